From an optimization exercise on the open Yosys and OpenROAD flow, aimed at small area, a short achievable clock period and few clock cycles per item; shortcuts taken in it are not production practice.
In this exercise RTL edits were held to simulation tests only and were not proved equivalent to the original.
Order is by start time. A run may have started before the one above it ended, and the first run may already hold edits.
Not every run is shown, and edits may drop behaviour that the tests do not exercise.

**flow/run.sh**
```bash
#!/bin/bash
# synth_recipe.tcl (not shown) runs the flow's synth.tcl, then flattens the netlist and writes it again
# the make line also repeats each setting of config.mk as NAME=value (left out here)
make -C /OpenROAD-flow-scripts/flow DESIGN_CONFIG=/design/flow/config.mk WORK_HOME=/design/flow/orfs CLKGATE_MAP_FILE= SYNTH_SCRIPT=/design/flow/synth_recipe.tcl finish
```
**flow/config.mk**
```make
export PLATFORM = sky130hd
export DESIGN_NAME = track_point_simplifier
export DESIGN_NICKNAME = track_point_simplifier
export VERILOG_FILES = /design/flow/design.v
export SDC_FILE = /design/flow/constraint.sdc
export NUM_CORES = 4
export LEC_CHECK = 0
export CAP_MARGIN = 20
export CORE_MARGIN = 2
export CORE_UTILIZATION = 40
export SLEW_MARGIN = 20
```
**flow/constraint.sdc**
```tcl
create_clock -name core_clock -period 10.0 [get_ports {clk}]
set_input_delay 2.0000 -clock core_clock [delete_from_list [all_inputs] [get_ports {clk}]]
set_output_delay 2.0000 -clock core_clock [all_outputs]
set_load 0.01 [all_outputs]
```
**flow/design.v**
```verilog
`default_nettype none
package tps_pkg;
    typedef enum logic [3:0] {
        MUL_AX,    
        MUL_BY,    
        MUL_VV,    
        MUL_TT,    
        MUL_AA,    
        MUL_BB,    
        MUL_ST,    
        MUL_D1,    
        MUL_D2,    
        MUL_LX,    
        MUL_LY     
    } mul_src_t;
    typedef enum logic [1:0] {
        OUT_NONE,
        OUT_IN,
        OUT_PREV,
        OUT_TAIL
    } out_sel_t;
    typedef struct packed {
        logic     latch;
        logic     start;
        mul_src_t src;
        logic     add;
        logic     add_c;
        logic     cap_lhs;
        logic     cap_t2;
        logic     set_ab;
        logic     set_c;
        logic     advance;
        logic     clear_seen;
        logic     out_load;
        out_sel_t out_sel;
        logic     out_acc;
        logic     out_last;
    } tps_cmd_t;
    typedef struct packed {
        logic       mul_done;
        logic       off_break;
        logic       acc_neg;
        logic       eq_prev;
        logic       tail_eq_prev;
        logic       opcode;
        logic [1:0] seen;
        logic       out_free;
    } tps_status_t;
    localparam logic OP_PUSH = 1'b0;
    localparam logic OP_END  = 1'b1;
endpackage
`default_nettype wire
`default_nettype none
module tps_ctrl (
    input  wire                       clk,
    input  wire                       rst_n,
    input  wire                       in_valid,
    output logic                      in_ready,
    input  wire                       second_filter_mode,
    input  wire tps_pkg::tps_status_t st,
    output tps_pkg::tps_cmd_t         cmd
);
    typedef enum logic [23:0] {
        S_IDLE     = 24'h000001,
        S_DISPATCH = 24'h000002,
        S_MWAIT    = 24'h000004,
        S_V_BY     = 24'h000008,
        S_V_C      = 24'h000010,
        S_V_SQ     = 24'h000020,
        S_T_SQ     = 24'h000040,
        S_S_AA     = 24'h000080,
        S_S_BB     = 24'h000100,
        S_R_ST     = 24'h000200,
        S_CMP      = 24'h000400,
        S_D_2      = 24'h000800,
        S_D_CHK    = 24'h001000,
        S_EM_TAIL  = 24'h002000,
        S_EM_PREV  = 24'h004000,
        S_EM_ADV   = 24'h008000,
        S_EM_STAT0 = 24'h010000,
        S_EM_STAT1 = 24'h020000,
        S_EM_FIRST = 24'h040000,
        S_EM_END   = 24'h080000,
        S_LINE_AB  = 24'h100000,
        S_L_AX     = 24'h200000,
        S_L_BY     = 24'h400000,
        S_L_C      = 24'h800000
    } state_t;
    state_t state_reg, state_next;
    state_t ret_reg, ret_next;
    always_ff @(posedge clk or negedge rst_n)
    begin
        if (!rst_n)
        begin
            state_reg <= S_IDLE;
            ret_reg   <= S_IDLE;
        end
        else
        begin
            state_reg <= state_next;
            ret_reg   <= ret_next;
        end
    end
    always_comb
    begin
        state_next = state_reg;
        ret_next   = ret_reg;
        cmd        = '0;
        cmd.src    = tps_pkg::MUL_AX;
        cmd.out_sel = tps_pkg::OUT_NONE;
        in_ready   = 1'b0;
        case (state_reg)
            S_IDLE:
            begin
                in_ready = 1'b1;
                if (in_valid)
                begin
                    cmd.latch  = 1'b1;
                    state_next = S_DISPATCH;
                end
            end
            S_DISPATCH:
            begin
                if (st.opcode == tps_pkg::OP_END)
                    state_next = S_EM_END;
                else if (st.seen == 2'd0)
                    state_next = S_EM_FIRST;
                else if (st.seen == 2'd1)
                    state_next = st.eq_prev ? S_EM_STAT0 : S_EM_STAT1;
                else
                begin
                    cmd.start  = 1'b1;
                    cmd.src    = tps_pkg::MUL_AX;
                    ret_next   = S_V_BY;
                    state_next = S_MWAIT;
                end
            end
            S_MWAIT:
            begin
                if (st.mul_done)
                    state_next = ret_reg;
            end
            S_V_BY:
            begin
                cmd.start  = 1'b1;
                cmd.src    = tps_pkg::MUL_BY;
                cmd.add    = 1'b1;
                ret_next   = S_V_C;
                state_next = S_MWAIT;
            end
            S_V_C:
            begin
                cmd.add_c  = 1'b1;
                state_next = S_V_SQ;
            end
            S_V_SQ:
            begin
                cmd.start  = 1'b1;
                cmd.src    = tps_pkg::MUL_VV;
                ret_next   = S_T_SQ;
                state_next = S_MWAIT;
            end
            S_T_SQ:
            begin
                cmd.cap_lhs = 1'b1;
                cmd.start   = 1'b1;
                cmd.src     = tps_pkg::MUL_TT;
                ret_next    = S_S_AA;
                state_next  = S_MWAIT;
            end
            S_S_AA:
            begin
                cmd.cap_t2 = 1'b1;
                cmd.start  = 1'b1;
                cmd.src    = tps_pkg::MUL_AA;
                ret_next   = S_S_BB;
                state_next = S_MWAIT;
            end
            S_S_BB:
            begin
                cmd.start  = 1'b1;
                cmd.src    = tps_pkg::MUL_BB;
                cmd.add    = 1'b1;
                ret_next   = S_R_ST;
                state_next = S_MWAIT;
            end
            S_R_ST:
            begin
                cmd.start  = 1'b1;
                cmd.src    = tps_pkg::MUL_ST;
                ret_next   = S_CMP;
                state_next = S_MWAIT;
            end
            S_CMP:
            begin
                if (st.off_break)
                    state_next = second_filter_mode ? S_EM_TAIL : S_EM_PREV;
                else if (st.tail_eq_prev)
                    state_next = S_EM_STAT0;
                else
                begin
                    cmd.start  = 1'b1;
                    cmd.src    = tps_pkg::MUL_D1;
                    ret_next   = S_D_2;
                    state_next = S_MWAIT;
                end
            end
            S_D_2:
            begin
                cmd.start  = 1'b1;
                cmd.src    = tps_pkg::MUL_D2;
                cmd.add    = 1'b1;
                ret_next   = S_D_CHK;
                state_next = S_MWAIT;
            end
            S_D_CHK:
            begin
                if (st.acc_neg)
                    state_next = second_filter_mode ? S_EM_TAIL : S_EM_PREV;
                else
                    state_next = S_EM_ADV;
            end
            S_EM_TAIL:
            begin
                if (st.out_free)
                begin
                    cmd.out_load = 1'b1;
                    cmd.out_sel  = tps_pkg::OUT_TAIL;
                    state_next   = S_EM_PREV;
                end
            end
            S_EM_PREV:
            begin
                if (st.out_free)
                begin
                    cmd.out_load = 1'b1;
                    cmd.out_sel  = tps_pkg::OUT_PREV;
                    cmd.out_acc  = !st.eq_prev;
                    cmd.out_last = 1'b1;
                    state_next   = st.eq_prev ? S_IDLE : S_LINE_AB;
                end
            end
            S_EM_ADV:
            begin
                if (st.out_free)
                begin
                    cmd.out_load = 1'b1;
                    cmd.out_last = 1'b1;
                    cmd.advance  = 1'b1;
                    state_next   = S_IDLE;
                end
            end
            S_EM_STAT0:
            begin
                if (st.out_free)
                begin
                    cmd.out_load = 1'b1;
                    cmd.out_last = 1'b1;
                    state_next   = S_IDLE;
                end
            end
            S_EM_STAT1:
            begin
                if (st.out_free)
                begin
                    cmd.out_load = 1'b1;
                    cmd.out_acc  = 1'b1;
                    cmd.out_last = 1'b1;
                    state_next   = S_LINE_AB;
                end
            end
            S_EM_FIRST:
            begin
                if (st.out_free)
                begin
                    cmd.out_load = 1'b1;
                    cmd.out_sel  = tps_pkg::OUT_IN;
                    cmd.out_acc  = 1'b1;
                    cmd.out_last = 1'b1;
                    cmd.advance  = 1'b1;
                    state_next   = S_IDLE;
                end
            end
            S_EM_END:
            begin
                if (st.out_free)
                begin
                    cmd.out_load   = 1'b1;
                    cmd.out_sel    = tps_pkg::OUT_PREV;
                    cmd.out_last   = 1'b1;
                    cmd.clear_seen = 1'b1;
                    state_next     = S_IDLE;
                end
            end
            S_LINE_AB:
            begin
                cmd.set_ab = 1'b1;
                state_next = S_L_AX;
            end
            S_L_AX:
            begin
                cmd.start  = 1'b1;
                cmd.src    = tps_pkg::MUL_LX;
                ret_next   = S_L_BY;
                state_next = S_MWAIT;
            end
            S_L_BY:
            begin
                cmd.start  = 1'b1;
                cmd.src    = tps_pkg::MUL_LY;
                cmd.add    = 1'b1;
                ret_next   = S_L_C;
                state_next = S_MWAIT;
            end
            S_L_C:
            begin
                cmd.set_c   = 1'b1;
                cmd.advance = 1'b1;
                state_next  = S_IDLE;
            end
            default:
            begin
                state_next = S_IDLE;
            end
        endcase
    end
endmodule
`default_nettype wire
`default_nettype none
module tps_dp #(
    parameter int COORD_BITS = 24
) (
    input  wire                          clk,
    input  wire                          rst_n,
    input  wire tps_pkg::tps_cmd_t       cmd,
    output tps_pkg::tps_status_t         st,
    input  wire [15:0]                   offset_threshold,
    input  wire                          in_opcode,
    input  wire signed [COORD_BITS-1:0]  in_x,
    input  wire signed [COORD_BITS-1:0]  in_y,
    output logic                         out_valid,
    input  wire                          out_ready,
    output logic                         out_is_point,
    output logic signed [COORD_BITS-1:0] out_x,
    output logic signed [COORD_BITS-1:0] out_y,
    output logic                         out_accepted,
    output logic                         out_last
);
    localparam int N    = COORD_BITS;
    localparam int AW   = N + 1;
    localparam int CW   = 2 * N + 2;
    localparam int OPW  = (2 * N + 4 > 32) ? 2 * N + 4 : 32;
    localparam int OW   = OPW + 1;
    localparam int PW   = 2 * OPW + 2;
    localparam int NIT  = (OPW + 3) / 4;
    localparam int CNTW = $clog2(NIT);
    logic               op_reg;
    logic signed [N-1:0] px_reg, py_reg;
    logic signed [N-1:0] prev_x_reg, prev_y_reg, tail_x_reg, tail_y_reg;
    logic signed [AW-1:0] a_reg, b_reg;
    logic signed [CW-1:0] c_reg;
    logic [1:0]          seen_reg;
    logic signed [PW-1:0] acc_reg, lhs_reg;
    logic signed [OW-1:0] t2_reg;
    logic [PW-1:0]       ma_reg, prod_reg;
    logic [OPW-1:0]      mb_reg;
    logic                neg_reg, add_reg, busy_reg, fin_reg;
    logic [CNTW-1:0]     cnt_reg;
    logic signed [OW-1:0] op_a, op_b, mag_a, mag_b;
    logic signed [AW-1:0] dx_pt, dy_pt, dx_pp, dy_pp;
    logic signed [PW-1:0] mul_res;
    always_ff @(posedge clk)
    begin
        if (cmd.latch)
        begin
            op_reg <= in_opcode;
            px_reg <= in_x;
            py_reg <= in_y;
        end
        if (cmd.cap_lhs)
            lhs_reg <= acc_reg;
        if (cmd.cap_t2)
            t2_reg <= acc_reg[OW-1:0];
    end
    always_ff @(posedge clk or negedge rst_n)
    begin
        if (!rst_n)
        begin
            prev_x_reg <= '0;
            prev_y_reg <= '0;
            tail_x_reg <= '0;
            tail_y_reg <= '0;
            a_reg      <= '0;
            b_reg      <= '0;
            c_reg      <= '0;
            seen_reg   <= '0;
        end
        else
        begin
            if (cmd.set_ab)
            begin
                a_reg <= AW'(py_reg) - AW'(prev_y_reg);
                b_reg <= AW'(prev_x_reg) - AW'(px_reg);
            end
            if (cmd.set_c)
                c_reg <= CW'(-acc_reg);
            if (cmd.advance)
            begin
                tail_x_reg <= prev_x_reg;
                tail_y_reg <= prev_y_reg;
                prev_x_reg <= px_reg;
                prev_y_reg <= py_reg;
                if (seen_reg != 2'd2)
                    seen_reg <= seen_reg + 2'd1;
            end
            if (cmd.clear_seen)
                seen_reg <= '0;
        end
    end
    assign dx_pp = AW'(prev_x_reg) - AW'(tail_x_reg);
    assign dy_pp = AW'(prev_y_reg) - AW'(tail_y_reg);
    assign dx_pt = AW'(px_reg) - AW'(prev_x_reg);
    assign dy_pt = AW'(py_reg) - AW'(prev_y_reg);
    always_comb
    begin
        case (cmd.src)
            tps_pkg::MUL_AX:  begin op_a = OW'(a_reg); op_b = OW'(px_reg); end
            tps_pkg::MUL_BY:  begin op_a = OW'(b_reg); op_b = OW'(py_reg); end
            tps_pkg::MUL_VV:  begin op_a = acc_reg[OW-1:0]; op_b = acc_reg[OW-1:0]; end
            tps_pkg::MUL_TT:
            begin
                op_a = OW'($signed({1'b0, offset_threshold}));
                op_b = OW'($signed({1'b0, offset_threshold}));
            end
            tps_pkg::MUL_AA:  begin op_a = OW'(a_reg); op_b = OW'(a_reg); end
            tps_pkg::MUL_BB:  begin op_a = OW'(b_reg); op_b = OW'(b_reg); end
            tps_pkg::MUL_ST:  begin op_a = acc_reg[OW-1:0]; op_b = t2_reg; end
            tps_pkg::MUL_D1:  begin op_a = OW'(dx_pp); op_b = OW'(dx_pt); end
            tps_pkg::MUL_D2:  begin op_a = OW'(dy_pp); op_b = OW'(dy_pt); end
            tps_pkg::MUL_LX:  begin op_a = OW'(a_reg); op_b = OW'(prev_x_reg); end
            tps_pkg::MUL_LY:  begin op_a = OW'(b_reg); op_b = OW'(prev_y_reg); end
            default: begin op_a = '0; op_b = '0; end
        endcase
    end
    assign mag_a   = op_a[OW-1] ? -op_a : op_a;
    assign mag_b   = op_b[OW-1] ? -op_b : op_b;
    assign mul_res = neg_reg ? -$signed(prod_reg) : $signed(prod_reg);
    always_ff @(posedge clk or negedge rst_n)
    begin
        if (!rst_n)
        begin
            busy_reg <= 1'b0;
            fin_reg  <= 1'b0;
            cnt_reg  <= '0;
        end
        else
        begin
            fin_reg <= 1'b0;
            if (cmd.start)
            begin
                busy_reg <= 1'b1;
                cnt_reg  <= '0;
            end
            else if (busy_reg)
            begin
                cnt_reg <= cnt_reg + CNTW'(1);
                if (cnt_reg == CNTW'(NIT - 1))
                begin
                    busy_reg <= 1'b0;
                    fin_reg  <= 1'b1;
                end
            end
        end
    end
    always_ff @(posedge clk)
    begin
        if (cmd.start)
        begin
            ma_reg   <= PW'(mag_a[OPW-1:0]);
            mb_reg   <= mag_b[OPW-1:0];
            neg_reg  <= op_a[OW-1] ^ op_b[OW-1];
            add_reg  <= cmd.add;
            prod_reg <= '0;
        end
        else if (busy_reg)
        begin
            prod_reg <= prod_reg + ma_reg * PW'(mb_reg[3:0]);
            ma_reg   <= ma_reg << 4;
            mb_reg   <= mb_reg >> 4;
        end
        if (fin_reg)
            acc_reg <= add_reg ? acc_reg + mul_res : mul_res;
        else if (cmd.add_c)
            acc_reg <= acc_reg + PW'(c_reg);
    end
    always_ff @(posedge clk or negedge rst_n)
    begin
        if (!rst_n)
            out_valid <= 1'b0;
        else if (cmd.out_load)
            out_valid <= 1'b1;
        else if (out_ready)
            out_valid <= 1'b0;
    end
    always_ff @(posedge clk)
    begin
        if (cmd.out_load)
        begin
            out_accepted <= cmd.out_acc;
            out_last     <= cmd.out_last;
            case (cmd.out_sel)
                tps_pkg::OUT_IN:   begin out_is_point <= 1'b1; out_x <= px_reg; out_y <= py_reg; end
                tps_pkg::OUT_PREV:
                begin
                    out_is_point <= 1'b1;
                    out_x        <= prev_x_reg;
                    out_y        <= prev_y_reg;
                end
                tps_pkg::OUT_TAIL:
                begin
                    out_is_point <= 1'b1;
                    out_x        <= tail_x_reg;
                    out_y        <= tail_y_reg;
                end
                default:  begin out_is_point <= 1'b0; out_x <= '0; out_y <= '0; end
            endcase
        end
    end
    assign st.mul_done     = fin_reg;
    assign st.off_break    = lhs_reg > acc_reg;
    assign st.acc_neg      = acc_reg[PW-1];
    assign st.eq_prev      = (px_reg == prev_x_reg) && (py_reg == prev_y_reg);
    assign st.tail_eq_prev = (tail_x_reg == prev_x_reg) && (tail_y_reg == prev_y_reg);
    assign st.opcode       = op_reg;
    assign st.seen         = seen_reg;
    assign st.out_free     = !out_valid || out_ready;
endmodule
`default_nettype wire
`default_nettype none
module track_point_simplifier #(
    parameter int COORD_BITS = 24
) (
    input  wire          clk,
    input  wire          rst_n,
    input  wire                         in_valid,
    output logic                        in_ready,
    input  wire                         in_opcode,
    input  wire signed [COORD_BITS-1:0] in_x,
    input  wire signed [COORD_BITS-1:0] in_y,
    output logic                        out_valid,
    input  wire                         out_ready,
    output logic                        out_is_point,
    output logic signed [COORD_BITS-1:0] out_x,
    output logic signed [COORD_BITS-1:0] out_y,
    output logic                        out_accepted,
    output logic                        out_last,
    input  wire          psel,
    input  wire          penable,
    input  wire          pwrite,
    input  wire [2:0]    paddr,
    input  wire [31:0]   pwdata,
    output logic [31:0]  prdata,
    output logic         pready
);
    localparam logic REG_THRESHOLD = 1'b0;
    localparam logic REG_MODE      = 1'b1;
    logic [15:0] offset_threshold_reg;
    logic        second_filter_mode_reg;
    logic        cfg_write;
    tps_pkg::tps_cmd_t    cmd;
    tps_pkg::tps_status_t st;
    assign pready    = 1'b1;
    assign cfg_write = psel && penable && pwrite;
    always_ff @(posedge clk or negedge rst_n)
    begin
        if (!rst_n)
        begin
            offset_threshold_reg   <= '0;
            second_filter_mode_reg <= 1'b0;
        end
        else if (cfg_write)
        begin
            case (paddr[2])
                REG_THRESHOLD: offset_threshold_reg   <= pwdata[15:0];
                REG_MODE:      second_filter_mode_reg <= pwdata[0];
                default:       offset_threshold_reg   <= offset_threshold_reg;
            endcase
        end
    end
    always_comb
    begin
        case (paddr[2])
            REG_THRESHOLD: prdata = {16'd0, offset_threshold_reg};
            REG_MODE:      prdata = {31'd0, second_filter_mode_reg};
            default:       prdata = '0;
        endcase
    end
    tps_ctrl u_ctrl (
        .clk                (clk),
        .rst_n              (rst_n),
        .in_valid           (in_valid),
        .in_ready           (in_ready),
        .second_filter_mode (second_filter_mode_reg),
        .st                 (st),
        .cmd                (cmd)
    );
    tps_dp #(
        .COORD_BITS (COORD_BITS)
    ) u_dp (
        .clk              (clk),
        .rst_n            (rst_n),
        .cmd              (cmd),
        .st               (st),
        .offset_threshold (offset_threshold_reg),
        .in_opcode        (in_opcode),
        .in_x             (in_x),
        .in_y             (in_y),
        .out_valid        (out_valid),
        .out_ready        (out_ready),
        .out_is_point     (out_is_point),
        .out_x            (out_x),
        .out_y            (out_y),
        .out_accepted     (out_accepted),
        .out_last         (out_last)
    );
endmodule
`default_nettype wire
```
==> results.toml, run 1 <==
[sta]
finClkSkew_ns = 0.07754
setup_violations = 0
period_share_pct = 89.45
final_max_slew_viol_count = 0
grt_setup_unrepaired = "no"
hold-worst-slack_ns = 0.4697
hold_viol_final = 0
fmax_mhz = 111.8
fin_tns_setup_ns = 0
worst_pin_slew_ns = 1.240
relSlewSlack_pct = 16.48
min_period_ns = 8.945

[yosys]
synth_area_mm2 = 0.07874
synth_seq_area_share_pct = 30.23
ys_warn_count = 3
synth_edf_count = 471
synthArstFlopShare_pct = 29.02
synthCells = 9091
ys_types = 106
synth-main-ff-cell = "edfxtp_1"
ys_ff_latch = 889
postSynthAreaPerCell_um2 = 8.662

[cts]
clock-root-buffer = "clkbuf_16"
postCtsSetupRepairBufs = 0
cts_buffers = 109
cts.htree.levels = 3
clock_latency_ns = 0.82
cts_buffer_depth = 3
cts.clk_slew.worst_paths_ns = 0.06
cts_hold_buffers = 0
cts_tree = "built"
cts.sinks = 889
cts_resized = 0

[setup_path]
crit_family = "simple AND/OR/NAND/NOR gates"
cp.depth = 24
reg2reg_depth = 24
cp_slowest_cell = "or4_1"
crit_buf_inv = 1
arrival_ns = 9.55
r2r_start = "u_dp.prod_reg[33]"
end_kind = "flop"
worstSetupPathType = "flop to flop"
worstPathRequired_ns = 10.61
r2r-end = "u_dp.acc_reg[102]"
start_kind = "flop"
reg2reg_slack_ns = 1.05
cp_slowest_stage_delay_ns = 0.62
cpMostUsedCell = "or4_1"
crit_chain = "or4_1, or4_1, or4b_1, or4_1, or3_1, nor3_2, nand3_1, o31ai_1, xnor2_1, ha_1, nand2_1, or4_1, a31oi_1, o21ai_0, a2111oi_0, buf_4, o21a_1, a41o_1, o221a_2, a221o_1, a21o_1, or4b_2, mux2_2, o221ai_1"
crit_fanout = 7

[flow_run]
maxCapViolCount = 0

[layout]
drive_above_1_share_pct = 5.403
fin_nets = 9987
fillers = 19020
area_delta_synth_final_pct = 10.28

[detailed_routing]
firstDrtPassIters = 9
route.vias.total = 70270
drt_iter0_drc = 7038
drc = 0
ant_nets = 0
routed_via_density = 5.978
wl_um = 284800
wl_per_cell_um = 24.23

[global_routing]
grt.overflow.total = 0
met1_usage_pct = 36.26
grt_pass1_vias = 68060
busiest_layer = "met2"
met3_usage_pct = 4.333
grt_pass1_wl_um = 425000
use_met2_pct = 44.59
antenna_found_initial = 12
grt_util_all_layers_pct = 27.83
grt_max_degree = 152

[die]
io_pins = 177
core-area_mm2 = 0.1952
start_util_pct = 40.34
dieHeight_um = 447.7
die_w_um = 447.7
dieArea_mm2 = 0.2004
row_count = 162

[place]
dp_hpwl_um = 220800
gp_congestion = 1.044
portBuffers = 141

[min_path]
whs_endpoint = "u_ctrl.ret_reg[11]"
min_from = "u_ctrl.ret_reg[11]"
whs_path_depth = 2
hp-class = "flop to flop"

[run_status]
status = "no timing/DRC/antenna violations"
## metrics by stage
step / area, um^2 / cells / setup slack, ns / util (%)
finish: 86840 / 11750 / 1.055 / 44.49
global route: 86830 / 11750 / 0.7777 / 44.48
detailed placement: 82930 / 11540 / 1.195 / 42.48
global placement: 82900 / 11540 / 1.331 / 42.47
floorplan: 78800 / 9106 / 2.572 / -
CTS: 86810 / 11750 / 1.184 / 44.48
## Yosys cell counts, types with 160 or more instances
library cell  instances  area [um^2]
fa_1                315         6306
nand3_1             170        850.8
a21o_1              279         2095
dfrtp_1             256         6406
a21oi_1             585         2928
nand2_1            1200         4504
and2_1              175         1095
ha_1                554         6932
clkbuf_1            428         1607
edfxtp_1            471        14140
xor2_1              208         1822
inv_1               616         2312
o21ai_0             710         3553
nor2_1              527         1978
dfxtp_1             160         3203
xnor2_1             412         3608
## worst reg2reg max path, delay by kind of cell, from the launching register on
kind                       cells  cell delay, ns
DFF                            1            0.38
adders and majority gates      1            0.43
xor gates and xnor gates       1            0.14
AOI/OAI and AO/OA             10            2.68
buffers and inverters          1            0.22
and+or+nand+nor               10            4.62
muxes                          1            0.30
## per-layer routing
metal / up-vias / part of all wire (%)
li1: 32460 / -
met1: 34210 / 42
met2: 2893 / 45
met3: 694 / 7.6
met4: 8 / 5.9
met5: - / 0.016
## placed cells by master (no fill, tap or decap), drive strengths merged, types with 42 or more instances in the layout
cell type      count
nand2           1200
o21ai            723
inv              621
a21oi            585
ha               554
nor2             528
edfxtp           471
xnor2            412
fa               315
a21o             279
dfrtp            256
xor2             208
and2             175
nand3            171
dfxtp            160
mux2i            154
buf              148
nand4            147
clkbuf           146
nor3             145
clkdlybuf4s50    140
o211ai           124
nor2b            102
nand2b            78
a222oi            78
a211oi            78
a31oi             77
o21bai            76
o31ai             71
and3              69
nor4              64
a22oi             60
or3               54
a221oi            51
o21a              48
clkinv            42
## cell type report
cell class | count | area, um^2 | share of cell area, %
Antenna cell | 5 | 12.51 | 0.01441
Clock buffer | 146 | 3122 | 3.595
Clock inverter | 62 | 767.0 | 0.8833
Inverter | 621 | 2333 | 2.687
Multi-Input combinational cell | 7118 | 50960 | 58.68
Sequential cell | 889 | 23810 | 27.42
Tap cell | 2624 | 3283 | 3.781
Timing Repair Buffer | 288 | 2547 | 2.934
## how the worst max path moves through the flow
stage	start	to	slack [ns]
finish	u_dp.prod_reg[33]	u_dp.acc_reg[102]	1.05
global route	u_dp.prod_reg[33]	u_dp.acc_reg[102]	0.78
CTS	u_dp.prod_reg[33]	u_dp.acc_reg[102]	1.18
detailed placement	u_dp.prod_reg[33]	u_dp.acc_reg[102]	1.19
global placement	u_dp.prod_reg[33]	u_dp.acc_reg[102]	1.33
floorplan	u_dp.prod_reg[33]	u_dp.acc_reg[102]	2.57
## logic make-up (layout without fill, tap and decap cells)
| kind of cell | count (synthesis) | after routing | share of synthesized area (%) |
|---|---|---|---|
| and+or+nand+nor | 2881 | 2881 | 17.32 |
| AOI/OAI and AO/OA | 2542 | 2542 | 20.88 |
| buffers and inverters | 1099 | 1117 | 5.388 |
| DFF | 889 | 889 | 30.23 |
| adders and majority gates | 869 | 869 | 16.81 |
| xor gates and xnor gates | 620 | 620 | 6.896 |
| muxes | 189 | 189 | 2.458 |
| other | 2 | 22 | 0.009537 |
Testbench counts, summed over its fixed seeds: cycles 496,609, items 4,144.
Power of run 1 is not shown: the default activity estimate is doubtful for this run.
==> run 2, diff against run 1 <==
==> flow/design.v (replaced) <==
`default_nettype none
package tps_pkg;
    localparam logic OP_PUSH = 1'b0;
    localparam logic OP_END  = 1'b1;
endpackage
`default_nettype wire
`default_nettype none
module track_point_simplifier #(
    parameter int COORD_BITS = 24
) (
    input  wire          clk,
    input  wire          rst_n,
    input  wire                         in_valid,
    output logic                        in_ready,
    input  wire                         in_opcode,
    input  wire signed [COORD_BITS-1:0] in_x,
    input  wire signed [COORD_BITS-1:0] in_y,
    output logic                        out_valid,
    input  wire                         out_ready,
    output logic                        out_is_point,
    output logic signed [COORD_BITS-1:0] out_x,
    output logic signed [COORD_BITS-1:0] out_y,
    output logic                        out_accepted,
    output logic                        out_last,
    input  wire          psel,
    input  wire          penable,
    input  wire          pwrite,
    input  wire [2:0]    paddr,
    input  wire [31:0]   pwdata,
    output logic [31:0]  prdata,
    output logic         pready
);
    localparam logic [3:0] PH_RUN  = 4'd0;   
    localparam logic [3:0] PH_RS1  = 4'd1;   
    localparam logic [3:0] PH_RS2  = 4'd2;   
    localparam logic [3:0] PH_HV   = 4'd3;   
    localparam logic [3:0] PH_VADD = 4'd4;   
    localparam logic [3:0] PH_HD   = 4'd5;   
    localparam logic [3:0] PH_E    = 4'd6;   
    localparam logic [3:0] PH_HR   = 4'd7;   
    localparam logic [3:0] PH_RADD = 4'd8;   
    localparam logic [3:0] PH_GC   = 4'd9;   
    logic [15:0] thr;
    logic        mode;
    logic        cfg_write;
    assign pready    = 1'b1;
    assign cfg_write = psel && penable && pwrite;
    assign prdata    = paddr[2] ? {31'd0, mode} : {16'd0, thr};
    logic               ir_v, ir_op;
    logic signed [23:0] ir_x, ir_y;
    logic signed [24:0] ir_dx, ir_dy;
    logic               q_v, q_op, q_dn, q_fit, q_eq;
    logic signed [23:0] q_x, q_y;
    logic signed [24:0] q_dx, q_dy;
    logic signed [25:0] q_vv;
    logic signed [23:0] px, py, tx, ty;
    logic signed [24:0] dpx, dpy;
    logic signed [24:0] la, lb;
    logic signed [50:0] vp;
    logic [1:0]         seen;
    logic [39:0]        rr_a;
    logic [19:0]        rr_b, rr_c;
    logic               r_valid, l_fast;
    logic [3:0]         ph;
    logic               hh;
    logic [6:0]         cnt;
    logic signed [52:0] ga;
    logic signed [26:0] gs;
    logic [16:0]        gt;
    logic               sbit, tsbit, g_off, g_dot;
    logic               pend2, pend_ok;
    logic tpe;         
    logic               pred_t;
    logic signed [23:0] ppx, ppy;
    logic signed [24:0] pdx, pdy;
    logic signed [25:0] pvp;
    logic               pvp_fit;
    logic signed [24:0] dx, dy, dxd, dyd;
    logic signed [23:0] lx, ly;
    assign lx = ir_v ? ir_x : q_x;
    assign ly = ir_v ? ir_y : q_y;
    assign pred_t  = q_v && !q_op && ((seen != 2'd2) ? !((seen == 2'd1) && q_eq) : !tpe);
    assign ppx     = pred_t ? q_x  : px;
    assign ppy     = pred_t ? q_y  : py;
    assign pdx     = pred_t ? q_dx : dpx;
    assign pdy     = pred_t ? q_dy : dpy;
    assign pvp     = pred_t ? q_vv : vp[25:0];
    assign pvp_fit = pred_t ? (q_vv[25:23] == {3{q_vv[23]}}) : (vp[50:23] == {28{vp[23]}});
    assign dxd     = {ir_x[23], ir_x} - {px[23], px};
    assign dyd     = {ir_y[23], ir_y} - {py[23], py};
    assign dx      = pred_t ? ir_dx : dxd;
    assign dy      = pred_t ? ir_dy : dyd;
    logic fit_dx, fit_dy, fit_px, fit_py, fit_a, fit_b, s1_fit;
    assign fit_dx = (dx[24:10]  == {15{dx[10]}});
    assign fit_dy = (dy[24:10]  == {15{dy[10]}});
    assign fit_px = (pdx[24:10] == {15{pdx[10]}});
    assign fit_py = (pdy[24:10] == {15{pdy[10]}});
    assign fit_a  = (la[24:10]  == {15{la[10]}});
    assign fit_b  = (lb[24:10]  == {15{lb[10]}});
    assign s1_fit = fit_dx && fit_dy && fit_px && fit_py && pvp_fit;
    logic signed [10:0] m1a, m1b, m2a, m2b, m3a, m3b, m4a, m4b;
    logic signed [21:0] m1, m2, m3, m4;
    logic [9:0]         s0, s1, t0, t1;
    assign s0 = ga[9:0];
    assign s1 = ga[19:10];
    assign t0 = ga[31:22];
    assign t1 = ga[41:32];
    always_comb
    begin
        m1a = la[10:0];  m1b = dx[10:0];
        m2a = lb[10:0];  m2b = dy[10:0];
        m3a = pdx[10:0]; m3b = dx[10:0];
        m4a = pdy[10:0]; m4b = dy[10:0];
        if (ph == PH_RS1)
        begin
            m1b = la[10:0];
            m2b = lb[10:0];
            m3a = {1'b0, thr[9:0]};
            m3b = {1'b0, thr[9:0]};
        end
        else if (ph == PH_RS2)
        begin
            m1a = {1'b0, t0}; m1b = {1'b0, s0};
            m2a = {1'b0, t1}; m2b = {1'b0, s0};
            m3a = {1'b0, t0}; m3b = {1'b0, s1};
            m4a = {1'b0, t1}; m4b = {1'b0, s1};
        end
    end
    assign m1 = m1a * m1b;
    assign m2 = m2a * m2b;
    assign m3 = m3a * m3b;
    assign m4 = m4a * m4b;
    logic signed [25:0] vf;
    logic signed [22:0] dotf;
    assign vf   = {{2{pvp[23]}}, pvp[23:0]} + {{4{m1[21]}}, m1} + {{4{m2[21]}}, m2};
    assign dotf = {m3[21], m3} + {m4[21], m4};
    logic [21:0] s_sum;
    logic        lf_new;
    assign s_sum  = m1[21:0] + m2[21:0];
    assign lf_new = fit_a && fit_b && (thr[15:10] == 6'd0) && (s_sum[21:20] == 2'd0);
    logic               v_big;
    logic signed [16:0] v17;
    logic signed [41:0] vsq_r;
    logic               f_off;
    assign v_big = !(q_vv[25:16] == {10{q_vv[16]}});
    assign v17   = q_vv[16:0];
    assign vsq_r = v17 * v17 - $signed({2'b0, rr_a}) - $signed({12'b0, rr_b, 10'b0})
                 - $signed({12'b0, rr_c, 10'b0}) - 42'sd1;
    assign f_off = !vsq_r[41];
    logic out_free, simple, commit, gen, advance, inval;
    logic off, dneg, d_drop, d_brk, d_ok;
    assign out_free = (!out_valid || out_ready) && !pend2;
    assign simple   = q_op || (seen != 2'd2);
    assign gen      = (ph == PH_GC);
    assign commit   = q_v && out_free &&
                      (gen || ((ph == PH_RUN) && (simple || (r_valid && q_fit && l_fast && !v_big))));
    assign off    = gen ? g_off : f_off;
    assign dneg   = gen ? g_dot : q_dn;
    assign d_drop = !off && tpe;
    assign d_brk  = off || (!tpe && dneg);
    assign d_ok   = !q_eq;
    assign inval   = !q_op && (((seen == 2'd1) && !q_eq) || ((seen == 2'd2) && d_brk));
    assign advance = (ph == PH_RUN) && ir_v && (!q_v || (commit && !gen && !inval));
    assign in_ready = !ir_v || advance;
    logic [4:0]         idx;
    logic               xbit, ybit, abit, bbit, vbit;
    logic [6:0]         vi;
    logic signed [52:0] ga_a, ga_b, ga_sum;
    logic               ga_sub;
    logic signed [26:0] gs_b, gs_sum;
    logic               gs_sub;
    logic [16:0]        gt_sum;
    logic               hor;
    assign idx  = cnt[4:0];
    assign xbit = q_dx[idx];
    assign ybit = q_dy[idx];
    assign abit = (cnt <= 7'd24) && la[idx];
    assign bbit = (cnt <= 7'd24) && lb[idx];
    assign vi   = cnt - 7'd2;
    assign vbit = (cnt >= 7'd2) && (vi <= 7'd50) && vp[vi[5:0]];
    assign hor  = (ph == PH_HV) || (ph == PH_HD) || (ph == PH_HR);
    always_comb
    begin
        ga_a   = ga;
        ga_b   = '0;
        ga_sub = 1'b0;
        if (hor)
        begin
            if (!hh)
            begin
                ga_a = ga <<< 1;
                if (xbit)
                    ga_b = (ph == PH_HD) ? 53'(dpx) : 53'(la);
            end
            else if (ybit)
                ga_b = (ph == PH_HD) ? 53'(dpy) : 53'(lb);
            ga_sub = (idx == 5'd24) ^ (ph == PH_HR);
        end
        else if ((ph == PH_VADD) || (ph == PH_RADD))
            ga_b = 53'(vp);
        else if (ph == PH_E)
        begin
            if (!hh)
                ga_b = tsbit ? 53'($signed({1'b0, thr})) : '0;
            else
            begin
                ga_b   = vbit ? 53'(vp) : '0;
                ga_sub = (vi != 7'd50);
            end
        end
    end
    assign ga_sum = ga_a + (ga_b ^ {53{ga_sub}}) + 53'(ga_sub);
    always_comb
    begin
        gs_b = '0;
        if (!hh)
        begin
            if (abit) gs_b = 27'(la);
        end
        else if (bbit)
            gs_b = 27'(lb);
    end
    assign gs_sub = (cnt == 7'd24);
    assign gs_sum = gs + (gs_b ^ {27{gs_sub}}) + 27'(gs_sub);
    assign gt_sum = gt + (sbit ? {1'b0, thr} : 17'd0);
    always_ff @(posedge clk or negedge rst_n)
    begin
        if (!rst_n)
        begin
            thr       <= '0;
            mode      <= 1'b0;
            ir_v      <= 1'b0;
            q_v       <= 1'b0;
            px        <= '0;
            py        <= '0;
            tx        <= '0;
            ty        <= '0;
            dpx       <= '0;
            dpy       <= '0;
            la        <= '0;
            lb        <= '0;
            vp        <= '0;
            seen      <= '0;
            tpe       <= 1'b1;
            r_valid   <= 1'b0;
            ph        <= PH_RUN;
            out_valid <= 1'b0;
            pend2     <= 1'b0;
        end
        else
        begin
            if (cfg_write)
            begin
                if (paddr[2])
                    mode <= pwdata[0];
                else
                begin
                    thr     <= pwdata[15:0];
                    r_valid <= 1'b0;
                end
            end
            if (in_valid && in_ready)
                ir_v <= 1'b1;
            else if (advance)
                ir_v <= 1'b0;
            if (advance)
                q_v <= 1'b1;
            else if (commit)
                q_v <= 1'b0;
            if (commit || (pend2 && out_ready))
                out_valid <= 1'b1;
            else if (out_ready)
                out_valid <= 1'b0;
            if (pend2 && out_ready)
                pend2 <= 1'b0;
            case (ph)
                PH_RUN:
                    if (q_v && !simple)
                    begin
                        if (!r_valid)
                            ph <= PH_RS1;
                        else if (!(q_fit && l_fast && !v_big))
                            ph <= PH_HV;
                    end
                PH_RS1:
                    ph <= PH_RS2;
                PH_RS2:
                begin
                    r_valid <= 1'b1;
                    ph      <= PH_RUN;
                end
                PH_HV, PH_HD, PH_HR:
                    if (hh && (cnt == 7'd0))
                        ph <= (ph == PH_HV) ? PH_VADD : (ph == PH_HD) ? PH_E : PH_RADD;
                PH_VADD:
                begin
                    vp <= ga_sum[50:0];
                    ph <= PH_HD;
                end
                PH_E:
                    if (hh && (cnt == 7'd67))
                        ph <= (tpe && !ga_sum[52]) ? PH_HR : PH_GC;
                PH_RADD:
                begin
                    vp <= ga_sum[50:0];
                    ph <= PH_GC;
                end
                PH_GC:
                    if (commit)
                        ph <= PH_RUN;
                default:
                    ph <= PH_RUN;
            endcase
            if (commit)
            begin
                if (q_op)
                    seen <= 2'd0;
                else if ((seen != 2'd2) ? !(seen == 2'd1 && q_eq)
                                        : !d_drop && (!d_brk || d_ok))
                begin
                    tx  <= px;
                    ty  <= py;
                    px  <= q_x;
                    py  <= q_y;
                    dpx <= q_dx;
                    dpy <= q_dy;
                    tpe <= q_eq;
                    if (seen != 2'd2)
                        seen <= seen + 2'd1;
                    if ((seen == 2'd1) || ((seen == 2'd2) && d_brk))
                    begin
                        la      <= q_dy;
                        lb      <= -q_dx;
                        vp      <= '0;
                        r_valid <= 1'b0;
                    end
                    else if ((seen == 2'd2) && !gen)
                        vp <= 51'(q_vv);
                end
                if (!q_op && (seen == 2'd2) && !d_drop && d_brk && mode)
                    pend2 <= 1'b1;
            end
        end
    end
    always_ff @(posedge clk)
    begin
        if (in_valid && in_ready)
        begin
            ir_op <= in_opcode;
            ir_x  <= in_x;
            ir_y  <= in_y;
            ir_dx <= {in_x[23], in_x} - {lx[23], lx};
            ir_dy <= {in_y[23], in_y} - {ly[23], ly};
        end
        if (advance)
        begin
            q_op  <= ir_op;
            q_x   <= ir_x;
            q_y   <= ir_y;
            q_dx  <= dx;
            q_dy  <= dy;
            q_eq  <= (ir_x == ppx) && (ir_y == ppy);
            q_vv  <= vf;
            q_dn  <= dotf[22];
            q_fit <= s1_fit;
        end
        if (pend2 && out_ready)
        begin
            out_is_point <= 1'b1;
            out_x        <= pend_ok ? tx : px;
            out_y        <= pend_ok ? ty : py;
            out_accepted <= pend_ok;
            out_last     <= 1'b1;
        end
        else if (commit)
        begin
            out_is_point <= 1'b0;
            out_x        <= '0;
            out_y        <= '0;
            out_accepted <= 1'b0;
            out_last     <= 1'b1;
            pend_ok      <= d_ok;
            if (q_op)
            begin
                out_is_point <= 1'b1;
                out_x        <= px;
                out_y        <= py;
            end
            else if (seen == 2'd0)
            begin
                out_is_point <= 1'b1;
                out_x        <= q_x;
                out_y        <= q_y;
                out_accepted <= 1'b1;
            end
            else if (seen == 2'd1)
                out_accepted <= !q_eq;
            else if (!d_drop && d_brk)
            begin
                out_is_point <= 1'b1;
                if (mode)
                begin
                    out_x    <= tx;
                    out_y    <= ty;
                    out_last <= 1'b0;
                end
                else
                begin
                    out_x        <= px;
                    out_y        <= py;
                    out_accepted <= d_ok;
                end
            end
        end
        case (ph)
            PH_RUN:
            begin
                ga  <= '0;
                cnt <= 7'd24;
                hh  <= 1'b0;
            end
            PH_RS1:
            begin
                ga        <= '0;
                ga[21:0]  <= s_sum;
                ga[41:22] <= m3[19:0];
                l_fast    <= lf_new;
            end
            PH_RS2:
            begin
                rr_a <= {m4[19:0], m1[19:0]};
                rr_b <= m2[19:0];
                rr_c <= m3[19:0];
            end
            PH_HV, PH_HD, PH_HR:
            begin
                ga <= ga_sum;
                hh <= !hh;
                if (hh)
                begin
                    cnt <= cnt - 7'd1;
                    if (cnt == 7'd0)
                    begin
                        if (ph == PH_HD)
                        begin
                            g_dot <= ga_sum[52];
                            ga    <= '0;
                            gs    <= '0;
                            gt    <= '0;
                            sbit  <= 1'b0;
                            tsbit <= 1'b0;
                            cnt   <= 7'd0;
                        end
                    end
                end
            end
            PH_VADD:
            begin
                ga  <= '0;
                cnt <= 7'd24;
                hh  <= 1'b0;
            end
            PH_E:
            begin
                hh <= !hh;
                if (!hh)
                begin
                    ga <= ga_sum;
                    gs <= gs_sum;
                end
                else
                begin
                    ga    <= ga_sum >>> 1;
                    gs    <= gs_sum >>> 1;
                    sbit  <= gs_sum[0];
                    gt    <= gt_sum >> 1;
                    tsbit <= gt_sum[0];
                    cnt   <= cnt + 7'd1;
                    if (cnt == 7'd67)
                    begin
                        g_off <= ga_sum[52];
                        ga    <= '0;
                        cnt   <= 7'd24;
                    end
                end
            end
            default:
            begin
            end
        endcase
    end
endmodule
`default_nettype wire
==> run 2 against run 1 <==
The layout now fails its checks (negative setup slack). Setup slack lost 1.2 ns. Synthesized cell count fell by 7.5%. Highest routed layer unchanged. Largest cell class unchanged. First-iteration DRC count decreased by 21%.
==> results.toml, run 2 <==
[yosys]
postSynthAreaPerCell_um2 = 9.551
synth_area_mm2 = 0.08033
synth_xor_area_share_pct = 4.858
ys_warn_count = 1
ys_top_cells_by_area = "fa_1 22%, edfxtp_1 17%, ha_1 8.8%"
ys_types = 106
synthCells = 8411
synthAdderAreaFrac_pct = 31.11
synth_top_area_share_pct = 22.33
synth_edf_count = 466
synth-main-ff-cell = "edfxtp_1"
yosys.area_share.simple_pct = 13.10
synth_mux_area_share_pct = 5.581
ys_top_cells_by_count = "1,195 x inv_1, 1,002 x nand2_1, 896 x fa_1"
synth_most_common_cell = "inv_1"
synthArstFlopShare_pct = 37.10
synth_compound_area_share_pct = 11.88
synth_seq_area_share_pct = 26.07
synth_comb_area_leader = "adder cells"
yosys.area.top_type = "fa_1"
ys_ff_latch = 744

[global_routing]
grt_max_degree = 130
antenna_found_initial = 16
grt_pass1_vias = 65760
grt_pass1_wl_um = 413400
grt.overflow.total = 0
grt_util_all_layers_pct = 26.76

[detailed_routing]
ant_nets = 0
wl_per_cell_um = 23.52
route.vias.total = 64390
firstDrtPassIters = 7
drt_iter0_drc = 5533
routed_via_density = 5.536
drc = 0
wl_um = 273600

[setup_path]
reg2reg_slack_ns = 0.47
crit_fanout = 5
cpMostUsedCell = "fa_1"
cp_slowest_cell = "fa_2"
r2r_start = "ir_y[0]"
arrival_ns = 8.19
cp-startpoint = "q_vv[16]"
start_kind = "flop"
end_kind = "primary output"
worstPathRequired_ns = 8.00
worstSetupPathType = "flop to primary output"
cp_slowest_stage_delay_ns = 0.63
crit_buf_inv = 10
crit_family = "adder cells"

[layout]
final_cell_area_mm2 = 0.09192
final_cell_mix = "1,190 x inv_1, 995 x nand2_1, 893 x fa_1, 613 x nor2_1, 558 x ha_1"
final_core_util_pct = 46.04
fin_cells = 11630
largest_reg_flops = 53
fin_nets = 10450
final_common_cell = "inv_1"
reg_top3 = "ga x53, vp x51, rr_a x40"
regMostFlops = "ga"
drive_above_1_share_pct = 11.93
area_delta_synth_final_pct = 14.42

[place]
portBuffers = 141
dp_hpwl_um = 220200
post-place-cells = 11440
place_area_mm2 = 0.08831
gp_congestion = 0.9986

[sta]
setup_violations = 1
fmax_mhz = 98.18
worst_pin_slew_ns = 1.130
setup_slack_ns = -0.1856
period_share_pct = 101.9
min_period_ns = 10.19
grt_setup_unrepaired = "yes"
final_max_slew_viol_count = 0
finClkSkew_ns = 0.04773
hold_viol_final = 0
relSlewSlack_pct = 22.54

[die]
row_count = 164
start_util_pct = 40.23
dieHeight_um = 452.1
dieArea_mm2 = 0.2044
die_w_um = 452.1
core-area_mm2 = 0.1997
io_pins = 177

[cts]
cts_buffer_depth = 3
cts_buffers = 87
cts_hold_buffers = 0
clock_latency_ns = 0.75
clock-root-buffer = "clkbuf_16"
cts.htree.levels = 3
cts.clk_slew.worst_paths_ns = 0.07
cts_tree = "built"
cts.sinks = 744

[flow_run]
maxCapViolCount = 0

[min_path]
min_from = "ir_op"
hp-class = "flop to flop"

[run_status]
so_faults = "negative setup slack"
status = "failed layout checks"
## run 2: per-layer routing
metal  GRT usage (%)  vias to the layer above  wire length, um
li1                -                    29100                -
met1           35.62                    32530           115300
met2           43.23                     2260           125800
met3           4.085                      495            18480
met4           11.65                        8            14010
met5               0                        -               55
## run 2: cell families after synthesis
logic type / Yosys count
compound gates: 1485
fa+ha+maj: 1460
mux: 386
simple gates: 2348
xor+xnor: 444
buf+inv: 1542
flops: 744
other cells: 2
## run 2: path summary, 6_finish.rpt
kind                            endpoint  cells past startpoint
worst max-delay path            in_ready                     29
worst min-delay path                q_op                      0
worst max register to register  q_vv[23]                     42
worst min register to register      q_op                      0
max in group asynchronous         vp[33]                      2
min in group asynchronous         tx[14]                      1
## run 2: cell type report
cell class / count / area, um^2
Antenna cell: 5 / 12.51
Clock buffer: 124 / 2551
Clock inverter: 39 / 510.5
Fill cell: 18930 / 107700
Inverter: 1202 / 4517
Multi-Input combinational cell: 6140 / 53990
Sequential cell: 744 / 20950
Tap cell: 2656 / 3323
Timing Repair Buffer: 722 / 6067
## run 2: through the flow
stage                     setup WS (ns)  hold slack (ns)  setup TNS [ns]
after floorplan                 0.03305           0.4003               0
after global routing            -0.4804           0.4604         -0.5393
after global placement          -0.5111           0.4483         -0.8266
final                           -0.1856           0.4586         -0.1856
after CTS                       -0.2400           0.4655         -0.2400
after detailed placement        -0.5448           0.4443         -0.9108
## run 2: timing repair
action	4_1_cts	5_1_grt
endpoints found under the hold margin	0	0
resized for setup	27	65
endpoints found under the setup margin	6	17
setup buffers	12	16
pin swaps	26	17
Testbench counts for the RTL of run 2, summed over its fixed seeds: cycles 6,475, items 4,144.
Power of run 2 is not shown: default switching activity piles up to over one toggle a cycle in this logic, so the estimate is an artifact.
==> run 3, diff against run 2 <==
--- a/flow/design.v
+++ b/flow/design.v
@@ -40,6 +40,7 @@
     localparam logic [3:0] PH_HR   = 4'd7;   
     localparam logic [3:0] PH_RADD = 4'd8;   
     localparam logic [3:0] PH_GC   = 4'd9;   
+    localparam logic [3:0] PH_RDO  = 4'd10;  
     logic [15:0] thr;
     logic        mode;
     logic        cfg_write;
@@ -49,7 +50,7 @@
     logic               ir_v, ir_op;
     logic signed [23:0] ir_x, ir_y;
     logic signed [24:0] ir_dx, ir_dy;
-    logic               q_v, q_op, q_dn, q_fit, q_eq;
+    logic               q_v, q_st, q_op, q_dn, q_fit, q_eq;
     logic signed [23:0] q_x, q_y;
     logic signed [24:0] q_dx, q_dy;
     logic signed [25:0] q_vv;
@@ -61,6 +62,8 @@
     logic [39:0]        rr_a;
     logic [19:0]        rr_b, rr_c;
     logic               r_valid, l_fast;
+    logic [19:0]        t2;
+    logic               t2_valid;
     logic [3:0]         ph;
     logic               hh;
     logic [6:0]         cnt;
@@ -70,24 +73,26 @@
     logic               sbit, tsbit, g_off, g_dot;
     logic               pend2, pend_ok;
     logic tpe;         
-    logic               pred_t;
+    logic               pred_t, pred_r, pred_n, s1_eq;
     logic signed [23:0] ppx, ppy;
     logic signed [24:0] pdx, pdy;
     logic signed [25:0] pvp;
     logic               pvp_fit;
     logic signed [24:0] dx, dy, dxd, dyd;
-    logic signed [23:0] lx, ly;
+    logic signed [23:0] lx, ly, sx, sy;
     assign lx = ir_v ? ir_x : q_x;
     assign ly = ir_v ? ir_y : q_y;
-    assign pred_t  = q_v && !q_op && ((seen != 2'd2) ? !((seen == 2'd1) && q_eq) : !tpe);
+    assign pred_t  = pred_r && !q_st;
     assign ppx     = pred_t ? q_x  : px;
     assign ppy     = pred_t ? q_y  : py;
     assign pdx     = pred_t ? q_dx : dpx;
     assign pdy     = pred_t ? q_dy : dpy;
     assign pvp     = pred_t ? q_vv : vp[25:0];
     assign pvp_fit = pred_t ? (q_vv[25:23] == {3{q_vv[23]}}) : (vp[50:23] == {28{vp[23]}});
-    assign dxd     = {ir_x[23], ir_x} - {px[23], px};
-    assign dyd     = {ir_y[23], ir_y} - {py[23], py};
+    assign sx      = q_st ? q_x : ir_x;
+    assign sy      = q_st ? q_y : ir_y;
+    assign dxd     = {sx[23], sx} - {px[23], px};
+    assign dyd     = {sy[23], sy} - {py[23], py};
     assign dx      = pred_t ? ir_dx : dxd;
     assign dy      = pred_t ? ir_dy : dyd;
     logic fit_dx, fit_dy, fit_px, fit_py, fit_a, fit_b, s1_fit;
@@ -103,22 +108,25 @@
     logic [9:0]         s0, s1, t0, t1;
     assign s0 = ga[9:0];
     assign s1 = ga[19:10];
-    assign t0 = ga[31:22];
-    assign t1 = ga[41:32];
+    assign t0 = t2[9:0];
+    assign t1 = t2[19:10];
     always_comb
     begin
         m1a = la[10:0];  m1b = dx[10:0];
         m2a = lb[10:0];  m2b = dy[10:0];
         m3a = pdx[10:0]; m3b = dx[10:0];
         m4a = pdy[10:0]; m4b = dy[10:0];
+        if ((ph == PH_RS1) || (ph == PH_RDO))
+        begin
+            m3a = la[10:0]; m3b = la[10:0];
+            m4a = lb[10:0]; m4b = lb[10:0];
+        end
         if (ph == PH_RS1)
         begin
-            m1b = la[10:0];
-            m2b = lb[10:0];
-            m3a = {1'b0, thr[9:0]};
-            m3b = {1'b0, thr[9:0]};
+            m1a = {1'b0, thr[9:0]};
+            m1b = {1'b0, thr[9:0]};
         end
-        else if (ph == PH_RS2)
+        if (ph == PH_RS2)
         begin
             m1a = {1'b0, t0}; m1b = {1'b0, s0};
             m2a = {1'b0, t1}; m2b = {1'b0, s0};
@@ -136,7 +144,7 @@
     assign dotf = {m3[21], m3} + {m4[21], m4};
     logic [21:0] s_sum;
     logic        lf_new;
-    assign s_sum  = m1[21:0] + m2[21:0];
+    assign s_sum  = m3[21:0] + m4[21:0];
     assign lf_new = fit_a && fit_b && (thr[15:10] == 6'd0) && (s_sum[21:20] == 2'd0);
     logic               v_big;
     logic signed [16:0] v17;
@@ -152,15 +160,45 @@
     assign out_free = (!out_valid || out_ready) && !pend2;
     assign simple   = q_op || (seen != 2'd2);
     assign gen      = (ph == PH_GC);
-    assign commit   = q_v && out_free &&
+    assign commit   = q_v && !q_st && out_free &&
                       (gen || ((ph == PH_RUN) && (simple || (r_valid && q_fit && l_fast && !v_big))));
     assign off    = gen ? g_off : f_off;
     assign dneg   = gen ? g_dot : q_dn;
     assign d_drop = !off && tpe;
     assign d_brk  = off || (!tpe && dneg);
     assign d_ok   = !q_eq;
+    logic redo, s1_load;
+    logic nq_v, nq_op, nq_eq, ntpe;
+    logic [1:0] nseen;
     assign inval   = !q_op && (((seen == 2'd1) && !q_eq) || ((seen == 2'd2) && d_brk));
-    assign advance = (ph == PH_RUN) && ir_v && (!q_v || (commit && !gen && !inval));
+    assign advance = (ph == PH_RUN) && ir_v && (!q_v || (commit && !gen));
+    assign redo    = q_st && ((ph == PH_RUN) || (ph == PH_RDO));
+    assign s1_load = advance || redo;
+    assign s1_eq   = (sx == ppx) && (sy == ppy);
+    assign nq_v  = advance || (q_v && !commit);
+    assign nq_op = advance ? ir_op : q_op;
+    assign nq_eq = s1_load ? s1_eq : q_eq;
+    always_comb
+    begin
+        nseen = seen;
+        ntpe  = tpe;
+        if (commit)
+        begin
+            if (q_op)
+                nseen = 2'd0;
+            else if (seen == 2'd2)
+                ntpe = tpe || q_eq;
+            else if (!((seen == 2'd1) && q_eq))
+            begin
+                nseen = seen + 2'd1;
+                ntpe  = q_eq;
+            end
+        end
+    end
+    assign pred_n = nq_v && !nq_op && ((nseen != 2'd2) ? !((nseen == 2'd1) && nq_eq) : !ntpe);
+    logic rdo_go;
+    assign rdo_go = commit && !gen && (ph == PH_RUN) && inval && pred_t && ir_v && t2_valid
+                 && ((seen == 2'd1) || d_ok);
     assign in_ready = !ir_v || advance;
     logic [4:0]         idx;
     logic               xbit, ybit, abit, bbit, vbit;
@@ -231,6 +269,8 @@
             mode      <= 1'b0;
             ir_v      <= 1'b0;
             q_v       <= 1'b0;
+            q_st      <= 1'b0;
+            pred_r    <= 1'b0;
             px        <= '0;
             py        <= '0;
             tx        <= '0;
@@ -243,6 +283,7 @@
             seen      <= '0;
             tpe       <= 1'b1;
             r_valid   <= 1'b0;
+            t2_valid  <= 1'b0;
             ph        <= PH_RUN;
             out_valid <= 1'b0;
             pend2     <= 1'b0;
@@ -255,8 +296,9 @@
                     mode <= pwdata[0];
                 else
                 begin
-                    thr     <= pwdata[15:0];
-                    r_valid <= 1'b0;
+                    thr      <= pwdata[15:0];
+                    r_valid  <= 1'b0;
+                    t2_valid <= 1'b0;
                 end
             end
             if (in_valid && in_ready)
@@ -267,6 +309,11 @@
                 q_v <= 1'b1;
             else if (commit)
                 q_v <= 1'b0;
+            pred_r <= pred_n;
+            if (advance)
+                q_st <= commit && inval;
+            else if (redo)
+                q_st <= 1'b0;
             if (commit || (pend2 && out_ready))
                 out_valid <= 1'b1;
             else if (out_ready)
@@ -275,7 +322,9 @@
                 pend2 <= 1'b0;
             case (ph)
                 PH_RUN:
-                    if (q_v && !simple)
+                    if (rdo_go)
+                        ph <= PH_RDO;
+                    else if (q_v && !q_st && !simple)
                     begin
                         if (!r_valid)
                             ph <= PH_RS1;
@@ -283,6 +332,11 @@
                             ph <= PH_HV;
                     end
                 PH_RS1:
+                begin
+                    t2_valid <= 1'b1;
+                    ph       <= PH_RS2;
+                end
+                PH_RDO:
                     ph <= PH_RS2;
                 PH_RS2:
                 begin
@@ -357,12 +411,16 @@
             q_op  <= ir_op;
             q_x   <= ir_x;
             q_y   <= ir_y;
+        end
+        if (s1_load)
+        begin
             q_dx  <= dx;
             q_dy  <= dy;
-            q_eq  <= (ir_x == ppx) && (ir_y == ppy);
+            q_eq  <= s1_eq;
             q_vv  <= vf;
-            q_dn  <= dotf[22];
             q_fit <= s1_fit;
+            if (ph != PH_RDO)
+                q_dn <= dotf[22];
         end
         if (pend2 && out_ready)
         begin
@@ -419,12 +477,13 @@
                 cnt <= 7'd24;
                 hh  <= 1'b0;
             end
-            PH_RS1:
+            PH_RS1, PH_RDO:
             begin
-                ga        <= '0;
-                ga[21:0]  <= s_sum;
-                ga[41:22] <= m3[19:0];
-                l_fast    <= lf_new;
+                ga       <= '0;
+                ga[21:0] <= s_sum;
+                l_fast   <= lf_new;
+                if (ph == PH_RS1)
+                    t2 <= m1[19:0];
             end
             PH_RS2:
             begin
==> run 3 against run 2 <==
Now clean on timing, DRC and antenna. Clock skew up 0.0023 ns. First-iteration DRC count rose by 7.3%. Synthesized cell count grew 5.9%. Routed wire length is 1.9% lower. Critical path depth increased by 14. Register-to-register slack got worse by 0.23 ns. Via count increased by 3.2%. Clock-buffer cell count grew 9. Core utilization increased by 0.14 points. Hold slack improved by 0.017 ns.
==> results.toml, run 3 <==
[run_status]
status = "no timing/DRC/antenna violations"

[min_path]
whs_endpoint = "q_x[0]"
min_from = "ir_x[0]"
whs_path_depth = 0
hp-class = "flop to flop"

[cts]
cts_hold_buffers = 0
cts.clk_slew.worst_paths_ns = 0.06
cts_buffer_depth = 3
cts_tree = "built"
clock_latency_ns = 0.77
cts.htree.levels = 3
cts_buffers = 93
cts.sinks = 767
clock-root-buffer = "clkbuf_16"

[sta]
finClkSkew_ns = 0.05008
hold_viol_final = 0
min_period_ns = 9.758
fmax_mhz = 102.5
relSlewSlack_pct = 26.08
grt_setup_unrepaired = "yes"
worst_pin_slew_ns = 1.104
final_max_slew_viol_count = 0
setup_slack_ns = 0.2419
period_share_pct = 97.58
setup_violations = 0

[detailed_routing]
wl_um = 268300
ant_nets = 0
route.vias.total = 66460
wl_per_cell_um = 22.13
drt_iter0_drc = 5938
firstDrtPassIters = 7
drc = 0
routed_via_density = 5.482

[yosys]
synth-main-ff-cell = "edfxtp_1"
synthArstFlopShare_pct = 36.38
ys_top_cells_by_count = "1,303 x inv_1, 1,208 x nand2_1, 895 x fa_1"
synth_seq_area_share_pct = 26.54
synth_most_common_cell = "inv_1"
synth_area_mm2 = 0.08137
synth_top_area_share_pct = 22.02
synthCells = 8904
ys_ff_latch = 767
ys_top_cells_by_area = "fa_1 22%, edfxtp_1 18%, dfrtp_1 8.5%"
ys_types = 99
synth_edf_count = 484
ys_warn_count = 1
yosys.area.top_type = "fa_1"
postSynthAreaPerCell_um2 = 9.138

[place]
post-place-cells = 11930
dp_hpwl_um = 214200
portBuffers = 141
dp_slack_ns = -0.2275
gp_congestion = 1.007

[global_routing]
grt.overflow.total = 0
antenna_found_initial = 5
grt_pass1_wl_um = 407700
grt_util_all_layers_pct = 25.90
grt_pass1_vias = 66790
grt_max_degree = 115

[setup_path]
end_kind = "flop"
arrival_ns = 10.25
r2r_start = "q_st"
reg2reg_depth = 43
worstSetupPathType = "flop to flop"
r2r-end = "q_vv[22]"
worstPathRequired_ns = 10.49
crit_fanout = 4
cp_slowest_stage_delay_ns = 0.58
reg2reg_slack_ns = 0.24
start_kind = "flop"
cp_slowest_cell = "fa_2"

[die]
io_pins = 177
dieArea_mm2 = 0.2070
core-area_mm2 = 0.2021
start_util_pct = 40.26
die_w_um = 455.0
row_count = 165
dieHeight_um = 455.0

[layout]
fin_nets = 10900
fin_cells = 12120
reg_top3 = "ga x53, vp x51, rr_a x40"
regMostFlops = "ga"
area_delta_synth_final_pct = 14.70
final_common_cell = "inv_1"
largest_reg_flops = 53
final_cell_mix = "1,298 x inv_1, 1,202 x nand2_1, 893 x fa_1, 806 x nor2_1, 565 x buf_4"
drive_above_1_share_pct = 10.95

[flow_run]
maxCapViolCount = 0
[run 3: area by class of cell]
class / instances / area (um^2)
inverters: 1305 / 4905
flip-flops and latches: 767 / 21600
repair buffers: 735 / 6216
clock inverters: 42 / 501.7
well taps: 2672 / 3343
clock buffers: 133 / 2641
multi-input cells: 6468 / 54110
fillers: 19240 / 108800
diodes: 2 / 5.005
[run 3: metal layers]
metal	track usage (%)	vias up	share of wire, %
li1	-	30370	-
met1	35.20	33010	42
met2	41.00	2603	45
met3	4.034	475	7.5
met4	11.17	2	5.0
met5	0	-	0.0048
[run 3: how the worst max path moves through the flow]
| stage | from | end | slack [ns] | depth (start not counted) |
|---|---|---|---|---|
| 6_report | q_st | q_vv[22] | 0.24 | 43 |
| 2_1_floorplan | q_st | q_vv[25] | 0.31 | 45 |
| 3_5_place_dp | q_st | ga[21] | -0.23 | 43 |
| 5_1_grt | q_st | q_vv[22] | -0.12 | 42 |
| 3_3_place_gp | q_st | ga[21] | -0.07 | 43 |
| 4_1_cts | q_st | q_vv[25] | 0.0009 | 42 |
[run 3: logic make-up after synthesis]
logic type	after synthesis	share of synthesized area, %
xor+xnor	458	4.939
simple gates	2735	14.61
mux	227	3.398
other cells	2	0.009230
fa+ha+maj	1437	30.35
buf+inv	1684	7.930
compound gates	1594	12.22
flops	767	26.54
[run 3: per-stage QoR]
stage                     area [um^2]  utilization, %  hold slack, ns   TNS, ns
after global placement          89430           44.25          0.4573  -0.07151
after global routing            93330           46.18          0.4877   -0.4271
after detailed placement        89450           44.26          0.4613   -0.7653
after floorplan                 81430               -          0.4219         0
after CTS                       92650           45.84          0.4745         0
final                           93330           46.18          0.4751         0
[run 3: worst max-delay path, delay by kind of cell (launching register included)]
| kind | cells | cell delay, ns |
|---|---|---|
| xor gates and xnor gates | 3 | 0.35 |
| and+or+nand+nor | 2 | 0.50 |
| AOI/OAI and AO/OA | 16 | 2.69 |
| muxes | 2 | 0.26 |
| buffers and inverters | 10 | 1.08 |
| DFF | 1 | 0.41 |
| adders and majority gates | 10 | 4.17 |
[run 3: timing repair]
item	in CTS	in global routing
setup endpoints to repair	9	19
endpoints found under the hold margin	0	0
setup buffers	2	12
gates resized for setup	9	131
pin swaps	0	55
Testbench counts for the RTL of run 3, summed over its fixed seeds: cycles 5,582, items 4,144.
Power of run 3 is left out for the same reason.
==> run 4, diff against run 3 <==
--- a/flow/design.v
+++ b/flow/design.v
@@ -49,10 +49,13 @@
     assign prdata    = paddr[2] ? {31'd0, mode} : {16'd0, thr};
     logic               ir_v, ir_op;
     logic signed [23:0] ir_x, ir_y;
-    logic signed [24:0] ir_dx, ir_dy;
+    logic signed [24:0] ir_dx, ir_dy;    
+    logic signed [24:0] ir_ex, ir_ey;    
+    logic               ir_pok;          
     logic               q_v, q_st, q_op, q_dn, q_fit, q_eq;
     logic signed [23:0] q_x, q_y;
     logic signed [24:0] q_dx, q_dy;
+    logic signed [24:0] q_tx, q_ty;      
     logic signed [25:0] q_vv;
     logic signed [23:0] px, py, tx, ty;
     logic signed [24:0] dpx, dpy;
@@ -74,12 +77,13 @@
     logic               pend2, pend_ok;
     logic tpe;         
     logic               pred_t, pred_r, pred_n, s1_eq;
+    logic               dsel_r, dsel_n, dx_ok;
     logic signed [23:0] ppx, ppy;
     logic signed [24:0] pdx, pdy;
     logic signed [25:0] pvp;
     logic               pvp_fit;
-    logic signed [24:0] dx, dy, dxd, dyd;
-    logic signed [23:0] lx, ly, sx, sy;
+    logic signed [24:0] dx, dy;
+    logic signed [23:0] lx, ly, ex, ey;
     assign lx = ir_v ? ir_x : q_x;
     assign ly = ir_v ? ir_y : q_y;
     assign pred_t  = pred_r && !q_st;
@@ -89,12 +93,9 @@
     assign pdy     = pred_t ? q_dy : dpy;
     assign pvp     = pred_t ? q_vv : vp[25:0];
     assign pvp_fit = pred_t ? (q_vv[25:23] == {3{q_vv[23]}}) : (vp[50:23] == {28{vp[23]}});
-    assign sx      = q_st ? q_x : ir_x;
-    assign sy      = q_st ? q_y : ir_y;
-    assign dxd     = {sx[23], sx} - {px[23], px};
-    assign dyd     = {sy[23], sy} - {py[23], py};
-    assign dx      = pred_t ? ir_dx : dxd;
-    assign dy      = pred_t ? ir_dy : dyd;
+    assign dx      = q_st ? q_tx : dsel_r ? ir_dx : ir_ex;
+    assign dy      = q_st ? q_ty : dsel_r ? ir_dy : ir_ey;
+    assign dx_ok   = q_st || dsel_r || ir_pok;
     logic fit_dx, fit_dy, fit_px, fit_py, fit_a, fit_b, s1_fit;
     assign fit_dx = (dx[24:10]  == {15{dx[10]}});
     assign fit_dy = (dy[24:10]  == {15{dy[10]}});
@@ -171,10 +172,10 @@
     logic nq_v, nq_op, nq_eq, ntpe;
     logic [1:0] nseen;
     assign inval   = !q_op && (((seen == 2'd1) && !q_eq) || ((seen == 2'd2) && d_brk));
-    assign advance = (ph == PH_RUN) && ir_v && (!q_v || (commit && !gen));
+    assign advance = (ph == PH_RUN) && ir_v && (!q_v || (commit && !gen)) && dx_ok;
     assign redo    = q_st && ((ph == PH_RUN) || (ph == PH_RDO));
     assign s1_load = advance || redo;
-    assign s1_eq   = (sx == ppx) && (sy == ppy);
+    assign s1_eq   = (dx == 25'd0) && (dy == 25'd0);
     assign nq_v  = advance || (q_v && !commit);
     assign nq_op = advance ? ir_op : q_op;
     assign nq_eq = s1_load ? s1_eq : q_eq;
@@ -196,6 +197,13 @@
         end
     end
     assign pred_n = nq_v && !nq_op && ((nseen != 2'd2) ? !((nseen == 2'd1) && nq_eq) : !ntpe);
+    assign dsel_n = nq_v && (nq_op || !((nseen == 2'd2) && ntpe));
+    logic take, px_move;
+    assign take    = commit && !q_op && ((seen != 2'd2) ? !((seen == 2'd1) && q_eq)
+                                                          : (!d_drop && (!d_brk || d_ok)));
+    assign px_move = take && !q_eq;
+    assign ex      = (in_valid && in_ready) ? in_x : ir_x;
+    assign ey      = (in_valid && in_ready) ? in_y : ir_y;
     logic rdo_go;
     assign rdo_go = commit && !gen && (ph == PH_RUN) && inval && pred_t && ir_v && t2_valid
                  && ((seen == 2'd1) || d_ok);
@@ -271,6 +279,7 @@
             q_v       <= 1'b0;
             q_st      <= 1'b0;
             pred_r    <= 1'b0;
+            dsel_r    <= 1'b0;
             px        <= '0;
             py        <= '0;
             tx        <= '0;
@@ -310,6 +319,7 @@
             else if (commit)
                 q_v <= 1'b0;
             pred_r <= pred_n;
+            dsel_r <= dsel_n;
             if (advance)
                 q_st <= commit && inval;
             else if (redo)
@@ -406,11 +416,16 @@
             ir_dx <= {in_x[23], in_x} - {lx[23], lx};
             ir_dy <= {in_y[23], in_y} - {ly[23], ly};
         end
+        ir_ex  <= {ex[23], ex} - {px[23], px};
+        ir_ey  <= {ey[23], ey} - {py[23], py};
+        ir_pok <= !px_move;
         if (advance)
         begin
             q_op  <= ir_op;
             q_x   <= ir_x;
             q_y   <= ir_y;
+            q_tx  <= ir_dx;
+            q_ty  <= ir_dy;
         end
         if (s1_load)
         begin
==> run 4 against run 3 <==
Fmax is 3.0% higher. Core utilization is 1.5 points lower. Highest routed layer unchanged. Non-clock buffer count is 279 lower. Cell count is 3.7% lower. Sequential cell count is 102 higher. Final area is 1.1% lower.
==> results.toml, run 4 <==
[yosys]
ys_warn_count = 1
synth_area_mm2 = 0.08291
ys_top_cells_by_count = "1,266 x inv_1, 1,127 x nand2_1, 900 x fa_1"
synthArstFlopShare_pct = 32.22
synthCells = 8696
yosys.area.top_type = "fa_1"
synth_edf_count = 486
synth_seq_area_share_pct = 28.54
ys_top_cells_by_area = "fa_1 22%, edfxtp_1 18%, dfrtp_1 8.4%"
synth_most_common_cell = "inv_1"
synth_top_area_share_pct = 21.73
synth-main-ff-cell = "edfxtp_1"
postSynthAreaPerCell_um2 = 9.535
ys_types = 104
ys_ff_latch = 869

[layout]
final_common_cell = "inv_1"
multi_input_area_mm2 = 0.05312
regMostFlops = "ga"
seqCellArea_mm2 = 0.02367
reg_top3 = "ga x53, vp x51, rr_a x40"
fin_nets = 10420
final_cell_mix = "1,263 x inv_1, 1,121 x nand2_1, 900 x fa_1, 642 x nor2_1, 541 x ha_1"
area_delta_synth_final_pct = 11.30
largest_reg_flops = 53
fillers = 19770
final_cell_area_mm2 = 0.09228
drive_above_1_share_pct = 8.459

[global_routing]
antenna_found_initial = 13
grt_pass1_vias = 66020
grt_max_degree = 124
grt.overflow.total = 0
grt_pass1_wl_um = 403600
grt_util_all_layers_pct = 25.07

[setup_path]
start_kind = "flop"
worstPathRequired_ns = 10.49
r2r_start = "q_st"
worstSetupPathType = "flop to flop"
arrival_ns = 9.96
crit_fanout = 40
cp_slowest_stage_delay_ns = 0.55
cp_slowest_cell = "fa_1"
cp-startpoint = "q_st"
cpMostUsedCell = "fa_1"
end_kind = "flop"

[cts]
postCtsSetupRepairBufs = 0
cts_tree = "built"
cts.clk_slew.worst_paths_ns = 0.06
cts.htree.levels = 3
cts_buffer_depth = 3
clock-root-buffer = "clkbuf_16"
clock_latency_ns = 0.78
cts_buffers = 101
cts.sinks = 869

[detailed_routing]
firstDrtPassIters = 6
ant_nets = 0
drc = 0
routed_via_density = 5.504
drt_iter0_drc = 5445
route.vias.total = 64280
wl_um = 263100
wl_per_cell_um = 22.53

[place]
gp_congestion = 1.008
dp_hpwl_um = 210100
dp_slack_ns = 0.1667
portBuffers = 141
place_area_mm2 = 0.08876

[die]
start_util_pct = 40.12
die_w_um = 459.3
row_count = 167
dieArea_mm2 = 0.2109
io_pins = 177
core-area_mm2 = 0.2067
dieHeight_um = 459.3

[sta]
final_max_slew_viol_count = 0
min_period_ns = 9.471
fmax_mhz = 105.6
period_share_pct = 94.71
setup_violations = 0
relSlewSlack_pct = 25.45
finClkSkew_ns = 0.04953
worst_pin_slew_ns = 1.116
grt_setup_unrepaired = "no"
setup_slack_ns = 0.5292
hold_viol_final = 0
fin_tns_setup_ns = 0

[flow_run]
maxCapViolCount = 0

[min_path]
hp-class = "flop to flop"
min_from = "ir_dy[6]"

[run_status]
status = "no timing/DRC/antenna violations"
run 4: cell count changes in the layout (fill, tap and decap cells not counted), moves of 49 or more:
cell / delta
dfxtp_1: +99
nor2_1: -164
xnor2_1: -49
nand2_1: -81
buf_4: -258
mux2_2: +95
run 4: per-stage QoR:
step	utilization (%)	hold WS [ns]	std cells
after floorplan	-	0.4244	8711
after global placement	42.95	0.4282	11490
after detailed placement	42.95	0.4326	11490
after CTS	44.62	0.4254	11680
after global routing	44.66	0.4385	11680
final	44.66	0.4348	11680
run 4: final timing paths:
check                           end  slack [ns]  cells after the start
max in group asynchronous     vp[1]        6.75                      3
max                        q_vv[24]        0.53                     33
min in group asynchronous    tx[18]        1.17                      1
max reg2reg                q_vv[24]        0.53                     33
min reg2reg                 q_ty[6]        0.43                      0
min                         q_ty[6]        0.43                      0
run 4: repair_timing:
action / 4_1_cts / 5_1_grt
gates resized for setup: 0 / 21
endpoints found under the setup margin: 0 / 9
hold buffers: 0 / 0
run 4: area by class of cell:
| type | count | area share [%] |
|---|---|---|
| Multi-Input combinational cell | 6188 | 57.56 |
| Sequential cell | 869 | 25.65 |
| Inverter | 1269 | 5.171 |
| Timing Repair Buffer | 456 | 4.206 |
| Tap cell | 2704 | 3.666 |
| Clock buffer | 138 | 3.010 |
| Clock inverter | 53 | 0.7267 |
| Antenna cell | 2 | 0.005423 |
run 4: logic make-up after synthesis:
group / count (synthesis) / share of synthesized area (%)
buf+inv: 1654 / 7.701
flops: 869 / 28.54
other cells: 2 / 0.009058
fa+ha+maj: 1442 / 29.91
compound gates: 1495 / 11.42
mux: 340 / 4.941
xor+xnor: 393 / 4.151
simple gates: 2501 / 13.33
run 4: critical path, delay by kind of cell, from the launching register on:
kind	cells	cell delay (ns)
buf+inv	8	1.23
compound gates	14	3.09
fa+ha+maj	8	3.56
simple gates	1	0.14
xor+xnor	2	0.60
flops	1	0.53
run 4: layer usage:
layer / wire length (um) / share of wire [%] / global-route usage [%] / up-vias
met2: 118000 / 45 / 39.77 / 2293
met5: 86 / 0.033 / 0 / -
met4: 12240 / 4.7 / 10.07 / 14
li1: - / - / - / 29330
met3: 20670 / 7.9 / 5.048 / 521
met1: 112100 / 43 / 33.54 / 32130
Testbench counts for the RTL of run 4, summed over its fixed seeds: cycles 5,582, items 4,144.
Power of run 4 is left out for the same reason.
==> run 5, diff against run 4 <==
--- a/flow/design.v
+++ b/flow/design.v
@@ -41,6 +41,7 @@
     localparam logic [3:0] PH_RADD = 4'd8;   
     localparam logic [3:0] PH_GC   = 4'd9;   
     localparam logic [3:0] PH_RDO  = 4'd10;  
+    localparam logic [3:0] PH_RS3  = 4'd11;  
     logic [15:0] thr;
     logic        mode;
     logic        cfg_write;
@@ -62,8 +63,8 @@
     logic signed [24:0] la, lb;
     logic signed [50:0] vp;
     logic [1:0]         seen;
-    logic [39:0]        rr_a;
-    logic [19:0]        rr_b, rr_c;
+    logic [19:0]        rr_lo, rr_hi;
+    logic [20:0]        rr_mid;      
     logic               r_valid, l_fast;
     logic [19:0]        t2;
     logic               t2_valid;
@@ -106,6 +107,7 @@
     assign s1_fit = fit_dx && fit_dy && fit_px && fit_py && pvp_fit;
     logic signed [10:0] m1a, m1b, m2a, m2b, m3a, m3b, m4a, m4b;
     logic signed [21:0] m1, m2, m3, m4;
+    logic signed [25:0] vx;
     logic [9:0]         s0, s1, t0, t1;
     assign s0 = ga[9:0];
     assign s1 = ga[19:10];
@@ -126,35 +128,42 @@
         begin
             m1a = {1'b0, thr[9:0]};
             m1b = {1'b0, thr[9:0]};
+            m2b = '0;
         end
         if (ph == PH_RS2)
         begin
-            m1a = {1'b0, t0}; m1b = {1'b0, s0};
-            m2a = {1'b0, t1}; m2b = {1'b0, s0};
-            m3a = {1'b0, t0}; m3b = {1'b0, s1};
-            m4a = {1'b0, t1}; m4b = {1'b0, s1};
+            m1a = {1'b0, t1}; m1b = {1'b0, s0};
+            m2a = {1'b0, t0}; m2b = {1'b0, s1};
+            m3a = {1'b0, t0}; m3b = {1'b0, s0};
+            m4b = '0;
+        end
+        if (ph == PH_RS3)
+        begin
+            m1a = {1'b0, t1}; m1b = {1'b0, s1};
+            m2b = '0;
         end
     end
+    assign vx = ((ph == PH_RUN) || (ph == PH_RDO)) ? {{2{pvp[23]}}, pvp[23:0]} : 26'sd0;
     assign m1 = m1a * m1b;
     assign m2 = m2a * m2b;
     assign m3 = m3a * m3b;
     assign m4 = m4a * m4b;
     logic signed [25:0] vf;
     logic signed [22:0] dotf;
-    assign vf   = {{2{pvp[23]}}, pvp[23:0]} + {{4{m1[21]}}, m1} + {{4{m2[21]}}, m2};
+    assign vf   = vx + {{4{m1[21]}}, m1} + {{4{m2[21]}}, m2};
     assign dotf = {m3[21], m3} + {m4[21], m4};
     logic [21:0] s_sum;
     logic        lf_new;
-    assign s_sum  = m3[21:0] + m4[21:0];
+    assign s_sum  = dotf[21:0];
     assign lf_new = fit_a && fit_b && (thr[15:10] == 6'd0) && (s_sum[21:20] == 2'd0);
     logic               v_big;
-    logic signed [16:0] v17;
+    logic signed [15:0] v16;
     logic signed [41:0] vsq_r;
     logic               f_off;
-    assign v_big = !(q_vv[25:16] == {10{q_vv[16]}});
-    assign v17   = q_vv[16:0];
-    assign vsq_r = v17 * v17 - $signed({2'b0, rr_a}) - $signed({12'b0, rr_b, 10'b0})
-                 - $signed({12'b0, rr_c, 10'b0}) - 42'sd1;
+    assign v_big = !(q_vv[25:15] == {11{q_vv[15]}});
+    assign v16   = q_vv[15:0];
+    assign vsq_r = v16 * v16 - $signed({2'b0, rr_hi, rr_lo}) - $signed({11'b0, rr_mid, 10'b0})
+                 - 42'sd1;
     assign f_off = !vsq_r[41];
     logic out_free, simple, commit, gen, advance, inval;
     logic off, dneg, d_drop, d_brk, d_ok;
@@ -282,15 +291,7 @@
             dsel_r    <= 1'b0;
             px        <= '0;
             py        <= '0;
-            tx        <= '0;
-            ty        <= '0;
-            dpx       <= '0;
-            dpy       <= '0;
-            la        <= '0;
-            lb        <= '0;
-            vp        <= '0;
             seen      <= '0;
-            tpe       <= 1'b1;
             r_valid   <= 1'b0;
             t2_valid  <= 1'b0;
             ph        <= PH_RUN;
@@ -349,6 +350,14 @@
                 PH_RDO:
                     ph <= PH_RS2;
                 PH_RS2:
+                    if ((t1 == 10'd0) || (s1 == 10'd0))
+                    begin
+                        r_valid <= 1'b1;
+                        ph      <= PH_RUN;
+                    end
+                    else
+                        ph <= PH_RS3;
+                PH_RS3:
                 begin
                     r_valid <= 1'b1;
                     ph      <= PH_RUN;
@@ -357,18 +366,12 @@
                     if (hh && (cnt == 7'd0))
                         ph <= (ph == PH_HV) ? PH_VADD : (ph == PH_HD) ? PH_E : PH_RADD;
                 PH_VADD:
-                begin
-                    vp <= ga_sum[50:0];
                     ph <= PH_HD;
-                end
                 PH_E:
                     if (hh && (cnt == 7'd67))
                         ph <= (tpe && !ga_sum[52]) ? PH_HR : PH_GC;
                 PH_RADD:
-                begin
-                    vp <= ga_sum[50:0];
                     ph <= PH_GC;
-                end
                 PH_GC:
                     if (commit)
                         ph <= PH_RUN;
@@ -379,27 +382,14 @@
             begin
                 if (q_op)
                     seen <= 2'd0;
-                else if ((seen != 2'd2) ? !(seen == 2'd1 && q_eq)
-                                        : !d_drop && (!d_brk || d_ok))
+                else if (take)
                 begin
-                    tx  <= px;
-                    ty  <= py;
                     px  <= q_x;
                     py  <= q_y;
-                    dpx <= q_dx;
-                    dpy <= q_dy;
-                    tpe <= q_eq;
                     if (seen != 2'd2)
                         seen <= seen + 2'd1;
                     if ((seen == 2'd1) || ((seen == 2'd2) && d_brk))
-                    begin
-                        la      <= q_dy;
-                        lb      <= -q_dx;
-                        vp      <= '0;
                         r_valid <= 1'b0;
-                    end
-                    else if ((seen == 2'd2) && !gen)
-                        vp <= 51'(q_vv);
                 end
                 if (!q_op && (seen == 2'd2) && !d_drop && d_brk && mode)
                     pend2 <= 1'b1;
@@ -419,6 +409,24 @@
         ir_ex  <= {ex[23], ex} - {px[23], px};
         ir_ey  <= {ey[23], ey} - {py[23], py};
         ir_pok <= !px_move;
+        if ((ph == PH_VADD) || (ph == PH_RADD))
+            vp <= ga_sum[50:0];
+        if (take)
+        begin
+            tx  <= px;
+            ty  <= py;
+            dpx <= q_dx;
+            dpy <= q_dy;
+            tpe <= q_eq;
+            if ((seen == 2'd1) || ((seen == 2'd2) && d_brk))
+            begin
+                la <= q_dy;
+                lb <= -q_dx;
+                vp <= '0;
+            end
+            else if ((seen == 2'd2) && !gen)
+                vp <= 51'(q_vv);
+        end
         if (advance)
         begin
             q_op  <= ir_op;
@@ -498,14 +506,16 @@
                 ga[21:0] <= s_sum;
                 l_fast   <= lf_new;
                 if (ph == PH_RS1)
-                    t2 <= m1[19:0];
+                    t2 <= vf[19:0];
             end
             PH_RS2:
             begin
-                rr_a <= {m4[19:0], m1[19:0]};
-                rr_b <= m2[19:0];
-                rr_c <= m3[19:0];
+                rr_lo  <= dotf[19:0];
+                rr_mid <= vf[20:0];
+                rr_hi  <= '0;
             end
+            PH_RS3:
+                rr_hi <= vf[19:0];
             PH_HV, PH_HD, PH_HR:
             begin
                 ga <= ga_sum;
==> run 5 against run 4 <==
Via count down 6.3%. Sequential share of layout area up 1.1 points. Synthesized area down 4.3%. Critical path type unchanged. Register-to-register slack worse by 0.15 ns. Global-route usage down 1.1 points. Sequential cell count down 19. Cell count down 4.1%. Die area down 4.3%.
==> results.toml, run 5 <==
[yosys]
ys_top_cells_by_area = "edfxtp_1 23%, fa_1 22%, ha_1 8.2%"
ys_types = 94
yosys.area.top_type = "edfxtp_1"
synth-main-ff-cell = "edfxtp_1"
ys_top_cells_by_count = "1,329 x inv_1, 1,046 x nand2_1, 877 x fa_1"
synth_top_area_share_pct = 23.31
synth_area_mm2 = 0.07936
synthCells = 8319
synthArstFlopShare_pct = 9.412
synth_most_common_cell = "inv_1"
postSynthAreaPerCell_um2 = 9.539
synth_edf_count = 616
synth_seq_area_share_pct = 29.72
ys_ff_latch = 850
ys_warn_count = 1

[cts]
clock_latency_ns = 0.76
cts_hold_buffers = 0
cts.htree.levels = 3
cts_tree = "built"
cts.clk_slew.worst_paths_ns = 0.06
cts_buffers = 95
cts_buffer_depth = 3
cts.sinks = 850
clock-root-buffer = "clkbuf_16"

[global_routing]
grt_pass1_wl_um = 374000
grt.overflow.total = 0
grt_util_all_layers_pct = 23.98
grt_max_degree = 105
grt_pass1_vias = 61300
antenna_found_initial = 4

[setup_path]
end_kind = "flop"
cp_slowest_stage_delay_ns = 0.80
worstPathRequired_ns = 10.40
cp_slowest_cell = "o21ai_0"
start_kind = "flop"
reg2reg_slack_ns = 0.38
crit_fanout = 9
worstSetupPathType = "flop to flop"
arrival_ns = 10.03
r2r-end = "ga[21]"
reg2reg_depth = 37
r2r_start = "ph[3]"

[sta]
setup_violations = 0
min_period_ns = 9.625
hold-worst-slack_ns = 0.4413
hold_viol_final = 0
worst_pin_slew_ns = 1.115
period_share_pct = 96.25
finClkSkew_ns = 0.07072
fmax_mhz = 103.9
final_max_slew_viol_count = 0
relSlewSlack_pct = 24.88
grt_setup_unrepaired = "yes"

[run_status]
status = "no timing/DRC/antenna violations"

[place]
portBuffers = 141
dp_hpwl_um = 192400
gp_congestion = 0.9779

[detailed_routing]
drc = 0
route.vias.total = 60230
drt_iter0_drc = 4952
routed_via_density = 5.379
wl_um = 243600
wl_per_cell_um = 21.76
firstDrtPassIters = 6
ant_nets = 0

[layout]
final_common_cell = "inv_1"
reg_top3 = "ga x53, vp x51, gs x27"
final_core_util_pct = 44.73
regMostFlops = "ga"
largest_reg_flops = 53
area_delta_synth_final_pct = 11.16
fin_nets = 9959
drive_above_1_share_pct = 7.180
final_cell_mix = "1,324 x inv_1, 1,037 x nand2_1, 877 x fa_1, 688 x nor2_1, 616 x edfxtp_1"

[die]
dieArea_mm2 = 0.2020
row_count = 163
start_util_pct = 40.24
core-area_mm2 = 0.1972
dieHeight_um = 449.4
io_pins = 177
die_w_um = 449.4

[min_path]
hp-class = "flop to flop"
whs_path_depth = 0
min_from = "ir_dx[20]"
whs_endpoint = "q_tx[20]"

[flow_run]
maxCapViolCount = 0
[run 5: cell types whose count changed after synthesis, sizes merged, moves of 23 or more]
cell / previous run / this run
a21oi: 411 / 434
dfrtp: 279 / 80
dfxtp: 103 / 154
edfxtp: 486 / 616
fa: 900 / 877
inv: 1268 / 1334
mux2: 169 / 68
nand2: 1127 / 1046
nor2: 649 / 696
nor2b: 102 / 71
o21ai: 357 / 311
xnor2: 277 / 253
[run 5: repair_timing]
item	4_1_cts	5_1_grt
resized for setup	2	30
endpoints found under the setup margin	1	109
pin swaps	0	2
setup buffers	0	5
[run 5: worst max-delay path, delay by kind of cell (launching register included)]
family,cells,cell delay (ns)
AO/OA/AOI/OAI,17,4.00
adder cells (fa/ha/maj),8,3.23
AND/OR/NAND/NOR,5,0.79
buffers and inverters,6,0.50
flip-flops,1,0.44
XOR/XNOR,1,0.34
[run 5: per-layer routing]
metal	GRT usage, %	wire length (um)	vias up
met5	0	0	-
met4	8.076	9363	0
met3	3.290	15670	392
met2	39.38	113600	1983
met1	32.56	105000	30070
li1	-	-	27790
[run 5: cell type report]
type | count | area [um^2]
flip-flops and latches | 850 | 23600
clock buffers | 129 | 2658
inverters | 1337 | 5031
fillers | 19020 | 109000
clock inverters | 49 | 598.1
multi-input cells | 5797 | 49610
repair buffers | 390 | 3402
diodes | 6 | 15.01
well taps | 2640 | 3303
[run 5: worst max path at each step]
stage,cells after the start,end,startpoint,slack (ns)
2_1_floorplan,29,ir_ex[23],out_ready,0.06
3_3_place_gp,40,ga[21],ph[0],-0.02
3_5_place_dp,40,ga[21],ph[0],-0.06
4_1_cts,39,ga[21],ph[3],0.01
5_1_grt,39,ga[21],ph[0],-0.08
6_report,37,ga[21],ph[3],0.38
[run 5: metrics by stage]
| step | setup slack, ns | cells | TNS (ns) | cell area [um^2] |
|---|---|---|---|---|
| CTS | 0.01139 | 11190 | 0 | 88060 |
| detailed placement | -0.05808 | 11010 | -0.05808 | 84800 |
| global route | -0.07903 | 11190 | -0.07903 | 88200 |
| finish | 0.3750 | 11200 | 0 | 88210 |
| floorplan | 0.06114 | 8334 | 0 | 79430 |
| global placement | -0.01914 | 11010 | -0.01914 | 84800 |
[run 5: cell families after synthesis]
group	synth area share, %
AO/OA/AOI/OAI	11.07
XOR/XNOR	3.907
adder cells (fa/ha/maj)	30.32
buffers and inverters	8.107
flip-flops	29.72
multiplexers	3.844
other	0.009464
AND/OR/NAND/NOR	13.02
Testbench counts for the RTL of run 5, summed over its fixed seeds: cycles 5,730, items 4,144.
Power of run 5 is left out for the same reason.
==> run 6, diff against run 5 <==
--- a/flow/design.v
+++ b/flow/design.v
@@ -41,7 +41,6 @@
     localparam logic [3:0] PH_RADD = 4'd8;   
     localparam logic [3:0] PH_GC   = 4'd9;   
     localparam logic [3:0] PH_RDO  = 4'd10;  
-    localparam logic [3:0] PH_RS3  = 4'd11;  
     logic [15:0] thr;
     logic        mode;
     logic        cfg_write;
@@ -63,8 +62,8 @@
     logic signed [24:0] la, lb;
     logic signed [50:0] vp;
     logic [1:0]         seen;
-    logic [19:0]        rr_lo, rr_hi;
-    logic [20:0]        rr_mid;      
+    logic [39:0]        rr_a;
+    logic [19:0]        rr_b, rr_c;
     logic               r_valid, l_fast;
     logic [19:0]        t2;
     logic               t2_valid;
@@ -107,7 +106,6 @@
     assign s1_fit = fit_dx && fit_dy && fit_px && fit_py && pvp_fit;
     logic signed [10:0] m1a, m1b, m2a, m2b, m3a, m3b, m4a, m4b;
     logic signed [21:0] m1, m2, m3, m4;
-    logic signed [25:0] vx;
     logic [9:0]         s0, s1, t0, t1;
     assign s0 = ga[9:0];
     assign s1 = ga[19:10];
@@ -128,29 +126,22 @@
         begin
             m1a = {1'b0, thr[9:0]};
             m1b = {1'b0, thr[9:0]};
-            m2b = '0;
         end
         if (ph == PH_RS2)
         begin
-            m1a = {1'b0, t1}; m1b = {1'b0, s0};
-            m2a = {1'b0, t0}; m2b = {1'b0, s1};
-            m3a = {1'b0, t0}; m3b = {1'b0, s0};
-            m4b = '0;
-        end
-        if (ph == PH_RS3)
-        begin
-            m1a = {1'b0, t1}; m1b = {1'b0, s1};
-            m2b = '0;
+            m1a = {1'b0, t0}; m1b = {1'b0, s0};
+            m2a = {1'b0, t1}; m2b = {1'b0, s0};
+            m3a = {1'b0, t0}; m3b = {1'b0, s1};
+            m4a = {1'b0, t1}; m4b = {1'b0, s1};
         end
     end
-    assign vx = ((ph == PH_RUN) || (ph == PH_RDO)) ? {{2{pvp[23]}}, pvp[23:0]} : 26'sd0;
     assign m1 = m1a * m1b;
     assign m2 = m2a * m2b;
     assign m3 = m3a * m3b;
     assign m4 = m4a * m4b;
     logic signed [25:0] vf;
     logic signed [22:0] dotf;
-    assign vf   = vx + {{4{m1[21]}}, m1} + {{4{m2[21]}}, m2};
+    assign vf   = {{2{pvp[23]}}, pvp[23:0]} + {{4{m1[21]}}, m1} + {{4{m2[21]}}, m2};
     assign dotf = {m3[21], m3} + {m4[21], m4};
     logic [21:0] s_sum;
     logic        lf_new;
@@ -162,8 +153,8 @@
     logic               f_off;
     assign v_big = !(q_vv[25:15] == {11{q_vv[15]}});
     assign v16   = q_vv[15:0];
-    assign vsq_r = v16 * v16 - $signed({2'b0, rr_hi, rr_lo}) - $signed({11'b0, rr_mid, 10'b0})
-                 - 42'sd1;
+    assign vsq_r = v16 * v16 - $signed({2'b0, rr_a}) - $signed({12'b0, rr_b, 10'b0})
+                 - $signed({12'b0, rr_c, 10'b0}) - 42'sd1;
     assign f_off = !vsq_r[41];
     logic out_free, simple, commit, gen, advance, inval;
     logic off, dneg, d_drop, d_brk, d_ok;
@@ -350,14 +341,6 @@
                 PH_RDO:
                     ph <= PH_RS2;
                 PH_RS2:
-                    if ((t1 == 10'd0) || (s1 == 10'd0))
-                    begin
-                        r_valid <= 1'b1;
-                        ph      <= PH_RUN;
-                    end
-                    else
-                        ph <= PH_RS3;
-                PH_RS3:
                 begin
                     r_valid <= 1'b1;
                     ph      <= PH_RUN;
@@ -506,16 +489,14 @@
                 ga[21:0] <= s_sum;
                 l_fast   <= lf_new;
                 if (ph == PH_RS1)
-                    t2 <= vf[19:0];
+                    t2 <= m1[19:0];
             end
             PH_RS2:
             begin
-                rr_lo  <= dotf[19:0];
-                rr_mid <= vf[20:0];
-                rr_hi  <= '0;
+                rr_a <= {m4[19:0], m1[19:0]};
+                rr_b <= m2[19:0];
+                rr_c <= m3[19:0];
             end
-            PH_RS3:
-                rr_hi <= vf[19:0];
             PH_HV, PH_HD, PH_HR:
             begin
                 ga <= ga_sum;
--- a/flow/config.mk
+++ b/flow/config.mk
@@ -5,7 +5,7 @@
 export SDC_FILE = /design/flow/constraint.sdc
 export NUM_CORES = 4
 export LEC_CHECK = 0
-export CAP_MARGIN = 20
+export CAP_MARGIN = 5
 export CORE_MARGIN = 2
-export CORE_UTILIZATION = 40
-export SLEW_MARGIN = 20
+export CORE_UTILIZATION = 55
+export SLEW_MARGIN = 5
==> run 6 against run 5 <==
Critical endpoint is now vp[39]. Clock skew increased by 0.036 ns. Sequential cell count increased by 19. Cell count decreased by 5.0%. Fmax decreased by 0.26%. Core utilization increased by 16 points. Critical path depth decreased by 13. Final area increased by 2.1%. Clock-buffer cell count decreased by 4. Die area decreased by 25%. Non-clock buffer count increased by 36.
==> results.toml, run 6 <==
[layout]
final_cell_mix = "1,200 x inv_1, 990 x nand2_1, 855 x fa_1, 665 x nor2_1, 635 x edfxtp_1"
area_delta_synth_final_pct = 10.64
largest_reg_flops = 53
reg_top3 = "ga x53, vp x51, rr_a x40"
final_common_cell = "inv_1"
final_cell_area_mm2 = 0.09003
fin_nets = 10140
regMostFlops = "ga"
fillers = 12660
drive_above_1_share_pct = 8.131

[global_routing]
grt_max_degree = 76
met3_usage_pct = 6.280
grt_util_all_layers_pct = 33.85
antenna_found_initial = 8
grt_pass1_vias = 63180
use_met2_pct = 53.47
met1_usage_pct = 45.89
busiest_layer = "met2"
grt.overflow.total = 0
grt_pass1_wl_um = 387000

[flow_run]
maxCapViolCount = 0

[setup_path]
arrival_ns = 10.25
start_kind = "flop"
reg2reg_slack_ns = 0.35
cp_slowest_cell = "edfxtp_1"
worstSetupPathType = "flop to flop"
crit_family = "adder cells"
r2r-end = "vp[39]"
end_kind = "flop"
cp-startpoint = "q_vv[8]"
worstPathRequired_ns = 10.60
crit_path_end = "vp[39]"
crit_fanout = 19
cpMostUsedCell = "fa_1"
cp.depth = 24
crit_chain = "and2_1, fa_1, inv_1, fa_1, fa_1, inv_1, fa_1, fa_1, fa_1, ha_1, ha_1, a21o_1, a21o_1, a211oi_1, o31ai_1, a211oi_1, o21ai_0, a211o_1, a22oi_1, a311oi_1, or2_2, nor2_2, buf_4, a211oi_1"
r2r_start = "q_vv[8]"
reg2reg_depth = 24
cp_slowest_stage_delay_ns = 0.92
crit_buf_inv = 3

[cts]
cts_buffers = 101
clock_latency_ns = 0.78
cts.clk_slew.worst_paths_ns = 0.06
clock-root-buffer = "clkbuf_16"
cts_buffer_depth = 3
cts.sinks = 869
cts.htree.levels = 3
postCtsSetupRepairBufs = 0
cts_tree = "built"
cts_hold_buffers = 0

[sta]
hold_viol_final = 0
min_period_ns = 9.650
setup_slack_ns = 0.3504
setup_violations = 0
finClkSkew_ns = 0.1063
period_share_pct = 96.50
fmax_mhz = 103.6
fin_tns_setup_ns = 0
worst_pin_slew_ns = 1.254
grt_setup_unrepaired = "no"
final_max_slew_viol_count = 0
relSlewSlack_pct = 15.72

[yosys]
ys_top_cells_by_area = "edfxtp_1 23%, fa_1 21%, ha_1 8.8%"
postSynthAreaPerCell_um2 = 9.679
synthArstFlopShare_pct = 9.206
ys_types = 91
synth_area_mm2 = 0.08137
synth_most_common_cell = "inv_1"
synth-main-ff-cell = "edfxtp_1"
ys_top_cells_by_count = "1,205 x inv_1, 997 x nand2_1, 855 x fa_1"
synth_edf_count = 635
yosys.area.top_type = "edfxtp_1"
ys_warn_count = 1
synth_seq_area_share_pct = 29.68
synth_top_area_share_pct = 23.43
ys_ff_latch = 869
synthCells = 8407

[place]
dp_slack_ns = 0.3812
place_area_mm2 = 0.08632
portBuffers = 141
dp_hpwl_um = 203700
gp_congestion = 1.027

[die]
io_pins = 177
dieArea_mm2 = 0.1510
die_w_um = 388.6
core-area_mm2 = 0.1473
row_count = 141
dieHeight_um = 388.6
start_util_pct = 55.24

[detailed_routing]
firstDrtPassIters = 6
routed_via_density = 5.925
wl_um = 255400
wl_per_cell_um = 23.99
ant_nets = 0
route.vias.total = 63050
drc = 0
drt_iter0_drc = 5672

[run_status]
status = "no timing/DRC/antenna violations"

[min_path]
min_from = "ir_dy[0]"
hp-class = "flop to flop"
==> run 6: cell count changes in the layout (fill, tap and decap cells not counted), moves of 18 or more <==
cell / before / now
inv_1: 1324 / 1200
mux2_2: 68 / 120
ha_1: 519 / 569
nand2_1: 1037 / 990
buf_4: 239 / 278
xor2_1: 100 / 127
a31oi_1: 35 / 61
nand3_1: 73 / 98
nor2_1: 688 / 665
fa_1: 877 / 855
o22ai_1: 123 / 101
edfxtp_1: 616 / 635
nand4_1: 50 / 68
==> run 6: logic make-up (layout without fill, tap and decap cells) <==
family | Yosys count | after routing | share of synthesized area [%]
AOI/OAI and AO/OA | 1471 | 1471 | 11.53
xor gates and xnor gates | 395 | 395 | 4.252
adders and majority gates | 1425 | 1425 | 29.80
buffers and inverters | 1539 | 1824 | 7.223
DFF | 869 | 869 | 29.68
muxes | 291 | 291 | 4.287
other | 2 | 22 | 0.009230
and+or+nand+nor | 2415 | 2415 | 13.21
==> run 6: worst min path at each step <==
stage,to,slack [ns],cells after the start
floorplan,q_x[10],0.42,0
global placement,q_tx[2],0.43,0
detailed placement,q_tx[19],0.43,0
CTS,q_y[1],0.42,0
global route,q_y[1],0.42,0
finish,q_ty[0],0.42,0
==> run 6: worst reg2reg max path: stages, from the launching register on <==
cell and delay, ns:
edfxtp_1 0.92, and2_1 0.31, fa_1 0.43, inv_1 0.09
fa_1 0.43, fa_1 0.51, inv_1 0.05, fa_1 0.56
fa_1 0.43, fa_1 0.44, ha_1 0.29, ha_1 0.30
a21o_1 0.16, a21o_1 0.17, a211oi_1 0.23, o31ai_1 0.17
a211oi_1 0.18, o21ai_0 0.30, a211o_1 0.53, a22oi_1 0.70
a311oi_1 0.51, or2_2 0.56, nor2_2 0.87, buf_4 0.34
a211oi_1 0.07
==> run 6: area by class of cell <==
cell class / instances / area (um^2) / area share (%)
timing repair buffer: 426 / 3649 / 4.053
multi-input combinational: 6014 / 51580 / 57.30
clock inverter: 65 / 934.6 / 1.038
antenna: 5 / 12.51 / 0.01390
inverter: 1208 / 4561 / 5.066
tap: 1930 / 2415 / 2.682
sequential: 869 / 24160 / 26.84
clock buffer: 125 / 2710 / 3.010
==> run 6: what timing repair did <==
item                                    CTS  global route
endpoints found under the hold margin     0             0
endpoints found under the setup margin    0            11
resized for setup                         0            13
==> run 6: per-stage QoR <==
| step | util (%) | cells | hold slack, ns |
|---|---|---|---|
| final | 61.11 | 10640 | 0.4220 |
| after global routing | 61.11 | 10640 | 0.4195 |
| after CTS | 61.07 | 10640 | 0.4247 |
| after detailed placement | 58.60 | 10450 | 0.4325 |
| after global placement | 58.60 | 10450 | 0.4284 |
| after floorplan | - | 8422 | 0.4244 |
==> run 6: routing by layer <==
metal / routed length [um] / up-vias
li1: - / 28730
met1: 106800 / 31240
met2: 114900 / 2550
met3: 20850 / 527
met4: 12710 / 6
met5: 35 / -
Testbench counts for the RTL of run 6, summed over its fixed seeds: cycles 5,582, items 4,144.
Power of run 6 is left out for the same reason.
==> run 7, diff against run 6 <==
--- a/flow/design.v
+++ b/flow/design.v
@@ -5,6 +5,194 @@
 endpackage
 `default_nettype wire
 `default_nettype none
+module tps_mac_v (
+    input  wire [10:0] a0,
+    input  wire [10:0] b0,
+    input  wire [10:0] a1,
+    input  wire [10:0] b1,
+    input  wire [25:0] x,
+    output wire [25:0] y
+);
+    wire [25:0] r0_0 = {x[25], x[24], x[23], x[22], x[21], (a0[10] & b0[10]), ~(a0[10] & b0[9]), ~(a0[10] & b0[8]), ~(a0[10] & b0[7]), ~(a0[10] & b0[6]), ~(a0[10] & b0[5]), ~(a0[10] & b0[4]), ~(a0[10] & b0[3]), ~(a0[10] & b0[2]), ~(a0[10] & b0[1]), ~(a0[10] & b0[0]), (a0[9] & b0[0]), (a0[8] & b0[0]), (a0[7] & b0[0]), (a0[6] & b0[0]), (a0[5] & b0[0]), (a0[4] & b0[0]), (a0[3] & b0[0]), (a0[2] & b0[0]), (a0[1] & b0[0]), (a0[0] & b0[0])};
+    wire [25:0] r0_1 = {1'b1, 1'b1, 1'b1, 1'b1, 1'b0, (a1[10] & b1[10]), ~(a0[9] & b0[10]), (a0[9] & b0[9]), (a0[9] & b0[8]), (a0[9] & b0[7]), (a0[9] & b0[6]), (a0[9] & b0[5]), (a0[9] & b0[4]), (a0[9] & b0[3]), (a0[9] & b0[2]), (a0[9] & b0[1]), (a0[8] & b0[1]), (a0[7] & b0[1]), (a0[6] & b0[1]), (a0[5] & b0[1]), (a0[4] & b0[1]), (a0[3] & b0[1]), (a0[2] & b0[1]), (a0[1] & b0[1]), (a0[0] & b0[1]), (a1[0] & b1[0])};
+    wire [25:0] r0_2 = {1'b0, 1'b0, 1'b0, 1'b0, 1'b0, x[20], ~(a1[10] & b1[9]), ~(a0[8] & b0[10]), (a0[8] & b0[9]), (a0[8] & b0[8]), (a0[8] & b0[7]), (a0[8] & b0[6]), (a0[8] & b0[5]), (a0[8] & b0[4]), (a0[8] & b0[3]), (a0[8] & b0[2]), (a0[7] & b0[2]), (a0[6] & b0[2]), (a0[5] & b0[2]), (a0[4] & b0[2]), (a0[3] & b0[2]), (a0[2] & b0[2]), (a0[1] & b0[2]), (a0[0] & b0[2]), (a1[1] & b1[0]), x[0]};
+    wire [25:0] r0_3 = {1'b0, 1'b0, 1'b0, 1'b0, 1'b0, 1'b0, ~(a1[9] & b1[10]), ~(a1[10] & b1[8]), ~(a0[7] & b0[10]), (a0[7] & b0[9]), (a0[7] & b0[8]), (a0[7] & b0[7]), (a0[7] & b0[6]), (a0[7] & b0[5]), (a0[7] & b0[4]), (a0[7] & b0[3]), (a0[6] & b0[3]), (a0[5] & b0[3]), (a0[4] & b0[3]), (a0[3] & b0[3]), (a0[2] & b0[3]), (a0[1] & b0[3]), (a0[0] & b0[3]), (a1[2] & b1[0]), (a1[0] & b1[1]), 1'b0};
+    wire [25:0] r0_4 = {1'b0, 1'b0, 1'b0, 1'b0, 1'b0, 1'b0, x[19], (a1[9] & b1[9]), ~(a1[10] & b1[7]), ~(a0[6] & b0[10]), (a0[6] & b0[9]), (a0[6] & b0[8]), (a0[6] & b0[7]), (a0[6] & b0[6]), (a0[6] & b0[5]), (a0[6] & b0[4]), (a0[5] & b0[4]), (a0[4] & b0[4]), (a0[3] & b0[4]), (a0[2] & b0[4]), (a0[1] & b0[4]), (a0[0] & b0[4]), (a1[3] & b1[0]), (a1[1] & b1[1]), x[1], 1'b0};
+    wire [25:0] r0_5 = {1'b0, 1'b0, 1'b0, 1'b0, 1'b0, 1'b0, 1'b0, ~(a1[8] & b1[10]), (a1[9] & b1[8]), ~(a1[10] & b1[6]), ~(a0[5] & b0[10]), (a0[5] & b0[9]), (a0[5] & b0[8]), (a0[5] & b0[7]), (a0[5] & b0[6]), (a0[5] & b0[5]), (a0[4] & b0[5]), (a0[3] & b0[5]), (a0[2] & b0[5]), (a0[1] & b0[5]), (a0[0] & b0[5]), (a1[4] & b1[0]), (a1[2] & b1[1]), (a1[0] & b1[2]), 1'b0, 1'b0};
+    wire [25:0] r0_6 = {1'b0, 1'b0, 1'b0, 1'b0, 1'b0, 1'b0, 1'b0, x[18], (a1[8] & b1[9]), (a1[9] & b1[7]), ~(a1[10] & b1[5]), ~(a0[4] & b0[10]), (a0[4] & b0[9]), (a0[4] & b0[8]), (a0[4] & b0[7]), (a0[4] & b0[6]), (a0[3] & b0[6]), (a0[2] & b0[6]), (a0[1] & b0[6]), (a0[0] & b0[6]), (a1[5] & b1[0]), (a1[3] & b1[1]), (a1[1] & b1[2]), x[2], 1'b0, 1'b0};
+    wire [25:0] r0_7 = {1'b0, 1'b0, 1'b0, 1'b0, 1'b0, 1'b0, 1'b0, 1'b0, ~(a1[7] & b1[10]), (a1[8] & b1[8]), (a1[9] & b1[6]), ~(a1[10] & b1[4]), ~(a0[3] & b0[10]), (a0[3] & b0[9]), (a0[3] & b0[8]), (a0[3] & b0[7]), (a0[2] & b0[7]), (a0[1] & b0[7]), (a0[0] & b0[7]), (a1[6] & b1[0]), (a1[4] & b1[1]), (a1[2] & b1[2]), (a1[0] & b1[3]), 1'b0, 1'b0, 1'b0};
+    wire [25:0] r0_8 = {1'b0, 1'b0, 1'b0, 1'b0, 1'b0, 1'b0, 1'b0, 1'b0, x[17], (a1[7] & b1[9]), (a1[8] & b1[7]), (a1[9] & b1[5]), ~(a1[10] & b1[3]), ~(a0[2] & b0[10]), (a0[2] & b0[9]), (a0[2] & b0[8]), (a0[1] & b0[8]), (a0[0] & b0[8]), (a1[7] & b1[0]), (a1[5] & b1[1]), (a1[3] & b1[2]), (a1[1] & b1[3]), x[3], 1'b0, 1'b0, 1'b0};
+    wire [25:0] r0_9 = {1'b0, 1'b0, 1'b0, 1'b0, 1'b0, 1'b0, 1'b0, 1'b0, 1'b0, ~(a1[6] & b1[10]), (a1[7] & b1[8]), (a1[8] & b1[6]), (a1[9] & b1[4]), ~(a1[10] & b1[2]), ~(a0[1] & b0[10]), (a0[1] & b0[9]), (a0[0] & b0[9]), (a1[8] & b1[0]), (a1[6] & b1[1]), (a1[4] & b1[2]), (a1[2] & b1[3]), (a1[0] & b1[4]), 1'b0, 1'b0, 1'b0, 1'b0};
+    wire [25:0] r0_10 = {1'b0, 1'b0, 1'b0, 1'b0, 1'b0, 1'b0, 1'b0, 1'b0, 1'b0, x[16], (a1[6] & b1[9]), (a1[7] & b1[7]), (a1[8] & b1[5]), (a1[9] & b1[3]), ~(a1[10] & b1[1]), ~(a0[0] & b0[10]), (a1[9] & b1[0]), (a1[7] & b1[1]), (a1[5] & b1[2]), (a1[3] & b1[3]), (a1[1] & b1[4]), x[4], 1'b0, 1'b0, 1'b0, 1'b0};
+    wire [25:0] r0_11 = {1'b0, 1'b0, 1'b0, 1'b0, 1'b0, 1'b0, 1'b0, 1'b0, 1'b0, 1'b0, ~(a1[5] & b1[10]), (a1[6] & b1[8]), (a1[7] & b1[6]), (a1[8] & b1[4]), (a1[9] & b1[2]), ~(a1[10] & b1[0]), (a1[8] & b1[1]), (a1[6] & b1[2]), (a1[4] & b1[3]), (a1[2] & b1[4]), (a1[0] & b1[5]), 1'b0, 1'b0, 1'b0, 1'b0, 1'b0};
+    wire [25:0] r0_12 = {1'b0, 1'b0, 1'b0, 1'b0, 1'b0, 1'b0, 1'b0, 1'b0, 1'b0, 1'b0, x[15], (a1[5] & b1[9]), (a1[6] & b1[7]), (a1[7] & b1[5]), (a1[8] & b1[3]), (a1[9] & b1[1]), (a1[7] & b1[2]), (a1[5] & b1[3]), (a1[3] & b1[4]), (a1[1] & b1[5]), x[5], 1'b0, 1'b0, 1'b0, 1'b0, 1'b0};
+    wire [25:0] r0_13 = {1'b0, 1'b0, 1'b0, 1'b0, 1'b0, 1'b0, 1'b0, 1'b0, 1'b0, 1'b0, 1'b0, ~(a1[4] & b1[10]), (a1[5] & b1[8]), (a1[6] & b1[6]), (a1[7] & b1[4]), (a1[8] & b1[2]), (a1[6] & b1[3]), (a1[4] & b1[4]), (a1[2] & b1[5]), (a1[0] & b1[6]), 1'b0, 1'b0, 1'b0, 1'b0, 1'b0, 1'b0};
+    wire [25:0] r0_14 = {1'b0, 1'b0, 1'b0, 1'b0, 1'b0, 1'b0, 1'b0, 1'b0, 1'b0, 1'b0, 1'b0, x[14], (a1[4] & b1[9]), (a1[5] & b1[7]), (a1[6] & b1[5]), (a1[7] & b1[3]), (a1[5] & b1[4]), (a1[3] & b1[5]), (a1[1] & b1[6]), x[6], 1'b0, 1'b0, 1'b0, 1'b0, 1'b0, 1'b0};
+    wire [25:0] r0_15 = {1'b0, 1'b0, 1'b0, 1'b0, 1'b0, 1'b0, 1'b0, 1'b0, 1'b0, 1'b0, 1'b0, 1'b0, ~(a1[3] & b1[10]), (a1[4] & b1[8]), (a1[5] & b1[6]), (a1[6] & b1[4]), (a1[4] & b1[5]), (a1[2] & b1[6]), (a1[0] & b1[7]), 1'b0, 1'b0, 1'b0, 1'b0, 1'b0, 1'b0, 1'b0};
+    wire [25:0] r0_16 = {1'b0, 1'b0, 1'b0, 1'b0, 1'b0, 1'b0, 1'b0, 1'b0, 1'b0, 1'b0, 1'b0, 1'b0, x[13], (a1[3] & b1[9]), (a1[4] & b1[7]), (a1[5] & b1[5]), (a1[3] & b1[6]), (a1[1] & b1[7]), x[7], 1'b0, 1'b0, 1'b0, 1'b0, 1'b0, 1'b0, 1'b0};
+    wire [25:0] r0_17 = {1'b0, 1'b0, 1'b0, 1'b0, 1'b0, 1'b0, 1'b0, 1'b0, 1'b0, 1'b0, 1'b0, 1'b0, 1'b0, ~(a1[2] & b1[10]), (a1[3] & b1[8]), (a1[4] & b1[6]), (a1[2] & b1[7]), (a1[0] & b1[8]), 1'b0, 1'b0, 1'b0, 1'b0, 1'b0, 1'b0, 1'b0, 1'b0};
+    wire [25:0] r0_18 = {1'b0, 1'b0, 1'b0, 1'b0, 1'b0, 1'b0, 1'b0, 1'b0, 1'b0, 1'b0, 1'b0, 1'b0, 1'b0, x[12], (a1[2] & b1[9]), (a1[3] & b1[7]), (a1[1] & b1[8]), x[8], 1'b0, 1'b0, 1'b0, 1'b0, 1'b0, 1'b0, 1'b0, 1'b0};
+    wire [25:0] r0_19 = {1'b0, 1'b0, 1'b0, 1'b0, 1'b0, 1'b0, 1'b0, 1'b0, 1'b0, 1'b0, 1'b0, 1'b0, 1'b0, 1'b1, ~(a1[1] & b1[10]), (a1[2] & b1[8]), (a1[0] & b1[9]), 1'b0, 1'b0, 1'b0, 1'b0, 1'b0, 1'b0, 1'b0, 1'b0, 1'b0};
+    wire [25:0] r0_20 = {1'b0, 1'b0, 1'b0, 1'b0, 1'b0, 1'b0, 1'b0, 1'b0, 1'b0, 1'b0, 1'b0, 1'b0, 1'b0, 1'b0, x[11], (a1[1] & b1[9]), x[9], 1'b0, 1'b0, 1'b0, 1'b0, 1'b0, 1'b0, 1'b0, 1'b0, 1'b0};
+    wire [25:0] r0_21 = {1'b0, 1'b0, 1'b0, 1'b0, 1'b0, 1'b0, 1'b0, 1'b0, 1'b0, 1'b0, 1'b0, 1'b0, 1'b0, 1'b0, 1'b0, ~(a1[0] & b1[10]), 1'b0, 1'b0, 1'b0, 1'b0, 1'b0, 1'b0, 1'b0, 1'b0, 1'b0, 1'b0};
+    wire [25:0] r0_22 = {1'b0, 1'b0, 1'b0, 1'b0, 1'b0, 1'b0, 1'b0, 1'b0, 1'b0, 1'b0, 1'b0, 1'b0, 1'b0, 1'b0, 1'b0, x[10], 1'b0, 1'b0, 1'b0, 1'b0, 1'b0, 1'b0, 1'b0, 1'b0, 1'b0, 1'b0};
+    wire [25:0] s1_0 = r0_0 ^ r0_1 ^ r0_2;
+    wire [25:0] c1_0 = {((r0_0 & r0_1) | (r0_0 & r0_2) | (r0_1 & r0_2)), 1'b0};
+    wire [25:0] s1_3 = r0_3 ^ r0_4 ^ r0_5;
+    wire [25:0] c1_3 = {((r0_3 & r0_4) | (r0_3 & r0_5) | (r0_4 & r0_5)), 1'b0};
+    wire [25:0] s1_6 = r0_6 ^ r0_7 ^ r0_8;
+    wire [25:0] c1_6 = {((r0_6 & r0_7) | (r0_6 & r0_8) | (r0_7 & r0_8)), 1'b0};
+    wire [25:0] s1_9 = r0_9 ^ r0_10 ^ r0_11;
+    wire [25:0] c1_9 = {((r0_9 & r0_10) | (r0_9 & r0_11) | (r0_10 & r0_11)), 1'b0};
+    wire [25:0] s1_12 = r0_12 ^ r0_13 ^ r0_14;
+    wire [25:0] c1_12 = {((r0_12 & r0_13) | (r0_12 & r0_14) | (r0_13 & r0_14)), 1'b0};
+    wire [25:0] s1_15 = r0_15 ^ r0_16 ^ r0_17;
+    wire [25:0] c1_15 = {((r0_15 & r0_16) | (r0_15 & r0_17) | (r0_16 & r0_17)), 1'b0};
+    wire [25:0] s1_18 = r0_18 ^ r0_19 ^ r0_20;
+    wire [25:0] c1_18 = {((r0_18 & r0_19) | (r0_18 & r0_20) | (r0_19 & r0_20)), 1'b0};
+    wire [25:0] s2_0 = s1_0 ^ c1_0 ^ s1_3;
+    wire [25:0] c2_0 = {((s1_0 & c1_0) | (s1_0 & s1_3) | (c1_0 & s1_3)), 1'b0};
+    wire [25:0] s2_3 = c1_3 ^ s1_6 ^ c1_6;
+    wire [25:0] c2_3 = {((c1_3 & s1_6) | (c1_3 & c1_6) | (s1_6 & c1_6)), 1'b0};
+    wire [25:0] s2_6 = s1_9 ^ c1_9 ^ s1_12;
+    wire [25:0] c2_6 = {((s1_9 & c1_9) | (s1_9 & s1_12) | (c1_9 & s1_12)), 1'b0};
+    wire [25:0] s2_9 = c1_12 ^ s1_15 ^ c1_15;
+    wire [25:0] c2_9 = {((c1_12 & s1_15) | (c1_12 & c1_15) | (s1_15 & c1_15)), 1'b0};
+    wire [25:0] s2_12 = s1_18 ^ c1_18 ^ r0_21;
+    wire [25:0] c2_12 = {((s1_18 & c1_18) | (s1_18 & r0_21) | (c1_18 & r0_21)), 1'b0};
+    wire [25:0] s3_0 = s2_0 ^ c2_0 ^ s2_3;
+    wire [25:0] c3_0 = {((s2_0 & c2_0) | (s2_0 & s2_3) | (c2_0 & s2_3)), 1'b0};
+    wire [25:0] s3_3 = c2_3 ^ s2_6 ^ c2_6;
+    wire [25:0] c3_3 = {((c2_3 & s2_6) | (c2_3 & c2_6) | (s2_6 & c2_6)), 1'b0};
+    wire [25:0] s3_6 = s2_9 ^ c2_9 ^ s2_12;
+    wire [25:0] c3_6 = {((s2_9 & c2_9) | (s2_9 & s2_12) | (c2_9 & s2_12)), 1'b0};
+    wire [25:0] s4_0 = s3_0 ^ c3_0 ^ s3_3;
+    wire [25:0] c4_0 = {((s3_0 & c3_0) | (s3_0 & s3_3) | (c3_0 & s3_3)), 1'b0};
+    wire [25:0] s4_3 = c3_3 ^ s3_6 ^ c3_6;
+    wire [25:0] c4_3 = {((c3_3 & s3_6) | (c3_3 & c3_6) | (s3_6 & c3_6)), 1'b0};
+    wire [25:0] s5_0 = s4_0 ^ c4_0 ^ s4_3;
+    wire [25:0] c5_0 = {((s4_0 & c4_0) | (s4_0 & s4_3) | (c4_0 & s4_3)), 1'b0};
+    wire [25:0] s5_3 = c4_3 ^ c2_12 ^ r0_22;
+    wire [25:0] c5_3 = {((c4_3 & c2_12) | (c4_3 & r0_22) | (c2_12 & r0_22)), 1'b0};
+    wire [25:0] s6_0 = s5_0 ^ c5_0 ^ s5_3;
+    wire [25:0] c6_0 = {((s5_0 & c5_0) | (s5_0 & s5_3) | (c5_0 & s5_3)), 1'b0};
+    wire [25:0] s7_0 = s6_0 ^ c6_0 ^ c5_3;
+    wire [25:0] c7_0 = {((s6_0 & c6_0) | (s6_0 & c5_3) | (c6_0 & c5_3)), 1'b0};
+    assign y = s7_0 + c7_0;
+endmodule
+module tps_mac_d (
+    input  wire [10:0] a0,
+    input  wire [10:0] b0,
+    input  wire [10:0] a1,
+    input  wire [10:0] b1,
+    output wire [22:0] y
+);
+    wire [22:0] r0_0 = {1'b1, 1'b0, (a0[10] & b0[10]), ~(a0[10] & b0[9]), ~(a0[10] & b0[8]), ~(a0[10] & b0[7]), ~(a0[10] & b0[6]), ~(a0[10] & b0[5]), ~(a0[10] & b0[4]), ~(a0[10] & b0[3]), ~(a0[10] & b0[2]), ~(a0[10] & b0[1]), ~(a0[10] & b0[0]), (a0[9] & b0[0]), (a0[8] & b0[0]), (a0[7] & b0[0]), (a0[6] & b0[0]), (a0[5] & b0[0]), (a0[4] & b0[0]), (a0[3] & b0[0]), (a0[2] & b0[0]), (a0[1] & b0[0]), (a0[0] & b0[0])};
+    wire [22:0] r0_1 = {1'b0, 1'b0, (a1[10] & b1[10]), ~(a0[9] & b0[10]), (a0[9] & b0[9]), (a0[9] & b0[8]), (a0[9] & b0[7]), (a0[9] & b0[6]), (a0[9] & b0[5]), (a0[9] & b0[4]), (a0[9] & b0[3]), (a0[9] & b0[2]), (a0[9] & b0[1]), (a0[8] & b0[1]), (a0[7] & b0[1]), (a0[6] & b0[1]), (a0[5] & b0[1]), (a0[4] & b0[1]), (a0[3] & b0[1]), (a0[2] & b0[1]), (a0[1] & b0[1]), (a0[0] & b0[1]), (a1[0] & b1[0])};
+    wire [22:0] r0_2 = {1'b0, 1'b0, 1'b0, ~(a1[10] & b1[9]), ~(a0[8] & b0[10]), (a0[8] & b0[9]), (a0[8] & b0[8]), (a0[8] & b0[7]), (a0[8] & b0[6]), (a0[8] & b0[5]), (a0[8] & b0[4]), (a0[8] & b0[3]), (a0[8] & b0[2]), (a0[7] & b0[2]), (a0[6] & b0[2]), (a0[5] & b0[2]), (a0[4] & b0[2]), (a0[3] & b0[2]), (a0[2] & b0[2]), (a0[1] & b0[2]), (a0[0] & b0[2]), (a1[1] & b1[0]), 1'b0};
+    wire [22:0] r0_3 = {1'b0, 1'b0, 1'b0, ~(a1[9] & b1[10]), ~(a1[10] & b1[8]), ~(a0[7] & b0[10]), (a0[7] & b0[9]), (a0[7] & b0[8]), (a0[7] & b0[7]), (a0[7] & b0[6]), (a0[7] & b0[5]), (a0[7] & b0[4]), (a0[7] & b0[3]), (a0[6] & b0[3]), (a0[5] & b0[3]), (a0[4] & b0[3]), (a0[3] & b0[3]), (a0[2] & b0[3]), (a0[1] & b0[3]), (a0[0] & b0[3]), (a1[2] & b1[0]), (a1[0] & b1[1]), 1'b0};
+    wire [22:0] r0_4 = {1'b0, 1'b0, 1'b0, 1'b0, (a1[9] & b1[9]), ~(a1[10] & b1[7]), ~(a0[6] & b0[10]), (a0[6] & b0[9]), (a0[6] & b0[8]), (a0[6] & b0[7]), (a0[6] & b0[6]), (a0[6] & b0[5]), (a0[6] & b0[4]), (a0[5] & b0[4]), (a0[4] & b0[4]), (a0[3] & b0[4]), (a0[2] & b0[4]), (a0[1] & b0[4]), (a0[0] & b0[4]), (a1[3] & b1[0]), (a1[1] & b1[1]), 1'b0, 1'b0};
+    wire [22:0] r0_5 = {1'b0, 1'b0, 1'b0, 1'b0, ~(a1[8] & b1[10]), (a1[9] & b1[8]), ~(a1[10] & b1[6]), ~(a0[5] & b0[10]), (a0[5] & b0[9]), (a0[5] & b0[8]), (a0[5] & b0[7]), (a0[5] & b0[6]), (a0[5] & b0[5]), (a0[4] & b0[5]), (a0[3] & b0[5]), (a0[2] & b0[5]), (a0[1] & b0[5]), (a0[0] & b0[5]), (a1[4] & b1[0]), (a1[2] & b1[1]), (a1[0] & b1[2]), 1'b0, 1'b0};
+    wire [22:0] r0_6 = {1'b0, 1'b0, 1'b0, 1'b0, 1'b0, (a1[8] & b1[9]), (a1[9] & b1[7]), ~(a1[10] & b1[5]), ~(a0[4] & b0[10]), (a0[4] & b0[9]), (a0[4] & b0[8]), (a0[4] & b0[7]), (a0[4] & b0[6]), (a0[3] & b0[6]), (a0[2] & b0[6]), (a0[1] & b0[6]), (a0[0] & b0[6]), (a1[5] & b1[0]), (a1[3] & b1[1]), (a1[1] & b1[2]), 1'b0, 1'b0, 1'b0};
+    wire [22:0] r0_7 = {1'b0, 1'b0, 1'b0, 1'b0, 1'b0, ~(a1[7] & b1[10]), (a1[8] & b1[8]), (a1[9] & b1[6]), ~(a1[10] & b1[4]), ~(a0[3] & b0[10]), (a0[3] & b0[9]), (a0[3] & b0[8]), (a0[3] & b0[7]), (a0[2] & b0[7]), (a0[1] & b0[7]), (a0[0] & b0[7]), (a1[6] & b1[0]), (a1[4] & b1[1]), (a1[2] & b1[2]), (a1[0] & b1[3]), 1'b0, 1'b0, 1'b0};
+    wire [22:0] r0_8 = {1'b0, 1'b0, 1'b0, 1'b0, 1'b0, 1'b0, (a1[7] & b1[9]), (a1[8] & b1[7]), (a1[9] & b1[5]), ~(a1[10] & b1[3]), ~(a0[2] & b0[10]), (a0[2] & b0[9]), (a0[2] & b0[8]), (a0[1] & b0[8]), (a0[0] & b0[8]), (a1[7] & b1[0]), (a1[5] & b1[1]), (a1[3] & b1[2]), (a1[1] & b1[3]), 1'b0, 1'b0, 1'b0, 1'b0};
+    wire [22:0] r0_9 = {1'b0, 1'b0, 1'b0, 1'b0, 1'b0, 1'b0, ~(a1[6] & b1[10]), (a1[7] & b1[8]), (a1[8] & b1[6]), (a1[9] & b1[4]), ~(a1[10] & b1[2]), ~(a0[1] & b0[10]), (a0[1] & b0[9]), (a0[0] & b0[9]), (a1[8] & b1[0]), (a1[6] & b1[1]), (a1[4] & b1[2]), (a1[2] & b1[3]), (a1[0] & b1[4]), 1'b0, 1'b0, 1'b0, 1'b0};
+    wire [22:0] r0_10 = {1'b0, 1'b0, 1'b0, 1'b0, 1'b0, 1'b0, 1'b0, (a1[6] & b1[9]), (a1[7] & b1[7]), (a1[8] & b1[5]), (a1[9] & b1[3]), ~(a1[10] & b1[1]), ~(a0[0] & b0[10]), (a1[9] & b1[0]), (a1[7] & b1[1]), (a1[5] & b1[2]), (a1[3] & b1[3]), (a1[1] & b1[4]), 1'b0, 1'b0, 1'b0, 1'b0, 1'b0};
+    wire [22:0] r0_11 = {1'b0, 1'b0, 1'b0, 1'b0, 1'b0, 1'b0, 1'b0, ~(a1[5] & b1[10]), (a1[6] & b1[8]), (a1[7] & b1[6]), (a1[8] & b1[4]), (a1[9] & b1[2]), ~(a1[10] & b1[0]), (a1[8] & b1[1]), (a1[6] & b1[2]), (a1[4] & b1[3]), (a1[2] & b1[4]), (a1[0] & b1[5]), 1'b0, 1'b0, 1'b0, 1'b0, 1'b0};
+    wire [22:0] r0_12 = {1'b0, 1'b0, 1'b0, 1'b0, 1'b0, 1'b0, 1'b0, 1'b0, (a1[5] & b1[9]), (a1[6] & b1[7]), (a1[7] & b1[5]), (a1[8] & b1[3]), (a1[9] & b1[1]), (a1[7] & b1[2]), (a1[5] & b1[3]), (a1[3] & b1[4]), (a1[1] & b1[5]), 1'b0, 1'b0, 1'b0, 1'b0, 1'b0, 1'b0};
+    wire [22:0] r0_13 = {1'b0, 1'b0, 1'b0, 1'b0, 1'b0, 1'b0, 1'b0, 1'b0, ~(a1[4] & b1[10]), (a1[5] & b1[8]), (a1[6] & b1[6]), (a1[7] & b1[4]), (a1[8] & b1[2]), (a1[6] & b1[3]), (a1[4] & b1[4]), (a1[2] & b1[5]), (a1[0] & b1[6]), 1'b0, 1'b0, 1'b0, 1'b0, 1'b0, 1'b0};
+    wire [22:0] r0_14 = {1'b0, 1'b0, 1'b0, 1'b0, 1'b0, 1'b0, 1'b0, 1'b0, 1'b0, (a1[4] & b1[9]), (a1[5] & b1[7]), (a1[6] & b1[5]), (a1[7] & b1[3]), (a1[5] & b1[4]), (a1[3] & b1[5]), (a1[1] & b1[6]), 1'b0, 1'b0, 1'b0, 1'b0, 1'b0, 1'b0, 1'b0};
+    wire [22:0] r0_15 = {1'b0, 1'b0, 1'b0, 1'b0, 1'b0, 1'b0, 1'b0, 1'b0, 1'b0, ~(a1[3] & b1[10]), (a1[4] & b1[8]), (a1[5] & b1[6]), (a1[6] & b1[4]), (a1[4] & b1[5]), (a1[2] & b1[6]), (a1[0] & b1[7]), 1'b0, 1'b0, 1'b0, 1'b0, 1'b0, 1'b0, 1'b0};
+    wire [22:0] r0_16 = {1'b0, 1'b0, 1'b0, 1'b0, 1'b0, 1'b0, 1'b0, 1'b0, 1'b0, 1'b0, (a1[3] & b1[9]), (a1[4] & b1[7]), (a1[5] & b1[5]), (a1[3] & b1[6]), (a1[1] & b1[7]), 1'b0, 1'b0, 1'b0, 1'b0, 1'b0, 1'b0, 1'b0, 1'b0};
+    wire [22:0] r0_17 = {1'b0, 1'b0, 1'b0, 1'b0, 1'b0, 1'b0, 1'b0, 1'b0, 1'b0, 1'b0, ~(a1[2] & b1[10]), (a1[3] & b1[8]), (a1[4] & b1[6]), (a1[2] & b1[7]), (a1[0] & b1[8]), 1'b0, 1'b0, 1'b0, 1'b0, 1'b0, 1'b0, 1'b0, 1'b0};
+    wire [22:0] r0_18 = {1'b0, 1'b0, 1'b0, 1'b0, 1'b0, 1'b0, 1'b0, 1'b0, 1'b0, 1'b0, 1'b1, (a1[2] & b1[9]), (a1[3] & b1[7]), (a1[1] & b1[8]), 1'b0, 1'b0, 1'b0, 1'b0, 1'b0, 1'b0, 1'b0, 1'b0, 1'b0};
+    wire [22:0] r0_19 = {1'b0, 1'b0, 1'b0, 1'b0, 1'b0, 1'b0, 1'b0, 1'b0, 1'b0, 1'b0, 1'b0, ~(a1[1] & b1[10]), (a1[2] & b1[8]), (a1[0] & b1[9]), 1'b0, 1'b0, 1'b0, 1'b0, 1'b0, 1'b0, 1'b0, 1'b0, 1'b0};
+    wire [22:0] r0_20 = {1'b0, 1'b0, 1'b0, 1'b0, 1'b0, 1'b0, 1'b0, 1'b0, 1'b0, 1'b0, 1'b0, 1'b0, (a1[1] & b1[9]), 1'b0, 1'b0, 1'b0, 1'b0, 1'b0, 1'b0, 1'b0, 1'b0, 1'b0, 1'b0};
+    wire [22:0] r0_21 = {1'b0, 1'b0, 1'b0, 1'b0, 1'b0, 1'b0, 1'b0, 1'b0, 1'b0, 1'b0, 1'b0, 1'b0, ~(a1[0] & b1[10]), 1'b0, 1'b0, 1'b0, 1'b0, 1'b0, 1'b0, 1'b0, 1'b0, 1'b0, 1'b0};
+    wire [22:0] s1_0 = r0_0 ^ r0_1 ^ r0_2;
+    wire [22:0] c1_0 = {((r0_0 & r0_1) | (r0_0 & r0_2) | (r0_1 & r0_2)), 1'b0};
+    wire [22:0] s1_3 = r0_3 ^ r0_4 ^ r0_5;
+    wire [22:0] c1_3 = {((r0_3 & r0_4) | (r0_3 & r0_5) | (r0_4 & r0_5)), 1'b0};
+    wire [22:0] s1_6 = r0_6 ^ r0_7 ^ r0_8;
+    wire [22:0] c1_6 = {((r0_6 & r0_7) | (r0_6 & r0_8) | (r0_7 & r0_8)), 1'b0};
+    wire [22:0] s1_9 = r0_9 ^ r0_10 ^ r0_11;
+    wire [22:0] c1_9 = {((r0_9 & r0_10) | (r0_9 & r0_11) | (r0_10 & r0_11)), 1'b0};
+    wire [22:0] s1_12 = r0_12 ^ r0_13 ^ r0_14;
+    wire [22:0] c1_12 = {((r0_12 & r0_13) | (r0_12 & r0_14) | (r0_13 & r0_14)), 1'b0};
+    wire [22:0] s1_15 = r0_15 ^ r0_16 ^ r0_17;
+    wire [22:0] c1_15 = {((r0_15 & r0_16) | (r0_15 & r0_17) | (r0_16 & r0_17)), 1'b0};
+    wire [22:0] s1_18 = r0_18 ^ r0_19 ^ r0_20;
+    wire [22:0] c1_18 = {((r0_18 & r0_19) | (r0_18 & r0_20) | (r0_19 & r0_20)), 1'b0};
+    wire [22:0] s2_0 = s1_0 ^ c1_0 ^ s1_3;
+    wire [22:0] c2_0 = {((s1_0 & c1_0) | (s1_0 & s1_3) | (c1_0 & s1_3)), 1'b0};
+    wire [22:0] s2_3 = c1_3 ^ s1_6 ^ c1_6;
+    wire [22:0] c2_3 = {((c1_3 & s1_6) | (c1_3 & c1_6) | (s1_6 & c1_6)), 1'b0};
+    wire [22:0] s2_6 = s1_9 ^ c1_9 ^ s1_12;
+    wire [22:0] c2_6 = {((s1_9 & c1_9) | (s1_9 & s1_12) | (c1_9 & s1_12)), 1'b0};
+    wire [22:0] s2_9 = c1_12 ^ s1_15 ^ c1_15;
+    wire [22:0] c2_9 = {((c1_12 & s1_15) | (c1_12 & c1_15) | (s1_15 & c1_15)), 1'b0};
+    wire [22:0] s2_12 = s1_18 ^ c1_18 ^ r0_21;
+    wire [22:0] c2_12 = {((s1_18 & c1_18) | (s1_18 & r0_21) | (c1_18 & r0_21)), 1'b0};
+    wire [22:0] s3_0 = s2_0 ^ c2_0 ^ s2_3;
+    wire [22:0] c3_0 = {((s2_0 & c2_0) | (s2_0 & s2_3) | (c2_0 & s2_3)), 1'b0};
+    wire [22:0] s3_3 = c2_3 ^ s2_6 ^ c2_6;
+    wire [22:0] c3_3 = {((c2_3 & s2_6) | (c2_3 & c2_6) | (s2_6 & c2_6)), 1'b0};
+    wire [22:0] s3_6 = s2_9 ^ c2_9 ^ s2_12;
+    wire [22:0] c3_6 = {((s2_9 & c2_9) | (s2_9 & s2_12) | (c2_9 & s2_12)), 1'b0};
+    wire [22:0] s4_0 = s3_0 ^ c3_0 ^ s3_3;
+    wire [22:0] c4_0 = {((s3_0 & c3_0) | (s3_0 & s3_3) | (c3_0 & s3_3)), 1'b0};
+    wire [22:0] s4_3 = c3_3 ^ s3_6 ^ c3_6;
+    wire [22:0] c4_3 = {((c3_3 & s3_6) | (c3_3 & c3_6) | (s3_6 & c3_6)), 1'b0};
+    wire [22:0] s5_0 = s4_0 ^ c4_0 ^ s4_3;
+    wire [22:0] c5_0 = {((s4_0 & c4_0) | (s4_0 & s4_3) | (c4_0 & s4_3)), 1'b0};
+    wire [22:0] s6_0 = s5_0 ^ c5_0 ^ c4_3;
+    wire [22:0] c6_0 = {((s5_0 & c5_0) | (s5_0 & c4_3) | (c5_0 & c4_3)), 1'b0};
+    wire [22:0] s7_0 = s6_0 ^ c6_0 ^ c2_12;
+    wire [22:0] c7_0 = {((s6_0 & c6_0) | (s6_0 & c2_12) | (c6_0 & c2_12)), 1'b0};
+    assign y = s7_0 + c7_0;
+endmodule
+module tps_sq_cmp (
+    input  wire [15:0] v,
+    input  wire [39:0] p,
+    input  wire [20:0] q,
+    output wire [41:0] y
+);
+    wire [41:0] r0_0 = {1'b1, 1'b1, ~p[39], ~p[38], ~p[37], ~p[36], ~p[35], ~p[34], ~p[33], ~p[32], ~p[31], ~(v[14] & v[15]), ~(v[13] & v[15]), ~(v[12] & v[15]), ~(v[11] & v[15]), ~(v[10] & v[15]), ~(v[9] & v[15]), ~(v[8] & v[15]), ~(v[7] & v[15]), ~(v[6] & v[15]), ~(v[5] & v[15]), ~(v[4] & v[15]), ~(v[3] & v[15]), ~(v[2] & v[15]), ~(v[1] & v[15]), ~(v[0] & v[15]), (v[0] & v[14]), (v[0] & v[13]), (v[0] & v[12]), (v[0] & v[11]), (v[0] & v[10]), (v[0] & v[9]), (v[0] & v[8]), (v[0] & v[7]), (v[0] & v[6]), (v[0] & v[5]), (v[0] & v[4]), (v[0] & v[3]), (v[0] & v[2]), (v[0] & v[1]), ~p[1], v[0]};
+    wire [41:0] r0_1 = {1'b1, 1'b1, 1'b1, 1'b1, 1'b1, 1'b1, 1'b1, 1'b1, 1'b1, 1'b1, 1'b1, v[15], ~p[29], (v[13] & v[14]), (v[12] & v[14]), (v[11] & v[14]), (v[10] & v[14]), (v[9] & v[14]), (v[8] & v[14]), (v[7] & v[14]), (v[6] & v[14]), (v[5] & v[14]), (v[4] & v[14]), (v[3] & v[14]), (v[2] & v[14]), (v[1] & v[14]), (v[1] & v[13]), (v[1] & v[12]), (v[1] & v[11]), (v[1] & v[10]), (v[1] & v[9]), (v[1] & v[8]), (v[1] & v[7]), (v[1] & v[6]), (v[1] & v[5]), (v[1] & v[4]), (v[1] & v[3]), (v[1] & v[2]), ~p[3], v[1], 1'b0, ~p[0]};
+    wire [41:0] r0_2 = {1'b1, 1'b1, 1'b1, 1'b1, 1'b1, 1'b1, 1'b1, 1'b1, 1'b1, 1'b1, 1'b1, ~p[30], ~q[19], v[14], ~p[27], (v[12] & v[13]), (v[11] & v[13]), (v[10] & v[13]), (v[9] & v[13]), (v[8] & v[13]), (v[7] & v[13]), (v[6] & v[13]), (v[5] & v[13]), (v[4] & v[13]), (v[3] & v[13]), (v[2] & v[13]), (v[2] & v[12]), (v[2] & v[11]), (v[2] & v[10]), (v[2] & v[9]), (v[2] & v[8]), (v[2] & v[7]), (v[2] & v[6]), (v[2] & v[5]), (v[2] & v[4]), (v[2] & v[3]), ~p[5], v[2], 1'b0, ~p[2], 1'b0, 1'b0};
+    wire [41:0] r0_3 = {1'b0, 1'b0, 1'b0, 1'b0, 1'b0, 1'b0, 1'b0, 1'b0, 1'b0, 1'b0, 1'b0, ~q[20], 1'b0, ~p[28], ~q[17], v[13], ~p[25], (v[11] & v[12]), (v[10] & v[12]), (v[9] & v[12]), (v[8] & v[12]), (v[7] & v[12]), (v[6] & v[12]), (v[5] & v[12]), (v[4] & v[12]), (v[3] & v[12]), (v[3] & v[11]), (v[3] & v[10]), (v[3] & v[9]), (v[3] & v[8]), (v[3] & v[7]), (v[3] & v[6]), (v[3] & v[5]), (v[3] & v[4]), ~p[7], v[3], 1'b0, ~p[4], 1'b0, 1'b0, 1'b0, 1'b0};
+    wire [41:0] r0_4 = {1'b0, 1'b0, 1'b0, 1'b0, 1'b0, 1'b0, 1'b0, 1'b0, 1'b0, 1'b0, 1'b0, 1'b0, 1'b0, ~q[18], 1'b0, ~p[26], ~q[15], v[12], ~p[23], (v[10] & v[11]), (v[9] & v[11]), (v[8] & v[11]), (v[7] & v[11]), (v[6] & v[11]), (v[5] & v[11]), (v[4] & v[11]), (v[4] & v[10]), (v[4] & v[9]), (v[4] & v[8]), (v[4] & v[7]), (v[4] & v[6]), (v[4] & v[5]), ~p[9], v[4], 1'b0, ~p[6], 1'b0, 1'b0, 1'b0, 1'b0, 1'b0, 1'b0};
+    wire [41:0] r0_5 = {1'b0, 1'b0, 1'b0, 1'b0, 1'b0, 1'b0, 1'b0, 1'b0, 1'b0, 1'b0, 1'b0, 1'b0, 1'b0, 1'b0, 1'b0, ~q[16], 1'b0, ~p[24], ~q[13], v[11], ~p[21], (v[9] & v[10]), (v[8] & v[10]), (v[7] & v[10]), (v[6] & v[10]), (v[5] & v[10]), (v[5] & v[9]), (v[5] & v[8]), (v[5] & v[7]), (v[5] & v[6]), ~p[11], v[5], 1'b0, ~p[8], 1'b0, 1'b0, 1'b0, 1'b0, 1'b0, 1'b0, 1'b0, 1'b0};
+    wire [41:0] r0_6 = {1'b0, 1'b0, 1'b0, 1'b0, 1'b0, 1'b0, 1'b0, 1'b0, 1'b0, 1'b0, 1'b0, 1'b0, 1'b0, 1'b0, 1'b0, 1'b0, 1'b0, ~q[14], 1'b0, ~p[22], ~q[11], v[10], ~p[19], (v[8] & v[9]), (v[7] & v[9]), (v[6] & v[9]), (v[6] & v[8]), (v[6] & v[7]), ~p[13], v[6], ~q[1], ~p[10], 1'b0, 1'b0, 1'b0, 1'b0, 1'b0, 1'b0, 1'b0, 1'b0, 1'b0, 1'b0};
+    wire [41:0] r0_7 = {1'b0, 1'b0, 1'b0, 1'b0, 1'b0, 1'b0, 1'b0, 1'b0, 1'b0, 1'b0, 1'b0, 1'b0, 1'b0, 1'b0, 1'b0, 1'b0, 1'b0, 1'b0, 1'b0, ~q[12], 1'b0, ~p[20], ~q[9], v[9], ~p[17], (v[7] & v[8]), ~p[15], v[7], ~q[3], ~p[12], 1'b0, ~q[0], 1'b0, 1'b0, 1'b0, 1'b0, 1'b0, 1'b0, 1'b0, 1'b0, 1'b0, 1'b0};
+    wire [41:0] r0_8 = {1'b0, 1'b0, 1'b0, 1'b0, 1'b0, 1'b0, 1'b0, 1'b0, 1'b0, 1'b0, 1'b0, 1'b0, 1'b0, 1'b0, 1'b0, 1'b0, 1'b0, 1'b0, 1'b0, 1'b0, 1'b0, ~q[10], 1'b0, ~p[18], ~q[7], v[8], ~q[5], ~p[14], 1'b0, ~q[2], 1'b0, 1'b1, 1'b0, 1'b0, 1'b0, 1'b0, 1'b0, 1'b0, 1'b0, 1'b0, 1'b0, 1'b0};
+    wire [41:0] r0_9 = {1'b0, 1'b0, 1'b0, 1'b0, 1'b0, 1'b0, 1'b0, 1'b0, 1'b0, 1'b0, 1'b0, 1'b0, 1'b0, 1'b0, 1'b0, 1'b0, 1'b0, 1'b0, 1'b0, 1'b0, 1'b0, 1'b0, 1'b0, ~q[8], 1'b0, ~p[16], 1'b0, ~q[4], 1'b0, 1'b0, 1'b0, 1'b0, 1'b0, 1'b0, 1'b0, 1'b0, 1'b0, 1'b0, 1'b0, 1'b0, 1'b0, 1'b0};
+    wire [41:0] r0_10 = {1'b0, 1'b0, 1'b0, 1'b0, 1'b0, 1'b0, 1'b0, 1'b0, 1'b0, 1'b0, 1'b0, 1'b0, 1'b0, 1'b0, 1'b0, 1'b0, 1'b0, 1'b0, 1'b0, 1'b0, 1'b0, 1'b0, 1'b0, 1'b0, 1'b0, ~q[6], 1'b0, 1'b0, 1'b0, 1'b0, 1'b0, 1'b0, 1'b0, 1'b0, 1'b0, 1'b0, 1'b0, 1'b0, 1'b0, 1'b0, 1'b0, 1'b0};
+    wire [41:0] r0_11 = {1'b0, 1'b0, 1'b0, 1'b0, 1'b0, 1'b0, 1'b0, 1'b0, 1'b0, 1'b0, 1'b0, 1'b0, 1'b0, 1'b0, 1'b0, 1'b0, 1'b0, 1'b0, 1'b0, 1'b0, 1'b0, 1'b0, 1'b0, 1'b0, 1'b0, 1'b1, 1'b0, 1'b0, 1'b0, 1'b0, 1'b0, 1'b0, 1'b0, 1'b0, 1'b0, 1'b0, 1'b0, 1'b0, 1'b0, 1'b0, 1'b0, 1'b0};
+    wire [41:0] s1_0 = r0_0 ^ r0_1 ^ r0_2;
+    wire [41:0] c1_0 = {((r0_0 & r0_1) | (r0_0 & r0_2) | (r0_1 & r0_2)), 1'b0};
+    wire [41:0] s1_3 = r0_3 ^ r0_4 ^ r0_5;
+    wire [41:0] c1_3 = {((r0_3 & r0_4) | (r0_3 & r0_5) | (r0_4 & r0_5)), 1'b0};
+    wire [41:0] s1_6 = r0_6 ^ r0_7 ^ r0_8;
+    wire [41:0] c1_6 = {((r0_6 & r0_7) | (r0_6 & r0_8) | (r0_7 & r0_8)), 1'b0};
+    wire [41:0] s1_9 = r0_9 ^ r0_10 ^ r0_11;
+    wire [41:0] c1_9 = {((r0_9 & r0_10) | (r0_9 & r0_11) | (r0_10 & r0_11)), 1'b0};
+    wire [41:0] s2_0 = s1_0 ^ c1_0 ^ s1_3;
+    wire [41:0] c2_0 = {((s1_0 & c1_0) | (s1_0 & s1_3) | (c1_0 & s1_3)), 1'b0};
+    wire [41:0] s2_3 = c1_3 ^ s1_6 ^ c1_6;
+    wire [41:0] c2_3 = {((c1_3 & s1_6) | (c1_3 & c1_6) | (s1_6 & c1_6)), 1'b0};
+    wire [41:0] s3_0 = s2_0 ^ c2_0 ^ s2_3;
+    wire [41:0] c3_0 = {((s2_0 & c2_0) | (s2_0 & s2_3) | (c2_0 & s2_3)), 1'b0};
+    wire [41:0] s3_3 = c2_3 ^ s1_9 ^ c1_9;
+    wire [41:0] c3_3 = {((c2_3 & s1_9) | (c2_3 & c1_9) | (s1_9 & c1_9)), 1'b0};
+    wire [41:0] s4_0 = s3_0 ^ c3_0 ^ s3_3;
+    wire [41:0] c4_0 = {((s3_0 & c3_0) | (s3_0 & s3_3) | (c3_0 & s3_3)), 1'b0};
+    wire [41:0] s5_0 = s4_0 ^ c4_0 ^ c3_3;
+    wire [41:0] c5_0 = {((s4_0 & c4_0) | (s4_0 & c3_3) | (c4_0 & c3_3)), 1'b0};
+    assign y = s5_0 + c5_0;
+endmodule
+`default_nettype wire
+`default_nettype none
 module track_point_simplifier #(
     parameter int COORD_BITS = 24
 ) (
@@ -41,6 +229,7 @@
     localparam logic [3:0] PH_RADD = 4'd8;   
     localparam logic [3:0] PH_GC   = 4'd9;   
     localparam logic [3:0] PH_RDO  = 4'd10;  
+    localparam logic [3:0] PH_RS3  = 4'd11;  
     logic [15:0] thr;
     logic        mode;
     logic        cfg_write;
@@ -62,8 +251,8 @@
     logic signed [24:0] la, lb;
     logic signed [50:0] vp;
     logic [1:0]         seen;
-    logic [39:0]        rr_a;
-    logic [19:0]        rr_b, rr_c;
+    logic [19:0]        rr_lo, rr_hi;
+    logic [20:0]        rr_mid;      
     logic               r_valid, l_fast;
     logic [19:0]        t2;
     logic               t2_valid;
@@ -105,7 +294,7 @@
     assign fit_b  = (lb[24:10]  == {15{lb[10]}});
     assign s1_fit = fit_dx && fit_dy && fit_px && fit_py && pvp_fit;
     logic signed [10:0] m1a, m1b, m2a, m2b, m3a, m3b, m4a, m4b;
-    logic signed [21:0] m1, m2, m3, m4;
+    logic signed [25:0] vx;
     logic [9:0]         s0, s1, t0, t1;
     assign s0 = ga[9:0];
     assign s1 = ga[19:10];
@@ -126,23 +315,30 @@
         begin
             m1a = {1'b0, thr[9:0]};
             m1b = {1'b0, thr[9:0]};
+            m2b = '0;
         end
         if (ph == PH_RS2)
         begin
-            m1a = {1'b0, t0}; m1b = {1'b0, s0};
-            m2a = {1'b0, t1}; m2b = {1'b0, s0};
-            m3a = {1'b0, t0}; m3b = {1'b0, s1};
-            m4a = {1'b0, t1}; m4b = {1'b0, s1};
+            m1a = {1'b0, t1}; m1b = {1'b0, s0};
+            m2a = {1'b0, t0}; m2b = {1'b0, s1};
+            m3a = {1'b0, t0}; m3b = {1'b0, s0};
+            m4b = '0;
+        end
+        if (ph == PH_RS3)
+        begin
+            m1a = {1'b0, t1}; m1b = {1'b0, s1};
+            m2b = '0;
         end
     end
-    assign m1 = m1a * m1b;
-    assign m2 = m2a * m2b;
-    assign m3 = m3a * m3b;
-    assign m4 = m4a * m4b;
+    assign vx = ((ph == PH_RUN) || (ph == PH_RDO)) ? {{2{pvp[23]}}, pvp[23:0]} : 26'sd0;
     logic signed [25:0] vf;
     logic signed [22:0] dotf;
-    assign vf   = {{2{pvp[23]}}, pvp[23:0]} + {{4{m1[21]}}, m1} + {{4{m2[21]}}, m2};
-    assign dotf = {m3[21], m3} + {m4[21], m4};
+    tps_mac_v u_mac_v (
+        .a0 (m1a), .b0 (m1b), .a1 (m2a), .b1 (m2b), .x (vx), .y (vf)
+    );
+    tps_mac_d u_mac_d (
+        .a0 (m3a), .b0 (m3b), .a1 (m4a), .b1 (m4b), .y (dotf)
+    );
     logic [21:0] s_sum;
     logic        lf_new;
     assign s_sum  = dotf[21:0];
@@ -153,8 +349,9 @@
     logic               f_off;
     assign v_big = !(q_vv[25:15] == {11{q_vv[15]}});
     assign v16   = q_vv[15:0];
-    assign vsq_r = v16 * v16 - $signed({2'b0, rr_a}) - $signed({12'b0, rr_b, 10'b0})
-                 - $signed({12'b0, rr_c, 10'b0}) - 42'sd1;
+    tps_sq_cmp u_sq (
+        .v (v16), .p ({rr_hi, rr_lo}), .q (rr_mid), .y (vsq_r)
+    );
     assign f_off = !vsq_r[41];
     logic out_free, simple, commit, gen, advance, inval;
     logic off, dneg, d_drop, d_brk, d_ok;
@@ -341,6 +538,14 @@
                 PH_RDO:
                     ph <= PH_RS2;
                 PH_RS2:
+                    if ((t1 == 10'd0) || (s1 == 10'd0))
+                    begin
+                        r_valid <= 1'b1;
+                        ph      <= PH_RUN;
+                    end
+                    else
+                        ph <= PH_RS3;
+                PH_RS3:
                 begin
                     r_valid <= 1'b1;
                     ph      <= PH_RUN;
@@ -489,14 +694,16 @@
                 ga[21:0] <= s_sum;
                 l_fast   <= lf_new;
                 if (ph == PH_RS1)
-                    t2 <= m1[19:0];
+                    t2 <= vf[19:0];
             end
             PH_RS2:
             begin
-                rr_a <= {m4[19:0], m1[19:0]};
-                rr_b <= m2[19:0];
-                rr_c <= m3[19:0];
+                rr_lo  <= dotf[19:0];
+                rr_mid <= vf[20:0];
+                rr_hi  <= '0;
             end
+            PH_RS3:
+                rr_hi <= vf[19:0];
             PH_HV, PH_HD, PH_HR:
             begin
                 ga <= ga_sum;
--- a/flow/config.mk
+++ b/flow/config.mk
@@ -5,7 +5,7 @@
 export SDC_FILE = /design/flow/constraint.sdc
 export NUM_CORES = 4
 export LEC_CHECK = 0
-export CAP_MARGIN = 5
+export CAP_MARGIN = 20
 export CORE_MARGIN = 2
-export CORE_UTILIZATION = 55
-export SLEW_MARGIN = 5
+export CORE_UTILIZATION = 40
+export SLEW_MARGIN = 20
==> run 7 against run 6 <==
Clock-buffer cell count increased by 3. Critical endpoint is now q_vv[25]. Still clean. Core utilization decreased by 16 points. Global-route usage decreased by 8.0 points. Routed wire length decreased by 10%. Sequential share of layout area increased by 3.6 points. Sequential cell count decreased by 19.
==> results.toml, run 7 <==
[run_status]
status = "no timing/DRC/antenna violations"

[die]
dieHeight_um = 419.9
die_w_um = 419.9
row_count = 152
start_util_pct = 40.29
dieArea_mm2 = 0.1763
core-area_mm2 = 0.1717
io_pins = 177

[place]
portBuffers = 141
dp_hpwl_um = 179500
place_area_mm2 = 0.07405
gp_congestion = 1.008

[detailed_routing]
ant_nets = 0
wl_per_cell_um = 23.50
route.vias.total = 53990
drc = 0
wl_um = 228700
firstDrtPassIters = 5
drt_iter0_drc = 4509
routed_via_density = 5.545

[sta]
setup_violations = 0
fmax_mhz = 105.0
min_period_ns = 9.527
finClkSkew_ns = 0.08596
period_share_pct = 95.27
worst_pin_slew_ns = 1.200
relSlewSlack_pct = 19.70
fin_tns_setup_ns = 0
final_max_slew_viol_count = 0
grt_setup_unrepaired = "no"
hold_viol_final = 0

[yosys]
synth_top_area_share_pct = 26.74
ys_top_cells_by_count = "964 x nand2_1, 748 x inv_1, 709 x nor2_1"
synthArstFlopShare_pct = 9.412
synth_most_common_cell = "nand2_1"
synth_area_mm2 = 0.06919
ys_top_cells_by_area = "edfxtp_1 27%, fa_1 16%, ha_1 8.7%"
synth_edf_count = 616
ys_types = 94
ys_warn_count = 1
synth-main-ff-cell = "edfxtp_1"
synth_seq_area_share_pct = 34.08
yosys.area.top_type = "edfxtp_1"
synthCells = 7207
ys_ff_latch = 850
postSynthAreaPerCell_um2 = 9.600

[setup_path]
r2r_start = "ph[0]"
cp_slowest_stage_delay_ns = 0.79
reg2reg_slack_ns = 0.47
crit_fanout = 32
worstPathRequired_ns = 10.46
reg2reg_depth = 33
end_kind = "flop"
r2r-end = "q_vv[25]"
arrival_ns = 9.99
start_kind = "flop"
cp_slowest_cell = "nor3_2"
worstSetupPathType = "flop to flop"

[layout]
final_common_cell = "nand2_1"
final_cell_area_mm2 = 0.07752
regMostFlops = "ga"
final_cell_mix = "957 x nand2_1, 746 x inv_1, 707 x nor2_1, 616 x edfxtp_1, 551 x fa_1"
fin_nets = 8461
largest_reg_flops = 53
area_delta_synth_final_pct = 12.04
drive_above_1_share_pct = 7.653
reg_top3 = "ga x53, vp x51, gs x27"

[global_routing]
grt_max_degree = 71
antenna_found_initial = 4
grt_pass1_wl_um = 343200
grt_util_all_layers_pct = 25.88
grt.overflow.total = 0
grt_pass1_vias = 54320

[cts]
clock_latency_ns = 0.77
cts.clk_slew.worst_paths_ns = 0.06
cts.htree.levels = 3
clock-root-buffer = "clkbuf_16"
cts_hold_buffers = 0
cts_buffers = 95
cts.sinks = 850
cts_tree = "built"
cts_buffer_depth = 3

[min_path]
min_from = "ir_x[9]"
whs_endpoint = "q_x[9]"
whs_path_depth = 0
hp-class = "flop to flop"

[flow_run]
maxCapViolCount = 0
run 7: changes by cell type after synthesis, moves of 24 or more:
cell,previous run,this run
xnor2_1,268,195
nand3_1,99,71
nand2b_1,76,51
ha_1,570,479
inv_1,1205,748
mux2_2,120,87
nor2_1,670,709
xor2_1,127,92
a21o_1,105,81
fa_1,855,551
nand2_1,997,964
a31oi_1,61,25
run 7: worst max path at each step:
stage | to | depth (start not counted) | startpoint | slack [ns]
floorplan | ir_ex[24] | 24 | out_ready | 0.49
global placement | ga[21] | 36 | ph[0] | 0.56
detailed placement | q_vv[25] | 33 | ph[3] | 0.47
CTS | q_vv[25] | 33 | ph[3] | 0.44
global route | ga[21] | 38 | dsel_r | 0.01
finish | q_vv[25] | 33 | ph[0] | 0.47
run 7: layout make-up:
cell class,count,area [um^2]
tap,2310,2890
clock buffer,128,2601
timing repair buffer,353,3054
antenna,3,7.507
clock inverter,51,838.3
inverter,754,2841
sequential,850,23600
multi-input combinational,5286,41690
fill,16390,94220
run 7: cells by family after synthesis:
group / after synthesis / synth area share [%]
simple gates: 2322 / 14.74
compound gates: 1355 / 12.25
buf+inv: 1086 / 6.044
fa+ha+maj: 1030 / 24.60
flops: 850 / 34.08
xor+xnor: 288 / 3.657
mux: 274 / 4.610
other cells: 2 / 0.01085
run 7: repair_timing:
action                                 4_1_cts  5_1_grt
setup buffers                                0        0
setup endpoints to repair                    0        5
gates resized for setup                      0        3
endpoints found under the hold margin        0        0
run 7: stage by stage:
stage	hold WS (ns)	util, %	worst slack, ns	std cells
2_1_floorplan	0.4244	-	0.4945	7222
3_3_place_gp	0.4295	43.11	0.5610	9553
3_5_place_dp	0.4332	43.12	0.4668	9553
4_1_cts	0.4225	45.12	0.4412	9732
5_1_grt	0.4484	45.14	0.01439	9733
6_report	0.4219	45.14	0.4728	9735
run 7: critical path, delay by kind of cell (launching register included):
kind            cells  cell delay (ns)
compound gates     14             2.56
xor+xnor            1             0.12
fa+ha+maj           9             3.75
buf+inv             5             1.18
flops               1             0.46
simple gates        4             1.17
run 7: layer usage:
metal / share of wire [%] / vias up / track usage [%]
met5: 0.0052 / - / 0
met4: 4.9 / 2 / 11.30
met3: 6.1 / 379 / 3.872
met2: 46 / 1786 / 42.25
met1: 43 / 26920 / 34.08
li1: - / 24900 / -
Testbench counts for the RTL of run 7, summed over its fixed seeds: cycles 5,730, items 4,144.
Power of run 7 is not shown: the default activity estimate is doubtful for this run.
==> run 8, diff against run 7 <==
--- a/flow/design.v
+++ b/flow/design.v
@@ -251,8 +251,12 @@
     logic signed [24:0] la, lb;
     logic signed [50:0] vp;
     logic [1:0]         seen;
+    logic [60:0]        acc;
     logic [19:0]        rr_lo, rr_hi;
-    logic [20:0]        rr_mid;      
+    logic [20:0]        rr_mid;
+    assign rr_lo  = acc[19:0];
+    assign rr_mid = acc[40:20];
+    assign rr_hi  = acc[60:41];
     logic               r_valid, l_fast;
     logic [19:0]        t2;
     logic               t2_valid;
@@ -260,6 +264,7 @@
     logic               hh;
     logic [6:0]         cnt;
     logic signed [52:0] ga;
+    assign ga = acc[52:0];
     logic signed [26:0] gs;
     logic [16:0]        gt;
     logic               sbit, tsbit, g_off, g_dot;
@@ -296,8 +301,8 @@
     logic signed [10:0] m1a, m1b, m2a, m2b, m3a, m3b, m4a, m4b;
     logic signed [25:0] vx;
     logic [9:0]         s0, s1, t0, t1;
-    assign s0 = ga[9:0];
-    assign s1 = ga[19:10];
+    assign s0 = acc[50:41];
+    assign s1 = acc[60:51];
     assign t0 = t2[9:0];
     assign t1 = t2[19:10];
     always_comb
@@ -528,7 +533,10 @@
                         if (!r_valid)
                             ph <= PH_RS1;
                         else if (!(q_fit && l_fast && !v_big))
-                            ph <= PH_HV;
+                        begin
+                            ph      <= PH_HV;
+                            r_valid <= 1'b0;
+                        end
                     end
                 PH_RS1:
                 begin
@@ -684,29 +692,30 @@
         case (ph)
             PH_RUN:
             begin
-                ga  <= '0;
+                if (!rdo_go && q_v && !q_st && !simple && r_valid && !(q_fit && l_fast && !v_big))
+                    acc[52:0] <= '0;
                 cnt <= 7'd24;
                 hh  <= 1'b0;
             end
             PH_RS1, PH_RDO:
             begin
-                ga       <= '0;
-                ga[21:0] <= s_sum;
-                l_fast   <= lf_new;
+                acc[60:41] <= s_sum[19:0];
+                l_fast     <= lf_new;
                 if (ph == PH_RS1)
                     t2 <= vf[19:0];
             end
             PH_RS2:
             begin
-                rr_lo  <= dotf[19:0];
-                rr_mid <= vf[20:0];
-                rr_hi  <= '0;
+                acc[19:0]  <= dotf[19:0];
+                acc[40:20] <= vf[20:0];
+                if ((t1 == 10'd0) || (s1 == 10'd0))
+                    acc[60:41] <= '0;
             end
             PH_RS3:
-                rr_hi <= vf[19:0];
+                acc[60:41] <= vf[19:0];
             PH_HV, PH_HD, PH_HR:
             begin
-                ga <= ga_sum;
+                acc[52:0] <= ga_sum;
                 hh <= !hh;
                 if (hh)
                 begin
@@ -716,7 +725,7 @@
                         if (ph == PH_HD)
                         begin
                             g_dot <= ga_sum[52];
-                            ga    <= '0;
+                            acc[52:0] <= '0;
                             gs    <= '0;
                             gt    <= '0;
                             sbit  <= 1'b0;
@@ -728,7 +737,7 @@
             end
             PH_VADD:
             begin
-                ga  <= '0;
+                acc[52:0] <= '0;
                 cnt <= 7'd24;
                 hh  <= 1'b0;
             end
@@ -737,12 +746,12 @@
                 hh <= !hh;
                 if (!hh)
                 begin
-                    ga <= ga_sum;
+                    acc[52:0] <= ga_sum;
                     gs <= gs_sum;
                 end
                 else
                 begin
-                    ga    <= ga_sum >>> 1;
+                    acc[52:0] <= ga_sum >>> 1;
                     gs    <= gs_sum >>> 1;
                     sbit  <= gs_sum[0];
                     gt    <= gt_sum >> 1;
@@ -751,7 +760,7 @@
                     if (cnt == 7'd67)
                     begin
                         g_off <= ga_sum[52];
-                        ga    <= '0;
+                        acc[52:0] <= '0;
                         cnt   <= 7'd24;
                     end
                 end
--- a/flow/config.mk
+++ b/flow/config.mk
@@ -8,4 +8,5 @@
 export CAP_MARGIN = 20
 export CORE_MARGIN = 2
 export CORE_UTILIZATION = 40
+export SETUP_SLACK_MARGIN = 1.5
 export SLEW_MARGIN = 20
==> run 8 against run 7 <==
Critical path depth down 3. Register-to-register slack better by 1.1 ns. Global-route usage up 2.2 points. First-iteration DRC count up 25%. Hold slack better by 0.0047 ns. Core utilization up 1.5 points. Synthesized area down 1.2%. Fmax up 14%. Final area up 2.0%. Die area down 1.2%. Sequential share of layout area down 2.6 points. Critical path type unchanged. Highest routed layer unchanged.
==> results.toml, run 8 <==
[setup_path]
worstPathRequired_ns = 10.50
cp_slowest_cell = "fa_1"
r2r_start = "ph[2]"
start_kind = "flop"
r2r-end = "acc[37]"
reg2reg_slack_ns = 1.62
cpMostUsedCell = "fa_1"
arrival_ns = 8.88
cp_slowest_stage_delay_ns = 0.56
reg2reg_depth = 30
crit_fanout = 20
worstSetupPathType = "flop to flop"
end_kind = "flop"

[layout]
drive_above_1_share_pct = 11.75
fin_nets = 8621
final_common_cell = "nand2_1"
regMostFlops = "acc"
area_delta_synth_final_pct = 15.60
reg_top3 = "acc x61, vp x51, gs x27"
seqCellArea_mm2 = 0.02200
final_cell_mix = "1,004 x nand2_1, 727 x inv_1, 632 x nor2_1, 563 x edfxtp_1, 544 x fa_1"
largest_reg_flops = 61
fillers = 16220
multi_input_area_mm2 = 0.04333
final_cell_area_mm2 = 0.07904

[cts]
cts.sinks = 797
cts_tree = "built"
cts_buffers = 91
cts.clk_slew.worst_paths_ns = 0.06
clock-root-buffer = "clkbuf_16"
cts_buffer_depth = 3
cts.htree.levels = 3
clock_latency_ns = 0.76
cts_hold_buffers = 0

[sta]
worst_pin_slew_ns = 1.239
hold-worst-slack_ns = 0.4266
hold_viol_final = 0
min_period_ns = 8.378
finClkSkew_ns = 0.06139
setup_violations = 0
grt_setup_unrepaired = "yes"
period_share_pct = 83.78
fmax_mhz = 119.4
final_max_slew_viol_count = 0
fin_tns_setup_ns = 0
relSlewSlack_pct = 16.81

[min_path]
min_from = "ir_dy[7]"
whs_endpoint = "q_ty[7]"
whs_path_depth = 0
hp-class = "flop to flop"

[yosys]
synthArstFlopShare_pct = 10.04
ys_types = 104
synth_most_common_cell = "nand2_1"
ys_warn_count = 1
synth_edf_count = 563
synthCells = 7242
ys_ff_latch = 797
yosys.area.top_type = "edfxtp_1"
synth-main-ff-cell = "edfxtp_1"
ys_top_cells_by_count = "1,018 x nand2_1, 731 x inv_1, 656 x nor2_1"
synth_seq_area_share_pct = 32.16
synth_top_area_share_pct = 24.72
synth_area_mm2 = 0.06838
postSynthAreaPerCell_um2 = 9.442
ys_top_cells_by_area = "edfxtp_1 25%, fa_1 16%, ha_1 8.9%"

[place]
portBuffers = 141
dp_hpwl_um = 193700
place_area_mm2 = 0.07316
gp_congestion = 1.028

[detailed_routing]
route.vias.total = 56520
firstDrtPassIters = 6
ant_nets = 0
wl_per_cell_um = 25.41
drt_iter0_drc = 5620
wl_um = 248900
drc = 0
routed_via_density = 5.771

[die]
row_count = 151
start_util_pct = 40.30
die_w_um = 417.5
dieArea_mm2 = 0.1743
dieHeight_um = 417.5
io_pins = 177
core-area_mm2 = 0.1697

[global_routing]
grt_util_all_layers_pct = 28.12
grt_max_degree = 114
grt.overflow.total = 0
grt_pass1_vias = 55540
antenna_found_initial = 6
grt_pass1_wl_um = 365100

[flow_run]
maxCapViolCount = 0

[run_status]
status = "no timing/DRC/antenna violations"
-- run 8: what timing repair did --
item	in CTS	in global routing
hold endpoints to repair	0	0
resized for setup	144	149
endpoints found under the setup margin	127	123
cloned	1	4
setup buffers	37	87
pin swaps	14	44
-- run 8: layout make-up --
type | count | area share, %
clock inverters | 59 | 1.281
flip-flops and latches | 797 | 27.83
repair buffers | 503 | 5.860
well taps | 2218 | 3.511
diodes | 3 | 0.009498
clock buffers | 113 | 3.194
inverters | 733 | 3.492
multi-input cells | 5369 | 54.82
-- run 8: cell families after synthesis --
kind of cell	Yosys count	share of synthesized area [%]
compound gates	1438	13.47
mux	253	4.355
flops	797	32.16
fa+ha+maj	1035	24.99
buf+inv	1091	6.223
simple gates	2342	15.14
xor+xnor	284	3.660
other cells	2	0.01098
-- run 8: worst max path at each step --
stage | startpoint | cells after the start | end | slack, ns
2_1_floorplan | out_ready | 25 | ir_ex[24] | 1.38
3_3_place_gp | ph[0] | 34 | l_fast | 0.48
3_5_place_dp | ph[0] | 36 | l_fast | 0.52
4_1_cts | ph[0] | 41 | l_fast | 1.51
5_1_grt | dsel_r | 33 | q_vv[24] | 1.36
6_report | ph[2] | 30 | acc[37] | 1.62
-- run 8: metal layers --
metal	GRT usage (%)	vias to the layer above	wire length, um
met5	0	-	24
met4	16.33	4	18000
met3	5.193	659	20150
met2	43.50	2606	109500
met1	36.94	27850	101200
li1	-	25410	-
-- run 8: stage by stage --
| stage | setup slack [ns] | util [%] | std cells |
|---|---|---|---|
| 3_3_place_gp | 0.4825 | 43.11 | 9490 |
| 6_report | 1.622 | 46.59 | 9795 |
| 4_1_cts | 1.514 | 45.73 | 9701 |
| 3_5_place_dp | 0.5162 | 43.12 | 9491 |
| 5_1_grt | 1.361 | 46.59 | 9793 |
| 2_1_floorplan | 1.378 | - | 7257 |
-- run 8: critical path: cells and delay by family (launching register included) --
kind	cells	cell delay (ns)
xor+xnor	1	0.51
buf+inv	4	0.47
flops	1	0.42
fa+ha+maj	8	3.73
compound gates	9	1.72
simple gates	8	1.29
Testbench counts for the RTL of run 8, summed over its fixed seeds: cycles 5,730, items 4,144.
Power of run 8 is not shown: default switching activity piles up to over one toggle a cycle in this logic, so the estimate is an artifact.
==> run 9, diff against run 8 <==
--- a/flow/config.mk
+++ b/flow/config.mk
@@ -8,5 +8,4 @@
 export CAP_MARGIN = 20
 export CORE_MARGIN = 2
 export CORE_UTILIZATION = 40
-export SETUP_SLACK_MARGIN = 1.5
 export SLEW_MARGIN = 20
==> run 9 against run 8 <==
Critical endpoint is now l_fast. Sequential share of layout area up 0.93 points. Critical path depth up 3. Clock-buffer cell count up 5. Still clean on timing, DRC and antenna. Via count down 0.99%. Final area down 3.2%. Synthesized cell count unchanged. Routed wire length down 2.8%. Clock skew up 0.014 ns.
==> results.toml, run 9 <==
[yosys]
synth_seq_area_share_pct = 32.16
ys_types = 104
ys_warn_count = 1
postSynthAreaPerCell_um2 = 9.442
ys_ff_latch = 797
synth_area_mm2 = 0.06838
synth_most_common_cell = "nand2_1"
yosys.area.top_type = "edfxtp_1"
synthArstFlopShare_pct = 10.04
synthCells = 7242
ys_top_cells_by_area = "edfxtp_1 25%, fa_1 16%, ha_1 8.9%"
synth_top_area_share_pct = 24.72
synth_edf_count = 563
ys_top_cells_by_count = "1,018 x nand2_1, 731 x inv_1, 656 x nor2_1"
synth-main-ff-cell = "edfxtp_1"

[run_status]
status = "no timing/DRC/antenna violations"

[layout]
largest_reg_flops = 61
fin_nets = 8509
final_common_cell = "nand2_1"
final_cell_area_mm2 = 0.07648
fillers = 16170
regMostFlops = "acc"
area_delta_synth_final_pct = 11.85
final_cell_mix = "1,012 x nand2_1, 728 x inv_1, 650 x nor2_1, 563 x edfxtp_1, 551 x fa_1"
drive_above_1_share_pct = 7.922
reg_top3 = "acc x61, vp x51, gs x27"

[detailed_routing]
route.vias.total = 55970
wl_um = 241900
ant_nets = 0
drt-met1-wl_um = 97590
routed_via_density = 5.780
wl_met3_um = 21990
drt_iter0_drc = 6045
drc = 0
firstDrtPassIters = 8
wl_met2_um = 106200
wl_per_cell_um = 24.99
top_layer = "met5"

[global_routing]
grt_pass1_vias = 55190
grt.overflow.total = 0
antenna_found_initial = 18
grt_pass1_wl_um = 357500
grt_util_all_layers_pct = 27.44
grt_max_degree = 132

[sta]
relSlewSlack_pct = 19.07
grt_setup_unrepaired = "no"
final_max_slew_viol_count = 0
period_share_pct = 95.23
fmax_mhz = 105.0
finClkSkew_ns = 0.07516
hold_viol_final = 0
fin_tns_setup_ns = 0
setup_violations = 0
worst_pin_slew_ns = 1.205
min_period_ns = 9.523

[die]
row_count = 151
dieArea_mm2 = 0.1743
core-area_mm2 = 0.1697
dieHeight_um = 417.5
io_pins = 177
die_w_um = 417.5
start_util_pct = 40.30

[place]
portBuffers = 141
gp_congestion = 1.019
place_area_mm2 = 0.07328
dp_hpwl_um = 189500

[cts]
cts_buffers = 90
clock_latency_ns = 0.76
cts_buffer_depth = 3
cts.sinks = 797
cts_hold_buffers = 0
cts.htree.levels = 3
clock-root-buffer = "clkbuf_16"
cts.clk_slew.worst_paths_ns = 0.07
cts_tree = "built"

[setup_path]
start_kind = "flop"
reg2reg_slack_ns = 0.48
arrival_ns = 9.99
worstPathRequired_ns = 10.47
cp_slowest_cell = "fa_1"
r2r-end = "l_fast"
cp_slowest_stage_delay_ns = 0.59
reg2reg_depth = 33
r2r_start = "ph[3]"
end_kind = "flop"
worstSetupPathType = "flop to flop"
cpMostUsedCell = "fa_1"
crit_fanout = 15

[min_path]
whs_endpoint = "q_tx[3]"
whs_path_depth = 0
hp-class = "flop to flop"
min_from = "ir_dx[3]"

[flow_run]
maxCapViolCount = 0
==> run 9: worst max-delay path by stage <==
stage | slack, ns | cells past startpoint | from | to
final | 0.48 | 33 | ph[3] | l_fast
after global routing | 0.05 | 34 | ph[3] | l_fast
after CTS | 0.49 | 33 | ph[3] | l_fast
after detailed placement | 0.54 | 33 | ph[3] | l_fast
after global placement | 0.57 | 33 | ph[3] | l_fast
after floorplan | 0.38 | 22 | q_vv[13] | dpx[0]
==> run 9: timing repair <==
item / in CTS / in global routing
endpoints found under the setup margin: 0 / 1
setup buffers: 0 / 0
resized for setup: 0 / 2
hold endpoints to repair: 0 / 0
==> run 9: critical path: cells and delay by family, from the launching register on <==
family	cells	cell delay, ns
adder cells (fa/ha/maj)	8	3.86
AO/OA/AOI/OAI	13	2.92
buffers and inverters	9	1.58
flip-flops	1	0.52
AND/OR/NAND/NOR	3	0.38
==> run 9: final cells by class <==
cell class	instances	area (um^2)	share of cell area, %
inverters	733	2756	3.604
clock buffers	118	2441	3.192
flip-flops and latches	797	22000	28.76
clock inverters	51	737.0	0.9636
well taps	2218	2775	3.629
repair buffers	392	3372	4.409
multi-input cells	5369	42390	55.43
diodes	4	10.01	0.01309
==> run 9: stage by stage <==
stage	setup slack (ns)	instances	util (%)	hold WS, ns
final	0.4769	9682	45.08	0.4463
after global routing	0.05443	9679	45.07	0.4561
after CTS	0.4922	9678	45.06	0.4468
after detailed placement	0.5443	9509	43.19	0.4336
after global placement	0.5653	9508	43.18	0.4295
after floorplan	0.3775	7257	-	0.4064
==> run 9: kinds of logic (layout without fill, tap and decap cells) <==
family / after synthesis / after routing / share of synthesized area (%)
simple gates: 2342 / 2342 / 15.14
flops: 797 / 797 / 32.16
fa+ha+maj: 1035 / 1035 / 24.99
compound gates: 1438 / 1438 / 13.47
xor+xnor: 284 / 284 / 3.660
other cells: 2 / 21 / 0.01098
buf+inv: 1091 / 1294 / 6.223
mux: 253 / 253 / 4.355
==> run 9: metal layers <==
layer	vias to the layer above	global-route usage, %
li1	25170	-
met4	22	15.28
met1	27480	35.90
met5	-	0
met3	647	5.724
met2	2656	42.39
Power of run 9 is left out for the same reason.
==> run 10, diff against run 9 <==
--- a/flow/design.v
+++ b/flow/design.v
@@ -399,7 +399,7 @@
         end
     end
     assign pred_n = nq_v && !nq_op && ((nseen != 2'd2) ? !((nseen == 2'd1) && nq_eq) : !ntpe);
-    assign dsel_n = nq_v && (nq_op || !((nseen == 2'd2) && ntpe));
+    assign dsel_n = nq_v && !nq_op && !((nseen == 2'd2) && ntpe);
     logic take, px_move;
     assign take    = commit && !q_op && ((seen != 2'd2) ? !((seen == 2'd1) && q_eq)
                                                           : (!d_drop && (!d_brk || d_ok)));
--- a/flow/config.mk
+++ b/flow/config.mk
@@ -8,4 +8,5 @@
 export CAP_MARGIN = 20
 export CORE_MARGIN = 2
 export CORE_UTILIZATION = 40
+export SETUP_SLACK_MARGIN = 2.5
 export SLEW_MARGIN = 20
==> run 10 against run 9 <==
Largest cell class unchanged. Highest routed layer unchanged. Die area decreased by 0.61%. Synthesized cell count decreased by 1.4%. Critical endpoint is now q_vv[24]. Clock-buffer cell count fell by 1.
==> results.toml, run 10 <==
[run_status]
status = "no timing/DRC/antenna violations"

[sta]
period_share_pct = 83.36
relSlewSlack_pct = 21.18
setup_violations = 0
finClkSkew_ns = 0.04017
fmax_mhz = 120.0
min_period_ns = 8.336
hold_viol_final = 0
worst_pin_slew_ns = 1.179
final_max_slew_viol_count = 0
fin_tns_setup_ns = 0
grt_setup_unrepaired = "yes"

[global_routing]
grt_max_degree = 70
grt.overflow.total = 0
antenna_found_initial = 5
grt_pass1_wl_um = 374100
grt_util_all_layers_pct = 29.03
grt_pass1_vias = 56400

[cts]
cts.sinks = 797
cts_tree = "built"
clock_latency_ns = 0.72
clock-root-buffer = "clkbuf_16"
cts.clk_slew.worst_paths_ns = 0.06
cts_buffer_depth = 3
cts_buffers = 87
cts_hold_buffers = 0
cts.htree.levels = 3

[yosys]
synth_area_mm2 = 0.06796
synthArstFlopShare_pct = 10.04
synth_most_common_cell = "nand2_1"
ys_types = 95
synth_top_area_share_pct = 24.88
synthCells = 7144
ys_top_cells_by_count = "996 x nand2_1, 724 x inv_1, 632 x nor2_1"
yosys.area.top_type = "edfxtp_1"
postSynthAreaPerCell_um2 = 9.512
synth_seq_area_share_pct = 32.36
synth_edf_count = 563
ys_top_cells_by_area = "edfxtp_1 25%, fa_1 16%, ha_1 8.9%"
synth-main-ff-cell = "edfxtp_1"
ys_ff_latch = 797
ys_warn_count = 1

[detailed_routing]
drc = 0
firstDrtPassIters = 6
route.vias.total = 56920
routed_via_density = 5.785
wl_per_cell_um = 25.96
wl_um = 255400
drt_iter0_drc = 6143
ant_nets = 0

[layout]
final_cell_area_mm2 = 0.08118
final_common_cell = "nand2_1"
drive_above_1_share_pct = 16.02
fin_nets = 8672
regMostFlops = "acc"
reg_top3 = "acc x61, vp x51, gs x27"
final_cell_mix = "957 x nand2_1, 708 x inv_1, 579 x nor2_1, 563 x edfxtp_1, 538 x fa_1"
area_delta_synth_final_pct = 19.46
fillers = 15730
largest_reg_flops = 61

[place]
gp_congestion = 1.013
portBuffers = 141
dp_hpwl_um = 189100
place_area_mm2 = 0.07285

[die]
dieHeight_um = 416.2
row_count = 151
die_w_um = 416.2
start_util_pct = 40.19
io_pins = 177
dieArea_mm2 = 0.1732
core-area_mm2 = 0.1691

[setup_path]
worstSetupPathType = "flop to flop"
worstPathRequired_ns = 10.43
cpMostUsedCell = "fa_1"
crit_fanout = 9
cp_slowest_cell = "fa_1"
arrival_ns = 8.76
cp_slowest_stage_delay_ns = 0.58
end_kind = "flop"
start_kind = "flop"

[flow_run]
maxCapViolCount = 0

[min_path]
hp-class = "flop to flop"
-- run 10: cell count changes in the layout (fill, tap and decap cells not counted), sizes merged, moves of 13 or more --
cell    delta
nand2     -21
o22ai     -17
buf      +249
and3      +14
nor2b     -22
nor2      -23
a221o     +19
xnor2     -79
a21o      +27
a221oi    -13
o21ai     -19
xor2      +81
o221ai    +23
-- run 10: worst paths after layout --
path | startpoint | to | slack [ns] | cells past startpoint
min reg2reg | ir_dx[16] | q_tx[16] | 0.43 | 0
max reg2reg | ph[1] | q_vv[24] | 1.66 | 33
max | ph[1] | q_vv[24] | 1.66 | 33
min | ir_dx[16] | q_tx[16] | 0.43 | 0
max in group asynchronous | rst_n | mode | 7.39 | 2
min in group asynchronous | rst_n | py[4] | 1.25 | 1
-- run 10: final cells by class --
cell class	instances	area [um^2]	area share (%)
timing repair buffer	651	6156	7.583
inverter	727	2791	3.439
sequential	797	22000	27.10
timing repair inverter	1	6.256	0.007706
clock inverter	45	636.9	0.7845
antenna	1	2.502	0.003082
multi-input combinational	5282	44440	54.74
clock buffer	117	2370	2.919
tap	2218	2775	3.418
-- run 10: cell families after synthesis --
| family | after synthesis | share of synthesized area (%) |
|---|---|---|
| compound gates | 1435 | 13.64 |
| xor+xnor | 285 | 3.673 |
| fa+ha+maj | 1034 | 25.13 |
| buf+inv | 1085 | 6.174 |
| flops | 797 | 32.36 |
| mux | 260 | 4.550 |
| simple gates | 2246 | 14.46 |
| other cells | 2 | 0.01105 |
-- run 10: timing repair --
item / 4_1_cts / 5_1_grt
pin swaps: 96 / 112
hold endpoints to repair: 0 / 0
gates resized for setup: 387 / 195
setup buffers: 187 / 95
setup endpoints to repair: 399 / 373
cloned: 19 / 4
-- run 10: routing by layer --
metal | vias up | track usage (%) | part of all wire [%]
met1 | 28270 | 38.28 | 41
met3 | 613 | 5.942 | 9.0
met4 | 2 | 14.52 | 6.3
li1 | 25400 | - | -
met5 | - | 0 | 0.0055
met2 | 2630 | 45.35 | 44
-- run 10: stage by stage --
step                      std cells  hold slack, ns  utilization [%]  setup WS [ns]
after floorplan                7159          0.4244                -          2.239
final                          9839          0.4276            48.01          1.664
after detailed placement       9370          0.4328            43.08         0.4263
after CTS                      9738          0.4274            46.98          1.728
after global routing           9838          0.4554            48.01          1.430
after global placement         9370          0.4293            43.08         0.4224
-- run 10: worst max-delay path, delay by kind of cell (launching register included) --
| kind | cells | cell delay [ns] |
|---|---|---|
| buf+inv | 4 | 0.56 |
| simple gates | 7 | 1.02 |
| flops | 1 | 0.54 |
| fa+ha+maj | 8 | 3.56 |
| xor+xnor | 1 | 0.19 |
| compound gates | 13 | 2.14 |
Testbench counts for the RTL of run 10, summed over its fixed seeds: cycles 5,812, items 4,144.
Power of run 10 is left out for the same reason.
==> run 11, diff against run 10 <==
--- a/flow/config.mk
+++ b/flow/config.mk
@@ -8,5 +8,5 @@
 export CAP_MARGIN = 20
 export CORE_MARGIN = 2
 export CORE_UTILIZATION = 40
-export SETUP_SLACK_MARGIN = 2.5
+export SETUP_SLACK_MARGIN = 1.5
 export SLEW_MARGIN = 20
==> run 11 against run 10 <==
Cell count decreased by 0.49%. Sequential cell count unchanged. Clock-buffer cell count increased by 18. Core utilization decreased by 1.5 points. Synthesized area unchanged. Critical path depth increased by 2. Register-to-register slack got worse by 0.02 ns. Setup slack got worse by 0.017 ns. Final area decreased by 3.1%. Via count decreased by 0.54%. Clock skew increased by 0.0065 ns. Sequential share of layout area increased by 0.86 points. Critical path type unchanged.
==> results.toml, run 11 <==
[yosys]
synthAdderAreaFrac_pct = 25.13
synth_compound_area_share_pct = 13.64
postSynthAreaPerCell_um2 = 9.512
ys_types = 95
synth_area_mm2 = 0.06796
synthArstFlopShare_pct = 10.04
synth_most_common_cell = "nand2_1"
synth_xor_area_share_pct = 3.673
synth_seq_area_share_pct = 32.36
synth_comb_area_leader = "adder cells"
yosys.area_share.simple_pct = 14.46
synthCells = 7144
ys_top_cells_by_count = "996 x nand2_1, 724 x inv_1, 632 x nor2_1"
ys_ff_latch = 797
synth_edf_count = 563
ys_top_cells_by_area = "edfxtp_1 25%, fa_1 16%, ha_1 8.9%"
yosys.area.top_type = "edfxtp_1"
synth_top_area_share_pct = 24.88
synth_mux_area_share_pct = 4.550
ys_warn_count = 1
synth-main-ff-cell = "edfxtp_1"

[die]
die_w_um = 416.2
io_pins = 177
row_count = 151
start_util_pct = 40.19
core-area_mm2 = 0.1691
dieArea_mm2 = 0.1732
dieHeight_um = 416.2

[place]
dp_hpwl_um = 195000
portBuffers = 141
place_area_mm2 = 0.07355
gp_congestion = 1.011

[setup_path]
cp_slowest_stage_delay_ns = 0.56
end_kind = "flop"
worstPathRequired_ns = 10.46
r2r_start = "dsel_r"
crit_family = "adder cells"
worstSetupPathType = "flop to flop"
crit_buf_inv = 8
start_kind = "flop"
cp_slowest_cell = "fa_1"
arrival_ns = 8.81
cp-startpoint = "dsel_r"
crit_fanout = 13
cpMostUsedCell = "fa_1"

[layout]
final_core_util_pct = 46.54
largest_reg_flops = 61
final_common_cell = "nand2_1"
area_delta_synth_final_pct = 15.81
reg_top3 = "acc x61, vp x51, gs x27"
drive_above_1_share_pct = 11.98
regMostFlops = "acc"
final_cell_mix = "982 x nand2_1, 716 x inv_1, 616 x nor2_1, 563 x edfxtp_1, 546 x fa_1"
fin_nets = 8613
final_cell_area_mm2 = 0.07870

[global_routing]
antenna_found_initial = 14
grt_max_degree = 71
grt_pass1_vias = 55860
grt_pass1_wl_um = 369300
grt_util_all_layers_pct = 28.68
grt.overflow.total = 0

[sta]
worst_pin_slew_ns = 1.166
hold-worst-slack_ns = 0.4359
hold_viol_final = 0
fin_tns_setup_ns = 0
min_period_ns = 8.352
period_share_pct = 83.52
fmax_mhz = 119.7
final_max_slew_viol_count = 0
grt_setup_unrepaired = "yes"
relSlewSlack_pct = 21.71
finClkSkew_ns = 0.04662
setup_violations = 0

[cts]
cts.htree.levels = 3
clock-root-buffer = "clkbuf_16"
cts_buffer_depth = 3
cts_buffers = 93
clock_latency_ns = 0.75
cts_tree = "built"
cts.clk_slew.worst_paths_ns = 0.06
cts_hold_buffers = 0
cts.sinks = 797

[detailed_routing]
drc = 0
drt_iter0_drc = 6042
ant_nets = 0
routed_via_density = 5.782
wl_per_cell_um = 25.63
firstDrtPassIters = 9
wl_um = 251000
route.vias.total = 56610

[flow_run]
maxCapViolCount = 0

[run_status]
status = "no timing/DRC/antenna violations"

[min_path]
hp-class = "flop to flop"
min_from = "ir_dy[0]"
==> run 11: cell count changes in the layout (fill, tap and decap cells not counted), sizes merged, moves of 2 or more <==
cell,before,now
clkbuf,121,137
bufbuf,5,1
diode,1,4
inv,722,724
clkinvlp,4,7
buf,501,448
clkdlybuf4s15,2,0
bufinv,10,8
clkinv,37,29
==> run 11: through the flow <==
stage / cells / worst slack (ns)
floorplan: 7159 / 1.569
global placement: 9473 / 0.5762
detailed placement: 9475 / 0.5500
CTS: 9740 / 1.475
global route: 9788 / 1.360
finish: 9791 / 1.648
==> run 11: cell type report <==
class                           instances  area (um^2)
Antenna cell                            4        10.01
Timing Repair Buffer                  591         5305
Tap cell                             2218         2775
Fill cell                           16020        90400
Clock inverter                         41        560.5
Clock buffer                          135         2661
Inverter                              727         2748
Multi-Input combinational cell       5278        42630
Sequential cell                       797        22010
==> run 11: cells by family (layout without fill, tap and decap cells) <==
group	count (synthesis)	count (layout)
flops	797	797
buf+inv	1085	1494
other cells	2	21
xor+xnor	285	285
compound gates	1435	1435
simple gates	2246	2247
mux	260	260
fa+ha+maj	1034	1034
==> run 11: repair_timing <==
action,CTS,global route
resized for setup,94,89
cloned,2,1
pin swaps,19,18
endpoints found under the setup margin,246,156
setup buffers,87,44
==> run 11: worst reg2reg max path: cells and delay by family, from the launching register on <==
family,cells,cell delay (ns)
fa+ha+maj,8,3.65
buf+inv,8,1.14
compound gates,13,2.07
mux,1,0.14
flops,1,0.55
simple gates,4,0.36
xor+xnor,1,0.17
==> run 11: layer usage <==
layer | vias to the layer above | part of all wire, % | GRT usage [%]
met2 | 2664 | 45 | 44.82
met4 | 10 | 6.4 | 15.15
li1 | 25280 | - | -
met5 | - | 0.024 | 0
met3 | 594 | 8.7 | 5.794
met1 | 28060 | 40 | 37.51
==> run 11: path summary, 6_finish.rpt <==
check	endpoint	slack (ns)	cells past startpoint
max	q_vv[25]	1.65	35
min	q_ty[0]	0.44	0
max reg2reg	q_vv[25]	1.65	35
min reg2reg	q_ty[0]	0.44	0
max in group asynchronous	mode	7.42	2
min in group asynchronous	py[6]	1.15	1
Power of run 11 is left out for the same reason.
==> run 12, diff against run 11 <==
--- a/flow/design.v
+++ b/flow/design.v
@@ -399,11 +399,11 @@
         end
     end
     assign pred_n = nq_v && !nq_op && ((nseen != 2'd2) ? !((nseen == 2'd1) && nq_eq) : !ntpe);
-    assign dsel_n = nq_v && !nq_op && !((nseen == 2'd2) && ntpe);
+    assign dsel_n = nq_v && (nq_op || !((nseen == 2'd2) && ntpe));
     logic take, px_move;
     assign take    = commit && !q_op && ((seen != 2'd2) ? !((seen == 2'd1) && q_eq)
                                                           : (!d_drop && (!d_brk || d_ok)));
-    assign px_move = take && !q_eq;
+    assign px_move = take && ((seen == 2'd0) || !q_eq);
     assign ex      = (in_valid && in_ready) ? in_x : ir_x;
     assign ey      = (in_valid && in_ready) ? in_y : ir_y;
     logic rdo_go;
==> run 12 against run 11 <==
Still clean on timing, DRC and antenna. Register-to-register slack worse by 0.21 ns. Sequential cell count stayed put. Core utilization fell by 0.20 points. Final area is 0.55% lower. Clock-buffer cell count is 18 lower. Sequential share of layout area grew 0.15 points. Hold slack better by 0.0051 ns. Largest cell class unchanged.
==> results.toml, run 12 <==
[yosys]
ys_top_cells_by_area = "edfxtp_1 25%, fa_1 16%, ha_1 8.9%"
synth_comb_area_leader = "adder cells"
ys_types = 94
synthAdderAreaFrac_pct = 25.19
synth_edf_count = 563
synth_xor_area_share_pct = 3.657
synth_seq_area_share_pct = 32.45
ys_top_cells_by_count = "894 x nand2_1, 750 x inv_1, 584 x nor2_1"
synth-main-ff-cell = "edfxtp_1"
synth_mux_area_share_pct = 5.285
synthCells = 7057
synth_area_mm2 = 0.06778
ys_ff_latch = 797
ys_warn_count = 1
yosys.area_share.simple_pct = 13.55
yosys.area.top_type = "edfxtp_1"
synthArstFlopShare_pct = 10.04
postSynthAreaPerCell_um2 = 9.604
synth_compound_area_share_pct = 13.59
synth_most_common_cell = "nand2_1"
synth_top_area_share_pct = 24.94

[sta]
period_share_pct = 85.63
hold_viol_final = 0
fin_tns_setup_ns = 0
finClkSkew_ns = 0.05699
relSlewSlack_pct = 24.72
grt_setup_unrepaired = "yes"
setup_violations = 0
min_period_ns = 8.563
fmax_mhz = 116.8
final_max_slew_viol_count = 0
worst_pin_slew_ns = 1.126

[layout]
reg_top3 = "acc x61, vp x51, gs x27"
area_delta_synth_final_pct = 15.48
fin_nets = 8482
fillers = 15900
largest_reg_flops = 61
fin_cells = 9660
final_cell_mix = "879 x nand2_1, 742 x inv_1, 570 x nor2_1, 563 x edfxtp_1, 545 x fa_1"
regMostFlops = "acc"
drive_above_1_share_pct = 12.41
final_common_cell = "nand2_1"

[cts]
cts.clk_slew.worst_paths_ns = 0.06
cts_tree = "built"
cts.htree.levels = 3
clock_latency_ns = 0.75
cts_buffer_depth = 3
cts_buffers = 93
clock-root-buffer = "clkbuf_16"
cts_hold_buffers = 0
cts.sinks = 797

[setup_path]
reg2reg_depth = 33
cp_slowest_stage_delay_ns = 0.58
worstSetupPathType = "flop to flop"
cp_slowest_cell = "fa_1"
end_kind = "flop"
r2r_start = "ph[0]"
crit_fanout = 7
r2r-end = "q_vv[25]"
worstPathRequired_ns = 10.47
reg2reg_slack_ns = 1.44
arrival_ns = 9.03
start_kind = "flop"
cpMostUsedCell = "fa_1"

[global_routing]
grt_max_degree = 105
grt_util_all_layers_pct = 28.16
antenna_found_initial = 12
grt_pass1_wl_um = 362500
grt.overflow.total = 0
grt_pass1_vias = 54780

[detailed_routing]
firstDrtPassIters = 7
routed_via_density = 5.728
drc = 0
wl_um = 247400
drt_iter0_drc = 5223
wl_per_cell_um = 25.61
route.vias.total = 55330
ant_nets = 0

[die]
start_util_pct = 40.13
dieHeight_um = 415.6
core-area_mm2 = 0.1689
die_w_um = 415.6
dieArea_mm2 = 0.1728
io_pins = 177
row_count = 151

[place]
dp_hpwl_um = 190300
post-place-cells = 9358
portBuffers = 141
gp_congestion = 1.003

[run_status]
status = "no timing/DRC/antenna violations"

[min_path]
hp-class = "flop to flop"
whs_path_depth = 0
whs_endpoint = "q_tx[15]"
min_from = "ir_dx[15]"

[flow_run]
maxCapViolCount = 0
## run 12: final cells by class
class	instances	area, um^2	area share (%)
Clock inverter	59	676.9	0.8648
Timing Repair Buffer	539	4816	6.153
Antenna cell	4	10.01	0.01279
Inverter	753	2844	3.634
Tap cell	2218	2775	3.546
Multi-Input combinational cell	5173	42560	54.37
Clock buffer	117	2580	3.296
Sequential cell	797	22010	28.12
## run 12: critical path: cells and delay by family (launching register included)
kind / cells / cell delay, ns
compound gates: 12 / 2.30
xor+xnor: 1 / 0.11
fa+ha+maj: 8 / 3.77
buf+inv: 6 / 0.87
flops: 1 / 0.47
simple gates: 6 / 0.75
## run 12: kinds of logic after synthesis
family | after synthesis
AOI/OAI and AO/OA | 1463
xor gates and xnor gates | 283
adders and majority gates | 1034
buffers and inverters | 1103
DFF | 797
muxes | 295
other | 2
and+or+nand+nor | 2080
## run 12: repair_timing
| item | in CTS | in global routing |
|---|---|---|
| gates cloned | 1 | 3 |
| pin swaps | 13 | 60 |
| endpoints found under the setup margin | 37 | 178 |
| resized for setup | 92 | 124 |
| setup buffers | 56 | 61 |
## run 12: through the flow
stage	utilization (%)	hold slack, ns	worst slack, ns	area [um^2]
after floorplan	-	0.4244	1.229	68010
after CTS	45.70	0.4391	1.438	77180
after global placement	43.29	0.4294	0.3732	73120
final	46.34	0.4410	1.437	78270
after detailed placement	43.30	0.4340	0.3092	73140
after global routing	46.33	0.4557	1.236	78260
## run 12: how the worst max path moves through the flow
| stage | start | to | slack (ns) |
|---|---|---|---|
| finish | ph[0] | q_vv[25] | 1.44 |
| global route | ph[0] | q_vv[25] | 1.24 |
| CTS | ph[1] | q_vv[25] | 1.44 |
| detailed placement | ph[3] | acc[40] | 0.31 |
| global placement | ph[0] | q_dn | 0.37 |
| floorplan | out_ready | ir_ey[23] | 1.23 |
## run 12: layer usage
metal	global-route usage, %	share of wire (%)
met2	44.08	45
met5	0	0.0044
met3	5.026	7.8
met4	15.18	6.6
met1	37.08	41
Testbench counts for the RTL of run 12, summed over its fixed seeds: cycles 5,730, items 4,144.
Power of run 12 is not shown: the default activity estimate is doubtful for this run.

## re-timing with driven ports
Ports are ideal in the flow. The routed layouts listed here were re-timed in OpenROAD. Step 1 (the two cells are an assumption about what drives the block):
set clk [get_ports {clk}]
set_driving_cell -lib_cell sky130_fd_sc_hd__clkbuf_16 $clk
set_driving_cell -lib_cell sky130_fd_sc_hd__buf_2 [delete_from_list [all_inputs] $clk]
Step 2 also shifts input and output timing later by t, the mid clock arrival at the registers, as if the neighbouring blocks saw the same clock. a / b / c = ideal ports / drivers / drivers and shift; a / b = the first two.
run | shift t [ns] | slack for setup (ns) | hold WS [ns] | worst slew at a driven data input, ns | cell pins on the clock port's net
run 1 | 0.863 | 1.055 / 1.055 / 1.055 | 0.470 / 0.470 / 0.470 | 0.09 | 1
run 2 | 0.815 | -0.186 / -0.277 / 0.474 | 0.459 / 0.459 / 0.459 | 0.06 | 1
run 3 | 0.829 | 0.242 / 0.242 / 0.242 | 0.475 / 0.475 / 0.475 | 0.05 | 1
run 4 | 0.845 | 0.529 / 0.529 / 0.529 | 0.435 / 0.435 / 0.435 | 0.13 | 1
run 5 | 0.810 | 0.375 / 0.375 / 0.375 | 0.441 / 0.441 / 0.441 | 0.05 | 1
run 6 | 0.809 | 0.350 / 0.350 / 0.350 | 0.422 / 0.422 / 0.422 | 0.06 | 1
run 7 | 0.809 | 0.473 / 0.473 / 0.473 | 0.422 / 0.422 / 0.422 | 0.04 | 1
run 8 | 0.811 | 1.622 / 1.622 / 1.622 | 0.427 / 0.427 / 0.427 | 0.09 | 1
run 9 | 0.796 | 0.477 / 0.477 / 0.477 | 0.446 / 0.446 / 0.446 | 0.21 | 1
run 10 | 0.782 | 1.664 / 1.664 / 1.664 | 0.428 / 0.428 / 0.428 | 0.08 | 1
run 11 | 0.804 | 1.648 / 1.648 / 1.123 | 0.436 / 0.436 / 0.436 | 0.19 | 1
run 12 | 0.803 | 1.437 / 1.437 / 1.437 | 0.441 / 0.441 / 0.441 | 0.14 | 1
For run 11, which loses most, drivers alone change the setup slack by 0.000 ns; drivers and shift together by -0.525 ns.
